This design comes from an exercise in tuning for small area and a short achievable clock period on the open sky130 flow, not from production work.
Where RTL was checked, it was by simulation tests only, not by an equivalence proof against the original.
The runs stand in the order in which they began. Some may have run side by side, so a run need not build on the results above it, and the first need not be the original design.
The series may have gaps, and a smaller design here may also do less where the tests do not look.
The RTL of runs 1 to 3 was laid out without a check of its function.
No driver is modelled on the clock port, so clocking that relies on it looks cheaper here than on a real chip.
Power and IR drop assume default switching activity.

$ cat design/flow/design.v
package pmu_pkg;
    typedef enum logic [1:0] {
        HTRANS_IDLE   = 2'b00,
        HTRANS_BUSY   = 2'b01,
        HTRANS_NONSEQ = 2'b10,
        HTRANS_SEQ    = 2'b11
    } htrans_t;
    typedef enum logic {
        HRESP_OKAY  = 1'b0,
        HRESP_ERROR = 1'b1
    } hresp_t;
    typedef logic [32-1:0] reg_word_t;
    typedef logic [$clog2(12)-1:0] reg_idx_t;
    typedef logic [9-1:0] event_vec_t;
    typedef reg_word_t [12-1:0] reg_bank_t;
endpackage
module pmu_ahb (
    input  logic                       clk_i,
    input  logic                       rstn_i,
    input  logic                       hsel_i,
    input  logic                       hreadyi_i,
    input  logic [32-1:0] haddr_i,
    input  logic                       hwrite_i,
    input  logic [1:0]                 htrans_i,
    input  logic [32-1:0]   hwdata_i,
    output logic                       hreadyo_o,
    output logic                       hresp_o,
    output logic [32-1:0]   hrdata_o,
    input  logic [9-1:0]  events_i,
    output logic                       intr_overflow_o
);
    localparam int W  = 32;
    localparam int NC = 9;
    logic       addr_valid;
    logic [3:0] addr_idx;
    logic       dp_wr_q;
    logic [3:0] dp_idx_q;
    assign addr_valid = hsel_i && hreadyi_i && htrans_i[1];
    assign addr_idx   = haddr_i[5:2];
    always_ff @(posedge clk_i or negedge rstn_i) begin
        if (!rstn_i) begin
            dp_wr_q  <= 1'b0;
            dp_idx_q <= '0;
        end else begin
            dp_wr_q  <= addr_valid && hwrite_i && (addr_idx < 4'd12);
            dp_idx_q <= addr_idx;
        end
    end
    logic [11:0] wr;
    for (genvar i = 0; i < 12; i++) begin : g_wr
        assign wr[i] = dp_wr_q && (dp_idx_q == 4'(i));
    end
    logic [W-1:0]  cfg_q, cfg_d;
    logic [W-1:0]  cnt_q [NC];
    logic [W-1:0]  cnt_d [NC];
    logic [W-1:0]  st_q, st_d;
    logic [W-1:0]  mask_q, mask_d;
    logic [NC-1:0] wrap;
    logic en, clr;
    assign en  = cfg_q[0];
    assign clr = cfg_q[1];
    for (genvar k = 0; k < NC; k++) begin : g_cnt
        logic bump;
        assign bump    = en && !clr && events_i[k];
        assign wrap[k] = bump && !wr[1+k] && (&cnt_q[k]);
        always_comb begin
            if (wr[1+k])  cnt_d[k] = hwdata_i;
            else if (clr) cnt_d[k] = '0;
            else          cnt_d[k] = cnt_q[k] + W'(bump);
        end
    end
    assign cfg_d  = wr[0]  ? hwdata_i : cfg_q;
    assign st_d   = (wr[10] ? hwdata_i : st_q) | W'(wrap);
    assign mask_d = wr[11] ? hwdata_i : mask_q;
    logic [W-1:0] rd_d, rd_q;
    always_comb begin
        case (addr_idx)
            4'd0:    rd_d = cfg_d;
            4'd1:    rd_d = cnt_d[0];
            4'd2:    rd_d = cnt_d[1];
            4'd3:    rd_d = cnt_d[2];
            4'd4:    rd_d = cnt_d[3];
            4'd5:    rd_d = cnt_d[4];
            4'd6:    rd_d = cnt_d[5];
            4'd7:    rd_d = cnt_d[6];
            4'd8:    rd_d = cnt_d[7];
            4'd9:    rd_d = cnt_d[8];
            4'd10:   rd_d = st_d;
            4'd11:   rd_d = mask_d;
            default: rd_d = '0;
        endcase
    end
    logic intr_q;
    always_ff @(posedge clk_i or negedge rstn_i) begin
        if (!rstn_i) begin
            cfg_q  <= '0;
            st_q   <= '0;
            mask_q <= '0;
            rd_q   <= '0;
            intr_q <= 1'b0;
        end else begin
            cfg_q  <= cfg_d;
            st_q   <= st_d;
            mask_q <= mask_d;
            rd_q   <= rd_d;
            intr_q <= |(st_d[NC-1:0] & mask_d[NC-1:0]);
        end
    end
    for (genvar k = 0; k < NC; k++) begin : g_cnt_ff
        always_ff @(posedge clk_i or negedge rstn_i) begin
            if (!rstn_i) cnt_q[k] <= '0;
            else         cnt_q[k] <= cnt_d[k];
        end
    end
    assign hrdata_o        = rd_q;
    assign intr_overflow_o = intr_q;
    assign hreadyo_o       = 1'b1;
    assign hresp_o         = 1'b0;
endmodule
$ cat design/flow/run.sh
#!/bin/bash
# synth_recipe.tcl (not shown) runs the flow's synth.tcl, then flattens the netlist and writes it again
# the make line also repeats each setting of config.mk as NAME=value (left out here)
make -C /OpenROAD-flow-scripts/flow DESIGN_CONFIG=/design/flow/config.mk WORK_HOME=/design/flow/orfs CLKGATE_MAP_FILE= SYNTH_SCRIPT=/design/flow/synth_recipe.tcl finish
$ cat design/flow/config.mk
export PLATFORM = sky130hd
export DESIGN_NAME = pmu_ahb
export DESIGN_NICKNAME = pmu_ahb
export VERILOG_FILES = /design/flow/design.v
export SDC_FILE = /design/flow/constraint.sdc
export NUM_CORES = 4
export LEC_CHECK = 0
export CAP_MARGIN = 20
export CORE_MARGIN = 2
export CORE_UTILIZATION = 40
export SLEW_MARGIN = 20
$ cat design/flow/constraint.sdc
create_clock -name core_clock -period 5.0 [get_ports {clk_i}]
set_input_delay 1.0000 -clock core_clock [delete_from_list [all_inputs] [get_ports {clk_i}]]
set_output_delay 1.0000 -clock core_clock [all_outputs]
set_load 0.01 [all_outputs]
==> results.toml, run 1 <==
[logic_synthesis]
syn_nets = 2710
synth_edf_count = 0
ys.flop_type = "dfrtp_1"
synth_compound_area_share_pct = 14.9
ys_types = 88
syn_area_per_cell_um2 = 9.12
synth-simple-area-share_pct = 22.7
ys_ff_latch = 422
ys_seq_area_share_pct = 44.3
synth_fa_ha_area_share_pct = 0.945
synth_comb_area_leader = "simple AND/OR/NAND/NOR gates"
synthCells = 2612
async_flop_share_pct = 100
synthMuxAreaShare_pct = 3.78
ys_warn_count = 3
syn_area_mm2 = 0.0238
synth_xor_area_share_pct = 9.81

[power_and_ir_drop]
clkPwrFrac_pct = 49.5
power_frac_seq_pct = 42.1
intPower_mw = 6.34
combinationalPowerShare_pct = 8.4
p_per_area_mw_per_mm2 = 305
switchingPower_mw = 2.15
swShare_pct = 25.3
p_leak_nw = 11.1
ir_worst_vdd_mv = 0.294

[setup_path]
crit_path_end_kind = "flip-flop"
r2r_cells = 10
timing.rr.start = "cfg_q[1]"
critPathMaxFanout = 8
r2r-end = "rd_q[27]"
cp-start-kind = "flip-flop"
crit_type = "flip-flop to flip-flop"
arrival_ns = 4.51
reg2reg_slack_ns = 0.92
required_ns = 5.43

[drt]
wl_per_cell_um = 29.1
ant_nets = 0
dr.pass1.iters = 7
drc = 0
num_vias = 22400
drt_wl_total_um = 102000
drt_iter0_drc = 2870
viasPerCell = 6.39

[clocking]
cts_tree = "done"
cts_buffer_depth = 3
path_clk_slew_ns = 0.06
cts_setup_buffers = 0
cts-buffers-inserted = 49
worstSkewPairLatency_ns = 0.62
cts_htree_levels = 2
cts_resized = 0
cts_hold_buf = 0
cts.root.buffer_cell = "clkbuf_16"
clock-sinks = 422

[final_layout]
drive_above_1_share_pct = 12.1
n_antenna_cell = 0
fillerInstances = 5498
area_delta_synth_final_pct = 16.9
nets = 2791

[global_route]
antenna_found_initial = 1
grtUsageTotal_pct = 33.2
grt_pass1_vias = 21800
grt_max_degree = 104
grt_pass1_wl_um = 148000
grt.overflow.total = 0

[placement]
portBuffers = 83
preCtsSetupSlack_ns = 0.565
hpwl_um = 75900
place_congestion = 1.03

[sta]
fin_skew_ns = 0.0236
postLayoutSetupSlackWorst_ns = 0.920
period_share_pct = 81.6
clock.fmax_mhz = 245
relSlewSlack_pct = 17.1
rsz0062_at_grt = "false"
setup_tns_ns = 0
setup_viol = 0
worst_pin_slew_ns = 1.23
final_max_slew_viol_count = 0
hold_viol = 0
layout_min_cycle_time_ns = 4.08

[die]
initial_core_util_pct = 40.5
ios = 115
rows = 89
die_area_mm2 = 0.0616
die_w_um = 248
coreArea_mm2 = 0.0589
dieHeight_um = 248

[run]
maxCapViolCount = 0

[hold_path]
hp-class = "input port to async pin"

[run_status]
outcome = "finished clean"
-- worst max-delay path, stage by stage, from the launching register on --
cell and delay [ns]:
dfrtp_2 0.40, nor2b_1 0.38, buf_4 0.28, and2_1 0.18
ha_1 0.25, nand3_1 0.24, nor4_1 0.66, xnor2_1 0.34
o22ai_1 0.23, a221oi_1 0.66, o2111ai_1 0.28
-- cell usage after synthesis, drive strengths merged (7+ instances only) --
library cell | number | area share, %
and4 | 35 | 1.3
a2111oi | 7 | 0.31
dfrtp | 422 | 44
xnor2 | 123 | 4.5
a21oi | 13 | 0.27
or4 | 11 | 0.38
a22oi | 37 | 1.2
or2 | 7 | 0.19
nor2b | 11 | 0.29
a22o | 47 | 1.7
clkbuf | 128 | 2.0
o211ai | 13 | 0.47
mux2 | 69 | 3.3
o2bb2ai | 7 | 0.26
nand4 | 113 | 3.1
buf | 41 | 1.0
or3 | 8 | 0.21
a211oi | 8 | 0.25
inv | 30 | 0.47
o21ai | 251 | 5.3
mux2i | 12 | 0.50
nor4 | 36 | 0.94
ha | 18 | 0.94
nor3 | 52 | 1.1
a221o | 7 | 0.29
o31ai | 33 | 1.1
nand3 | 148 | 3.2
o22ai | 35 | 0.92
a221oi | 19 | 0.72
nor2 | 107 | 1.7
xor2 | 144 | 5.3
o2111ai | 8 | 0.29
o221ai | 9 | 0.33
nand2 | 463 | 7.3
and3 | 37 | 0.97
a222oi | 8 | 0.34
and2 | 31 | 0.81
nor4bb | 8 | 0.34
-- registers in the layout, summed over array words and instances, names as in the netlist --
| signal | flops |
|---|---|
| intr_q | 1 |
| st_q | 32 |
| cfg_q | 32 |
| dp_wr_q | 1 |
| rd_q | 32 |
| cnt_q | 288 |
| dp_idx_q | 4 |
| mask_q | 32 |
-- how the worst max path moves through the flow --
stage / from / end / slack (ns)
finish: cfg_q[1] / rd_q[27] / 0.92
global placement: haddr_i[2] / rd_q[24] / 0.61
floorplan: events_i[3] / rd_q[20] / 1.70
detailed placement: haddr_i[3] / rd_q[20] / 0.57
CTS: cfg_q[1] / rd_q[31] / 1.11
global route: cfg_q[1] / rd_q[25] / 0.82
-- metal layers --
metal	global-route usage [%]	vias to the layer above	wire length, µm
met3	8.03	279	12000
met2	50.2	1405	44500
met5	0	-	0
met1	45.3	11100	40200
met4	14.5	0	5310
li1	-	9618	-
-- cells in the final DEF (no fill, tap or decap), types with 8 or more instances in the layout --
cell             Yosys  layout
a211oi_1             8       8
a21oi_1             13      13
a221oi_1            18      18
a222oi_1             8       8
a22o_1              47      47
a22oi_1             37      37
and2_1              29      29
and3_1              37      37
and4_1              34      34
buf_4                8     113
bufinv_16            0      11
clkbuf_16            0      51
clkbuf_8             0      12
clkdlybuf4s50_1      0      82
clkinv_2             0       8
dfrtp_1            422     421
ha_1                18      18
inv_1               30      30
mux2_2              67      67
mux2i_1             12      12
nand2_1            460     460
nand3_1            144     144
nand4_1            111     111
nor2_1             106      98
nor2b_1             11      11
nor3_1              51      47
nor4_1              36      34
o2111ai_1            8       8
o211ai_1            12      12
o21ai_0            246     245
o221ai_1             9       9
o22ai_1             35      35
o31ai_1             32      32
or3_1                8       8
or4_1                9       9
xnor2_1            123     123
xor2_1             144     144
-- cell type report --
cell class                      instances  area (µm²)  share of cell area [%]
Clock buffer                           66        1450                    5.22
Clock inverter                         26         425                    1.53
Inverter                               30         113                   0.404
Multi-Input combinational cell       1991       12600                    45.2
Sequential cell                       422       10600                    37.9
Tap cell                              773         967                    3.47
Timing Repair Buffer                  199        1740                    6.26
-- cell families after synthesis --
group           after synthesis
compound gates              533
xor+xnor                    267
fa+ha+maj                    18
buf+inv                     199
flops                       422
mux                          81
other cells                   2
simple gates               1090
-- power by group through the flow --
| stage | clock [mW] | sequential [mW] | combinational (mW) |
|---|---|---|---|
| after floorplan | 0 | 3.62 | 0.297 |
| after global placement | 0 | 3.62 | 0.686 |
| after detailed placement | 0 | 3.63 | 0.695 |
| after CTS | 4.24 | 3.57 | 0.697 |
| after global routing | 4.39 | 3.58 | 0.747 |
| final | 4.20 | 3.57 | 0.714 |
-- metrics by stage --
stage	area (µm²)	total power [mW]	utilization, %	hold slack (ns)	instances
after floorplan	23800	3.92	-	0.442	2612
after global placement	26000	4.31	44.1	0.460	3415
after detailed placement	26000	4.32	44.1	0.469	3415
after CTS	27800	8.50	47.3	0.435	3507
after global routing	27900	8.71	47.3	0.446	3507
final	27900	8.48	47.3	0.395	3507
==> inputs of run 2 (changes only) <==
--- a/design/flow/config.mk
+++ b/design/flow/config.mk
@@ -8,4 +8,5 @@
 export CAP_MARGIN = 20
 export CORE_MARGIN = 2
 export CORE_UTILIZATION = 40
+export SETUP_SLACK_MARGIN = 2.5
 export SLEW_MARGIN = 20
==> run 2 against run 1 <==
Net effect:
- wire length up 9.8%
- worst setup slack better by 1.0 ns
- largest power group unchanged
- synthesized cell count is the same
- final area rose by 20%
- cell count is 6.7% higher
- clock skew increased by 0.013 ns
- highest routed layer is now met5
- clock-buffer cell count grew 7
- via count up 6.3%
- combinational power grew 22%
- register-to-register slack gained 1.0 ns
- non-clock buffer count grew 234
==> results.toml, run 2 <==
[logic_synthesis]
yosys.area.top_type = "dfrtp_1"
synth_edf_count = 0
yosysMostFrequentCell = "nand2_1"
ys.flop_type = "dfrtp_1"
syn_area_per_cell_um2 = 9.12
syn_area_mm2 = 0.0238
ys_ff_latch = 422
synthCells = 2612
ys_types = 88
ys_seq_area_share_pct = 44.3
ys_warn_count = 3
ys_top_cells_by_count = "460 x nand2_1, 422 x dfrtp_1, 246 x o21ai_0"
syn_nets = 2710
async_flop_share_pct = 100
synth.top_cells.by_area = "dfrtp_1 44%, nand2_1 7.2%, xor2_1 5.3%, o21ai_0 5.2%, xnor2_1 4.5%"
synth_top_area_share_pct = 44.3

[final_layout]
final_cell_mix = "430 x nand2_1, 417 x dfrtp_1, 252 x buf_4, 196 x o21ai_0, 111 x nand4_1"
largest_register_ffs = 288
fin_cells = 3743
final_util_pct = 56.6
regMostFlops = "cnt_q"
fillerInstances = 4986
n_antenna_cell = 0
final_common_cell = "nand2_1"
nets = 3031
drive_above_1_share_pct = 32.7
area_delta_synth_final_pct = 40.0

[clocking]
cts-buffers-inserted = 51
cts.root.buffer_cell = "clkbuf_16"
cts_buffer_depth = 3
clock-sinks = 422
cts_htree_levels = 2
cts_tree = "done"
cts_hold_buf = 0
worstSkewPairLatency_ns = 0.62
path_clk_slew_ns = 0.06

[global_route]
grt.overflow.total = 0
grt_pass1_vias = 23500
grtUsageTotal_pct = 36.0
grt_max_degree = 112
grt_pass1_wl_um = 160000
antenna_found_initial = 3

[sta]
hold_viol = 0
setup_viol = 0
clock.fmax_mhz = 330
final_max_slew_viol_count = 0
fin_skew_ns = 0.0369
rsz0062_at_grt = "true"
layout_min_cycle_time_ns = 3.03
period_share_pct = 60.7
worst_pin_slew_ns = 1.03
relSlewSlack_pct = 31.0
setup_tns_ns = 0
fin_hold_ws_ns = 0.464

[power_and_ir_drop]
ir_worst_vdd_mv = 0.263
power_frac_seq_pct = 41.6
intPower_mw = 6.39
power_mw = 8.60
swShare_pct = 25.7
switchingPower_mw = 2.21
p_leak_nw = 13.9
clkPwrFrac_pct = 48.3
p_per_area_mw_per_mm2 = 258
combinationalPowerShare_pct = 10.2

[drt]
drt_iter0_drc = 2787
num_vias = 23800
drt_wl_total_um = 112000
drc = 0
ant_nets = 0
viasPerCell = 6.36
wl_per_cell_um = 29.9
dr.pass1.iters = 7

[die]
initial_core_util_pct = 40.5
die_area_mm2 = 0.0616
dieHeight_um = 248
coreArea_mm2 = 0.0589
die_w_um = 248
rows = 89
ios = 115

[placement]
hpwl_um = 78000
portBuffers = 83
dp.cells = 3414
place_congestion = 1.04

[setup_path]
arrival_ns = 3.50
required_ns = 5.47
crit_path_end_kind = "flip-flop"
reg2reg_slack_ns = 1.97
critPathMaxFanout = 8
crit_type = "flip-flop to flip-flop"
cp-start-kind = "flip-flop"

[hold_path]
hp-class = "input port to async pin"

[run_status]
outcome = "finished clean"

[run]
maxCapViolCount = 0
run 2: cell counts after synthesis:
Identical to the previous run, type by type.
run 2: what timing repair did:
action	CTS	global route
endpoints found under the setup margin	259	94
resized for setup	490	211
setup buffers	172	59
pin swaps	184	129
cloned	7	1
run 2: worst paths after layout:
kind                              from            to  cells after the start
setup / recovery           dp_idx_q[0]      rd_q[21]                     10
hold / removal                  rstn_i   cnt_q[1][0]                      1
setup reg to reg           dp_idx_q[0]      rd_q[21]                     10
hold reg to reg             mask_q[14]    mask_q[14]                      2
max in group asynchronous       rstn_i  cnt_q[5][25]                      2
min in group core_clock     mask_q[14]    mask_q[14]                      2
run 2: cell type report:
type | count | area [µm²] | area share [%]
clock buffers | 73 | 1530 | 4.59
flip-flops and latches | 422 | 10600 | 31.7
repair buffers | 433 | 4090 | 12.3
well taps | 773 | 967 | 2.90
inverters | 30 | 120 | 0.360
clock inverters | 17 | 315 | 0.945
multi-input cells | 1995 | 15800 | 47.3
run 2: per-layer routing:
layer	wire length (µm)	global-route usage [%]	up-vias
met5	23	0	-
met4	7520	18.4	4
met3	13100	11.1	378
met2	49300	55.1	1461
met1	42000	46.0	11900
li1	-	-	10100
run 2: cell families (layout without fill, tap and decap cells):
group                    count (synthesis)  after routing  share of synthesized area, %
AND/OR/NAND/NOR                       1090           1094                          22.7
multiplexers                            81             81                          3.78
AO/OA/AOI/OAI                          533            533                          14.9
adder cells (fa/ha/maj)                 18             18                         0.945
other                                    2              2                        0.0315
buffers and inverters                  199            553                          3.53
flip-flops                             422            422                          44.3
XOR/XNOR                               267            267                          9.81
run 2: power groups by stage:
stage | combinational [mW] | sequential (mW) | clock [mW]
final | 0.873 | 3.57 | 4.15
after CTS | 0.822 | 3.57 | 4.17
after global placement | 0.702 | 3.62 | 0
after floorplan | 0.306 | 3.62 | 0
after detailed placement | 0.711 | 3.63 | 0
after global routing | 0.908 | 3.58 | 4.30
run 2: worst max-delay path, cell delays in order, from the launching register on:
cell,delay [ns]
dfrtp_2,0.45
buf_6,0.14
or2b_4,0.26
nor2_4,0.17
buf_12,0.15
buf_4,0.12
mux2_2,0.37
a221oi_4,0.29
o211ai_1,0.31
a2111oi_4,0.42
o2111ai_2,0.18
run 2: through the flow:
stage                     instance area (µm²)  setup WS, ns
after CTS                               31900          2.06
after global routing                    33400          1.86
final                                   33400          1.97
after global placement                  26400         0.616
after floorplan                         24400          1.90
after detailed placement                26400         0.607
==> inputs of run 3 (changes only) <==
--- a/design/flow/design.v
+++ b/design/flow/design.v
@@ -14,6 +14,57 @@
     typedef logic [9-1:0] event_vec_t;
     typedef reg_word_t [12-1:0] reg_bank_t;
 endpackage
+module pmu_cnt_slice4 (
+    input  logic       T,
+    input  logic       h,
+    input  logic       we,
+    input  logic [3:0] q,
+    input  logic [3:0] w,
+    output logic [3:0] d,
+    output logic       g
+);
+    logic [3:0] t;
+    assign t[0] = T;
+    assign t[1] = T & q[0];
+    assign t[2] = T & q[0] & q[1];
+    assign t[3] = T & q[0] & q[1] & q[2];
+    assign d = ((h ? q : 4'd0) | (we ? w : 4'd0)) ^ t;
+    assign g = &q;
+endmodule
+module pmu_cnt_carry (
+    input  logic       tick,
+    input  logic [7:0] g,
+    output logic [7:0] T,
+    output logic       wrap
+);
+    assign T[0] = tick;
+    for (genvar j = 1; j < 8; j++) begin : g_t
+        assign T[j] = tick & (&g[j-1:0]);
+    end
+    assign wrap = tick & (&g);
+endmodule
+module pmu_aoi222 (
+    input  logic [2:0] a,
+    input  logic [2:0] b,
+    output logic       y
+);
+    assign y = ~|(a & b);
+endmodule
+module pmu_rd_bit (
+    input  logic [11:0] d,
+    input  logic [11:0] s,
+    output logic        y
+);
+    logic [3:0] p;
+    for (genvar i = 0; i < 4; i++) begin : g_p
+        pmu_aoi222 u_aoi (
+            .a (d[3*i +: 3]),
+            .b (s[3*i +: 3]),
+            .y (p[i])
+        );
+    end
+    assign y = ~&p;
+endmodule
 module pmu_ahb (
     input  logic                       clk_i,
     input  logic                       rstn_i,
@@ -60,35 +111,49 @@
     assign en  = cfg_q[0];
     assign clr = cfg_q[1];
     for (genvar k = 0; k < NC; k++) begin : g_cnt
-        logic bump;
-        assign bump    = en && !clr && events_i[k];
-        assign wrap[k] = bump && !wr[1+k] && (&cnt_q[k]);
-        always_comb begin
-            if (wr[1+k])  cnt_d[k] = hwdata_i;
-            else if (clr) cnt_d[k] = '0;
-            else          cnt_d[k] = cnt_q[k] + W'(bump);
+        logic       hold, tick;
+        logic [7:0] grp, T;
+        assign hold = !wr[1+k] && !clr;
+        assign tick = hold && en && events_i[k];
+        pmu_cnt_carry u_carry (
+            .tick (tick),
+            .g    (grp),
+            .T    (T),
+            .wrap (wrap[k])
+        );
+        for (genvar j = 0; j < 8; j++) begin : g_slice
+            pmu_cnt_slice4 u_slice (
+                .T  (T[j]),
+                .h  (hold),
+                .we (wr[1+k]),
+                .q  (cnt_q[k][4*j +: 4]),
+                .w  (hwdata_i[4*j +: 4]),
+                .d  (cnt_d[k][4*j +: 4]),
+                .g  (grp[j])
+            );
         end
     end
     assign cfg_d  = wr[0]  ? hwdata_i : cfg_q;
     assign st_d   = (wr[10] ? hwdata_i : st_q) | W'(wrap);
     assign mask_d = wr[11] ? hwdata_i : mask_q;
+    logic [11:0]  rsel;
     logic [W-1:0] rd_d, rd_q;
-    always_comb begin
-        case (addr_idx)
-            4'd0:    rd_d = cfg_d;
-            4'd1:    rd_d = cnt_d[0];
-            4'd2:    rd_d = cnt_d[1];
-            4'd3:    rd_d = cnt_d[2];
-            4'd4:    rd_d = cnt_d[3];
-            4'd5:    rd_d = cnt_d[4];
-            4'd6:    rd_d = cnt_d[5];
-            4'd7:    rd_d = cnt_d[6];
-            4'd8:    rd_d = cnt_d[7];
-            4'd9:    rd_d = cnt_d[8];
-            4'd10:   rd_d = st_d;
-            4'd11:   rd_d = mask_d;
-            default: rd_d = '0;
-        endcase
+    for (genvar i = 0; i < 12; i++) begin : g_rsel
+        assign rsel[i] = (addr_idx == 4'(i));
+    end
+    for (genvar b = 0; b < W; b++) begin : g_rd
+        logic [11:0] col;
+        assign col[0]  = cfg_d[b];
+        for (genvar k = 0; k < NC; k++) begin : g_col
+            assign col[1+k] = cnt_d[k][b];
+        end
+        assign col[10] = st_d[b];
+        assign col[11] = mask_d[b];
+        pmu_rd_bit u_rd (
+            .d (col),
+            .s (rsel),
+            .y (rd_d[b])
+        );
     end
     logic intr_q;
     always_ff @(posedge clk_i or negedge rstn_i) begin
--- a/design/flow/config.mk
+++ b/design/flow/config.mk
@@ -8,5 +8,7 @@
 export CAP_MARGIN = 20
 export CORE_MARGIN = 2
 export CORE_UTILIZATION = 40
-export SETUP_SLACK_MARGIN = 2.5
+export SETUP_SLACK_MARGIN = 3.0
 export SLEW_MARGIN = 20
+export SYNTH_HIERARCHICAL = 1
+export SYNTH_MINIMUM_KEEP_SIZE = 0
==> run 3 against run 2 <==
Net effect:
- cell count decreased by 18%
- sequential power increased by 1%
- clock power decreased by 9.4%
- via count decreased by 14%
- worst setup slack got worse by 0.071 ns
- clock-buffer cell count increased by 2
- final area decreased by 9.1%
- largest cell class unchanged
- wire length decreased by 20%
- clock skew decreased by 0.018 ns
- worst hold slack got worse by 0.0017 ns
- non-clock buffer count decreased by 31
==> results.toml, run 3 <==
[drt]
drc = 0
drt_wl_total_um = 89400
ant_nets = 0
num_vias = 20500
dr.pass1.iters = 10
wl_per_cell_um = 29.1
viasPerCell = 6.66
drt_iter0_drc = 2986

[final_layout]
drive_above_1_share_pct = 39.3
fillerInstances = 4076
area_delta_synth_final_pct = 42.0
largest_register_ffs = 288
nets = 2424
final_common_cell = "dfrtp_1"
n_antenna_cell = 0
final_cell_mix = "416 x dfrtp_1, 243 x nand2_1, 187 x buf_4, 174 x a22oi_2, 156 x xor2_1"
regMostFlops = "cnt_q"

[die]
dieHeight_um = 235
rows = 84
die_w_um = 235
ios = 115
initial_core_util_pct = 40.6
coreArea_mm2 = 0.0527
die_area_mm2 = 0.0553

[sta]
relSlewSlack_pct = 27.1
period_share_pct = 62.1
clock.fmax_mhz = 322
worst_pin_slew_ns = 1.09
fin_hold_ws_ns = 0.463
rsz0062_at_grt = "true"
layout_min_cycle_time_ns = 3.11
final_max_slew_viol_count = 0
hold_viol = 0
setup_tns_ns = 0
fin_skew_ns = 0.0188
setup_viol = 0

[global_route]
grt_pass1_vias = 19800
antenna_found_initial = 1
grt.overflow.total = 0
grt_pass1_wl_um = 126000
grtUsageTotal_pct = 29.8
grt_max_degree = 102

[clocking]
clock-sinks = 422
path_clk_slew_ns = 0.06
cts_buffer_depth = 3
cts-buffers-inserted = 49
cts_htree_levels = 2
cts_tree = "done"
worstSkewPairLatency_ns = 0.61
cts_hold_buf = 0
cts.root.buffer_cell = "clkbuf_16"

[logic_synthesis]
synth_edf_count = 0
syn_nets = 1999
syn_area_per_cell_um2 = 11.1
synthMuxAreaShare_pct = 1.80
synth_xor_area_share_pct = 11.8
synthCells = 1919
ys.flop_type = "dfrtp_1"
ys_ff_latch = 422
synth_top_area_share_pct = 49.4
async_flop_share_pct = 100
yosys.area.top_type = "dfrtp_1"
syn_area_mm2 = 0.0214
synth-simple-area-share_pct = 16.9
synth.top_cells.by_area = "dfrtp_1 49%, xor2_1 8.9%, a22oi_1 7.6%, a222oi_1 6.1%, nand2_1 4.7%"
synth_comb_area_leader = "compound AO/OA/AOI/OAI gates"
ys_types = 49
synth_fa_ha_area_share_pct = 0
ys_seq_area_share_pct = 49.4
synth_compound_area_share_pct = 18.7
yosysMostFrequentCell = "dfrtp_1"
ys_top_cells_by_count = "422 x dfrtp_1, 269 x nand2_1, 217 x a22oi_1"
ys_warn_count = 10

[hold_path]
hp-class = "input port to async pin"

[power_and_ir_drop]
ir_worst_vdd_mv = 0.245
p_per_area_mw_per_mm2 = 276
p_leak_nw = 12.3

[setup_path]
critPathMaxFanout = 13
required_ns = 5.44
arrival_ns = 3.54
cp-start-kind = "input port"
crit_type = "input port to flip-flop"
r2r_cells = 13
crit_path_end_kind = "flip-flop"

[run_status]
outcome = "finished clean"

[placement]
portBuffers = 83
place_congestion = 0.922
hpwl_um = 51200

[run]
maxCapViolCount = 0
==> run 3: cell types whose count changed in the layout (fill, tap and decap cells not counted), moves of 51 or more <==
cell / before / now
a222oi_1: 8 / 130
a22oi_1: 24 / 115
a22oi_2: 13 / 174
buf_4: 252 / 187
nand2_1: 430 / 243
nand3_1: 108 / 57
nor2_1: 75 / 6
o21ai_0: 196 / 4
xor2_1: 102 / 156
==> run 3: metal layers <==
metal | track usage, % | routed length [µm]
met1 | 39.9 | 33600
met2 | 46.2 | 40200
met3 | 5.96 | 10200
met4 | 15.0 | 5340
met5 | 0 | 0
==> run 3: area by class of cell <==
class,count,area [µm²],area share (%)
well taps,688,861,2.84
flip-flops and latches,422,10600,34.9
multi-input cells,1447,13000,42.8
repair buffers,402,4140,13.6
clock inverters,16,169,0.557
inverters,22,125,0.412
clock buffers,75,1490,4.90
==> run 3: repair_timing <==
item | 4_1_cts | 5_1_grt
setup endpoints to repair | 450 | 355
endpoints found under the hold margin | 0 | 0
setup buffers | 172 | 91
cloned | 13 | 1
pin swaps | 174 | 194
gates resized for setup | 441 | 234
==> run 3: through the flow <==
stage | utilization [%] | worst slack, ns | instance area (µm²) | instances | total power [mW]
final | 57.6 | 1.89 | 30300 | 3072 | 8.36
after global routing | 57.6 | 1.97 | 30300 | 3072 | 8.59
after CTS | 53.8 | 2.17 | 28300 | 2979 | 8.25
after detailed placement | 45.0 | 0.855 | 23700 | 2703 | 4.37
after global placement | 45.0 | 0.833 | 23700 | 2703 | 4.36
after floorplan | - | 2.05 | 21800 | 1919 | 3.97
==> run 3: per-module statistics from Yosys, one instance, submodules excluded <==
module / times used / area (µm²) / cells inside / flip-flops and latches
pmu_cnt_slice4: 72 / 93.8 / 12 / 0
pmu_rd_bit: 32 / 6.26 / 1 / 0
pmu_ahb: 1 / 12400 / 778 / 422
pmu_aoi222: 128 / 10.0 / 1 / 0
pmu_cnt_carry: 9 / 78.8 / 13 / 0
==> run 3: kinds of logic (layout without fill, tap and decap cells) <==
| logic type | after synthesis | count (layout) |
|---|---|---|
| compound gates | 441 | 441 |
| xor+xnor | 288 | 288 |
| buf+inv | 57 | 515 |
| flops | 422 | 422 |
| mux | 34 | 34 |
| other cells | 2 | 2 |
| simple gates | 675 | 682 |
==> run 3: path summary, 6_finish.rpt <==
kind,end,slack (ns),from
max,rd_q[8],1.89,hwdata_i[8]
min,cnt_q[3][8],0.46,rstn_i
max reg2reg,rd_q[8],1.93,dp_idx_q[0]
min reg2reg,mask_q[30],0.47,mask_q[30]
max in group asynchronous,cnt_q[1][22],3.39,rstn_i
min in group core_clock,mask_q[30],0.47,mask_q[30]
==> run 3: power breakdown <==
group	switching (mW)	internal [mW]	total (mW)
clock	1.55	2.20	3.76
combinational	0.625	0.364	0.990
sequential	0.0712	3.54	3.61
==> run 3: worst max-delay path, stage by stage <==
cell	delay, ns
clkdlybuf4s50_1	0.87
a22oi_1	0.47
xnor2_1	0.19
a222oi_1	0.78
nand4_1	0.22
==> inputs of run 4 (changes only) <==
--- a/design/flow/design.v
+++ b/design/flow/design.v
@@ -15,7 +15,8 @@
     typedef reg_word_t [12-1:0] reg_bank_t;
 endpackage
 module pmu_cnt_slice4 (
-    input  logic       T,
+    input  logic       e,
+    input  logic       P,
     input  logic       h,
     input  logic       we,
     input  logic [3:0] q,
@@ -23,25 +24,48 @@
     output logic [3:0] d,
     output logic       g
 );
-    logic [3:0] t;
-    assign t[0] = T;
-    assign t[1] = T & q[0];
-    assign t[2] = T & q[0] & q[1];
-    assign t[3] = T & q[0] & q[1] & q[2];
-    assign d = ((h ? q : 4'd0) | (we ? w : 4'd0)) ^ t;
+    logic       T;
+    logic [3:0] tn;
+    pmu_and2 u_t (.a(e), .b(P), .y(T));
+    assign tn[0] = ~T;
+    pmu_nand2 u_n1 (.a(T), .b(q[0]), .y(tn[1]));
+    pmu_nand3 u_n2 (.a(T), .b(q[0]), .c(q[1]), .y(tn[2]));
+    pmu_nand4 u_n3 (.a(T), .b(q[0]), .c(q[1]), .d(q[2]), .y(tn[3]));
+    for (genvar i = 0; i < 4; i++) begin : g_b
+        pmu_cnt_bit u_b (.tn(tn[i]), .h(h), .we(we), .q(q[i]), .w(w[i]), .d(d[i]));
+    end
     assign g = &q;
 endmodule
+module pmu_cnt_bit (
+    input  logic tn,
+    input  logic h,
+    input  logic we,
+    input  logic q,
+    input  logic w,
+    output logic d
+);
+    assign d = (h & ~(q ^ tn)) | (we & w);
+endmodule
+module pmu_and2 (input logic a, input logic b, output logic y);
+    assign y = a & b;
+endmodule
+module pmu_nand2 (input logic a, input logic b, output logic y);
+    assign y = ~(a & b);
+endmodule
+module pmu_nand3 (input logic a, input logic b, input logic c, output logic y);
+    assign y = ~(a & b & c);
+endmodule
+module pmu_nand4 (input logic a, input logic b, input logic c, input logic d, output logic y);
+    assign y = ~(a & b & c & d);
+endmodule
 module pmu_cnt_carry (
-    input  logic       tick,
     input  logic [7:0] g,
-    output logic [7:0] T,
-    output logic       wrap
-);
-    assign T[0] = tick;
-    for (genvar j = 1; j < 8; j++) begin : g_t
-        assign T[j] = tick & (&g[j-1:0]);
-    end
-    assign wrap = tick & (&g);
+    output logic [7:0] P
+);
+    assign P[0] = 1'b1;
+    for (genvar j = 1; j < 8; j++) begin : g_p
+        assign P[j] = &g[j-1:0];
+    end
 endmodule
 module pmu_aoi222 (
     input  logic [2:0] a,
@@ -111,19 +135,19 @@
     assign en  = cfg_q[0];
     assign clr = cfg_q[1];
     for (genvar k = 0; k < NC; k++) begin : g_cnt
-        logic       hold, tick;
-        logic [7:0] grp, T;
-        assign hold = !wr[1+k] && !clr;
-        assign tick = hold && en && events_i[k];
+        logic       hold, ev;
+        logic [7:0] grp, P;
+        assign hold    = !wr[1+k] && !clr;
+        assign ev      = en && events_i[k];
+        assign wrap[k] = ev && hold && (&grp);
         pmu_cnt_carry u_carry (
-            .tick (tick),
-            .g    (grp),
-            .T    (T),
-            .wrap (wrap[k])
+            .g (grp),
+            .P (P)
         );
         for (genvar j = 0; j < 8; j++) begin : g_slice
             pmu_cnt_slice4 u_slice (
-                .T  (T[j]),
+                .e  (ev),
+                .P  (P[j]),
                 .h  (hold),
                 .we (wr[1+k]),
                 .q  (cnt_q[k][4*j +: 4]),
--- a/design/flow/config.mk
+++ b/design/flow/config.mk
@@ -7,8 +7,8 @@
 export LEC_CHECK = 0
 export CAP_MARGIN = 20
 export CORE_MARGIN = 2
-export CORE_UTILIZATION = 40
-export SETUP_SLACK_MARGIN = 3.0
+export CORE_UTILIZATION = 60
+export SETUP_SLACK_MARGIN = 2.5
 export SLEW_MARGIN = 20
 export SYNTH_HIERARCHICAL = 1
 export SYNTH_MINIMUM_KEEP_SIZE = 0
==> run 4 against run 3 <==
Net effect:
- wire length is 7.3% lower
- still clean
- area after synthesis is 2.6% higher
- worst setup slack better by 0.25 ns
- core utilization is 18 points higher
- largest power group is now sequential cells
- cell count is 9.7% lower
- highest routed layer is now met5
- maximum frequency is 8.7% higher
==> results.toml, run 4 <==
[placement]
dpl_cell_area_mm2 = 0.0237
place_congestion = 0.917
hpwl_um = 48500
preCtsSetupSlack_ns = 1.09
portBuffers = 83

[global_route]
grt_pass1_wl_um = 120000
antenna_found_initial = 1
grt_pass1_vias = 19100
grtUsageTotal_pct = 42.2
grt_max_degree = 123
grt.overflow.total = 0

[setup_path]
arrival_ns = 3.23
required_ns = 5.38
critPathMaxFanout = 32
cp-start-kind = "flip-flop"
r2r-end = "rd_q[7]"
crit_path_end_kind = "flip-flop"
crit_type = "flip-flop to flip-flop"
crit_chain = "buf_4 -> nand2b_2 -> nor2_2 -> buf_4 -> a22o_1 -> a222oi_1 -> nand4_1"
reg2reg_slack_ns = 2.14
timing.rr.start = "dp_wr_q"
critPathMaxStageDelay_ns = 0.89
cp_common_cell = "buf_4"
r2r_cells = 7
cp.buffers_inverters = 2
cp_top_family = "compound AO/OA/AOI/OAI gates"
crit_path_top_delay_cell = "a222oi_1"

[sta]
setup_tns_ns = 0
postLayoutSetupSlackWorst_ns = 2.14
final_max_slew_viol_count = 0
period_share_pct = 57.2
layout_min_cycle_time_ns = 2.86
fin_skew_ns = 0.0178
rsz0062_at_grt = "true"
clock.fmax_mhz = 350
hold_viol = 0
setup_viol = 0
relSlewSlack_pct = 26.1
worst_pin_slew_ns = 1.11

[run_status]
outcome = "finished clean"

[die]
coreArea_mm2 = 0.0363
ios = 115
initial_core_util_pct = 60.5
rows = 70
die_w_um = 195
dieHeight_um = 195
die_area_mm2 = 0.0381

[logic_synthesis]
async_flop_share_pct = 100
ys_top_cells_by_count = "422 x dfrtp_1, 288 x a22o_1, 288 x xnor2_1"
synth_edf_count = 0
synth_top_area_share_pct = 48.2
syn_nets = 2031
synthCells = 1951
ys_seq_area_share_pct = 48.2
ys.flop_type = "dfrtp_1"
syn_area_per_cell_um2 = 11.2
ys_ff_latch = 422
syn_area_mm2 = 0.0219
synth.top_cells.by_area = "dfrtp_1 48%, a22o_1 12%, xnor2_1 12%, a222oi_1 5.9%, and4_1 3.8%"
yosys.area.top_type = "dfrtp_1"
ys_types = 39
ys_warn_count = 10
yosysMostFrequentCell = "dfrtp_1"

[final_layout]
drive_above_1_share_pct = 23.0
area_delta_synth_final_pct = 24.7
final_common_cell = "dfrtp_1"
final_cell_mix = "409 x dfrtp_1, 288 x a22o_1, 284 x xnor2_1, 175 x buf_4, 157 x nand2_1"
nets = 2357
regMostFlops = "cnt_q"
largest_register_ffs = 288
finalInstanceArea_mm2 = 0.0274
n_antenna_cell = 0

[drt]
drt_iter0_drc = 3038
drt_wl_total_um = 82900
num_vias = 20000
viasPerCell = 7.21
wl_per_cell_um = 29.9
drc = 0
dr.pass1.iters = 10
ant_nets = 0

[clocking]
path_clk_slew_ns = 0.06
cts_htree_levels = 2
clock-sinks = 422
worstSkewPairLatency_ns = 0.59
cts_buffer_depth = 3
cts.root.buffer_cell = "clkbuf_16"
cts_tree = "done"
cts-buffers-inserted = 46

[power_and_ir_drop]
power_mw = 7.65
p_leak_nw = 11.6
p_per_area_mw_per_mm2 = 280
ir_worst_vdd_mv = 0.298

[hold_path]
min_to = "st_q[30]"
holdPathStages = 2
holdCritStartpoint = "st_q[30]"
hp-class = "flip-flop to flip-flop"

[run]
maxCapViolCount = 0
==> run 4: worst max path at each step <==
stage / slack, ns / endpoint / start / depth (start not counted)
floorplan: 2.50 / rd_q[0] / haddr_i[5] / 4
global placement: 1.14 / rd_q[7] / events_i[4] / 8
detailed placement: 1.09 / rd_q[7] / events_i[4] / 8
CTS: 2.35 / rd_q[23] / cnt_q[7][3] / 10
global route: 2.14 / rd_q[7] / dp_wr_q / 7
finish: 2.14 / rd_q[7] / dp_wr_q / 7
==> run 4: what timing repair did <==
action	in CTS	in global routing
pin swaps	114	114
endpoints found under the setup margin	50	34
resized for setup	192	78
cloned	10	3
hold buffers	0	0
setup buffers	125	54
==> run 4: area by class of cell <==
type / count / area, µm²
multi-input cells: 1422 / 11500
flip-flops and latches: 422 / 10600
fillers: 2430 / 8900
repair buffers: 305 / 2950
clock buffers: 71 / 1360
well taps: 468 / 586
inverters: 80 / 310
clock inverters: 7 / 38.8
==> run 4: logic make-up (layout without fill, tap and decap cells) <==
family / after synthesis / after routing / synth area share (%)
and+or+nand+nor: 618 / 624 / 16.4
AOI/OAI and AO/OA: 431 / 432 / 17.9
DFF: 422 / 422 / 48.2
xor gates and xnor gates: 288 / 288 / 11.5
buffers and inverters: 114 / 463 / 2.45
muxes: 67 / 67 / 3.42
other: 11 / 11 / 0.188
==> run 4: power breakdown <==
group | internal, mW | switching [mW] | total [mW]
logic | 0.302 | 0.521 | 0.823
registers | 3.52 | 0.0533 | 3.57
clock network | 1.85 | 1.41 | 3.26
total | 5.67 | 1.98 | 7.65
==> run 4: Yosys stat by module (local to each module, per instance) <==
module | cell area (µm²) | copies in the design
pmu_rd_bit | 6.26 | 32
pmu_nand3 | 5.00 | 72
pmu_cnt_slice4 | 12.5 | 72
pmu_and2 | 6.26 | 72
pmu_aoi222 | 10.0 | 128
pmu_nand2 | 3.75 | 72
pmu_cnt_carry | 63.8 | 9
pmu_cnt_bit | 17.5 | 288
pmu_ahb | 12400 | 1
pmu_nand4 | 6.26 | 72
==> run 4: per-layer routing <==
layer  share of wire, %  global-route usage [%]
met5              0.017                       0
met4                5.2                    21.6
met3                 13                    12.3
met2                 44                    63.0
met1                 37                    56.4
==> run 4: per-stage QoR <==
stage / cells / hold WS (ns) / utilization (%)
2_1_floorplan: 1951 / 0.441 / -
3_3_place_gp: 2505 / 0.458 / 65.3
3_5_place_dp: 2505 / 0.460 / 65.3
4_1_cts: 2718 / 0.476 / 73.5
5_1_grt: 2775 / 0.485 / 75.4
6_report: 2775 / 0.476 / 75.4
==> run 4: tightest hold or removal path, stage by stage, from the launching register on <==
cell and delay [ns]:
dfrtp_1 0.32, nand2_1 0.04, nand2_1 0.08
==> inputs of run 5 (changes only) <==
==> design/flow/flow/run.sh (new file) <==
#!/bin/bash
set -euo pipefail
bash standard.sh "BUFFER_PORTS_ARGS=-buffer_cell sky130_fd_sc_hd__buf_2" finish > standard.log 2>&1
==> design/flow/standard.sh (new file) <==
#!/bin/bash
# synth_recipe.tcl (not shown) runs the flow's synth.tcl, then flattens the netlist and writes it again
# the make line also repeats each setting of config.mk as NAME=value (left out here)
make -C /OpenROAD-flow-scripts/flow DESIGN_CONFIG=/design/flow/config.mk WORK_HOME=/design/flow/orfs CLKGATE_MAP_FILE= SYNTH_SCRIPT=/design/flow/synth_recipe.tcl "${@:-finish}"
removed: design/flow/run.sh
==> run 5 against run 4 <==
Net effect:
- sequential power barely moved
- via count grew 0.39%
- sequential share of layout area up 0.19 points
- area after synthesis did not move
- worst hold slack got worse by 0.049 ns
- still clean on timing, DRC and antenna
- critical path depth up 2
- first-iteration DRC count is 1.0% lower
- synthesized cell count unchanged
- critical endpoint is now rd_q[28]
==> results.toml, run 5 <==
[placement]
portBuffers = 83
dp.cells = 2502
hpwl_um = 49300
place_congestion = 0.929

[drt]
dr.pass1.iters = 9
wl_per_cell_um = 31.3
drt_wl_total_um = 87000
drc = 0
viasPerCell = 7.22
ant_nets = 0
num_vias = 20100
drt_iter0_drc = 3007

[clocking]
cts.root.buffer_cell = "clkbuf_16"
path_clk_slew_ns = 0.06
clock-sinks = 422
cts_htree_levels = 2
cts_buffer_depth = 3
cts_tree = "done"
cts-buffers-inserted = 46
worstSkewPairLatency_ns = 0.59

[logic_synthesis]
ys.flop_type = "dfrtp_1"
synth_edf_count = 0
ys_ff_latch = 422
async_flop_share_pct = 100
syn_area_mm2 = 0.0219
synth_top_area_share_pct = 48.2
ys_top_cells_by_count = "422 x dfrtp_1, 288 x a22o_1, 288 x xnor2_1"
yosys.area.top_type = "dfrtp_1"
synth.top_cells.by_area = "dfrtp_1 48%, a22o_1 12%, xnor2_1 12%, a222oi_1 5.9%, and4_1 3.8%"
ys_seq_area_share_pct = 48.2
syn_area_per_cell_um2 = 11.2
syn_nets = 2031
synthCells = 1951
ys_types = 39
ys_warn_count = 10
yosysMostFrequentCell = "dfrtp_1"

[global_route]
grt.overflow.total = 0
antenna_found_initial = 3
gr-max-usage-layer = "met2"
grt_util_met3_pct = 13.2
grt.met1_usage_pct = 59.3
grt_pass1_wl_um = 122000
grt_pass1_vias = 19300
grt_max_degree = 100
grtUsageTotal_pct = 43.8
grt.met2_usage_pct = 62.8

[sta]
final_max_slew_viol_count = 0
relSlewSlack_pct = 30.4
fin_skew_ns = 0.0152
worst_pin_slew_ns = 1.04
setup_viol = 0
period_share_pct = 52.9
rsz0062_at_grt = "true"
layout_min_cycle_time_ns = 2.65
hold_viol = 0
setup_tns_ns = 0
clock.fmax_mhz = 378

[die]
die_area_mm2 = 0.0381
coreArea_mm2 = 0.0363
rows = 70
dieHeight_um = 195
ios = 115
initial_core_util_pct = 60.5
die_w_um = 195

[setup_path]
critPathMaxFanout = 4
crit_path_end_kind = "flip-flop"
cp-start-kind = "flip-flop"
crit_type = "flip-flop to flip-flop"
required_ns = 5.42
arrival_ns = 3.07

[final_layout]
fin_cells = 2782
area_delta_synth_final_pct = 24.1
final_cell_mix = "411 x dfrtp_1, 286 x a22o_1, 284 x xnor2_1, 179 x buf_4, 155 x nand2_1"
final_common_cell = "dfrtp_1"
nets = 2356
largest_register_ffs = 288
drive_above_1_share_pct = 26.9
regMostFlops = "cnt_q"
fillerInstances = 2448

[run_status]
outcome = "finished clean"

[hold_path]
hp-class = "input port to async pin"

[power_and_ir_drop]
ir_worst_vdd_mv = 0.283
p_leak_nw = 11.7
p_per_area_mw_per_mm2 = 295

[run]
maxCapViolCount = 0
==> run 5: worst max-delay path, stage by stage (launching register included) <==
cell      delay, ns
dfrtp_1        0.38
and4_4         0.29
and4_4         0.26
and4_1         0.19
and2_4         0.16
inv_1          0.05
xnor2_1        0.12
a22o_1         0.21
a222oi_1       0.58
nand4_1        0.23
==> run 5: timing repair <==
item	in CTS	in global routing
pin swaps	79	149
setup buffers	105	76
setup endpoints to repair	136	33
hold buffers	0	0
gates cloned	7	4
resized for setup	151	98
==> run 5: power breakdown <==
part,internal [mW],switching [mW]
clock,2.16,1.46
sequential,3.52,0.0488
combinational,0.274,0.563
total,5.95,2.07
==> run 5: per-module statistics from Yosys, one instance, submodules excluded, a selection <==
module / area (µm²) / flip-flops and latches
pmu_rd_bit: 6.26 / 0
pmu_cnt_carry: 63.8 / 0
pmu_aoi222: 10.0 / 0
pmu_nand4: 6.26 / 0
pmu_and2: 6.26 / 0
pmu_ahb: 12400 / 422
pmu_nand2: 3.75 / 0
==> run 5: kinds of logic after synthesis <==
family / synth area share (%)
compound gates: 17.9
xor+xnor: 11.5
buf+inv: 2.45
flops: 48.2
mux: 3.42
other cells: 0.188
simple gates: 16.4
==> run 5: per-stage QoR <==
stage / instance area (µm²) / setup slack, ns / utilization (%) / total power, mW / hold slack, ns
2_1_floorplan: 22100 / 2.50 / - / 3.87 / 0.441
3_3_place_gp: 23200 / 1.45 / 64.1 / 4.20 / 0.455
3_5_place_dp: 23200 / 1.47 / 64.1 / 4.22 / 0.460
4_1_cts: 26100 / 2.46 / 72.0 / 7.86 / 0.476
5_1_grt: 27200 / 2.27 / 75.0 / 8.17 / 0.493
6_report: 27200 / 2.35 / 75.0 / 8.02 / 0.427
==> run 5: final timing paths <==
| path | from | slack [ns] | cells after the start | endpoint |
|---|---|---|---|---|
| worst min register to register | st_q[20] | 0.47 | 2 | st_q[20] |
| worst max register to register | cnt_q[7][7] | 2.35 | 9 | rd_q[28] |
| max in group asynchronous | rstn_i | 3.46 | 2 | dp_idx_q[3] |
| min in group core_clock | st_q[20] | 0.47 | 2 | st_q[20] |
| worst min-delay path | rstn_i | 0.43 | 1 | cnt_q[8][24] |
| worst max-delay path | cnt_q[7][7] | 2.35 | 9 | rd_q[28] |
==> run 5: per-layer routing <==
metal	share of wire [%]	wire, µm
met5	0.051	44
met4	7.0	6090
met3	15	12900
met2	41	36100
met1	37	31900
==> run 5: area by class of cell <==
| class | instances | area, µm² | share of cell area (%) |
|---|---|---|---|
| Antenna cell | 3 | 7.51 | 0.0276 |
| Inverter | 80 | 308 | 1.13 |
| Clock buffer | 75 | 1470 | 5.42 |
| Timing Repair Buffer | 307 | 2550 | 9.36 |
| Tap cell | 468 | 586 | 2.15 |
| Sequential cell | 422 | 10600 | 38.9 |
| Multi-Input combinational cell | 1419 | 11600 | 42.6 |
| Clock inverter | 8 | 118 | 0.432 |
==> inputs of run 6 (changes only) <==
--- a/design/flow/design.v
+++ b/design/flow/design.v
@@ -15,18 +15,15 @@
     typedef reg_word_t [12-1:0] reg_bank_t;
 endpackage
 module pmu_cnt_slice4 (
-    input  logic       e,
-    input  logic       P,
+    input  logic       T,
     input  logic       h,
     input  logic       we,
     input  logic [3:0] q,
     input  logic [3:0] w,
     output logic [3:0] d,
-    output logic       g
-);
-    logic       T;
+    output logic       gn
+);
     logic [3:0] tn;
-    pmu_and2 u_t (.a(e), .b(P), .y(T));
     assign tn[0] = ~T;
     pmu_nand2 u_n1 (.a(T), .b(q[0]), .y(tn[1]));
     pmu_nand3 u_n2 (.a(T), .b(q[0]), .c(q[1]), .y(tn[2]));
@@ -34,7 +31,7 @@
     for (genvar i = 0; i < 4; i++) begin : g_b
         pmu_cnt_bit u_b (.tn(tn[i]), .h(h), .we(we), .q(q[i]), .w(w[i]), .d(d[i]));
     end
-    assign g = &q;
+    pmu_nand4 u_g (.a(q[0]), .b(q[1]), .c(q[2]), .d(q[3]), .y(gn));
 endmodule
 module pmu_cnt_bit (
     input  logic tn,
@@ -58,36 +55,66 @@
 module pmu_nand4 (input logic a, input logic b, input logic c, input logic d, output logic y);
     assign y = ~(a & b & c & d);
 endmodule
+module pmu_nor2 (input logic a, input logic b, output logic y);
+    assign y = ~(a | b);
+endmodule
+module pmu_nor3 (input logic a, input logic b, input logic c, output logic y);
+    assign y = ~(a | b | c);
+endmodule
+module pmu_nor4 (input logic a, input logic b, input logic c, input logic d, output logic y);
+    assign y = ~(a | b | c | d);
+endmodule
+module pmu_a22oi (input logic a1, input logic a2, input logic b1, input logic b2, output logic y);
+    assign y = ~((a1 & a2) | (b1 & b2));
+endmodule
+module pmu_or2 (input logic a, input logic b, output logic y);
+    assign y = a | b;
+endmodule
+module pmu_and3 (input logic a, input logic b, input logic c, output logic y);
+    assign y = a & b & c;
+endmodule
 module pmu_cnt_carry (
-    input  logic [7:0] g,
-    output logic [7:0] P
-);
-    assign P[0] = 1'b1;
-    for (genvar j = 1; j < 8; j++) begin : g_p
-        assign P[j] = &g[j-1:0];
-    end
-endmodule
-module pmu_aoi222 (
-    input  logic [2:0] a,
-    input  logic [2:0] b,
+    input  logic       e,
+    input  logic [7:0] gn,
+    output logic [7:0] T
+);
+    logic [4:1] lo;
+    logic [7:5] hi;
+    assign T[0]  = e;
+    assign lo[1] = ~gn[0];
+    pmu_nor2 u_l2 (.a(gn[0]), .b(gn[1]), .y(lo[2]));
+    pmu_nor3 u_l3 (.a(gn[0]), .b(gn[1]), .c(gn[2]), .y(lo[3]));
+    pmu_nor4 u_l4 (.a(gn[0]), .b(gn[1]), .c(gn[2]), .d(gn[3]), .y(lo[4]));
+    assign hi[5] = ~gn[4];
+    pmu_nor2 u_h6 (.a(gn[4]), .b(gn[5]), .y(hi[6]));
+    pmu_nor3 u_h7 (.a(gn[4]), .b(gn[5]), .c(gn[6]), .y(hi[7]));
+    for (genvar j = 1; j < 5; j++) begin : g_tl
+        pmu_and2 u_t (.a(e), .b(lo[j]), .y(T[j]));
+    end
+    for (genvar j = 5; j < 8; j++) begin : g_th
+        pmu_and3 u_t (.a(e), .b(lo[4]), .c(hi[j]), .y(T[j]));
+    end
+endmodule
+module pmu_rd6 (
+    input  logic [5:0] d,
+    input  logic [5:0] s,
     output logic       y
 );
-    assign y = ~|(a & b);
+    logic [2:0] p;
+    assign p[0] = ~((d[0] & s[0]) | (d[1] & s[1]));
+    assign p[1] = ~((d[2] & s[2]) | (d[3] & s[3]));
+    assign p[2] = ~((d[4] & s[4]) | (d[5] & s[5]));
+    assign y = ~&p;
 endmodule
 module pmu_rd_bit (
     input  logic [11:0] d,
     input  logic [11:0] s,
-    output logic        y
-);
-    logic [3:0] p;
-    for (genvar i = 0; i < 4; i++) begin : g_p
-        pmu_aoi222 u_aoi (
-            .a (d[3*i +: 3]),
-            .b (s[3*i +: 3]),
-            .y (p[i])
-        );
-    end
-    assign y = ~&p;
+    output logic        yn
+);
+    logic [1:0] n;
+    pmu_rd6 u_lo (.d(d[5:0]),  .s(s[5:0]),  .y(n[0]));
+    pmu_rd6 u_hi (.d(d[11:6]), .s(s[11:6]), .y(n[1]));
+    pmu_nor2 u_o (.a(n[0]), .b(n[1]), .y(yn));
 endmodule
 module pmu_ahb (
     input  logic                       clk_i,
@@ -108,22 +135,17 @@
     localparam int NC = 9;
     logic       addr_valid;
     logic [3:0] addr_idx;
-    logic       dp_wr_q;
-    logic [3:0] dp_idx_q;
+    logic [11:0] wr;
     assign addr_valid = hsel_i && hreadyi_i && htrans_i[1];
     assign addr_idx   = haddr_i[5:2];
     always_ff @(posedge clk_i or negedge rstn_i) begin
         if (!rstn_i) begin
-            dp_wr_q  <= 1'b0;
-            dp_idx_q <= '0;
+            wr <= '0;
         end else begin
-            dp_wr_q  <= addr_valid && hwrite_i && (addr_idx < 4'd12);
-            dp_idx_q <= addr_idx;
-        end
-    end
-    logic [11:0] wr;
-    for (genvar i = 0; i < 12; i++) begin : g_wr
-        assign wr[i] = dp_wr_q && (dp_idx_q == 4'(i));
+            for (int i = 0; i < 12; i++) begin
+                wr[i] <= addr_valid && hwrite_i && (addr_idx == 4'(i));
+            end
+        end
     end
     logic [W-1:0]  cfg_q, cfg_d;
     logic [W-1:0]  cnt_q [NC];
@@ -136,24 +158,24 @@
     assign clr = cfg_q[1];
     for (genvar k = 0; k < NC; k++) begin : g_cnt
         logic       hold, ev;
-        logic [7:0] grp, P;
+        logic [7:0] grpn, T;
         assign hold    = !wr[1+k] && !clr;
         assign ev      = en && events_i[k];
-        assign wrap[k] = ev && hold && (&grp);
+        assign wrap[k] = ev && hold && !(|grpn);
         pmu_cnt_carry u_carry (
-            .g (grp),
-            .P (P)
+            .e  (ev),
+            .gn (grpn),
+            .T  (T)
         );
         for (genvar j = 0; j < 8; j++) begin : g_slice
             pmu_cnt_slice4 u_slice (
-                .e  (ev),
-                .P  (P[j]),
+                .T  (T[j]),
                 .h  (hold),
                 .we (wr[1+k]),
                 .q  (cnt_q[k][4*j +: 4]),
                 .w  (hwdata_i[4*j +: 4]),
                 .d  (cnt_d[k][4*j +: 4]),
-                .g  (grp[j])
+                .gn (grpn[j])
             );
         end
     end
@@ -161,9 +183,17 @@
     assign st_d   = (wr[10] ? hwdata_i : st_q) | W'(wrap);
     assign mask_d = wr[11] ? hwdata_i : mask_q;
     logic [11:0]  rsel;
-    logic [W-1:0] rd_d, rd_q;
+    logic [3:0]   sel_lo;
+    logic [2:0]   sel_hi;
+    logic [W-1:0] rdn_d, rdn_q;
+    for (genvar i = 0; i < 4; i++) begin : g_sel_lo
+        assign sel_lo[i] = (addr_idx[1:0] == 2'(i));
+    end
+    for (genvar i = 0; i < 3; i++) begin : g_sel_hi
+        assign sel_hi[i] = (addr_idx[3:2] == 2'(i));
+    end
     for (genvar i = 0; i < 12; i++) begin : g_rsel
-        assign rsel[i] = (addr_idx == 4'(i));
+        pmu_and2 u_sel (.a(sel_lo[i % 4]), .b(sel_hi[i / 4]), .y(rsel[i]));
     end
     for (genvar b = 0; b < W; b++) begin : g_rd
         logic [11:0] col;
@@ -176,7 +206,7 @@
         pmu_rd_bit u_rd (
             .d (col),
             .s (rsel),
-            .y (rd_d[b])
+            .yn (rdn_d[b])
         );
     end
     logic intr_q;
@@ -185,13 +215,13 @@
             cfg_q  <= '0;
             st_q   <= '0;
             mask_q <= '0;
-            rd_q   <= '0;
+            rdn_q  <= '0;
             intr_q <= 1'b0;
         end else begin
             cfg_q  <= cfg_d;
             st_q   <= st_d;
             mask_q <= mask_d;
-            rd_q   <= rd_d;
+            rdn_q  <= rdn_d;
             intr_q <= |(st_d[NC-1:0] & mask_d[NC-1:0]);
         end
     end
@@ -201,7 +231,7 @@
             else         cnt_q[k] <= cnt_d[k];
         end
     end
-    assign hrdata_o        = rd_q;
+    assign hrdata_o        = ~rdn_q;
     assign intr_overflow_o = intr_q;
     assign hreadyo_o       = 1'b1;
     assign hresp_o         = 1'b0;
--- a/design/flow/config.mk
+++ b/design/flow/config.mk
@@ -8,7 +8,8 @@
 export CAP_MARGIN = 20
 export CORE_MARGIN = 2
 export CORE_UTILIZATION = 60
-export SETUP_SLACK_MARGIN = 2.5
+export SETUP_SLACK_MARGIN = 3.0
 export SLEW_MARGIN = 20
 export SYNTH_HIERARCHICAL = 1
 export SYNTH_MINIMUM_KEEP_SIZE = 0
+export TNS_END_PERCENT = 10
==> run 6 against run 5 <==
Net effect:
- still clean on timing, DRC and antenna
- sequential power grew 9.3%
- non-clock buffer count shrank 19
- first-iteration DRC count shrank 34%
- core utilization increased by 0.077 points
- clock power grew 2%
==> results.toml, run 6 <==
[die]
rows = 70
die_area_mm2 = 0.0386
coreArea_mm2 = 0.0365
ios = 115
initial_core_util_pct = 60.9
dieHeight_um = 197
die_w_um = 197

[clocking]
cts_htree_levels = 2
cts.root.buffer_cell = "clkbuf_16"
cts_tree = "done"
cts_buffer_depth = 3
path_clk_slew_ns = 0.06
clock-sinks = 429
cts_hold_buf = 0
cts-buffers-inserted = 47
worstSkewPairLatency_ns = 0.59

[final_layout]
drive_above_1_share_pct = 29.5
final_cell_mix = "423 x dfrtp_1, 288 x a22o_1, 287 x xnor2_1, 187 x buf_4, 150 x nand4_1"
largest_register_ffs = 288
finalInstanceArea_mm2 = 0.0274
final_common_cell = "dfrtp_1"
nets = 2433
final_util_pct = 75.1
n_antenna_cell = 0
area_delta_synth_final_pct = 23.4
regMostFlops = "cnt_q"

[drt]
num_vias = 19500
viasPerCell = 6.83
wl_per_cell_um = 26.4
ant_nets = 0
drc = 0
drt_wl_total_um = 75200
dr.pass1.iters = 5
drt_iter0_drc = 1986

[setup_path]
critPathMaxStageDelay_ns = 0.38
r2r-end = "rdn_q[27]"
reg2reg_slack_ns = 2.61
crit_path_end_kind = "flip-flop"
timing.rr.start = "cnt_q[4][6]"
cp-start-kind = "flip-flop"
critPathMaxFanout = 4
crit_type = "flip-flop to flip-flop"
crit_chain = "nand4_1 -> buf_4 -> nor4_4 -> buf_4 -> and3_4 -> nand4_1 -> xnor2_1 -> a22o_1 -> a22oi_1 -> nand3_2 -> nor2_1"
crit_path_top_delay_cell = "dfrtp_1"
r2r_cells = 11
required_ns = 5.51
arrival_ns = 2.90

[sta]
worst_pin_slew_ns = 0.722
period_share_pct = 47.8
rsz0062_at_grt = "true"
relSlewSlack_pct = 51.9
hold_viol = 0
final_max_slew_viol_count = 0
clock.fmax_mhz = 418
setup_viol = 0
setup_tns_ns = 0
layout_min_cycle_time_ns = 2.39
fin_skew_ns = 0.0207

[run]
maxCapViolCount = 0

[global_route]
grt.overflow.total = 0
grt_util_met3_pct = 8.71
antenna_found_initial = 0
grt.met1_usage_pct = 52.6
grt.met2_usage_pct = 59.8
grt_max_degree = 107
grt_pass1_vias = 19500
gr-max-usage-layer = "met2"
grt_pass1_wl_um = 115000
grtUsageTotal_pct = 39.2

[logic_synthesis]
ys_top_cells_by_count = "429 x dfrtp_1, 288 x a22o_1, 288 x xnor2_1"
ys.flop_type = "dfrtp_1"
synth_edf_count = 0
async_flop_share_pct = 100
ys_seq_area_share_pct = 48.3
ys_ff_latch = 429
ys_warn_count = 10
synth_top_area_share_pct = 48.3
yosys.area.top_type = "dfrtp_1"
synthCells = 2036
syn_area_mm2 = 0.0222
synth.top_cells.by_area = "dfrtp_1 48%, a22o_1 11%, xnor2_1 11%, a22oi_1 6.5%, mux2_2 4.4%"
syn_area_per_cell_um2 = 10.9
ys_types = 35
yosysMostFrequentCell = "dfrtp_1"
syn_nets = 2116

[placement]
place_congestion = 0.864
portBuffers = 83
dpl_cell_area_mm2 = 0.0235
hpwl_um = 45700

[power_and_ir_drop]
power_mw = 8.73
p_leak_nw = 12.1
p_per_area_mw_per_mm2 = 318
ir_worst_vdd_mv = 0.293

[hold_path]
hp-class = "input port to async pin"

[run_status]
outcome = "finished clean"
[run 6: how the worst max path moves through the flow]
stage                 start        end  slack, ns
2_1_floorplan   events_i[5]  rdn_q[23]       2.82
3_3_place_gp    cnt_q[2][0]  rdn_q[31]       1.99
3_5_place_dp    cnt_q[2][0]  rdn_q[31]       1.99
4_1_cts         cnt_q[2][4]  rdn_q[31]       2.67
5_1_grt        cnt_q[6][12]  rdn_q[23]       2.50
6_report        cnt_q[4][6]  rdn_q[27]       2.61
[run 6: cell families (layout without fill, tap and decap cells)]
| family | after synthesis | after routing | share of synthesized area [%] |
|---|---|---|---|
| multiplexers | 96 | 96 | 4.84 |
| other | 2 | 2 | 0.0338 |
| buffers and inverters | 148 | 495 | 2.80 |
| AO/OA/AOI/OAI | 490 | 490 | 18.2 |
| AND/OR/NAND/NOR | 583 | 587 | 14.5 |
| XOR/XNOR | 288 | 288 | 11.3 |
| flip-flops | 429 | 429 | 48.3 |
[run 6: final cells by class]
cell class / instances / area (µm²)
clock buffer: 67 / 1380
clock inverter: 16 / 235
fill: 2573 / 9090
inverter: 124 / 465
multi-input combinational: 1463 / 11900
sequential: 429 / 10700
tap: 468 / 586
timing repair buffer: 288 / 2080
[run 6: repair_timing]
| action | CTS | global route |
|---|---|---|
| gates cloned | 4 | 0 |
| setup endpoints to repair | 326 | 108 |
| setup buffers | 152 | 27 |
| pin swaps | 146 | 56 |
| resized for setup | 163 | 48 |
[run 6: critical path, delay by kind of cell (launching register included)]
family	cells	cell delay, ns
and+or+nand+nor	6	0.94
DFF	1	0.38
AOI/OAI and AO/OA	2	0.47
buffers and inverters	2	0.36
xor gates and xnor gates	1	0.15
[run 6: metrics by stage]
step	hold WS (ns)	setup WS (ns)	std cells
finish	0.420	2.61	2855
global route	0.485	2.50	2855
CTS	0.438	2.67	2828
detailed placement	0.475	1.99	2589
global placement	0.471	1.99	2589
floorplan	0.455	2.82	2036
[run 6: routing by layer]
metal	up-vias	routed length [µm]	share of wire, %
li1	8339	-	-
met1	9814	30000	40
met2	1104	33700	45
met3	231	7100	9.4
met4	0	4380	5.8
met5	-	0	0
[run 6: Yosys stat by module, one instance, submodules excluded, excerpt]
module | flops+latches | area, µm² | cells
pmu_rd6 | 0 | 27.5 | 4
pmu_nor2 | 0 | 3.75 | 1
pmu_nand4 | 0 | 6.26 | 1
pmu_cnt_slice4 | 0 | 3.75 | 1
pmu_nor4 | 0 | 12.5 | 1
pmu_cnt_bit | 0 | 17.5 | 2
pmu_nand2 | 0 | 3.75 | 1
pmu_ahb | 429 | 12500 | 665
pmu_nor3 | 0 | 10.0 | 1
pmu_and3 | 0 | 6.26 | 1
pmu_nand3 | 0 | 5.00 | 1
pmu_and2 | 0 | 6.26 | 1
pmu_cnt_carry | 0 | 15.0 | 3
[run 6: power breakdown]
part,switching (mW),internal [mW]
Sequential,0.173,3.72
Clock,1.47,2.23
Combinational,0.652,0.492
==> inputs of run 7 (changes only) <==
--- a/design/flow/design.v
+++ b/design/flow/design.v
@@ -75,24 +75,25 @@
 endmodule
 module pmu_cnt_carry (
     input  logic       e,
+    input  logic       f,
     input  logic [7:0] gn,
     output logic [7:0] T
 );
-    logic [4:1] lo;
+    logic [3:1] lo;
     logic [7:5] hi;
     assign T[0]  = e;
     assign lo[1] = ~gn[0];
     pmu_nor2 u_l2 (.a(gn[0]), .b(gn[1]), .y(lo[2]));
     pmu_nor3 u_l3 (.a(gn[0]), .b(gn[1]), .c(gn[2]), .y(lo[3]));
-    pmu_nor4 u_l4 (.a(gn[0]), .b(gn[1]), .c(gn[2]), .d(gn[3]), .y(lo[4]));
     assign hi[5] = ~gn[4];
     pmu_nor2 u_h6 (.a(gn[4]), .b(gn[5]), .y(hi[6]));
     pmu_nor3 u_h7 (.a(gn[4]), .b(gn[5]), .c(gn[6]), .y(hi[7]));
-    for (genvar j = 1; j < 5; j++) begin : g_tl
+    for (genvar j = 1; j < 4; j++) begin : g_tl
         pmu_and2 u_t (.a(e), .b(lo[j]), .y(T[j]));
     end
+    pmu_and2 u_t4 (.a(e), .b(f), .y(T[4]));
     for (genvar j = 5; j < 8; j++) begin : g_th
-        pmu_and3 u_t (.a(e), .b(lo[4]), .c(hi[j]), .y(T[j]));
+        pmu_and3 u_t (.a(e), .b(f), .c(hi[j]), .y(T[j]));
     end
 endmodule
 module pmu_rd6 (
@@ -156,14 +157,20 @@
     logic en, clr;
     assign en  = cfg_q[0];
     assign clr = cfg_q[1];
+    logic wlo;
+    assign wlo = &hwdata_i[15:0];
+    logic [NC-1:0] lo_q, lo_d;
     for (genvar k = 0; k < NC; k++) begin : g_cnt
-        logic       hold, ev;
+        logic       hold, ev, lo_inc;
         logic [7:0] grpn, T;
         assign hold    = !wr[1+k] && !clr;
         assign ev      = en && events_i[k];
-        assign wrap[k] = ev && hold && !(|grpn);
+        assign wrap[k] = ev && hold && lo_q[k] && !(|grpn[7:4]);
+        assign lo_inc  = !cnt_q[k][0] && (&cnt_q[k][3:1]) && !(|grpn[3:1]);
+        assign lo_d[k] = wr[1+k] ? wlo : (hold && (ev ? lo_inc : lo_q[k]));
         pmu_cnt_carry u_carry (
             .e  (ev),
+            .f  (lo_q[k]),
             .gn (grpn),
             .T  (T)
         );
@@ -216,12 +223,14 @@
             st_q   <= '0;
             mask_q <= '0;
             rdn_q  <= '0;
+            lo_q   <= '0;
             intr_q <= 1'b0;
         end else begin
             cfg_q  <= cfg_d;
             st_q   <= st_d;
             mask_q <= mask_d;
             rdn_q  <= rdn_d;
+            lo_q   <= lo_d;
             intr_q <= |(st_d[NC-1:0] & mask_d[NC-1:0]);
         end
     end
==> run 7 against run 6 <==
Net effect:
- worst hold slack better by 0.024 ns
- highest routed layer unchanged
- maximum frequency rose by 9.5%
- critical endpoint is now rdn_q[6]
- total power up 0.46%
- worst setup slack better by 0.21 ns
- die area increased by 2.7%
- clock power fell by 3%
- flip-flop and latch count is 9 higher
- global-route usage is 1.3 points lower
- wire length shrank 0.95%
- largest cell class unchanged
- core utilization down 0.55 points
==> results.toml, run 7 <==
[run_status]
outcome = "finished clean"

[sta]
period_share_pct = 43.7
clock.fmax_mhz = 458
fin_hold_ws_ns = 0.444
worst_pin_slew_ns = 0.780
final_max_slew_viol_count = 0
layout_min_cycle_time_ns = 2.19
setup_tns_ns = 0
fin_skew_ns = 0.0127
hold_viol = 0
rsz0062_at_grt = "true"
relSlewSlack_pct = 48.0
postLayoutSetupSlackWorst_ns = 2.81
setup_viol = 0

[setup_path]
critPathMaxFanout = 6
crit_chain = "buf_8 -> nand2_8 -> inv_8 -> and2_4 -> nand3_1 -> xnor2_1 -> a22o_1 -> a22oi_1 -> nand3_1 -> nor2_1"
critPathMaxStageDelay_ns = 0.46
r2r-end = "rdn_q[6]"
r2r_cells = 10
arrival_ns = 2.69
reg2reg_slack_ns = 2.81
timing.rr.start = "cfg_q[0]"
cp_common_cell = "nand3_1"
crit_type = "flip-flop to flip-flop"
crit_start = "cfg_q[0]"
cp-start-kind = "flip-flop"
crit_path_end_kind = "flip-flop"
crit_path_top_delay_cell = "dfrtp_4"
required_ns = 5.50

[drt]
met2_length_um = 33900
maxUsedRoutingLayer = "met4"
dr.pass1.iters = 5
drt_wl_total_um = 74500
drt_iter0_drc = 1624
ant_nets = 0
drc = 0
viasPerCell = 6.68
drt-met1-wl_um = 29900
num_vias = 19900
wl_met3_um = 6430
wl_per_cell_um = 25.0

[logic_synthesis]
syn_area_per_cell_um2 = 10.7
syn_nets = 2209
ys_warn_count = 10
ys_seq_area_share_pct = 47.9
yosys.area.top_type = "dfrtp_1"
syn_area_mm2 = 0.0229
ys_types = 39
ys_top_cells_by_count = "438 x dfrtp_1, 288 x a22o_1, 288 x xnor2_1"
ys.flop_type = "dfrtp_1"
yosysMostFrequentCell = "dfrtp_1"
synthCells = 2129
synth.top_cells.by_area = "dfrtp_1 48%, a22o_1 11%, xnor2_1 11%, a22oi_1 6.3%, nand4_1 4.3%"
async_flop_share_pct = 100
synth_edf_count = 0
synth_top_area_share_pct = 47.9
ys_ff_latch = 438

[clocking]
path_clk_slew_ns = 0.07
cts-buffers-inserted = 46
clock-sinks = 438
worstSkewPairLatency_ns = 0.58
cts_buffer_depth = 3
cts_htree_levels = 2
cts.root.buffer_cell = "clkbuf_16"
cts_hold_buf = 0
cts_tree = "done"

[placement]
hpwl_um = 47500
preCtsSetupSlack_ns = 2.11
place_congestion = 0.965
dpl_cell_area_mm2 = 0.0242
portBuffers = 83

[global_route]
grtUsageTotal_pct = 37.9
grt_max_degree = 113
grt_pass1_wl_um = 113000
antenna_found_initial = 0
grt_pass1_vias = 19400
grt.overflow.total = 0

[die]
coreArea_mm2 = 0.0376
die_w_um = 199
die_area_mm2 = 0.0397
initial_core_util_pct = 60.8
ios = 115
rows = 71
dieHeight_um = 199

[final_layout]
area_delta_synth_final_pct = 22.6
drive_above_1_share_pct = 28.9
largest_register_ffs = 288
final_cell_mix = "407 x dfrtp_1, 288 x a22o_1, 286 x xnor2_1, 178 x buf_4, 157 x nand4_1"
n_antenna_cell = 0
nets = 2509
regMostFlops = "cnt_q"
final_common_cell = "dfrtp_1"
finalInstanceArea_mm2 = 0.0280

[run]
maxCapViolCount = 0

[hold_path]
hp-class = "input port to async pin"

[power_and_ir_drop]
p_per_area_mw_per_mm2 = 313
power_mw = 8.77
ir_worst_vdd_mv = 0.298
p_leak_nw = 12.1
run 7: cell count changes in the layout (fill, tap and decap cells not counted), moves of 7 or more:
cell     delta
o21ai_0     +9
nand3_1     +8
nor2_1     +15
nor4_4      -7
o22ai_1     +7
dfrtp_1    -16
and2_4     -14
dfrtp_2    +23
buf_4       -9
nand4_1     +7
nor3b_1     +8
a22oi_1     -7
run 7: worst max-delay path by stage:
stage	endpoint	slack [ns]	cells after the start
floorplan	rdn_q[23]	2.80	8
global placement	rdn_q[5]	2.15	7
detailed placement	rdn_q[10]	2.11	10
CTS	hrdata_o[16]	2.82	2
global route	rdn_q[31]	2.76	9
finish	rdn_q[6]	2.81	10
run 7: report_power, final:
| group | leakage [nW] | total [mW] | switching (mW) | internal, mW |
|---|---|---|---|---|
| Clock | 0.786 | 3.59 | 1.48 | 2.12 |
| Combinational | 5.53 | 1.17 | 0.661 | 0.505 |
| Sequential | 5.83 | 4.01 | 0.211 | 3.80 |
run 7: kinds of logic after synthesis:
kind of cell | share of synthesized area [%]
compound gates | 18.7
xor+xnor | 11.0
buf+inv | 2.98
flops | 47.9
mux | 4.52
other cells | 0.0329
simple gates | 14.8
run 7: area by class of cell:
| class | count | area (µm²) |
|---|---|---|
| well taps | 511 | 639 |
| clock inverters | 19 | 180 |
| multi-input cells | 1528 | 12200 |
| inverters | 136 | 536 |
| repair inverters | 4 | 27.5 |
| fillers | 2643 | 9560 |
| clock buffers | 66 | 1410 |
| flip-flops and latches | 438 | 11000 |
| repair buffers | 275 | 2000 |
run 7: repair_timing:
item | CTS | global route
pin swaps | 145 | 75
endpoints found under the setup margin | 237 | 75
setup buffers | 117 | 50
gates cloned | 4 | 0
resized for setup | 203 | 46
run 7: critical path: cells and delay by family (launching register included):
family,cells,cell delay (ns)
AND/OR/NAND/NOR,5,0.71
buffers and inverters,2,0.26
flip-flops,1,0.46
AO/OA/AOI/OAI,2,0.50
XOR/XNOR,1,0.15
run 7: through the flow:
step,util (%),std cells
after detailed placement,64.4,2721
after global routing,74.6,2977
final,74.6,2977
after CTS,73.1,2927
after floorplan,-,2129
after global placement,64.4,2721
run 7: modules after synthesis, one instance, submodules excluded, a selection:
| module | times used | flip-flops and latches | cells inside |
|---|---|---|---|
| pmu_ahb | 1 | 438 | 767 |
| pmu_and2 | 48 | 0 | 1 |
| pmu_and3 | 27 | 0 | 1 |
| pmu_cnt_bit | 288 | 0 | 2 |
| pmu_cnt_carry | 9 | 0 | 3 |
| pmu_cnt_slice4 | 72 | 0 | 1 |
| pmu_nand2 | 72 | 0 | 1 |
| pmu_nand3 | 72 | 0 | 1 |
| pmu_nand4 | 144 | 0 | 1 |
| pmu_nor2 | 50 | 0 | 1 |
| pmu_nor3 | 18 | 0 | 1 |
| pmu_rd6 | 64 | 0 | 4 |
run 7: metal layers:
layer	vias up	track usage [%]
li1	8642	-
met5	-	0
met3	235	5.96
met1	9938	51.5
met2	1057	58.3
met4	0	21.7
==> inputs of run 8 (changes only) <==
--- a/design/flow/config.mk
+++ b/design/flow/config.mk
@@ -8,6 +8,8 @@
 export CAP_MARGIN = 20
 export CORE_MARGIN = 2
 export CORE_UTILIZATION = 60
+export CTS_CLUSTER_DIAMETER = 100
+export CTS_CLUSTER_SIZE = 30
 export SETUP_SLACK_MARGIN = 3.0
 export SLEW_MARGIN = 20
 export SYNTH_HIERARCHICAL = 1
==> run 8 against run 7 <==
Net effect:
- still clean
- final area fell by 5.1%
- total power decreased by 21%
- register-to-register slack got worse by 0.03 ns
- area after synthesis did not move
- clock-buffer cell count decreased by 46
- combinational power shrank 7%
- via count decreased by 3.1%
- first-iteration DRC count is 6.0% lower
==> results.toml, run 8 <==
[drt]
drt_iter0_drc = 1526
num_vias = 19300
dr.pass1.iters = 7
viasPerCell = 6.68
ant_nets = 0
drt_wl_total_um = 72700
drc = 0
wl_per_cell_um = 25.2

[logic_synthesis]
ys.flop_type = "dfrtp_1"
synthCells = 2129
synth_top_area_share_pct = 47.9
ys_ff_latch = 438
ys_types = 39
synth.top_cells.by_area = "dfrtp_1 48%, a22o_1 11%, xnor2_1 11%, a22oi_1 6.3%, nand4_1 4.3%"
async_flop_share_pct = 100
syn_nets = 2209
syn_area_mm2 = 0.0229
syn_area_per_cell_um2 = 10.7
yosys.area.top_type = "dfrtp_1"
synth_edf_count = 0
ys_seq_area_share_pct = 47.9
yosysMostFrequentCell = "dfrtp_1"
ys_top_cells_by_count = "438 x dfrtp_1, 288 x a22o_1, 288 x xnor2_1"
ys_warn_count = 10

[global_route]
grt_max_degree = 113
antenna_found_initial = 0
grt_pass1_vias = 18900
grt_pass1_wl_um = 111000
grt.overflow.total = 0
grtUsageTotal_pct = 37.0

[sta]
period_share_pct = 44.3
relSlewSlack_pct = 47.6
fin_hold_ws_ns = 0.446
setup_viol = 0
clock.fmax_mhz = 452
hold_viol = 0
setup_tns_ns = 0
fin_skew_ns = 0.0170
layout_min_cycle_time_ns = 2.21
final_max_slew_viol_count = 0
postLayoutSetupSlackWorst_ns = 2.79
rsz0062_at_grt = "true"
worst_pin_slew_ns = 0.786

[clocking]
cts_tree = "done"
worstSkewPairLatency_ns = 0.56
cts_htree_levels = 1
path_clk_slew_ns = 0.12
clock-sinks = 438
cts-buffers-inserted = 18
cts.root.buffer_cell = "clkbuf_16"
cts_buffer_depth = 3

[final_layout]
final_cell_mix = "410 x dfrtp_1, 288 x xnor2_1, 288 x a22o_1, 157 x nand4_1, 152 x buf_4"
nets = 2451
regMostFlops = "cnt_q"
n_antenna_cell = 0
fin_cells = 2884
area_delta_synth_final_pct = 16.4
largest_register_ffs = 288
final_common_cell = "dfrtp_1"
drive_above_1_share_pct = 26.0
finalInstanceArea_mm2 = 0.0266
final_util_pct = 70.8
fillerInstances = 2820

[die]
die_area_mm2 = 0.0397
coreArea_mm2 = 0.0376
rows = 71
ios = 115
initial_core_util_pct = 60.8
die_w_um = 199
dieHeight_um = 199

[placement]
dp.cells = 2721
preCtsSetupSlack_ns = 2.11
portBuffers = 83
hpwl_um = 47500
place_congestion = 0.965
dpl_cell_area_mm2 = 0.0242

[setup_path]
required_ns = 5.46
cp-start-kind = "flip-flop"
arrival_ns = 2.67
crit_type = "flip-flop to flip-flop"
critPathMaxFanout = 3
crit_path_end_kind = "flip-flop"

[power_and_ir_drop]
p_leak_nw = 11.4
power_mw = 6.94
p_per_area_mw_per_mm2 = 261
ir_worst_vdd_mv = 0.237

[run]
maxCapViolCount = 0

[hold_path]
hp-class = "input port to async pin"

[run_status]
outcome = "finished clean"
## run 8: area by class of cell
type	count	area (µm²)	share of cell area, %
Clock buffer	20	479	1.80
Clock inverter	2	16.3	0.0611
Inverter	136	538	2.02
Multi-Input combinational cell	1528	12100	45.6
Sequential cell	438	11000	41.4
Tap cell	511	639	2.40
Timing Repair Buffer	247	1770	6.65
Timing Repair inverter	2	11.3	0.0423
## run 8: per-module statistics from Yosys (local to each module, per instance), a selection
module          flops+latches  area [µm²]
pmu_and2                    0        6.26
pmu_nand4                   0        6.26
pmu_nand3                   0        5.00
pmu_rd6                     0        27.5
pmu_and3                    0        6.26
pmu_ahb                   438       13300
pmu_nor3                    0        10.0
pmu_cnt_slice4              0        3.75
pmu_nand2                   0        3.75
pmu_cnt_bit                 0        17.5
pmu_cnt_carry               0        15.0
pmu_nor2                    0        3.75
## run 8: path summary, 6_finish.rpt
check	from	slack, ns	cells past startpoint	endpoint
setup / recovery	cnt_q[5][26]	2.79	8	rdn_q[5]
hold / removal	rstn_i	0.45	1	cnt_q[2][21]
setup reg to reg	cnt_q[5][26]	2.79	8	rdn_q[5]
hold reg to reg	cfg_q[4]	0.50	1	cfg_q[4]
max in group asynchronous	rstn_i	3.45	2	wr[3]
min in group core_clock	cfg_q[4]	0.50	1	cfg_q[4]
## run 8: routing by layer
metal	routed length, µm	up-vias	global-route usage, %
li1	-	8485	-
met1	30300	9739	50.9
met2	33500	850	58.4
met3	5240	191	5.01
met4	3680	0	17.4
met5	0	-	0
## run 8: logic make-up (layout without fill, tap and decap cells)
kind of cell    Yosys count  after routing  share of synthesized area [%]
compound gates          522            522                           18.7
xor+xnor                288            288                           11.0
buf+inv                 163            407                           2.98
flops                   438            438                           47.9
mux                      92             92                           4.52
other cells               2              2                         0.0329
simple gates            624            624                           14.8
## run 8: critical path, cell delays in order (launching register included)
cell and delay, ns:
dfrtp_1 0.41, nand4_1 0.25, buf_4 0.22, nor4b_1 0.53, nand3_1 0.19, nand2_1 0.15, a22oi_1 0.10, nand3_1 0.20
nor2_1 0.07
## run 8: what timing repair did
action,4_1_cts,5_1_grt
cloned,2,0
setup buffers,106,33
pin swaps,136,50
hold buffers,0,0
gates resized for setup,204,28
endpoints found under the setup margin,251,66
## run 8: power by group
part	switching (mW)	total [mW]	internal, mW
logic	0.626	1.09	0.464
clock network	1.13	1.83	0.700
registers	0.221	4.01	3.79
==> inputs of run 9 (changes only) <==
--- a/design/flow/design.v
+++ b/design/flow/design.v
@@ -117,6 +117,19 @@
     pmu_rd6 u_hi (.d(d[11:6]), .s(s[11:6]), .y(n[1]));
     pmu_nor2 u_o (.a(n[0]), .b(n[1]), .y(yn));
 endmodule
+module pmu_and16 (
+    input  logic [15:0] a,
+    output logic        y
+);
+    logic [3:0] n;
+    logic [1:0] m;
+    for (genvar i = 0; i < 4; i++) begin : g_n
+        pmu_nand4 u_n (.a(a[4*i]), .b(a[4*i+1]), .c(a[4*i+2]), .d(a[4*i+3]), .y(n[i]));
+    end
+    pmu_nor2 u_m0 (.a(n[0]), .b(n[1]), .y(m[0]));
+    pmu_nor2 u_m1 (.a(n[2]), .b(n[3]), .y(m[1]));
+    pmu_and2 u_y (.a(m[0]), .b(m[1]), .y(y));
+endmodule
 module pmu_ahb (
     input  logic                       clk_i,
     input  logic                       rstn_i,
@@ -158,7 +171,7 @@
     assign en  = cfg_q[0];
     assign clr = cfg_q[1];
     logic wlo;
-    assign wlo = &hwdata_i[15:0];
+    pmu_and16 u_wlo (.a(hwdata_i[15:0]), .y(wlo));
     logic [NC-1:0] lo_q, lo_d;
     for (genvar k = 0; k < NC; k++) begin : g_cnt
         logic       hold, ev, lo_inc;
==> run 9 against run 8 <==
Net effect:
- still clean on timing, DRC and antenna
- cell count grew 1.9%
- synthesized cell count did not move
- clock power about the same
- flip-flop and latch count stayed put
- total power grew 1.3%
- global-route usage grew 3.1 points
- critical path type is now flip-flop to output port
- largest power group unchanged
==> results.toml, run 9 <==
[run]
maxCapViolCount = 0

[drt]
drc = 0
wl_per_cell_um = 27.1
drt_wl_total_um = 79500
num_vias = 20100
dr.pass1.iters = 6
drt_iter0_drc = 2086
viasPerCell = 6.84
ant_nets = 0

[power_and_ir_drop]
ir_worst_vdd_mv = 0.284
p_leak_nw = 11.7
p_per_area_mw_per_mm2 = 260

[final_layout]
area_delta_synth_final_pct = 18.0
final_common_cell = "dfrtp_1"
regMostFlops = "cnt_q"
fillerInstances = 2783
n_antenna_cell = 0
drive_above_1_share_pct = 26.5
largest_register_ffs = 288
final_cell_mix = "424 x dfrtp_1, 297 x a22o_1, 287 x xnor2_1, 192 x buf_4, 163 x nand4_1"
fin_cells = 2938
nets = 2503
finalInstanceArea_mm2 = 0.0270
final_util_pct = 71.9

[clocking]
path_clk_slew_ns = 0.12
cts-buffers-inserted = 18
worstSkewPairLatency_ns = 0.56
cts_hold_buf = 0
clock-sinks = 438
cts_buffer_depth = 3
cts.root.buffer_cell = "clkbuf_16"
cts_tree = "done"
cts_htree_levels = 1

[sta]
setup_viol = 0
period_share_pct = 44.0
rsz0062_at_grt = "true"
final_max_slew_viol_count = 0
worst_pin_slew_ns = 0.883
hold_viol = 0
clock.fmax_mhz = 454
postLayoutSetupSlackWorst_ns = 2.80
relSlewSlack_pct = 41.1
layout_min_cycle_time_ns = 2.20
setup_tns_ns = 0
fin_skew_ns = 0.0204

[logic_synthesis]
yosys.area.top_type = "dfrtp_1"
synth_top_area_share_pct = 47.9
syn_nets = 2209
ys_seq_area_share_pct = 47.9
async_flop_share_pct = 100
synthCells = 2129
ys_types = 41
ys_top_cells_by_count = "438 x dfrtp_1, 297 x a22o_1, 288 x xnor2_1"
synth_edf_count = 0
synth.top_cells.by_area = "dfrtp_1 48%, a22o_1 11%, xnor2_1 11%, a22oi_1 6.3%, nand4_1 4.5%"
syn_area_per_cell_um2 = 10.7
syn_area_mm2 = 0.0229
ys_warn_count = 10
ys_ff_latch = 438
yosysMostFrequentCell = "dfrtp_1"
ys.flop_type = "dfrtp_1"

[placement]
preCtsSetupSlack_ns = 2.18
place_congestion = 0.912
dp.cells = 2720
portBuffers = 83
hpwl_um = 47400
dpl_cell_area_mm2 = 0.0243

[global_route]
grt_max_degree = 108
grt_pass1_vias = 19700
grt.overflow.total = 0
grt_pass1_wl_um = 119000
grtUsageTotal_pct = 40.1
antenna_found_initial = 0

[run_status]
outcome = "finished clean"

[setup_path]
r2r-end = "rdn_q[7]"
timing.rr.start = "wr[8]"
crit_type = "flip-flop to output port"
critPathMaxFanout = 1
required_ns = 4.00
arrival_ns = 1.20
r2r_cells = 7
crit_path_end_kind = "output port"
cp-start-kind = "flip-flop"
reg2reg_slack_ns = 2.82

[die]
rows = 71
die_area_mm2 = 0.0397
ios = 115
dieHeight_um = 199
initial_core_util_pct = 60.9
coreArea_mm2 = 0.0376
die_w_um = 199

[hold_path]
hp-class = "input port to async pin"
[run 9: cell count changes after synthesis, moves of 4 or more]
cell / previous run / this run
nand2_1: 93 / 101
nor3_1: 5 / 10
a22o_1: 288 / 297
o2bb2ai_1: 6 / 0
nor4b_1: 5 / 1
nand4_1: 157 / 163
nor3b_1: 8 / 3
[run 9: per-module statistics from Yosys, one instance, submodules excluded, excerpt]
module / times used / area, µm² / cells / flip-flops and latches
pmu_ahb: 1 / 13300 / 760 / 438
pmu_and2: 49 / 6.26 / 1 / 0
pmu_and3: 27 / 6.26 / 1 / 0
pmu_cnt_bit: 288 / 17.5 / 2 / 0
pmu_cnt_carry: 9 / 15.0 / 3 / 0
pmu_cnt_slice4: 72 / 3.75 / 1 / 0
pmu_nand2: 72 / 3.75 / 1 / 0
pmu_nand3: 72 / 5.00 / 1 / 0
pmu_nand4: 148 / 6.26 / 1 / 0
pmu_nor3: 18 / 10.0 / 1 / 0
pmu_rd6: 64 / 27.5 / 4 / 0
[run 9: worst max-delay path by stage]
stage                    to   startpoint  slack (ns)
2_1_floorplan     rdn_q[23]  events_i[3]        2.85
3_3_place_gp      rdn_q[24]   haddr_i[3]        2.21
3_5_place_dp      rdn_q[24]   haddr_i[2]        2.18
4_1_cts        hrdata_o[16]    rdn_q[16]        2.80
5_1_grt           rdn_q[15]  cnt_q[3][5]        2.72
6_report       hrdata_o[16]    rdn_q[16]        2.80
[run 9: power by group]
group / leakage [nW] / total [mW] / switching, mW / internal, mW
Sequential: 5.86 / 3.97 / 0.179 / 3.79
Clock: 0.242 / 1.84 / 1.13 / 0.705
Combinational: 5.62 / 1.23 / 0.716 / 0.509
[run 9: kinds of logic (layout without fill, tap and decap cells)]
logic type      after synthesis  after routing  synth area share (%)
flops                       438            438                  47.9
xor+xnor                    288            288                  11.0
mux                          93             93                  4.58
other cells                   2              2                0.0328
compound gates              519            519                  18.5
buf+inv                     162            442                  3.02
simple gates                627            645                  14.9
[run 9: stage by stage]
step | power [mW] | hold WS [ns]
3_3_place_gp | 4.95 | 0.479
2_1_floorplan | 4.58 | 0.472
3_5_place_dp | 4.98 | 0.485
5_1_grt | 7.27 | 0.521
6_report | 7.03 | 0.473
4_1_cts | 6.96 | 0.511
[run 9: layout make-up]
type | count | area, µm² | area share, %
sequential | 438 | 11000 | 40.7
clock inverter | 2 | 16.3 | 0.0602
timing repair inverter | 1 | 6.26 | 0.0232
tap | 511 | 639 | 2.37
timing repair buffer | 283 | 2020 | 7.49
multi-input combinational | 1547 | 12300 | 45.5
inverter | 134 | 564 | 2.09
clock buffer | 22 | 487 | 1.80
[run 9: per-layer routing]
metal	global-route usage (%)	part of all wire, %
met2	61.6	45
met1	54.6	39
met3	6.57	10
met5	0	0
met4	21.7	5.9
[run 9: worst max-delay path, cell delays in order (launching register included)]
cell and delay [ns]:
dfrtp_1 0.44, inv_1 0.08, buf_2 0.12
[run 9: what timing repair did]
item | in CTS | in global routing
resized for setup | 139 | 48
cloned | 17 | 2
endpoints found under the setup margin | 219 | 75
endpoints found under the hold margin | 0 | 0
setup buffers | 153 | 22
pin swaps | 99 | 43
==> inputs of run 10 (changes only) <==
--- a/design/flow/design.v
+++ b/design/flow/design.v
@@ -41,7 +41,18 @@
     input  logic w,
     output logic d
 );
-    assign d = (h & ~(q ^ tn)) | (we & w);
+    logic x;
+    pmu_a22o  u_x (.a1(h), .a2(q), .b1(we), .b2(w), .y(x));
+    pmu_xnor2 u_d (.a(x), .b(tn), .y(d));
+endmodule
+module pmu_a22oi (input logic a1, input logic a2, input logic b1, input logic b2, output logic y);
+    assign y = ~((a1 & a2) | (b1 & b2));
+endmodule
+module pmu_a22o (input logic a1, input logic a2, input logic b1, input logic b2, output logic y);
+    assign y = (a1 & a2) | (b1 & b2);
+endmodule
+module pmu_xnor2 (input logic a, input logic b, output logic y);
+    assign y = ~(a ^ b);
 endmodule
 module pmu_and2 (input logic a, input logic b, output logic y);
     assign y = a & b;
@@ -63,9 +74,6 @@
 endmodule
 module pmu_nor4 (input logic a, input logic b, input logic c, input logic d, output logic y);
     assign y = ~(a | b | c | d);
-endmodule
-module pmu_a22oi (input logic a1, input logic a2, input logic b1, input logic b2, output logic y);
-    assign y = ~((a1 & a2) | (b1 & b2));
 endmodule
 module pmu_or2 (input logic a, input logic b, output logic y);
     assign y = a | b;
@@ -152,13 +160,15 @@
     logic [11:0] wr;
     assign addr_valid = hsel_i && hreadyi_i && htrans_i[1];
     assign addr_idx   = haddr_i[5:2];
+    logic [11:0] wr_d;
+    for (genvar i = 0; i < 12; i++) begin : g_wr_d
+        assign wr_d[i] = addr_valid && hwrite_i && (addr_idx == 4'(i));
+    end
     always_ff @(posedge clk_i or negedge rstn_i) begin
         if (!rstn_i) begin
             wr <= '0;
         end else begin
-            for (int i = 0; i < 12; i++) begin
-                wr[i] <= addr_valid && hwrite_i && (addr_idx == 4'(i));
-            end
+            wr <= wr_d;
         end
     end
     logic [W-1:0]  cfg_q, cfg_d;
@@ -173,16 +183,21 @@
     logic wlo;
     pmu_and16 u_wlo (.a(hwdata_i[15:0]), .y(wlo));
     logic [NC-1:0] lo_q, lo_d;
+    logic [NC-1:0] ce_q, ce_d;
+    for (genvar k = 0; k < NC; k++) begin : g_ce
+        assign ce_d[k] = cfg_d[0] && !cfg_d[1] && !wr_d[1+k];
+    end
     for (genvar k = 0; k < NC; k++) begin : g_cnt
-        logic       hold, ev, lo_inc;
+        logic       hold, ev, tick, lo_inc;
         logic [7:0] grpn, T;
         assign hold    = !wr[1+k] && !clr;
         assign ev      = en && events_i[k];
-        assign wrap[k] = ev && hold && lo_q[k] && !(|grpn[7:4]);
+        pmu_and2 u_tick (.a(ce_q[k]), .b(events_i[k]), .y(tick));
+        assign wrap[k] = tick && lo_q[k] && !(|grpn[7:4]);
         assign lo_inc  = !cnt_q[k][0] && (&cnt_q[k][3:1]) && !(|grpn[3:1]);
         assign lo_d[k] = wr[1+k] ? wlo : (hold && (ev ? lo_inc : lo_q[k]));
         pmu_cnt_carry u_carry (
-            .e  (ev),
+            .e  (tick),
             .f  (lo_q[k]),
             .gn (grpn),
             .T  (T)
@@ -212,8 +227,10 @@
     for (genvar i = 0; i < 3; i++) begin : g_sel_hi
         assign sel_hi[i] = (addr_idx[3:2] == 2'(i));
     end
+    logic [11:0]  rsel_b;
     for (genvar i = 0; i < 12; i++) begin : g_rsel
-        pmu_and2 u_sel (.a(sel_lo[i % 4]), .b(sel_hi[i / 4]), .y(rsel[i]));
+        pmu_and2 u_sel   (.a(sel_lo[i % 4]), .b(sel_hi[i / 4]), .y(rsel[i]));
+        pmu_and2 u_sel_b (.a(sel_lo[i % 4]), .b(sel_hi[i / 4]), .y(rsel_b[i]));
     end
     for (genvar b = 0; b < W; b++) begin : g_rd
         logic [11:0] col;
@@ -225,7 +242,7 @@
         assign col[11] = mask_d[b];
         pmu_rd_bit u_rd (
             .d (col),
-            .s (rsel),
+            .s (b < W/2 ? rsel : rsel_b),
             .yn (rdn_d[b])
         );
     end
@@ -237,6 +254,7 @@
             mask_q <= '0;
             rdn_q  <= '0;
             lo_q   <= '0;
+            ce_q   <= '0;
             intr_q <= 1'b0;
         end else begin
             cfg_q  <= cfg_d;
@@ -244,6 +262,7 @@
             mask_q <= mask_d;
             rdn_q  <= rdn_d;
             lo_q   <= lo_d;
+            ce_q   <= ce_d;
             intr_q <= |(st_d[NC-1:0] & mask_d[NC-1:0]);
         end
     end
==> design/flow/flow/run.sh (replaced) <==
#!/bin/bash
set -euo pipefail
here=$(pwd)
bash standard.sh "BUFFER_PORTS_ARGS=-buffer_cell sky130_fd_sc_hd__buf_2" \
  "POST_CTS_TCL=$here/flow/post_cts.tcl" finish > standard.log 2>&1
==> design/flow/flow/noroot.tcl (new file) <==
proc drop_clock_root {} {
  set block [ord::get_db_block]
  set root [$block findInst clkbuf_0_clk_i]
  if {$root == "NULL"} { error "no clock root buffer" }
  set innet [[$root findITerm A] getNet]
  set outnet [[$root findITerm X] getNet]
  set loads {}
  foreach it [$outnet getITerms] {
    if {[$it getInst] != $root} { lappend loads $it }
  }
  if {[llength $loads] > 4} {
    puts "drop_clock_root: root drives [llength $loads] cells, more than the port may; tree left as is"
    return
  }
  foreach it $loads { $it disconnect; $it connect $innet }
  [$root findITerm A] disconnect
  [$root findITerm X] disconnect
  odb::dbInst_destroy $root
  odb::dbNet_destroy $outnet
  puts "drop_clock_root: port now drives [llength $loads] buffers"
}
==> design/flow/flow/post_cts.tcl (new file) <==
# ORFS POST_CTS hook: take out the clock tree's root buffer, so the clock
# port drives the tree's first level directly, then let the CTS step's
# timing repair and legalization run again on the shorter tree.
source [file join [file dirname [info script]] noroot.tcl]
drop_clock_root
estimate_parasitics -placement
repair_timing_helper -setup_margin 3.1
detailed_placement
check_placement -verbose
estimate_parasitics -placement
report_clock_skew
report_worst_slack
--- a/design/flow/config.mk
+++ b/design/flow/config.mk
@@ -8,9 +8,9 @@
 export CAP_MARGIN = 20
 export CORE_MARGIN = 2
 export CORE_UTILIZATION = 60
-export CTS_CLUSTER_DIAMETER = 100
-export CTS_CLUSTER_SIZE = 30
-export SETUP_SLACK_MARGIN = 3.0
+export CTS_CLUSTER_DIAMETER = 80
+export CTS_CLUSTER_SIZE = 24
+export SETUP_SLACK_MARGIN = 2.8
 export SLEW_MARGIN = 20
 export SYNTH_HIERARCHICAL = 1
 export SYNTH_MINIMUM_KEEP_SIZE = 0
==> run 10 against run 9 <==
Net effect:
- clock skew increased by 0.0011 ns
- flip-flop and latch count increased by 9
- worst setup slack improved by 0.074 ns
- critical endpoint is now rdn_q[12]
- largest power group unchanged
==> results.toml, run 10 <==
[drt]
drt_wl_total_um = 65500
viasPerCell = 6.56
drt_iter0_drc = 1545
dr.pass1.iters = 5
wl_per_cell_um = 23.6
num_vias = 18200
ant_nets = 0
drc = 0

[final_layout]
n_antenna_cell = 0
regMostFlops = "cnt_q"
final_common_cell = "dfrtp_1"
drive_above_1_share_pct = 16.1
largest_register_ffs = 288
nets = 2329
finalInstanceArea_mm2 = 0.0255
final_cell_mix = "438 x dfrtp_1, 297 x a22o_1, 288 x xnor2_1, 184 x a22oi_1, 158 x nand4_1"
area_delta_synth_final_pct = 11.3

[sta]
setup_viol = 0
setup_tns_ns = 0
layout_min_cycle_time_ns = 2.13
worst_pin_slew_ns = 0.763
fin_hold_ws_ns = 0.505
relSlewSlack_pct = 49.2
hold_viol = 0
postLayoutSetupSlackWorst_ns = 2.87
final_max_slew_viol_count = 0
period_share_pct = 42.6
rsz0062_at_grt = "true"
fin_skew_ns = 0.0215
clock.fmax_mhz = 470

[setup_path]
reg2reg_slack_ns = 2.89
crit_path_end_kind = "flip-flop"
critPathMaxFanout = 16
crit_path_end = "rdn_q[12]"
cp-start-kind = "input port"
crit_path_top_delay_cell = "a22oi_1"
r2r_cells = 9
r2r-end = "rdn_q[16]"
arrival_ns = 2.49
required_ns = 5.36
crit_chain = "buf_2 -> nand2b_4 -> inv_2 -> and2_4 -> a22oi_1 -> nand3_1 -> nor2_1"
timing.rr.start = "cfg_q[1]"
crit_start = "haddr_i[4]"
crit_type = "input port to flip-flop"
critPathMaxStageDelay_ns = 0.31

[global_route]
grtUsageTotal_pct = 33.4
grt_pass1_vias = 17700
grt.overflow.total = 0
grt_max_degree = 91
antenna_found_initial = 0
grt_pass1_wl_um = 103000

[die]
die_w_um = 200
rows = 71
ios = 115
die_area_mm2 = 0.0399
dieHeight_um = 200
coreArea_mm2 = 0.0377
initial_core_util_pct = 61.0

[clocking]
path_clk_slew_ns = 0.09
cts_tree = "done"
worstSkewPairLatency_ns = 0.44
clock-sinks = 447

[hold_path]
hp-class = "flip-flop to flip-flop"

[placement]
place_congestion = 0.901
hpwl_um = 46200
portBuffers = 83
dpl_cell_area_mm2 = 0.0241
preCtsSetupSlack_ns = 1.92

[logic_synthesis]
synth_top_area_share_pct = 48.7
async_flop_share_pct = 100
ys_ff_latch = 447
yosys.area.top_type = "dfrtp_1"
yosysMostFrequentCell = "dfrtp_1"
synthCells = 2119
ys_seq_area_share_pct = 48.7
syn_nets = 2199
ys_top_cells_by_count = "447 x dfrtp_1, 297 x a22o_1, 288 x xnor2_1"
synth_edf_count = 0
ys_types = 34
syn_area_per_cell_um2 = 10.8
synth.top_cells.by_area = "dfrtp_1 49%, a22o_1 11%, xnor2_1 11%, a22oi_1 6.3%, nand4_1 4.3%"
syn_area_mm2 = 0.0230
ys.flop_type = "dfrtp_1"
ys_warn_count = 10

[run]
maxCapViolCount = 0

[power_and_ir_drop]
p_leak_nw = 10.8
p_per_area_mw_per_mm2 = 285
ir_worst_vdd_mv = 0.242

[run_status]
outcome = "finished clean"
[run 10: cell types whose count changed in the layout (fill, tap and decap cells not counted), moves of 11 or more]
cell	before	now
a22oi_1	145	184
a22oi_2	47	10
and2_1	4	39
and2_4	56	33
and3_1	1	14
and3_4	27	9
buf_4	192	19
dfrtp_1	424	438
nand3_1	119	135
nand3_2	21	1
nor2_1	58	69
[run 10: area by class of cell]
class / instances / area [µm²]
clock buffers: 26 / 608
clock inverters: 9 / 124
fillers: 2871 / 12100
inverters: 128 / 483
multi-input cells: 1524 / 11500
flip-flops and latches: 447 / 11200
well taps: 511 / 639
repair buffers: 125 / 982
[run 10: worst min-delay path by stage]
stage	startpoint	to	slack [ns]	cells after the start
3_3_place_gp	st_q[29]	st_q[29]	0.48	1
3_5_place_dp	mask_q[20]	mask_q[20]	0.49	1
5_1_grt	st_q[25]	st_q[25]	0.51	1
2_1_floorplan	mask_q[1]	mask_q[1]	0.46	2
6_report	st_q[25]	st_q[25]	0.50	1
[run 10: per-layer routing]
| metal | global-route usage (%) | up-vias | share of wire (%) |
|---|---|---|---|
| met3 | 4.37 | 79 | 7.1 |
| met1 | 49.3 | 9178 | 45 |
| met2 | 53.3 | 678 | 47 |
| met5 | 0 | - | 0 |
| met4 | 6.42 | 0 | 1.8 |
| li1 | - | 8231 | - |
[run 10: report_power, final]
part / switching, mW / internal [mW] / total, mW / leakage [nW]
Sequential: 0.234 / 3.87 / 4.10 / 5.98
Combinational: 0.573 / 0.413 / 0.986 / 4.49
Clock: 1.20 / 0.996 / 2.20 / 0.355
Total: 2.01 / 5.27 / 7.28 / 10.8
[run 10: cells by family (layout without fill, tap and decap cells)]
group                  count (synthesis)  count (layout)  synth area share [%]
AO/OA/AOI/OAI                        511             511                  18.2
AND/OR/NAND/NOR                      621             627                  14.5
buffers and inverters                154             288                  2.85
other                                  2               2                0.0327
flip-flops                           447             447                  48.7
XOR/XNOR                             288             288                  11.0
multiplexers                          96              96                  4.66
[run 10: Yosys stat by module (local to each module, per instance), a selection]
module,flip-flops and latches,cell area (µm²)
pmu_ahb,447,13200
pmu_and2,0,6.26
pmu_and3,0,6.26
pmu_cnt_carry,0,15.0
pmu_cnt_slice4,0,3.75
pmu_nand2,0,3.75
pmu_nand3,0,5.00
pmu_nand4,0,6.26
pmu_nor2,0,3.75
pmu_rd6,0,27.5
pmu_xnor2,0,8.76
[run 10: through the flow]
step           util, %  std cells  power (mW)
6_report          67.8       2770        7.28
5_1_grt           67.8       2770        7.56
3_5_place_dp      63.9       2706        5.05
3_3_place_gp      63.9       2706        5.02
2_1_floorplan        -       2119        4.66
[run 10: worst max-delay path: cells and delay by family]
family,cells,cell delay (ns)
compound gates,1,0.31
simple gates,4,0.80
buf+inv,2,0.37
==> inputs of run 11 (changes only) <==
--- a/design/flow/config.mk
+++ b/design/flow/config.mk
@@ -10,7 +10,7 @@
 export CORE_UTILIZATION = 60
 export CTS_CLUSTER_DIAMETER = 80
 export CTS_CLUSTER_SIZE = 24
-export SETUP_SLACK_MARGIN = 2.8
+export SETUP_SLACK_MARGIN = 3.0
 export SLEW_MARGIN = 20
 export SYNTH_HIERARCHICAL = 1
 export SYNTH_MINIMUM_KEEP_SIZE = 0
==> run 11 against run 10 <==
Net effect:
- still clean on timing, DRC and antenna
- die area did not move
- combinational power rose by 15%
- sequential power barely moved
==> results.toml, run 11 <==
[logic_synthesis]
syn_nets = 2199
synth_top_area_share_pct = 48.7
ys_warn_count = 10
synthCells = 2119
ys.flop_type = "dfrtp_1"
synth.top_cells.by_area = "dfrtp_1 49%, a22o_1 11%, xnor2_1 11%, a22oi_1 6.3%, nand4_1 4.3%"
synth_edf_count = 0
syn_area_mm2 = 0.0230
ys_types = 34
async_flop_share_pct = 100
syn_area_per_cell_um2 = 10.8
ys_seq_area_share_pct = 48.7
yosys.area.top_type = "dfrtp_1"
ys_top_cells_by_count = "447 x dfrtp_1, 297 x a22o_1, 288 x xnor2_1"
ys_ff_latch = 447
yosysMostFrequentCell = "dfrtp_1"

[power_and_ir_drop]
p_leak_nw = 11.3
combinationalPowerShare_pct = 15.1
power_mw = 7.47
switchingPower_mw = 2.14
swShare_pct = 28.7
power_frac_seq_pct = 54.9
clkPwrFrac_pct = 30.0
ir_worst_vdd_mv = 0.297
intPower_mw = 5.33
p_per_area_mw_per_mm2 = 281

[die]
initial_core_util_pct = 61.0
die_w_um = 200
ios = 115
dieHeight_um = 200
coreArea_mm2 = 0.0377
rows = 71
die_area_mm2 = 0.0399

[hold_path]
hp-class = "flip-flop to flip-flop"

[final_layout]
multi_input_area_mm2 = 0.0119
nets = 2407
final_util_pct = 70.5
final_common_cell = "dfrtp_1"
fillerInstances = 2858
drive_above_1_share_pct = 21.4
final_cell_mix = "435 x dfrtp_1, 297 x a22o_1, 277 x xnor2_1, 174 x a22oi_1, 158 x nand4_1"
regMostFlops = "cnt_q"
fin_cells = 2850
finalInstanceArea_mm2 = 0.0265
seq_area_mm2 = 0.0112
largest_register_ffs = 288
area_delta_synth_final_pct = 15.6

[setup_path]
critPathMaxFanout = 13
crit_path_end_kind = "flip-flop"
cp-start-kind = "input port"
required_ns = 5.37
crit_type = "input port to flip-flop"
arrival_ns = 2.45

[drt]
ant_nets = 0
dr.pass1.iters = 6
wl_per_cell_um = 25.9
viasPerCell = 6.80
drt_wl_total_um = 74000
drc = 0
drt_iter0_drc = 1874
num_vias = 19400

[global_route]
grt_pass1_wl_um = 112000
grt_pass1_vias = 18800
grtUsageTotal_pct = 37.2
grt_max_degree = 105
antenna_found_initial = 4
grt.overflow.total = 0

[sta]
clock.fmax_mhz = 480
relSlewSlack_pct = 42.7
rsz0062_at_grt = "true"
hold_viol = 0
fin_skew_ns = 0.0243
period_share_pct = 41.6
postLayoutSetupSlackWorst_ns = 2.92
layout_min_cycle_time_ns = 2.08
final_max_slew_viol_count = 0
setup_viol = 0
worst_pin_slew_ns = 0.860
fin_hold_ws_ns = 0.504
setup_tns_ns = 0

[placement]
portBuffers = 83
hpwl_um = 47200
dpl_cell_area_mm2 = 0.0243
dp.cells = 2703
preCtsSetupSlack_ns = 2.15
place_congestion = 0.893

[clocking]
path_clk_slew_ns = 0.10
worstSkewPairLatency_ns = 0.44
cts_tree = "done"
clock-sinks = 447

[run]
maxCapViolCount = 0

[run_status]
outcome = "finished clean"
-- run 11: area by class of cell --
cell class / count / share of cell area (%)
Antenna cell: 2 / 0.0189
Clock buffer: 26 / 2.33
Clock inverter: 10 / 0.495
Inverter: 128 / 1.83
Multi-Input combinational cell: 1539 / 45.0
Sequential cell: 447 / 42.2
Tap cell: 511 / 2.41
Timing Repair Buffer: 187 / 5.70
-- run 11: cell families (layout without fill, tap and decap cells) --
logic type	after synthesis	after routing	synth area share, %
simple gates	621	642	14.5
compound gates	511	511	18.2
flops	447	447	48.7
xor+xnor	288	288	11.0
buf+inv	154	351	2.85
mux	96	96	4.66
other cells	2	4	0.0327
-- run 11: routing by layer --
layer	global-route usage, %	up-vias	part of all wire, %
met5	0	-	0.018
met4	17.7	2	5.3
met3	4.96	218	8.8
met2	58.4	1052	46
met1	51.4	9704	40
li1	-	8391	-
-- run 11: path summary, 6_finish.rpt --
check / slack, ns / cells past startpoint / start / endpoint
max: 2.92 / 7 / hwdata_i[1] / rdn_q[1]
min in group asynchronous: 0.63 / 1 / rstn_i / cnt_q[1][21]
min reg2reg: 0.50 / 1 / cfg_q[31] / cfg_q[31]
min: 0.50 / 1 / cfg_q[31] / cfg_q[31]
max in group asynchronous: 3.23 / 2 / rstn_i / cnt_q[2][0]
max reg2reg: 2.97 / 6 / cnt_q[6][16] / rdn_q[6]
-- run 11: worst max-delay path, cell delays in order --
cell and delay, ns:
buf_2 0.23, mux2i_1 0.18, a21boi_1 0.46, inv_1 0.13, a22oi_1 0.21, nand3_1 0.10, nor2_1 0.14
-- run 11: power by group through the flow --
| stage | registers, mW | clock network, mW | logic [mW] |
|---|---|---|---|
| 3_3_place_gp | 4.15 | 0 | 0.884 |
| 2_1_floorplan | 4.09 | 0 | 0.582 |
| 3_5_place_dp | 4.16 | 0 | 0.906 |
| 6_report | 4.10 | 2.24 | 1.13 |
| 5_1_grt | 4.13 | 2.38 | 1.20 |
-- run 11: Yosys stat by module (local to each module, per instance), excerpt --
module / flip-flops and latches / copies in the design
pmu_nand4: 0 / 148
pmu_and3: 0 / 27
pmu_ahb: 447 / 1
pmu_rd6: 0 / 64
pmu_cnt_carry: 0 / 9
pmu_nand3: 0 / 72
pmu_nor3: 0 / 18
pmu_cnt_slice4: 0 / 72
pmu_and2: 0 / 70
pmu_nor2: 0 / 52
pmu_nand2: 0 / 72
pmu_xnor2: 0 / 288
==> inputs of run 12 (changes only) <==
--- a/design/flow/config.mk
+++ b/design/flow/config.mk
@@ -7,10 +7,10 @@
 export LEC_CHECK = 0
 export CAP_MARGIN = 20
 export CORE_MARGIN = 2
-export CORE_UTILIZATION = 60
+export CORE_UTILIZATION = 70
 export CTS_CLUSTER_DIAMETER = 80
 export CTS_CLUSTER_SIZE = 24
-export SETUP_SLACK_MARGIN = 3.0
+export SETUP_SLACK_MARGIN = 2.8
 export SLEW_MARGIN = 20
 export SYNTH_HIERARCHICAL = 1
 export SYNTH_MINIMUM_KEEP_SIZE = 0
==> run 12 against run 11 <==
Net effect:
- still clean
- clock power shrank 13%
- worst setup slack worse by 0.087 ns
- core utilization up 7.4 points
- register-to-register slack got worse by 0.10 ns
- critical path depth is 2 lower
- largest power group unchanged
- sequential share of layout area increased by 2.2 points
- die area shrank 14%
- clock skew rose by 0.0038 ns
- critical endpoint is now lo_q[2]
==> results.toml, run 12 <==
[run_status]
outcome = "finished clean"

[setup_path]
cp.buffers_inverters = 1
crit_path_top_delay_cell = "and2_1"
cp_top_family = "simple AND/OR/NAND/NOR gates"
critPathMaxFanout = 13
r2r_cells = 7
crit_path_end_kind = "flip-flop"
critPathMaxStageDelay_ns = 0.56
path_depth = 5
cp-start-kind = "input port"
crit_chain = "buf_2 -> nand4_1 -> nor2_1 -> and2_1 -> a22o_1"
required_ns = 5.35
arrival_ns = 2.52
crit_type = "input port to flip-flop"

[sta]
setup_tns_ns = 0
final_max_slew_viol_count = 0
layout_min_cycle_time_ns = 2.17
fin_skew_ns = 0.0282
period_share_pct = 43.4
worst_pin_slew_ns = 0.892
hold_viol = 0
relSlewSlack_pct = 40.5
clock.fmax_mhz = 461
setup_viol = 0
rsz0062_at_grt = "true"

[logic_synthesis]
syn_nets = 2199
ys_top_cells_by_count = "447 x dfrtp_1, 297 x a22o_1, 288 x xnor2_1"
yosys.area.top_type = "dfrtp_1"
ys_types = 34
synthCells = 2119
ys.flop_type = "dfrtp_1"
ys_ff_latch = 447
syn_area_mm2 = 0.0230
synth_top_area_share_pct = 48.7
async_flop_share_pct = 100
synth.top_cells.by_area = "dfrtp_1 49%, a22o_1 11%, xnor2_1 11%, a22oi_1 6.3%, nand4_1 4.3%"
ys_seq_area_share_pct = 48.7
syn_area_per_cell_um2 = 10.8
yosysMostFrequentCell = "dfrtp_1"
synth_edf_count = 0
ys_warn_count = 10

[run]
maxCapViolCount = 0

[final_layout]
regMostFlops = "cnt_q"
largest_register_ffs = 288
finalInstanceArea_mm2 = 0.0253
seq_area_mm2 = 0.0112
multi_input_area_mm2 = 0.0116
n_antenna_cell = 0
nets = 2320
final_common_cell = "dfrtp_1"
area_delta_synth_final_pct = 10.1
final_cell_mix = "437 x dfrtp_1, 297 x a22o_1, 284 x xnor2_1, 173 x a22oi_1, 158 x nand4_1"
fillerInstances = 2097
fin_cells = 2683
drive_above_1_share_pct = 16.8

[global_route]
grt.met2_usage_pct = 61.0
grt_pass1_vias = 18100
grtUsageTotal_pct = 37.5
grt.overflow.total = 0
gr-max-usage-layer = "met2"
grt_util_met3_pct = 6.49
grt.met1_usage_pct = 53.5
grt_pass1_wl_um = 99700
grt_max_degree = 114
antenna_found_initial = 0

[drt]
viasPerCell = 6.86
ant_nets = 0
drt_wl_total_um = 63600
wl_per_cell_um = 23.7
drc = 0
dr.pass1.iters = 5
drt_iter0_drc = 1529
num_vias = 18400

[power_and_ir_drop]
p_leak_nw = 10.7
p_per_area_mw_per_mm2 = 277
ir_worst_vdd_mv = 0.295

[placement]
hpwl_um = 45100
dp.cells = 2634
place_congestion = 0.936
dpl_cell_area_mm2 = 0.0240
portBuffers = 83

[hold_path]
holdPathStages = 1
hp-class = "flip-flop to flip-flop"

[die]
initial_core_util_pct = 70.8
rows = 66
die_area_mm2 = 0.0343
coreArea_mm2 = 0.0325
die_w_um = 185
ios = 115
dieHeight_um = 185

[clocking]
clock-sinks = 447
path_clk_slew_ns = 0.09
cts_tree = "done"
worstSkewPairLatency_ns = 0.43
-- run 12: cell count changes in the layout (fill, tap and decap cells not counted), sizes merged --
cell      previous run  this run
and2                85        77
buf                187       119
clkbuf              26        22
clkinv               4         0
clkinvlp             2         3
diode                2         0
inv                131       127
nor2                89        80
-- run 12: per-stage QoR --
step | hold slack [ns] | utilization (%) | setup slack, ns | total power [mW]
6_report | 0.505 | 77.9 | 2.83 | 7.00
5_1_grt | 0.520 | 77.9 | 2.79 | 7.27
3_5_place_dp | 0.485 | 73.8 | 2.04 | 5.05
3_3_place_gp | 0.480 | 73.8 | 2.03 | 5.00
2_1_floorplan | 0.465 | - | 2.83 | 4.66
-- run 12: worst register-to-register path, stage by stage, from the launching register on --
cell and delay, ns:
dfrtp_1 0.43, nand4_1 0.23, nor4_1 0.68, a21boi_2 0.24, inv_1 0.15, a22oi_1 0.10
nand3_1 0.12, nor2_1 0.06
-- run 12: area by class of cell --
cell class	count	share of cell area, %
repair inverters	1	0.0198
multi-input cells	1522	45.9
inverters	128	1.92
clock inverters	2	0.148
repair buffers	119	3.28
flip-flops and latches	447	44.4
clock buffers	22	2.18
well taps	442	2.19
-- run 12: modules after synthesis, one instance, submodules excluded, excerpt --
module | flip-flops and latches | times used | cells | cell area (µm²)
pmu_and3 | 0 | 27 | 1 | 6.26
pmu_and2 | 0 | 70 | 1 | 6.26
pmu_ahb | 447 | 1 | 729 | 13200
pmu_rd6 | 0 | 64 | 4 | 27.5
pmu_xnor2 | 0 | 288 | 1 | 8.76
pmu_nor2 | 0 | 52 | 1 | 3.75
pmu_nor3 | 0 | 18 | 1 | 10.0
pmu_cnt_carry | 0 | 9 | 3 | 15.0
pmu_nand2 | 0 | 72 | 1 | 3.75
-- run 12: kinds of logic after synthesis --
family | share of synthesized area [%]
buffers and inverters | 2.85
and+or+nand+nor | 14.5
AOI/OAI and AO/OA | 18.2
xor gates and xnor gates | 11.0
other | 0.0327
DFF | 48.7
muxes | 4.66
-- run 12: final timing paths --
check	from	to	slack, ns
worst max-delay path	hwdata_i[8]	lo_q[2]	2.83
worst min-delay path	cfg_q[28]	cfg_q[28]	0.50
worst max register to register	cnt_q[1][17]	rdn_q[1]	2.87
worst min register to register	cfg_q[28]	cfg_q[28]	0.50
max in group asynchronous	rstn_i	cnt_q[4][10]	3.29
min in group asynchronous	rstn_i	cnt_q[7][22]	0.65
-- run 12: metal layers --
layer | up-vias | share of wire (%)
met5 | - | 0
met4 | 0 | 1.9
met3 | 83 | 9.0
met2 | 860 | 47
met1 | 9270 | 42
li1 | 8186 | -
-- run 12: power breakdown --
group	total, mW	leakage [nW]	switching (mW)	internal (mW)
registers	4.10	5.98	0.239	3.86
logic	0.954	4.39	0.564	0.390
clock network	1.94	0.285	1.10	0.842
==> inputs of run 13 (changes only) <==
--- a/design/flow/design.v
+++ b/design/flow/design.v
@@ -23,12 +23,12 @@
     output logic [3:0] d,
     output logic       gn
 );
-    logic [3:0] tn;
-    assign tn[0] = ~T;
+    logic [3:1] tn;
     pmu_nand2 u_n1 (.a(T), .b(q[0]), .y(tn[1]));
     pmu_nand3 u_n2 (.a(T), .b(q[0]), .c(q[1]), .y(tn[2]));
     pmu_nand4 u_n3 (.a(T), .b(q[0]), .c(q[1]), .d(q[2]), .y(tn[3]));
-    for (genvar i = 0; i < 4; i++) begin : g_b
+    pmu_cnt_bit0 u_b0 (.t(T), .h(h), .we(we), .q(q[0]), .w(w[0]), .d(d[0]));
+    for (genvar i = 1; i < 4; i++) begin : g_b
         pmu_cnt_bit u_b (.tn(tn[i]), .h(h), .we(we), .q(q[i]), .w(w[i]), .d(d[i]));
     end
     pmu_nand4 u_g (.a(q[0]), .b(q[1]), .c(q[2]), .d(q[3]), .y(gn));
@@ -44,6 +44,21 @@
     logic x;
     pmu_a22o  u_x (.a1(h), .a2(q), .b1(we), .b2(w), .y(x));
     pmu_xnor2 u_d (.a(x), .b(tn), .y(d));
+endmodule
+module pmu_cnt_bit0 (
+    input  logic t,
+    input  logic h,
+    input  logic we,
+    input  logic q,
+    input  logic w,
+    output logic d
+);
+    logic x;
+    pmu_a22o u_x (.a1(h), .a2(q), .b1(we), .b2(w), .y(x));
+    pmu_xor2 u_d (.a(x), .b(t), .y(d));
+endmodule
+module pmu_xor2 (input logic a, input logic b, output logic y);
+    assign y = a ^ b;
 endmodule
 module pmu_a22oi (input logic a1, input logic a2, input logic b1, input logic b2, output logic y);
     assign y = ~((a1 & a2) | (b1 & b2));
@@ -214,9 +229,15 @@
             );
         end
     end
-    assign cfg_d  = wr[0]  ? hwdata_i : cfg_q;
-    assign st_d   = (wr[10] ? hwdata_i : st_q) | W'(wrap);
-    assign mask_d = wr[11] ? hwdata_i : mask_q;
+    logic [W-1:0] st_w;
+    logic [2:0]   keep;
+    assign keep = ~{wr[11], wr[10], wr[0]};
+    for (genvar b = 0; b < W; b++) begin : g_wk
+        pmu_a22o u_cfg  (.a1(wr[0]),  .a2(hwdata_i[b]), .b1(keep[0]), .b2(cfg_q[b]),  .y(cfg_d[b]));
+        pmu_a22o u_st   (.a1(wr[10]), .a2(hwdata_i[b]), .b1(keep[1]), .b2(st_q[b]),   .y(st_w[b]));
+        pmu_a22o u_mask (.a1(wr[11]), .a2(hwdata_i[b]), .b1(keep[2]), .b2(mask_q[b]), .y(mask_d[b]));
+    end
+    assign st_d = st_w | W'(wrap);
     logic [11:0]  rsel;
     logic [3:0]   sel_lo;
     logic [2:0]   sel_hi;
--- a/design/flow/config.mk
+++ b/design/flow/config.mk
@@ -7,7 +7,7 @@
 export LEC_CHECK = 0
 export CAP_MARGIN = 20
 export CORE_MARGIN = 2
-export CORE_UTILIZATION = 70
+export CORE_UTILIZATION = 60
 export CTS_CLUSTER_DIAMETER = 80
 export CTS_CLUSTER_SIZE = 24
 export SETUP_SLACK_MARGIN = 2.8
==> run 13 against run 12 <==
Net effect:
- combinational power is 1% higher
- sequential power hardly changed
- non-clock buffer count is 43 higher
- clock-buffer cell count is 4 higher
- maximum frequency increased by 1.9%
- cell count rose by 0.30%
- die area grew 14%
- first-iteration DRC count grew 11%
- clock power rose by 12%
- global-route usage down 3.2 points
- critical path type unchanged
- largest cell class unchanged
==> results.toml, run 13 <==
[drt]
drc = 0
wl_per_cell_um = 24.4
drt_iter0_drc = 1701
viasPerCell = 6.82
dr.pass1.iters = 7
num_vias = 18300
ant_nets = 0
drt_wl_total_um = 65600

[setup_path]
path_depth = 5
cp.buffers_inverters = 1
crit_chain = "buf_2 -> nand4_1 -> nor2_1 -> and2_1 -> a22o_1"
crit_type = "input port to flip-flop"
arrival_ns = 2.52
cp-start-kind = "input port"
critPathMaxFanout = 13
cp_top_family = "simple AND/OR/NAND/NOR gates"
critPathMaxStageDelay_ns = 0.55
crit_path_top_delay_cell = "and2_1"
r2r_cells = 6
timing.rr.start = "wr[10]"
r2r-end = "intr_q"
reg2reg_slack_ns = 2.89
crit_path_end = "lo_q[2]"
crit_path_end_kind = "flip-flop"
required_ns = 5.39
crit_start = "hwdata_i[15]"

[logic_synthesis]
yosys.area.top_type = "dfrtp_1"
syn_area_per_cell_um2 = 11.0
ys_seq_area_share_pct = 49.9
synth_edf_count = 0
ys_types = 32
ys.flop_type = "dfrtp_1"
ys_top_cells_by_count = "447 x dfrtp_1, 393 x a22o_1, 216 x xnor2_1"
ys_warn_count = 10
synth.top_cells.by_area = "dfrtp_1 50%, a22o_1 15%, xnor2_1 8.4%, a22oi_1 6.5%, nand4_1 4.4%"
syn_area_mm2 = 0.0224
synth_top_area_share_pct = 49.9
synthCells = 2033
ys_ff_latch = 447
syn_nets = 2113
async_flop_share_pct = 100
yosysMostFrequentCell = "dfrtp_1"

[sta]
final_max_slew_viol_count = 0
relSlewSlack_pct = 50.6
period_share_pct = 42.6
rsz0062_at_grt = "true"
fin_hold_ws_ns = 0.505
setup_tns_ns = 0
layout_min_cycle_time_ns = 2.13
clock.fmax_mhz = 470
hold_viol = 0
setup_viol = 0
fin_skew_ns = 0.0291
postLayoutSetupSlackWorst_ns = 2.87
worst_pin_slew_ns = 0.741

[run]
maxCapViolCount = 0

[placement]
dpl_cell_area_mm2 = 0.0235
preCtsSetupSlack_ns = 1.65
portBuffers = 83
hpwl_um = 46100
place_congestion = 0.926

[power_and_ir_drop]
p_leak_nw = 11.4
p_per_area_mw_per_mm2 = 286
ir_worst_vdd_mv = 0.260

[final_layout]
multi_input_area_mm2 = 0.0114
nets = 2291
final_cell_mix = "435 x dfrtp_1, 393 x a22o_1, 208 x xnor2_1, 183 x a22oi_1, 157 x nand4_1"
drive_above_1_share_pct = 15.7
fillerInstances = 2755
regMostFlops = "cnt_q"
finalInstanceArea_mm2 = 0.0253
largest_register_ffs = 288
n_antenna_cell = 0
seq_area_mm2 = 0.0112
final_common_cell = "dfrtp_1"
area_delta_synth_final_pct = 12.8

[clocking]
path_clk_slew_ns = 0.09
cts_tree = "done"
worstSkewPairLatency_ns = 0.46
clock-sinks = 447

[global_route]
grt_pass1_vias = 18200
grtUsageTotal_pct = 34.3
grt_pass1_wl_um = 104000
grt.overflow.total = 0
grt_max_degree = 125
antenna_found_initial = 1

[die]
initial_core_util_pct = 61.0
rows = 70
die_w_um = 197
dieHeight_um = 197
ios = 115
coreArea_mm2 = 0.0367
die_area_mm2 = 0.0389

[hold_path]
hp-class = "flip-flop to flip-flop"
holdCritStartpoint = "cfg_q[21]"

[run_status]
outcome = "finished clean"
run 13: cell types whose count changed after synthesis, sizes merged, moves of 4 or more:
| cell | previous run | this run |
|---|---|---|
| o21ai | 16 | 9 |
| inv | 128 | 57 |
| xor2 | 0 | 72 |
| buf | 23 | 14 |
| a22o | 297 | 393 |
| or4 | 7 | 0 |
| nor4 | 11 | 15 |
| mux2i | 11 | 0 |
| xnor2 | 288 | 216 |
| a31o | 0 | 6 |
| nand2 | 101 | 94 |
| mux2 | 85 | 0 |
run 13: worst min path at each step:
stage          cells past startpoint          to
2_1_floorplan                      1  mask_q[10]
5_1_grt                            1   cfg_q[30]
3_5_place_dp                       1   cfg_q[21]
6_report                           1   cfg_q[21]
3_3_place_gp                       1    st_q[11]
run 13: layout make-up:
class | instances | share of cell area [%]
Sequential cell | 447 | 44.4
Timing Repair Buffer | 162 | 4.52
Multi-Input combinational cell | 1517 | 44.9
Clock inverter | 12 | 0.436
Clock buffer | 26 | 2.45
Tap cell | 468 | 2.32
Timing Repair inverter | 2 | 0.0594
Inverter | 57 | 0.876
run 13: where the power goes:
group	switching [mW]	internal, mW	leakage, nW
combinational	0.576	0.389	5.04
sequential	0.232	3.87	5.98
clock	1.24	0.926	0.355
total	2.05	5.19	11.4
run 13: worst register-to-register path, delay by kind of cell, from the launching register on:
kind | cells | cell delay, ns
buf+inv | 1 | 0.26
flops | 1 | 0.52
compound gates | 4 | 1.05
simple gates | 1 | 0.13
run 13: modules after synthesis (local to each module, per instance), a selection:
module	copies in the design	flops+latches	cells	cell area [µm²]
pmu_nor2	52	0	1	3.75
pmu_and3	27	0	1	6.26
pmu_and2	70	0	1	6.26
pmu_nand2	72	0	1	3.75
pmu_nand3	72	0	1	5.00
pmu_a22o	384	0	1	8.76
pmu_xnor2	216	0	1	8.76
pmu_ahb	1	447	619	12100
pmu_cnt_carry	9	0	3	15.0
pmu_rd6	64	0	4	27.5
pmu_xor2	72	0	1	8.76
pmu_nor3	18	0	1	10.0
pmu_nand4	148	0	1	6.26
run 13: per-stage QoR:
step | std cells | power (mW) | util (%)
2_1_floorplan | 2033 | 4.66 | -
3_3_place_gp | 2587 | 5.01 | 64.1
3_5_place_dp | 2587 | 5.05 | 64.1
5_1_grt | 2691 | 7.53 | 68.9
6_report | 2691 | 7.24 | 68.9
run 13: metal layers:
metal	part of all wire (%)	wire [µm]	global-route usage, %
met1	45	29200	50.5
met2	45	29800	54.0
met3	7.6	4970	5.12
met4	2.4	1550	8.05
met5	0.014	9	0
run 13: cells by family after synthesis:
kind of cell	Yosys count	synth area share (%)
simple gates	616	14.8
other cells	2	0.0335
xor+xnor	288	11.3
buf+inv	72	1.40
compound gates	608	22.6
flops	447	49.9
==> inputs of run 14 (changes only) <==
--- a/design/flow/config.mk
+++ b/design/flow/config.mk
@@ -10,7 +10,7 @@
 export CORE_UTILIZATION = 60
 export CTS_CLUSTER_DIAMETER = 80
 export CTS_CLUSTER_SIZE = 24
-export SETUP_SLACK_MARGIN = 2.8
+export SETUP_SLACK_MARGIN = 3.0
 export SLEW_MARGIN = 20
 export SYNTH_HIERARCHICAL = 1
 export SYNTH_MINIMUM_KEEP_SIZE = 0
==> run 14 against run 13 <==
Net effect:
- total power increased by 4.7%
- sequential share of layout area decreased by 1.4 points
- non-clock buffer count increased by 23
- clock power increased by 11%
==> results.toml, run 14 <==
[sta]
rsz0062_at_grt = "true"
final_max_slew_viol_count = 0
setup_viol = 0
fin_hold_ws_ns = 0.506
hold_viol = 0
layout_min_cycle_time_ns = 2.10
worst_pin_slew_ns = 0.875
fin_skew_ns = 0.0269
relSlewSlack_pct = 41.6
setup_tns_ns = 0
period_share_pct = 41.9
postLayoutSetupSlackWorst_ns = 2.90
clock.fmax_mhz = 477

[drt]
drt_wl_total_um = 74800
viasPerCell = 7.11
num_vias = 19400
drt_iter0_drc = 2011
dr.pass1.iters = 5
wl_per_cell_um = 27.4
wl_met3_um = 6460
ant_nets = 0
drt-met1-wl_um = 29900
maxUsedRoutingLayer = "met5"
met2_length_um = 33900
drc = 0

[hold_path]
hp-class = "flip-flop to flip-flop"
holdPathStages = 1

[logic_synthesis]
synth_top_area_share_pct = 49.9
yosys.area.top_type = "dfrtp_1"
synth.top_cells.by_area = "dfrtp_1 50%, a22o_1 15%, xnor2_1 8.4%, a22oi_1 6.5%, nand4_1 4.4%"
synthCells = 2033
synth_compound_area_share_pct = 22.6
syn_area_per_cell_um2 = 11.0
synth-simple-area-share_pct = 14.8
ys_types = 32
synth_fa_ha_area_share_pct = 0
ys_warn_count = 10
syn_area_mm2 = 0.0224
yosysMostFrequentCell = "dfrtp_1"
ys.flop_type = "dfrtp_1"
synthMuxAreaShare_pct = 0
ys_ff_latch = 447
synth_comb_area_leader = "compound AO/OA/AOI/OAI gates"
async_flop_share_pct = 100
synth_edf_count = 0
ys_seq_area_share_pct = 49.9
synth_xor_area_share_pct = 11.3
syn_nets = 2113
ys_top_cells_by_count = "447 x dfrtp_1, 393 x a22o_1, 216 x xnor2_1"

[die]
initial_core_util_pct = 61.0
coreArea_mm2 = 0.0367
rows = 70
die_area_mm2 = 0.0389
dieHeight_um = 197
die_w_um = 197
ios = 115

[final_layout]
area_delta_synth_final_pct = 16.4
final_cell_mix = "437 x dfrtp_1, 390 x a22o_1, 214 x xnor2_1, 175 x a22oi_1, 157 x nand4_1"
largest_register_ffs = 288
nets = 2326
final_common_cell = "dfrtp_1"
regMostFlops = "cnt_q"
fin_cells = 2729
drive_above_1_share_pct = 18.5

[setup_path]
arrival_ns = 1.10
crit_path_end_kind = "output port"
cp-start-kind = "flip-flop"
critPathMaxFanout = 1
r2r_cells = 6
crit_type = "flip-flop to output port"
required_ns = 4.00
crit_start = "rdn_q[0]"
crit_path_end = "hrdata_o[0]"
r2r-end = "rdn_q[7]"
reg2reg_slack_ns = 2.94
timing.rr.start = "cnt_q[7][20]"

[placement]
place_congestion = 0.902
dp.cells = 2584
portBuffers = 83
hpwl_um = 47700
preCtsSetupSlack_ns = 1.99

[clocking]
worstSkewPairLatency_ns = 0.45
cts_tree = "done"
path_clk_slew_ns = 0.10
clock-sinks = 447

[power_and_ir_drop]
p_leak_nw = 11.7
ir_worst_vdd_mv = 0.262
p_per_area_mw_per_mm2 = 290

[global_route]
grtUsageTotal_pct = 38.1
grt_max_degree = 104
grt_pass1_vias = 19300
grt.overflow.total = 0
antenna_found_initial = 2
grt_pass1_wl_um = 113000

[run_status]
outcome = "finished clean"

[run]
maxCapViolCount = 0
## run 14: cell families after synthesis
| logic type | count (synthesis) |
|---|---|
| AOI/OAI and AO/OA | 608 |
| DFF | 447 |
| other | 2 |
| xor gates and xnor gates | 288 |
| and+or+nand+nor | 616 |
| buffers and inverters | 72 |
## run 14: layer usage
layer	up-vias	global-route usage [%]
met4	2	21.2
met1	9746	52.2
met2	1062	59.2
li1	8332	-
met5	-	0
met3	263	5.05
## run 14: area by class of cell
cell class	count	area, µm²
Inverter	57	225
Clock inverter	14	183
Fill cell	2741	10600
Multi-Input combinational cell	1527	11600
Timing Repair inverter	2	15.0
Tap cell	468	586
Sequential cell	447	11200
Timing Repair Buffer	185	1610
Clock buffer	28	668
Antenna cell	1	2.50
## run 14: Yosys stat by module (local to each module, per instance), excerpt
| module | flip-flops and latches | cells | copies in the design | cell area, µm² |
|---|---|---|---|---|
| pmu_and3 | 0 | 1 | 27 | 6.26 |
| pmu_xnor2 | 0 | 1 | 216 | 8.76 |
| pmu_and2 | 0 | 1 | 70 | 6.26 |
| pmu_a22o | 0 | 1 | 384 | 8.76 |
| pmu_cnt_carry | 0 | 3 | 9 | 15.0 |
| pmu_nand2 | 0 | 1 | 72 | 3.75 |
| pmu_nor3 | 0 | 1 | 18 | 10.0 |
| pmu_nand4 | 0 | 1 | 148 | 6.26 |
| pmu_rd6 | 0 | 4 | 64 | 27.5 |
| pmu_ahb | 447 | 619 | 1 | 12100 |
| pmu_nand3 | 0 | 1 | 72 | 5.00 |
| pmu_nor2 | 0 | 1 | 52 | 3.75 |
| pmu_xor2 | 0 | 1 | 72 | 8.76 |
## run 14: worst min path at each step
| stage | startpoint | end |
|---|---|---|
| 2_1_floorplan | mask_q[10] | mask_q[10] |
| 3_3_place_gp | mask_q[19] | mask_q[19] |
| 3_5_place_dp | mask_q[31] | mask_q[31] |
| 5_1_grt | st_q[31] | st_q[31] |
| 6_report | cfg_q[26] | cfg_q[26] |
## run 14: power by group
group          internal [mW]  switching (mW)  total [mW]
Combinational          0.435           0.620        1.06
Clock                   1.07            1.33        2.40
Sequential              3.87           0.246        4.12
Total                   5.38            2.20        7.57
## run 14: per-stage QoR
stage               utilization, %  area [µm²]  power [mW]
floorplan                        -       22700        4.67
global placement              64.8       23800        5.04
detailed placement            64.8       23800        5.07
global route                  71.1       26100        7.81
finish                        71.1       26100        7.57
## run 14: critical path: stages (launching register included)
cell and delay [ns]:
dfrtp_1 0.44, inv_1 0.08, buf_2 0.13
==> inputs of run 15 (changes only) <==
--- a/design/flow/design.v
+++ b/design/flow/design.v
@@ -142,7 +142,7 @@
 endmodule
 module pmu_and16 (
     input  logic [15:0] a,
-    output logic        y
+    output logic [2:0]  y
 );
     logic [3:0] n;
     logic [1:0] m;
@@ -151,7 +151,21 @@
     end
     pmu_nor2 u_m0 (.a(n[0]), .b(n[1]), .y(m[0]));
     pmu_nor2 u_m1 (.a(n[2]), .b(n[3]), .y(m[1]));
-    pmu_and2 u_y (.a(m[0]), .b(m[1]), .y(y));
+    for (genvar i = 0; i < 3; i++) begin : g_y
+        pmu_and2 u_y (.a(m[0]), .b(m[1]), .y(y[i]));
+    end
+endmodule
+module pmu_any9 (
+    input  logic [8:0] a,
+    input  logic [8:0] b,
+    output logic       y
+);
+    logic n0, n1, p, q;
+    pmu_rd6 u_lo (.d(a[5:0]), .s(b[5:0]), .y(n0));
+    pmu_a22oi u_p (.a1(a[6]), .a2(b[6]), .b1(a[7]), .b2(b[7]), .y(p));
+    pmu_nand2 u_q (.a(a[8]), .b(b[8]), .y(q));
+    pmu_nand2 u_n1 (.a(p), .b(q), .y(n1));
+    pmu_or2 u_y (.a(n0), .b(n1), .y(y));
 endmodule
 module pmu_ahb (
     input  logic                       clk_i,
@@ -195,22 +209,24 @@
     logic en, clr;
     assign en  = cfg_q[0];
     assign clr = cfg_q[1];
-    logic wlo;
+    logic [2:0] wlo;
     pmu_and16 u_wlo (.a(hwdata_i[15:0]), .y(wlo));
     logic [NC-1:0] lo_q, lo_d;
     logic [NC-1:0] ce_q, ce_d;
+    logic [NC-1:0] holdn_q, holdn_d;
     for (genvar k = 0; k < NC; k++) begin : g_ce
-        assign ce_d[k] = cfg_d[0] && !cfg_d[1] && !wr_d[1+k];
+        assign ce_d[k]    = cfg_d[0] && !cfg_d[1] && !wr_d[1+k];
+        assign holdn_d[k] = cfg_d[1] || wr_d[1+k];
     end
     for (genvar k = 0; k < NC; k++) begin : g_cnt
         logic       hold, ev, tick, lo_inc;
         logic [7:0] grpn, T;
-        assign hold    = !wr[1+k] && !clr;
+        assign hold    = !holdn_q[k];
         assign ev      = en && events_i[k];
         pmu_and2 u_tick (.a(ce_q[k]), .b(events_i[k]), .y(tick));
         assign wrap[k] = tick && lo_q[k] && !(|grpn[7:4]);
         assign lo_inc  = !cnt_q[k][0] && (&cnt_q[k][3:1]) && !(|grpn[3:1]);
-        assign lo_d[k] = wr[1+k] ? wlo : (hold && (ev ? lo_inc : lo_q[k]));
+        assign lo_d[k] = wr[1+k] ? wlo[k / 3] : (hold && (ev ? lo_inc : lo_q[k]));
         pmu_cnt_carry u_carry (
             .e  (tick),
             .f  (lo_q[k]),
@@ -267,7 +283,8 @@
             .yn (rdn_d[b])
         );
     end
-    logic intr_q;
+    logic intr_q, intr_d;
+    pmu_any9 u_intr (.a(st_d[NC-1:0]), .b(mask_d[NC-1:0]), .y(intr_d));
     always_ff @(posedge clk_i or negedge rstn_i) begin
         if (!rstn_i) begin
             cfg_q  <= '0;
@@ -276,6 +293,7 @@
             rdn_q  <= '0;
             lo_q   <= '0;
             ce_q   <= '0;
+            holdn_q <= '0;
             intr_q <= 1'b0;
         end else begin
             cfg_q  <= cfg_d;
@@ -284,7 +302,8 @@
             rdn_q  <= rdn_d;
             lo_q   <= lo_d;
             ce_q   <= ce_d;
-            intr_q <= |(st_d[NC-1:0] & mask_d[NC-1:0]);
+            holdn_q <= holdn_d;
+            intr_q <= intr_d;
         end
     end
     for (genvar k = 0; k < NC; k++) begin : g_cnt_ff
--- a/design/flow/config.mk
+++ b/design/flow/config.mk
@@ -10,7 +10,7 @@
 export CORE_UTILIZATION = 60
 export CTS_CLUSTER_DIAMETER = 80
 export CTS_CLUSTER_SIZE = 24
-export SETUP_SLACK_MARGIN = 3.0
+export SETUP_SLACK_MARGIN = 2.8
 export SLEW_MARGIN = 20
 export SYNTH_HIERARCHICAL = 1
 export SYNTH_MINIMUM_KEEP_SIZE = 0
==> run 15 against run 14 <==
Net effect:
- worst hold slack worse by 0.0057 ns
- clock power up 4%
- via count down 2.8%
- core utilization down 1.7 points
- clock skew up 0.0014 ns
- largest cell class unchanged
- largest power group unchanged
==> results.toml, run 15 <==
[logic_synthesis]
synthCells = 2047
ys_ff_latch = 456
yosys.area.top_type = "dfrtp_1"
synth_fa_ha_area_share_pct = 0
syn_nets = 2127
syn_area_per_cell_um2 = 11.2
synth.top_cells.by_area = "dfrtp_1 50%, a22o_1 15%, xnor2_1 8.3%, a22oi_1 6.4%, nand4_1 4.1%"
yosysMostFrequentCell = "dfrtp_1"
synth_comb_area_leader = "compound AO/OA/AOI/OAI gates"
synth_top_area_share_pct = 49.8
syn_area_mm2 = 0.0229
ys_types = 31
synth_compound_area_share_pct = 21.9
ys_warn_count = 10
ys_top_cells_by_count = "456 x dfrtp_1, 384 x a22o_1, 216 x xnor2_1"
ys_seq_area_share_pct = 49.8
synth_edf_count = 0
ys.flop_type = "dfrtp_1"
synthMuxAreaShare_pct = 0
async_flop_share_pct = 100
synth-simple-area-share_pct = 15.8
synth_xor_area_share_pct = 11.0

[placement]
portBuffers = 83
place_congestion = 0.913
dpl_cell_area_mm2 = 0.0240
preCtsSetupSlack_ns = 1.95
hpwl_um = 47300

[sta]
rsz0062_at_grt = "true"
hold_viol = 0
clock.fmax_mhz = 480
fin_skew_ns = 0.0283
setup_tns_ns = 0
relSlewSlack_pct = 35.7
worst_pin_slew_ns = 0.965
layout_min_cycle_time_ns = 2.08
postLayoutSetupSlackWorst_ns = 2.92
setup_viol = 0
period_share_pct = 41.6
final_max_slew_viol_count = 0

[power_and_ir_drop]
combinationalPowerShare_pct = 13.3
power_mw = 7.70
intPower_mw = 5.51
ir_worst_vdd_mv = 0.310
power_frac_seq_pct = 54.4
p_per_area_mw_per_mm2 = 295
switchingPower_mw = 2.20
p_leak_nw = 11.6
swShare_pct = 28.5
clkPwrFrac_pct = 32.4

[global_route]
grtUsageTotal_pct = 35.4
grt_pass1_vias = 18600
grt_pass1_wl_um = 108000
grt.overflow.total = 0
grt_max_degree = 113
antenna_found_initial = 0

[setup_path]
arrival_ns = 2.39
cp-start-kind = "input port"
critPathMaxFanout = 13
required_ns = 5.31
crit_path_end_kind = "flip-flop"
crit_type = "input port to flip-flop"

[die]
dieHeight_um = 199
coreArea_mm2 = 0.0377
rows = 71
die_w_um = 199
ios = 115
die_area_mm2 = 0.0398
initial_core_util_pct = 60.8

[final_layout]
final_cell_mix = "444 x dfrtp_1, 383 x a22o_1, 216 x xnor2_1, 152 x a22oi_1, 149 x nand4_1"
final_common_cell = "dfrtp_1"
drive_above_1_share_pct = 17.8
nets = 2308
n_antenna_cell = 0
area_delta_synth_final_pct = 14.1
largest_register_ffs = 288
regMostFlops = "cnt_q"
finalInstanceArea_mm2 = 0.0261
final_util_pct = 69.4

[run]
maxCapViolCount = 0

[drt]
num_vias = 18900
drt_iter0_drc = 1607
drc = 0
dr.pass1.iters = 5
wl_per_cell_um = 25.3
ant_nets = 0
drt_wl_total_um = 69900
viasPerCell = 6.84

[clocking]
path_clk_slew_ns = 0.10
clock-sinks = 456
cts_tree = "done"
worstSkewPairLatency_ns = 0.46

[hold_path]
hp-class = "flip-flop to flip-flop"

[run_status]
outcome = "finished clean"
-- run 15: per-module statistics from Yosys, one instance, submodules excluded, excerpt --
module | times used | cell area, µm²
pmu_cnt_carry | 9 | 15.0
pmu_xnor2 | 216 | 8.76
pmu_nor3 | 18 | 10.0
pmu_nand2 | 74 | 3.75
pmu_ahb | 1 | 12500
pmu_and2 | 72 | 6.26
pmu_a22o | 384 | 8.76
pmu_a22oi | 1 | 12.5
pmu_nand3 | 72 | 5.00
pmu_rd6 | 65 | 27.5
pmu_xor2 | 72 | 8.76
-- run 15: kinds of logic (layout without fill, tap and decap cells) --
family / Yosys count / in the layout
and+or+nand+nor: 622 / 632
DFF: 456 / 456
xor gates and xnor gates: 288 / 288
other: 2 / 2
buffers and inverters: 81 / 269
AOI/OAI and AO/OA: 598 / 598
-- run 15: power by group through the flow --
stage	clock, mW	combinational, mW	sequential, mW
final	2.49	1.02	4.19
after global routing	2.66	1.10	4.23
after detailed placement	0	0.892	4.24
after global placement	0	0.868	4.23
after floorplan	0	0.563	4.18
-- run 15: per-stage QoR --
step	hold WS, ns	cells
2_1_floorplan	0.463	2047
3_3_place_gp	0.478	2638
3_5_place_dp	0.479	2638
5_1_grt	0.515	2756
6_report	0.500	2756
-- run 15: layout make-up --
| cell class | instances | area [µm²] |
|---|---|---|
| multi-input combinational | 1520 | 11700 |
| clock inverter | 18 | 234 |
| tap | 511 | 639 |
| timing repair inverter | 11 | 82.6 |
| fill | 2847 | 11500 |
| inverter | 67 | 308 |
| timing repair buffer | 146 | 1130 |
| sequential | 456 | 11400 |
| clock buffer | 27 | 654 |
-- run 15: final timing paths --
check / slack [ns] / cells after the start / end / start
worst max-delay path: 2.92 / 4 / ce_q[7] / hwdata_i[1]
worst min-delay path: 0.50 / 1 / cfg_q[7] / cfg_q[7]
worst max register to register: 2.92 / 8 / rdn_q[31] / cnt_q[1][16]
worst min register to register: 0.50 / 1 / cfg_q[7] / cfg_q[7]
max in group asynchronous: 3.25 / 2 / cnt_q[7][12] / rstn_i
min in group asynchronous: 0.60 / 1 / cnt_q[8][22] / rstn_i
-- run 15: layer usage --
layer	GRT usage (%)	share of wire (%)	wire, µm	up-vias
met5	0	0	0	-
met4	8.64	2.6	1830	0
met3	5.20	8.2	5760	126
met2	57.2	47	32500	822
met1	50.8	43	29800	9566
li1	-	-	-	8344
-- run 15: critical path: stages --
cell and delay, ns:
buf_2 0.32, a22o_2 0.41, nand2b_1 0.56, nor2_1 0.10
==> inputs of run 16 (changes only) <==
--- a/design/flow/config.mk
+++ b/design/flow/config.mk
@@ -10,7 +10,7 @@
 export CORE_UTILIZATION = 60
 export CTS_CLUSTER_DIAMETER = 80
 export CTS_CLUSTER_SIZE = 24
-export SETUP_SLACK_MARGIN = 2.8
+export SETUP_SLACK_MARGIN = 2.9
 export SLEW_MARGIN = 20
 export SYNTH_HIERARCHICAL = 1
 export SYNTH_MINIMUM_KEEP_SIZE = 0
==> run 16 against run 15 <==
Net effect:
- largest cell class unchanged
- first-iteration DRC count is 27% higher
- die area unchanged
- via count grew 1.0%
- non-clock buffer count is 5 higher
- maximum frequency down 1.8%
- still clean on timing, DRC and antenna
- critical path type unchanged
- final area is essentially flat
- worst setup slack got worse by 0.039 ns
- highest routed layer unchanged
==> results.toml, run 16 <==
[drt]
wl_per_cell_um = 25.8
dr.pass1.iters = 6
drc = 0
drt_wl_total_um = 71100
viasPerCell = 6.90
num_vias = 19100
drt_iter0_drc = 2044
ant_nets = 0

[sta]
rsz0062_at_grt = "true"
fin_skew_ns = 0.0180
setup_viol = 0
clock.fmax_mhz = 471
worst_pin_slew_ns = 0.702
layout_min_cycle_time_ns = 2.12
setup_tns_ns = 0
relSlewSlack_pct = 53.2
period_share_pct = 42.4
final_max_slew_viol_count = 0
hold_viol = 0

[global_route]
grt_pass1_wl_um = 109000
grtUsageTotal_pct = 35.9
grt.overflow.total = 0
grt_max_degree = 131
antenna_found_initial = 0
grt_pass1_vias = 18600

[logic_synthesis]
syn_area_per_cell_um2 = 11.2
synth.top_cells.by_area = "dfrtp_1 50%, a22o_1 15%, xnor2_1 8.3%, a22oi_1 6.4%, nand4_1 4.1%"
ys.flop_type = "dfrtp_1"
ys_types = 31
synth_edf_count = 0
syn_area_mm2 = 0.0229
ys_seq_area_share_pct = 49.8
yosys.area.top_type = "dfrtp_1"
ys_warn_count = 10
yosysMostFrequentCell = "dfrtp_1"
ys_ff_latch = 456
ys_top_cells_by_count = "456 x dfrtp_1, 384 x a22o_1, 216 x xnor2_1"
syn_nets = 2127
async_flop_share_pct = 100
synth_top_area_share_pct = 49.8
synthCells = 2047

[die]
coreArea_mm2 = 0.0377
die_w_um = 199
ios = 115
rows = 71
die_area_mm2 = 0.0398
initial_core_util_pct = 60.8
dieHeight_um = 199

[final_layout]
regMostFlops = "cnt_q"
nets = 2315
largest_register_ffs = 288
final_cell_mix = "442 x dfrtp_1, 383 x a22o_1, 215 x xnor2_1, 151 x a22oi_1, 149 x nand4_1"
drive_above_1_share_pct = 19.5
area_delta_synth_final_pct = 14.1
final_common_cell = "dfrtp_1"

[setup_path]
critPathMaxStageDelay_ns = 0.35
crit_chain = "buf_2 -> and2_4 -> and3_1 -> nand3_1 -> xnor2_1 -> a22oi_1 -> nand3_1 -> nor2_1"
cp-start-kind = "input port"
required_ns = 5.37
crit_path_end_kind = "flip-flop"
arrival_ns = 2.49
r2r_cells = 7
crit_path_top_delay_cell = "a22oi_1"
crit_type = "input port to flip-flop"
cp_common_cell = "nand3_1"
critPathMaxFanout = 11
path_depth = 8
cp_top_family = "simple AND/OR/NAND/NOR gates"
cp.buffers_inverters = 1

[clocking]
cts_tree = "done"
worstSkewPairLatency_ns = 0.45
clock-sinks = 456
path_clk_slew_ns = 0.09

[power_and_ir_drop]
p_leak_nw = 11.6
p_per_area_mw_per_mm2 = 287
power_mw = 7.51
ir_worst_vdd_mv = 0.241

[placement]
portBuffers = 83
hpwl_um = 46600
place_congestion = 0.911

[run]
maxCapViolCount = 0

[run_status]
outcome = "finished clean"

[hold_path]
hp-class = "input port to async pin"
## run 16: report_power, final
| group | internal, mW | switching [mW] |
|---|---|---|
| Clock | 1.01 | 1.28 |
| Sequential | 3.95 | 0.244 |
| Combinational | 0.408 | 0.625 |
## run 16: final cells by class
class | instances | area [µm²]
timing repair inverter | 11 | 82.6
multi-input combinational | 1524 | 11800
timing repair buffer | 151 | 1120
tap | 511 | 639
fill | 2884 | 11500
inverter | 67 | 304
clock inverter | 14 | 158
antenna | 1 | 2.50
clock buffer | 25 | 604
sequential | 456 | 11400
## run 16: worst register-to-register path, delay by kind of cell, from the launching register on
kind / cells / cell delay [ns]
compound gates: 2 / 0.42
buf+inv: 1 / 0.22
flops: 1 / 0.43
simple gates: 4 / 0.95
## run 16: kinds of logic after synthesis
family | Yosys count | synth area share, %
xor gates and xnor gates | 288 | 11.0
other | 2 | 0.0328
and+or+nand+nor | 622 | 15.8
buffers and inverters | 81 | 1.52
AOI/OAI and AO/OA | 598 | 21.9
DFF | 456 | 49.8
## run 16: per-module statistics from Yosys, one instance, submodules excluded, excerpt
| module | area (µm²) | flops+latches | cells | copies in the design |
|---|---|---|---|---|
| pmu_nand3 | 5.00 | 0 | 1 | 72 |
| pmu_nor2 | 3.75 | 0 | 1 | 52 |
| pmu_nand2 | 3.75 | 0 | 1 | 74 |
| pmu_xor2 | 8.76 | 0 | 1 | 72 |
| pmu_and3 | 6.26 | 0 | 1 | 27 |
| pmu_a22o | 8.76 | 0 | 1 | 384 |
| pmu_rd6 | 27.5 | 0 | 4 | 65 |
| pmu_or2 | 6.26 | 0 | 1 | 1 |
| pmu_nor3 | 10.0 | 0 | 1 | 18 |
| pmu_nand4 | 6.26 | 0 | 1 | 148 |
| pmu_xnor2 | 8.76 | 0 | 1 | 216 |
| pmu_ahb | 12500 | 456 | 623 | 1 |
| pmu_a22oi | 12.5 | 0 | 1 | 1 |
| pmu_and2 | 6.26 | 0 | 1 | 72 |
| pmu_cnt_carry | 15.0 | 0 | 3 | 9 |
## run 16: stage by stage
step                worst slack, ns  instances  cell area [µm²]  utilization [%]  hold WS [ns]
floorplan                      2.82       2047            22900                -         0.463
global placement               2.03       2634            24000             63.7         0.478
detailed placement             2.03       2634            24000             63.7         0.479
global route                   2.83       2759            26100             69.4         0.495
finish                         2.88       2760            26100             69.4         0.473
## run 16: routing by layer
layer | wire length [µm] | track usage [%] | vias up | share of wire, %
li1 | - | - | 8343 | -
met1 | 30200 | 52.3 | 9648 | 42
met2 | 32800 | 56.5 | 947 | 46
met3 | 6320 | 5.42 | 114 | 8.9
met4 | 1810 | 9.19 | 0 | 2.5
met5 | 0 | 0 | - | 0
## run 16: worst paths after layout
kind | from | to | slack, ns
hold reg to reg | mask_q[11] | mask_q[11] | 0.50
min in group core_clock | mask_q[11] | mask_q[11] | 0.50
hold / removal | rstn_i | cnt_q[8][16] | 0.47
setup reg to reg | cnt_q[3][16] | intr_q | 2.91
setup / recovery | events_i[2] | rdn_q[26] | 2.88
max in group asynchronous | rstn_i | wr[10] | 3.42
==> inputs of run 17 (changes only) <==
==> design/flow/design.v: back to that of run 13 <==
--- a/design/flow/config.mk
+++ b/design/flow/config.mk
@@ -10,8 +10,8 @@
 export CORE_UTILIZATION = 60
 export CTS_CLUSTER_DIAMETER = 80
 export CTS_CLUSTER_SIZE = 24
-export SETUP_SLACK_MARGIN = 2.9
+export SETUP_SLACK_MARGIN = 2.8
 export SLEW_MARGIN = 20
 export SYNTH_HIERARCHICAL = 1
 export SYNTH_MINIMUM_KEEP_SIZE = 0
-export TNS_END_PERCENT = 10
+export TNS_END_PERCENT = 5
==> run 17 against run 16 <==
Net effect:
- maximum frequency decreased by 2.9%
- synthesized cell count shrank 0.68%
- sequential share of layout area increased by 1.2 points
- non-clock buffer count decreased by 8
- global-route usage shrank 2.0 points
- register-to-register slack lost 0.03 ns
- sequential power decreased by 2%
- combinational power shrank 8%
- core utilization fell by 1.3 points
- critical path type unchanged
- largest cell class is now flip-flops and latches
- largest power group unchanged
==> results.toml, run 17 <==
[power_and_ir_drop]
power_frac_seq_pct = 56.8
switchingPower_mw = 2.05
p_leak_nw = 11.3
intPower_mw = 5.17
p_per_area_mw_per_mm2 = 289
swShare_pct = 28.4
combinationalPowerShare_pct = 13.2
ir_worst_vdd_mv = 0.260
clkPwrFrac_pct = 30.1

[global_route]
grt.overflow.total = 0
grt_pass1_wl_um = 102000
grt_max_degree = 125
antenna_found_initial = 0
grt_pass1_vias = 17900
grtUsageTotal_pct = 33.9

[final_layout]
finalInstanceArea_mm2 = 0.0250
fillerInstances = 2778
n_antenna_cell = 0
final_common_cell = "dfrtp_1"
drive_above_1_share_pct = 13.8
final_cell_mix = "438 x dfrtp_1, 393 x a22o_1, 216 x xnor2_1, 184 x a22oi_1, 157 x nand4_1"
largest_register_ffs = 288
regMostFlops = "cnt_q"
area_delta_synth_final_pct = 11.5
nets = 2269
fin_cells = 2669

[sta]
setup_viol = 0
period_share_pct = 43.7
hold_viol = 0
setup_tns_ns = 0
worst_pin_slew_ns = 0.757
clock.fmax_mhz = 458
rsz0062_at_grt = "true"
layout_min_cycle_time_ns = 2.18
postLayoutSetupSlackWorst_ns = 2.82
final_max_slew_viol_count = 0
fin_hold_ws_ns = 0.502
fin_skew_ns = 0.0327
relSlewSlack_pct = 49.5

[logic_synthesis]
syn_area_mm2 = 0.0224
synthCells = 2033
ys_seq_area_share_pct = 49.9
ys_ff_latch = 447
synth_top_area_share_pct = 49.9
synth_edf_count = 0
syn_area_per_cell_um2 = 11.0
async_flop_share_pct = 100
ys_top_cells_by_count = "447 x dfrtp_1, 393 x a22o_1, 216 x xnor2_1"
synth.top_cells.by_area = "dfrtp_1 50%, a22o_1 15%, xnor2_1 8.4%, a22oi_1 6.5%, nand4_1 4.4%"
yosysMostFrequentCell = "dfrtp_1"
ys_warn_count = 10
ys_types = 32
ys.flop_type = "dfrtp_1"
yosys.area.top_type = "dfrtp_1"
syn_nets = 2113

[clocking]
worstSkewPairLatency_ns = 0.46
path_clk_slew_ns = 0.09
clock-sinks = 447
cts_tree = "done"

[setup_path]
crit_chain = "buf_2 -> and2_4 -> and3_1 -> nand2_1 -> xnor2_1 -> a22oi_1 -> nand3_2 -> nor2_1"
crit_path_end_kind = "flip-flop"
timing.rr.start = "cnt_q[1][16]"
arrival_ns = 2.53
r2r-end = "rdn_q[22]"
cp-start-kind = "input port"
crit_path_top_delay_cell = "and3_1"
required_ns = 5.35
critPathMaxStageDelay_ns = 0.26
critPathMaxFanout = 12
crit_type = "input port to flip-flop"
reg2reg_slack_ns = 2.88
r2r_cells = 9

[die]
initial_core_util_pct = 61.0
rows = 70
coreArea_mm2 = 0.0367
dieHeight_um = 197
ios = 115
die_w_um = 197
die_area_mm2 = 0.0389

[drt]
drt_wl_total_um = 65200
num_vias = 18300
dr.pass1.iters = 5
drc = 0
drt_iter0_drc = 1769
viasPerCell = 6.86
ant_nets = 0
wl_per_cell_um = 24.4

[placement]
preCtsSetupSlack_ns = 1.65
dpl_cell_area_mm2 = 0.0235
portBuffers = 83
place_congestion = 0.926
hpwl_um = 46100
dp.cells = 2587

[run_status]
outcome = "finished clean"

[run]
maxCapViolCount = 0

[hold_path]
holdCritStartpoint = "cfg_q[21]"
min_to = "cfg_q[21]"
hp-class = "flip-flop to flip-flop"
holdPathStages = 1
## run 17: cell types whose count changed after synthesis, moves of 6 or more
| cell | delta |
|---|---|
| a22o_1 | +9 |
| nand2_1 | +11 |
| dfrtp_1 | -9 |
| nor4_1 | +6 |
| o21ai_0 | +9 |
| nor4_2 | -14 |
| nand4_1 | +8 |
| nor2_1 | +19 |
| a221o_1 | -9 |
| or2_1 | -10 |
| or4_4 | -9 |
| inv_1 | -10 |
| and3_1 | -7 |
| and4b_1 | -8 |
## run 17: through the flow
stage	total power [mW]	utilization, %
2_1_floorplan	4.66	-
3_3_place_gp	5.01	64.1
3_5_place_dp	5.05	64.1
5_1_grt	7.52	68.1
6_report	7.22	68.1
## run 17: cell type report
type	count	area, µm²	share of cell area (%)
Clock buffer	26	618	2.47
Sequential cell	447	11200	44.9
Inverter	57	221	0.886
Multi-Input combinational cell	1514	11200	44.8
Clock inverter	12	110	0.441
Tap cell	468	586	2.34
Timing Repair Buffer	143	1030	4.11
Timing Repair inverter	2	15.0	0.0601
## run 17: worst max-delay path by stage
stage,to,cells after the start,start,slack (ns)
2_1_floorplan,intr_q,6,wr[11],2.47
3_3_place_gp,intr_q,6,wr[11],1.71
3_5_place_dp,intr_q,6,wr[11],1.65
5_1_grt,rdn_q[27],9,cnt_q[1][16],2.78
6_report,rdn_q[29],8,events_i[4],2.82
## run 17: routing by layer
| metal | share of wire [%] | GRT usage (%) | wire [µm] |
|---|---|---|---|
| met1 | 44 | 50.2 | 29000 |
| met2 | 46 | 53.7 | 29900 |
| met3 | 7.8 | 4.85 | 5120 |
| met4 | 2.0 | 7.16 | 1280 |
| met5 | 0 | 0 | 0 |
## run 17: power by group through the flow
| stage | clock network [mW] | logic, mW | registers, mW |
|---|---|---|---|
| global route | 2.36 | 1.03 | 4.14 |
| detailed placement | 0 | 0.877 | 4.17 |
| finish | 2.17 | 0.952 | 4.10 |
| global placement | 0 | 0.854 | 4.16 |
| floorplan | 0 | 0.560 | 4.10 |
## run 17: critical path, delay by kind of cell
family / cells / cell delay (ns)
simple gates: 5 / 1.00
compound gates: 1 / 0.23
buf+inv: 1 / 0.15
xor+xnor: 1 / 0.16
## run 17: cell families (layout without fill, tap and decap cells)
| kind of cell | Yosys count | after routing | synth area share [%] |
|---|---|---|---|
| buffers and inverters | 72 | 240 | 1.40 |
| AND/OR/NAND/NOR | 616 | 616 | 14.8 |
| flip-flops | 447 | 447 | 49.9 |
| AO/OA/AOI/OAI | 608 | 608 | 22.6 |
| XOR/XNOR | 288 | 288 | 11.3 |
| other | 2 | 2 | 0.0335 |
## run 17: per-module statistics from Yosys, one instance, submodules excluded, a selection
| module | copies in the design | flip-flops and latches | cells | area [µm²] |
|---|---|---|---|---|
| pmu_rd6 | 64 | 0 | 4 | 27.5 |
| pmu_and3 | 27 | 0 | 1 | 6.26 |
| pmu_and2 | 70 | 0 | 1 | 6.26 |
| pmu_cnt_carry | 9 | 0 | 3 | 15.0 |
| pmu_nand4 | 148 | 0 | 1 | 6.26 |
| pmu_xnor2 | 216 | 0 | 1 | 8.76 |
| pmu_a22o | 384 | 0 | 1 | 8.76 |
| pmu_ahb | 1 | 447 | 619 | 12100 |
| pmu_xor2 | 72 | 0 | 1 | 8.76 |
==> inputs of run 18 (changes only) <==
--- a/design/flow/config.mk
+++ b/design/flow/config.mk
@@ -7,11 +7,11 @@
 export LEC_CHECK = 0
 export CAP_MARGIN = 20
 export CORE_MARGIN = 2
-export CORE_UTILIZATION = 60
+export CORE_UTILIZATION = 65
 export CTS_CLUSTER_DIAMETER = 80
 export CTS_CLUSTER_SIZE = 24
 export SETUP_SLACK_MARGIN = 2.8
 export SLEW_MARGIN = 20
 export SYNTH_HIERARCHICAL = 1
 export SYNTH_MINIMUM_KEEP_SIZE = 0
-export TNS_END_PERCENT = 5
+export TNS_END_PERCENT = 10
==> run 18 against run 17 <==
Net effect:
- clock power fell by 7%
- worst hold slack improved by 0.0026 ns
- core utilization rose by 6.5 points
- critical path depth fell by 2
- worst setup slack got worse by 0.10 ns
- combinational power rose by 5%
- cell count fell by 0.82%
- maximum frequency fell by 4.6%
- total power fell by 1.5%
==> results.toml, run 18 <==
[power_and_ir_drop]
p_leak_nw = 11.3
p_per_area_mw_per_mm2 = 283
power_mw = 7.11
ir_worst_vdd_mv = 0.331

[logic_synthesis]
synth.top_cells.by_area = "dfrtp_1 50%, a22o_1 15%, xnor2_1 8.4%, a22oi_1 6.5%, nand4_1 4.4%"
synth_top_area_share_pct = 49.9
async_flop_share_pct = 100
yosys.area.top_type = "dfrtp_1"
synthCells = 2033
ys.flop_type = "dfrtp_1"
synth_edf_count = 0
ys_seq_area_share_pct = 49.9
syn_nets = 2113
ys_top_cells_by_count = "447 x dfrtp_1, 393 x a22o_1, 216 x xnor2_1"
syn_area_mm2 = 0.0224
yosysMostFrequentCell = "dfrtp_1"
ys_warn_count = 10
ys_ff_latch = 447
syn_area_per_cell_um2 = 11.0
ys_types = 32

[clocking]
path_clk_slew_ns = 0.10
cts_tree = "done"
clock-sinks = 447
worstSkewPairLatency_ns = 0.44

[hold_path]
hp-class = "flip-flop to flip-flop"

[die]
die_area_mm2 = 0.0360
dieHeight_um = 190
die_w_um = 190
coreArea_mm2 = 0.0337
ios = 115
rows = 67
initial_core_util_pct = 66.5

[setup_path]
critPathMaxStageDelay_ns = 0.47
required_ns = 5.30
crit_type = "input port to flip-flop"
cp-start-kind = "input port"
critPathMaxFanout = 13
crit_chain = "clkbuf_4 -> a22o_1 -> a222oi_1 -> o41ai_2 -> a2111oi_2 -> nand3_1"
crit_path_end_kind = "flip-flop"
crit_path_top_delay_cell = "a222oi_1"
arrival_ns = 2.59

[final_layout]
area_delta_synth_final_pct = 12.3
fillerInstances = 2362
n_antenna_cell = 0
final_common_cell = "dfrtp_1"
final_cell_mix = "436 x dfrtp_1, 391 x a22o_1, 215 x xnor2_1, 177 x a22oi_1, 157 x nand4_1"
largest_register_ffs = 288
regMostFlops = "cnt_q"
drive_above_1_share_pct = 14.4
nets = 2272
final_util_pct = 74.6
fin_cells = 2647
finalInstanceArea_mm2 = 0.0251

[sta]
worst_pin_slew_ns = 0.729
setup_tns_ns = 0
relSlewSlack_pct = 51.4
hold_viol = 0
layout_min_cycle_time_ns = 2.29
period_share_pct = 45.8
fin_hold_ws_ns = 0.505
clock.fmax_mhz = 437
postLayoutSetupSlackWorst_ns = 2.71
fin_skew_ns = 0.0242
rsz0062_at_grt = "true"
final_max_slew_viol_count = 0
setup_viol = 0

[placement]
hpwl_um = 45300
portBuffers = 83
dpl_cell_area_mm2 = 0.0235
preCtsSetupSlack_ns = 1.58
dp.cells = 2563
place_congestion = 0.937

[drt]
ant_nets = 0
wl_per_cell_um = 25.0
num_vias = 18700
drt_iter0_drc = 1705
viasPerCell = 7.05
drt_wl_total_um = 66200
drc = 0
dr.pass1.iters = 8

[global_route]
grt_pass1_wl_um = 104000
grt_pass1_vias = 18100
antenna_found_initial = 0
grt.overflow.total = 0
grtUsageTotal_pct = 36.9
grt_max_degree = 132

[run_status]
outcome = "finished clean"

[run]
maxCapViolCount = 0
-- run 18: layout make-up --
class | instances | area, µm² | share of cell area, %
clock inverters | 6 | 52.6 | 0.209
repair buffers | 145 | 1170 | 4.64
repair inverters | 2 | 15.0 | 0.0597
clock buffers | 25 | 572 | 2.27
flip-flops and latches | 447 | 11200 | 44.6
multi-input cells | 1517 | 11300 | 45.0
inverters | 57 | 229 | 0.910
well taps | 448 | 561 | 2.23
-- run 18: layer usage --
metal | GRT usage, % | wire length, µm | vias to the layer above
met5 | 0 | 0 | -
met2 | 58.9 | 30900 | 910
met3 | 6.40 | 6030 | 103
li1 | - | - | 8208
met4 | 7.93 | 1340 | 0
met1 | 53.7 | 28000 | 9452
-- run 18: report_power, final --
part / internal [mW] / switching, mW / leakage [nW]
registers: 3.87 / 0.239 / 5.98
clock network: 0.832 / 1.17 / 0.308
logic: 0.411 / 0.591 / 5.03
-- run 18: cell families after synthesis --
kind of cell,Yosys count,share of synthesized area [%]
AO/OA/AOI/OAI,608,22.6
other,2,0.0335
AND/OR/NAND/NOR,616,14.8
XOR/XNOR,288,11.3
flip-flops,447,49.9
buffers and inverters,72,1.40
-- run 18: per-module statistics from Yosys, one instance, submodules excluded, excerpt --
| module | flip-flops and latches | cells | area [µm²] | copies in the design |
|---|---|---|---|---|
| pmu_ahb | 447 | 619 | 12100 | 1 |
| pmu_and3 | 0 | 1 | 6.26 | 27 |
| pmu_nor2 | 0 | 1 | 3.75 | 52 |
| pmu_xnor2 | 0 | 1 | 8.76 | 216 |
| pmu_cnt_carry | 0 | 3 | 15.0 | 9 |
| pmu_nand2 | 0 | 1 | 3.75 | 72 |
| pmu_a22o | 0 | 1 | 8.76 | 384 |
| pmu_rd6 | 0 | 4 | 27.5 | 64 |
| pmu_nand3 | 0 | 1 | 5.00 | 72 |
-- run 18: path summary, 6_finish.rpt --
check | startpoint | cells after the start | endpoint | slack [ns]
max | hwdata_i[5] | 6 | intr_q | 2.71
min | st_q[23] | 1 | st_q[23] | 0.51
max reg2reg | wr[10] | 7 | intr_q | 2.75
min reg2reg | st_q[23] | 1 | st_q[23] | 0.51
max in group asynchronous | rstn_i | 2 | wr[3] | 3.34
min in group asynchronous | rstn_i | 1 | mask_q[19] | 0.52
-- run 18: critical path, delay by kind of cell --
kind	cells	cell delay (ns)
AO/OA/AOI/OAI	4	1.25
buffers and inverters	1	0.22
AND/OR/NAND/NOR	1	0.11
==> inputs of run 19 (changes only) <==
--- a/design/flow/design.v
+++ b/design/flow/design.v
@@ -142,7 +142,7 @@
 endmodule
 module pmu_and16 (
     input  logic [15:0] a,
-    output logic        y
+    output logic [2:0]  y
 );
     logic [3:0] n;
     logic [1:0] m;
@@ -151,7 +151,9 @@
     end
     pmu_nor2 u_m0 (.a(n[0]), .b(n[1]), .y(m[0]));
     pmu_nor2 u_m1 (.a(n[2]), .b(n[3]), .y(m[1]));
-    pmu_and2 u_y (.a(m[0]), .b(m[1]), .y(y));
+    for (genvar i = 0; i < 3; i++) begin : g_y
+        pmu_and2 u_y (.a(m[0]), .b(m[1]), .y(y[i]));
+    end
 endmodule
 module pmu_ahb (
     input  logic                       clk_i,
@@ -195,7 +197,7 @@
     logic en, clr;
     assign en  = cfg_q[0];
     assign clr = cfg_q[1];
-    logic wlo;
+    logic [2:0] wlo;
     pmu_and16 u_wlo (.a(hwdata_i[15:0]), .y(wlo));
     logic [NC-1:0] lo_q, lo_d;
     logic [NC-1:0] ce_q, ce_d;
@@ -210,7 +212,7 @@
         pmu_and2 u_tick (.a(ce_q[k]), .b(events_i[k]), .y(tick));
         assign wrap[k] = tick && lo_q[k] && !(|grpn[7:4]);
         assign lo_inc  = !cnt_q[k][0] && (&cnt_q[k][3:1]) && !(|grpn[3:1]);
-        assign lo_d[k] = wr[1+k] ? wlo : (hold && (ev ? lo_inc : lo_q[k]));
+        assign lo_d[k] = wr[1+k] ? wlo[k / 3] : (hold && (ev ? lo_inc : lo_q[k]));
         pmu_cnt_carry u_carry (
             .e  (tick),
             .f  (lo_q[k]),
--- a/design/flow/config.mk
+++ b/design/flow/config.mk
@@ -7,7 +7,7 @@
 export LEC_CHECK = 0
 export CAP_MARGIN = 20
 export CORE_MARGIN = 2
-export CORE_UTILIZATION = 65
+export CORE_UTILIZATION = 60
 export CTS_CLUSTER_DIAMETER = 80
 export CTS_CLUSTER_SIZE = 24
 export SETUP_SLACK_MARGIN = 2.8
==> run 19 against run 18 <==
Net effect:
- still clean on timing, DRC and antenna
- combinational power is essentially flat
- critical endpoint unchanged
- critical path depth unchanged
- sequential share of layout area decreased by 0.16 points
- clock power increased by 15%
- worst setup slack gained 0.077 ns
- critical path type unchanged
- sequential power hardly changed
- via count down 1.3%
- first-iteration DRC count fell by 6.9%
- highest routed layer unchanged
- largest cell class is now flip-flops and latches
- worst hold slack lost 0.0032 ns
==> results.toml, run 19 <==
[power_and_ir_drop]
p_leak_nw = 11.4
switchingPower_mw = 2.10
power_frac_seq_pct = 55.5
combinationalPowerShare_pct = 13.3
intPower_mw = 5.30
clkPwrFrac_pct = 31.2
ir_worst_vdd_mv = 0.306
p_per_area_mw_per_mm2 = 293
swShare_pct = 28.4

[setup_path]
critPathMaxFanout = 13
path_depth = 6
cp-start-kind = "input port"
arrival_ns = 2.51
crit_type = "input port to flip-flop"
crit_path_top_delay_cell = "a222oi_1"
cp_top_family = "compound AO/OA/AOI/OAI gates"
crit_start = "hwdata_i[0]"
crit_path_end = "intr_q"
reg2reg_slack_ns = 2.80
critPathMaxStageDelay_ns = 0.36
crit_chain = "buf_2 -> a22o_1 -> a222oi_1 -> o41ai_1 -> a2111oi_2 -> nand3_1"
crit_path_end_kind = "flip-flop"
required_ns = 5.30
r2r-end = "intr_q"
r2r_cells = 6
cp.buffers_inverters = 1
timing.rr.start = "wr[10]"

[logic_synthesis]
yosysMostFrequentCell = "dfrtp_1"
ys_types = 32
ys_ff_latch = 447
synth_edf_count = 0
synthCells = 2034
yosys.area.top_type = "dfrtp_1"
ys_top_cells_by_count = "447 x dfrtp_1, 393 x a22o_1, 216 x xnor2_1"
synth.top_cells.by_area = "dfrtp_1 50%, a22o_1 15%, xnor2_1 8.4%, a22oi_1 6.5%, nand4_1 4.4%"
syn_nets = 2114
syn_area_per_cell_um2 = 11.0
ys_warn_count = 10
ys.flop_type = "dfrtp_1"
syn_area_mm2 = 0.0224
async_flop_share_pct = 100
synth_top_area_share_pct = 49.9
ys_seq_area_share_pct = 49.9

[drt]
drt-met1-wl_um = 28600
drt_iter0_drc = 1588
drc = 0
wl_per_cell_um = 25.0
maxUsedRoutingLayer = "met4"
drt_wl_total_um = 66900
num_vias = 18400
met2_length_um = 31000
wl_met3_um = 5700
viasPerCell = 6.89
ant_nets = 0
dr.pass1.iters = 6

[die]
die_w_um = 197
ios = 115
coreArea_mm2 = 0.0367
initial_core_util_pct = 61.1
dieHeight_um = 197
die_area_mm2 = 0.0389
rows = 70

[placement]
portBuffers = 83
place_congestion = 0.951
hpwl_um = 46700
dp.cells = 2589

[global_route]
grt_max_degree = 119
grtUsageTotal_pct = 34.8
antenna_found_initial = 1
grt.overflow.total = 0
grt_pass1_wl_um = 105000
grt_pass1_vias = 18200

[clocking]
cts_tree = "done"
clock-sinks = 447
worstSkewPairLatency_ns = 0.46
path_clk_slew_ns = 0.09

[sta]
setup_tns_ns = 0
worst_pin_slew_ns = 0.961
relSlewSlack_pct = 36.0
clock.fmax_mhz = 452
hold_viol = 0
setup_viol = 0
final_max_slew_viol_count = 0
fin_skew_ns = 0.0352
layout_min_cycle_time_ns = 2.21
period_share_pct = 44.2
rsz0062_at_grt = "true"

[final_layout]
area_delta_synth_final_pct = 12.7
multi_input_area_mm2 = 0.0112
fillerInstances = 2747
regMostFlops = "cnt_q"
nets = 2276
fin_cells = 2677
seq_area_mm2 = 0.0112
final_common_cell = "dfrtp_1"
largest_register_ffs = 288
drive_above_1_share_pct = 14.1
n_antenna_cell = 0
final_cell_mix = "435 x dfrtp_1, 393 x a22o_1, 216 x xnor2_1, 182 x a22oi_1, 157 x nand4_1"

[run_status]
outcome = "finished clean"

[run]
maxCapViolCount = 0

[hold_path]
hp-class = "flip-flop to flip-flop"
## run 19: cell types whose count changed in the layout (fill, tap and decap cells not counted), moves of 5 or more
cell	previous run	this run
a22oi_1	177	182
a22oi_2	16	11
and2_2	8	17
and2_4	39	27
and3_4	3	8
buf_2	77	82
## run 19: Yosys stat by module (local to each module, per instance), a selection
module | times used | flops+latches | area [µm²]
pmu_nand4 | 148 | 0 | 6.26
pmu_and3 | 27 | 0 | 6.26
pmu_nor3 | 18 | 0 | 10.0
pmu_nand3 | 72 | 0 | 5.00
pmu_nor2 | 52 | 0 | 3.75
pmu_nand2 | 72 | 0 | 3.75
pmu_cnt_carry | 9 | 0 | 15.0
pmu_and2 | 72 | 0 | 6.26
pmu_xnor2 | 216 | 0 | 8.76
pmu_a22o | 384 | 0 | 8.76
pmu_ahb | 1 | 447 | 12100
pmu_xor2 | 72 | 0 | 8.76
pmu_rd6 | 64 | 0 | 27.5
## run 19: worst min-delay path by stage
stage / start / end / depth (start not counted)
after floorplan: mask_q[10] / mask_q[10] / 1
after global placement: cfg_q[31] / cfg_q[31] / 1
after detailed placement: st_q[23] / st_q[23] / 1
after global routing: cfg_q[25] / cfg_q[25] / 1
final: mask_q[17] / mask_q[17] / 1
## run 19: cell families after synthesis
kind of cell / after synthesis / synth area share (%)
AO/OA/AOI/OAI: 608 / 22.6
buffers and inverters: 71 / 1.38
AND/OR/NAND/NOR: 618 / 14.9
XOR/XNOR: 288 / 11.3
flip-flops: 447 / 49.9
other: 2 / 0.0335
## run 19: area by class of cell
class	instances	area share, %
Timing Repair inverter	2	0.0595
Tap cell	468	2.32
Timing Repair Buffer	146	4.60
Multi-Input combinational cell	1517	44.4
Sequential cell	447	44.5
Inverter	57	0.892
Clock inverter	13	0.679
Clock buffer	27	2.55
## run 19: through the flow
stage / util, % / total power [mW] / setup WS, ns / area [µm²] / hold slack [ns]
2_1_floorplan: - / 4.66 / 2.47 / 22400 / 0.463
3_3_place_gp: 64.1 / 5.01 / 1.62 / 23500 / 0.478
3_5_place_dp: 64.1 / 5.05 / 1.54 / 23500 / 0.479
5_1_grt: 68.8 / 7.67 / 2.71 / 25200 / 0.518
6_report: 68.8 / 7.40 / 2.79 / 25200 / 0.502
## run 19: per-layer routing
layer / vias to the layer above / global-route usage, %
met5: - / 0
met4: 0 / 7.85
met3: 96 / 5.55
met2: 829 / 55.7
met1: 9285 / 50.3
li1: 8228 / -
## run 19: power by group through the flow
stage	Combinational (mW)	Sequential (mW)	Clock [mW]
final	0.981	4.11	2.31
after global routing	1.06	4.14	2.47
after detailed placement	0.879	4.17	0
after global placement	0.856	4.16	0
after floorplan	0.560	4.10	0
==> inputs of run 20 (changes only) <==
--- a/design/flow/design.v
+++ b/design/flow/design.v
@@ -155,6 +155,18 @@
         pmu_and2 u_y (.a(m[0]), .b(m[1]), .y(y[i]));
     end
 endmodule
+module pmu_any9 (
+    input  logic [8:0] a,
+    input  logic [8:0] b,
+    output logic       y
+);
+    logic n0, n1, p, q;
+    pmu_rd6 u_lo (.d(a[5:0]), .s(b[5:0]), .y(n0));
+    pmu_a22oi u_p (.a1(a[6]), .a2(b[6]), .b1(a[7]), .b2(b[7]), .y(p));
+    pmu_nand2 u_q (.a(a[8]), .b(b[8]), .y(q));
+    pmu_nand2 u_n1 (.a(p), .b(q), .y(n1));
+    pmu_or2 u_y (.a(n0), .b(n1), .y(y));
+endmodule
 module pmu_ahb (
     input  logic                       clk_i,
     input  logic                       rstn_i,
@@ -269,7 +281,8 @@
             .yn (rdn_d[b])
         );
     end
-    logic intr_q;
+    logic intr_q, intr_d;
+    pmu_any9 u_intr (.a(st_d[NC-1:0]), .b(mask_d[NC-1:0]), .y(intr_d));
     always_ff @(posedge clk_i or negedge rstn_i) begin
         if (!rstn_i) begin
             cfg_q  <= '0;
@@ -286,7 +299,7 @@
             rdn_q  <= rdn_d;
             lo_q   <= lo_d;
             ce_q   <= ce_d;
-            intr_q <= |(st_d[NC-1:0] & mask_d[NC-1:0]);
+            intr_q <= intr_d;
         end
     end
     for (genvar k = 0; k < NC; k++) begin : g_cnt_ff
==> run 20 against run 19 <==
Net effect:
- still clean on timing, DRC and antenna
- worst setup slack gained 0.11 ns
- first-iteration DRC count rose by 9.2%
- sequential power grew 1%
- total power rose by 1.4%
- flip-flop and latch count did not move
- maximum frequency rose by 5.4%
- sequential share of layout area is 1.1 points lower
==> results.toml, run 20 <==
[sta]
setup_tns_ns = 0
worst_pin_slew_ns = 0.929
rsz0062_at_grt = "false"
relSlewSlack_pct = 38.1
hold_viol = 0
layout_min_cycle_time_ns = 2.10
final_max_slew_viol_count = 0
fin_skew_ns = 0.0240
setup_viol = 0
period_share_pct = 42.0
clock.fmax_mhz = 476

[hold_path]
hp-class = "flip-flop to flip-flop"
holdCritStartpoint = "cfg_q[28]"
min_to = "cfg_q[28]"
holdPathStages = 1

[setup_path]
crit_path_end_kind = "flip-flop"
critPathMaxFanout = 8
required_ns = 5.36
crit_start = "events_i[1]"
cp-start-kind = "input port"
timing.rr.start = "cfg_q[1]"
arrival_ns = 2.46
r2r-end = "rdn_q[0]"
crit_type = "input port to flip-flop"
reg2reg_slack_ns = 2.93
r2r_cells = 8

[global_route]
antenna_found_initial = 2
grt_pass1_wl_um = 107000
grtUsageTotal_pct = 35.7
grt.overflow.total = 0
grt_max_degree = 117
grt_pass1_vias = 18300

[logic_synthesis]
ys_ff_latch = 447
yosys.area.top_type = "dfrtp_1"
syn_area_per_cell_um2 = 11.0
synth_top_area_share_pct = 49.6
async_flop_share_pct = 100
ys_top_cells_by_count = "447 x dfrtp_1, 384 x a22o_1, 216 x xnor2_1"
ys_seq_area_share_pct = 49.6
synth_edf_count = 0
syn_area_mm2 = 0.0226
synth.top_cells.by_area = "dfrtp_1 50%, a22o_1 15%, xnor2_1 8.4%, a22oi_1 6.5%, nand4_1 4.4%"
syn_nets = 2122
synthCells = 2042
yosysMostFrequentCell = "dfrtp_1"
ys_warn_count = 10
ys.flop_type = "dfrtp_1"
ys_types = 36

[final_layout]
area_delta_synth_final_pct = 14.4
drive_above_1_share_pct = 17.2
largest_register_ffs = 288
final_common_cell = "dfrtp_1"
fin_cells = 2721
nets = 2313
regMostFlops = "cnt_q"
final_cell_mix = "441 x dfrtp_1, 384 x a22o_1, 211 x xnor2_1, 166 x a22oi_1, 158 x nand4_1"

[drt]
dr.pass1.iters = 5
ant_nets = 0
viasPerCell = 6.95
drt_wl_total_um = 69700
num_vias = 18900
drt_iter0_drc = 1734
drc = 0
wl_per_cell_um = 25.6

[run]
maxCapViolCount = 0

[clocking]
clock-sinks = 447
path_clk_slew_ns = 0.09
cts_tree = "done"
worstSkewPairLatency_ns = 0.44

[placement]
portBuffers = 83
hpwl_um = 47000
place_congestion = 0.922
dp.cells = 2606

[die]
ios = 115
die_area_mm2 = 0.0392
coreArea_mm2 = 0.0373
dieHeight_um = 198
die_w_um = 198
initial_core_util_pct = 60.5
rows = 71

[power_and_ir_drop]
p_per_area_mw_per_mm2 = 291
p_leak_nw = 11.5
ir_worst_vdd_mv = 0.284

[run_status]
outcome = "finished clean"
-- run 20: per-stage QoR --
stage	power, mW	worst slack, ns	util (%)	hold slack (ns)	cell area [µm²]
6_report	7.50	2.90	69.2	0.504	25800
3_5_place_dp	5.17	1.89	63.6	0.479	23700
2_1_floorplan	4.76	2.80	-	0.463	22600
5_1_grt	7.78	2.81	69.2	0.516	25800
3_3_place_gp	5.13	1.92	63.6	0.478	23700
-- run 20: kinds of logic after synthesis --
kind of cell    Yosys count  synth area share [%]
flops                   447                  49.6
other cells               2                0.0333
buf+inv                  69                  1.35
simple gates            630                  15.5
xor+xnor                288                  11.2
compound gates          606                  22.3
-- run 20: worst max-delay path, cell delays in order --
cell and delay, ns:
buf_2 0.10, and2_4 0.20, and2_1 0.24, nand3_1 0.11
xnor2_1 0.16, a22oi_2 0.30, nand3_2 0.18, nor2_2 0.16
-- run 20: Yosys stat by module (local to each module, per instance), a selection --
module | area [µm²] | cells inside | flip-flops and latches | copies in the design
pmu_ahb | 12200 | 618 | 447 | 1
pmu_rd6 | 27.5 | 4 | 0 | 65
pmu_cnt_carry | 15.0 | 3 | 0 | 9
pmu_a22oi | 12.5 | 1 | 0 | 1
pmu_nor3 | 10.0 | 1 | 0 | 18
pmu_xor2 | 8.76 | 1 | 0 | 72
pmu_xnor2 | 8.76 | 1 | 0 | 216
pmu_a22o | 8.76 | 1 | 0 | 384
pmu_nand4 | 6.26 | 1 | 0 | 148
pmu_or2 | 6.26 | 1 | 0 | 1
pmu_and3 | 6.26 | 1 | 0 | 27
pmu_nand2 | 3.75 | 1 | 0 | 74
pmu_nor2 | 3.75 | 1 | 0 | 52
-- run 20: per-layer routing --
layer  GRT usage [%]  share of wire, %  vias to the layer above  routed length (µm)
li1                -                 -                     8329                   -
met1            52.6                43                     9558               29900
met2            55.9                46                      920               31800
met3            5.02               8.9                      112                6210
met4            8.97               2.6                        0                1790
met5               0                 0                        -                   0
-- run 20: area by class of cell --
type	count	area, µm²
tap	474	593
timing repair inverter	1	7.51
sequential	447	11200
inverter	56	224
clock buffer	28	646
clock inverter	10	114
timing repair buffer	165	1310
antenna	2	5.00
fill	2848	11500
multi-input combinational	1538	11700
-- run 20: worst max path at each step --
stage                     endpoint  slack, ns
after floorplan             intr_q       2.80
after global placement    rdn_q[6]       1.92
after detailed placement  rdn_q[6]       1.89
after global routing      rdn_q[9]       2.81
final                     rdn_q[6]       2.90
-- run 20: power by group --
part           internal, mW  leakage, nW  switching [mW]  total, mW
Clock                  1.00        0.376            1.25       2.25
Combinational         0.460         5.15           0.632       1.09
Sequential             3.89         5.99           0.264       4.15

## separate check: timing with driven ports
How much do the figures lean on ideal ports? The routed layouts below were timed once more, with nothing changed but the port constraints. Step 1, drivers: a clkbuf_16 drives clk_i and a buf_2 each remaining input, both assumed. Step 2, shift: input delay + t, output delay - t, t = (earliest + latest rising clock arrival at the registers) / 2. This alone moves slack from input paths to output paths. a / b / c = no drivers / after step 1 / after step 2; a / b = the first two.
| run | t, ns | slack for setup (ns) | worst setup path at the end | cell pins on the clock port's net |
|---|---|---|---|---|
| run 1 | 0.663 | 0.920 / 0.920 / 0.467 | input to register | 1 |
| run 2 | 0.661 | 1.966 / 1.966 / 1.373 | input to register | 1 |
| run 3 | 0.661 | 1.894 / 1.929 / 1.273 | input to register | 1 |
| run 4 | 0.639 | 2.142 / 2.142 / 1.544 | input to register | 1 |
| run 5 | 0.644 | 2.353 / 2.353 / 1.747 | input to register | 1 |
| run 6 | 0.637 | 2.608 / 2.608 / 2.268 | input to register | 1 |
| run 7 | 0.635 | 2.814 / 2.768 / 2.228 | input to register | 1 |
| run 8 | 0.609 | 2.787 / 2.768 / 2.336 | input to register | 1 |
| run 9 | 0.611 | 2.798 / 2.740 / 2.290 | input to register | 1 |
| run 10 | 0.502 | 2.872 / 2.894 / 2.425 | input to register | 2 |
| run 11 | 0.506 | 2.919 / 2.852 / 2.451 | input to register | 2 |
| run 12 | 0.486 | 2.831 / 2.873 / 2.389 | input to register | 2 |
| run 13 | 0.516 | 2.873 / 2.858 / 2.410 | input to register | 2 |
| run 14 | 0.518 | 2.905 / 2.825 / 2.435 | input to register | 2 |
| run 15 | 0.528 | 2.918 / 2.876 / 2.448 | input to register | 2 |
| run 16 | 0.512 | 2.879 / 2.893 / 2.380 | input to register | 2 |
| run 17 | 0.511 | 2.816 / 2.860 / 2.353 | input to register | 2 |
| run 18 | 0.499 | 2.711 / 2.746 / 2.264 | input to register | 2 |
| run 19 | 0.521 | 2.788 / 2.803 / 2.326 | input to register | 2 |
| run 20 | 0.504 | 2.900 / 2.899 / 2.440 | input to register | 2 |
After both steps setup and hold are still met in every run listed. The setup slack of run 3, which loses most, moves by +0.035 ns with the drivers and by -0.621 ns with both steps.
